This is an optimization exercise on Yosys and OpenROAD, whose aim is small area, a short achievable clock period and few clock cycles per item, not a production implementation.
Where RTL was checked, it was by simulation tests only, not by an equivalence proof against the original.
Runs are listed by start time; runs that overlapped did not see each other's results, and the first one shown may already differ from the original design.
The series may have gaps, and a smaller design here may also do less where the tests do not look.
Function not checked in runs 9, 10, 21 and 22: the RTL went through the layout flow alone.
The clock port is modelled as an ideal driver; clocking choices that lean on that would not hold on a real chip.
Power is estimated from default activity; no workload was simulated.

==> flow/design.v <==
package tlbpt_pkg;
   localparam int TLB_ENTRIES = 4;
   localparam int PAGE_COUNT  = 16;
   localparam int FRAME_COUNT = 8;
   localparam int PAGE_BYTES  = 256;
   localparam int TLB_W    = $clog2(TLB_ENTRIES);
   localparam int PAGE_W   = $clog2(PAGE_COUNT);
   localparam int FRAME_W  = $clog2(FRAME_COUNT);
   localparam int OFFSET_W = $clog2(PAGE_BYTES);
   localparam int ADDR_W  = 12;
   localparam int PHYS_W  = 11;
   localparam int COUNT_W = 16;
endpackage
import tlbpt_pkg::*;
module tlbpt_ctrl
(
   input  logic              clock,
   input  logic              reset,
   input  logic              start,
   input  logic [ADDR_W-1:0] req_addr,
   output logic              busy,
   output logic              req_valid,
   output logic [ADDR_W-1:0] req_addr_ff
);
   always_ff @(posedge clock) begin
      if (reset) begin
         req_valid <= 1'b0;
      end else begin
         req_valid <= start;
      end
      req_addr_ff <= req_addr;
   end
   assign busy = 1'b0;
endmodule
import tlbpt_pkg::*;
module tlbpt_datapath
(
   input  logic               clock,
   input  logic               reset,
   input  logic               valid,
   input  logic [ADDR_W-1:0]  addr,
   output logic               rsp_valid,
   output logic [PHYS_W-1:0]  phys_addr,
   output logic               tlb_hit,
   output logic               page_fault,
   output logic               evicted,
   output logic [PAGE_W-1:0]  evicted_page,
   output logic [FRAME_W-1:0] frame_used,
   output logic [TLB_W-1:0]   tlb_slot,
   output logic [COUNT_W-1:0] hit_total,
   output logic [COUNT_W-1:0] fault_total
);
   logic [TLB_ENTRIES-1:0]  tlb_valid_ff;
   logic [TLB_ENTRIES-1:0][PAGE_W-1:0]      tlb_page_ff;
   logic [TLB_ENTRIES-1:0][TLB_ENTRIES-1:0] tlb_old_ff;
   logic [FRAME_COUNT-1:0]  frame_alloc_ff;           
   logic [FRAME_COUNT-1:0][PAGE_W-1:0]      frame_page_ff;
   logic [FRAME_COUNT-1:0][FRAME_COUNT-1:0] frame_old_ff;
   logic [COUNT_W-1:0]      hit_count_ff;
   logic [COUNT_W-1:0]      fault_count_ff;
   logic               rsp_valid_ff;
   logic [OFFSET_W-1:0] offset_ff;
   logic [FRAME_W-1:0] frame_ff;
   logic [TLB_W-1:0]   slot_ff;
   logic               hit_ff;
   logic               fault_ff;
   logic               ev_ff;
   logic [PAGE_W-1:0]  ev_page_ff;
   logic [PAGE_W-1:0]      page;
   logic [TLB_ENTRIES-1:0] tlb_match;
   logic                   hit;
   logic [FRAME_COUNT-1:0] frame_match;
   logic                   resident;
   logic                   full;
   logic [FRAME_COUNT-1:0] free_oh;
   logic [FRAME_COUNT-1:0] lru_frame_oh;
   logic [PAGE_W-1:0]      victim_page;
   logic                   evict;
   logic [FRAME_COUNT-1:0] use_frame_oh;
   logic [FRAME_W-1:0]     use_frame;
   logic [TLB_ENTRIES-1:0] tlb_kept;
   logic [TLB_ENTRIES-1:0] free_slot_oh;
   logic [TLB_ENTRIES-1:0] lru_slot_oh;
   logic [TLB_ENTRIES-1:0] use_slot_oh;
   logic [TLB_W-1:0]       use_slot;
   logic [TLB_ENTRIES-1:0][TLB_ENTRIES-1:0] tlb_older;
   logic [FRAME_COUNT-1:0][FRAME_COUNT-1:0] frame_older;
   always_comb begin
      tlb_older = '0;
      for (int i = 0; i < TLB_ENTRIES; i++) begin
         for (int j = i + 1; j < TLB_ENTRIES; j++) begin
            tlb_older[i][j] = tlb_old_ff[i][j];
            tlb_older[j][i] = !tlb_old_ff[i][j];
         end
      end
      frame_older = '0;
      for (int i = 0; i < FRAME_COUNT; i++) begin
         for (int j = i + 1; j < FRAME_COUNT; j++) begin
            frame_older[i][j] = frame_old_ff[i][j];
            frame_older[j][i] = !frame_old_ff[i][j];
         end
      end
   end
   assign page = addr[OFFSET_W +: PAGE_W];
   always_comb begin
      for (int i = 0; i < TLB_ENTRIES; i++) begin
         tlb_match[i] = tlb_valid_ff[i] && (tlb_page_ff[i] == page);
      end
      hit = |tlb_match;
      for (int f = 0; f < FRAME_COUNT; f++) begin
         frame_match[f] = frame_alloc_ff[f] && (frame_page_ff[f] == page);
      end
      resident = |frame_match;
      full     = frame_alloc_ff[FRAME_COUNT-1];
      for (int f = 0; f < FRAME_COUNT; f++) begin
         free_oh[f] = !frame_alloc_ff[f] && ((f == 0) || frame_alloc_ff[(f == 0) ? 0 : f - 1]);
         lru_frame_oh[f] = 1'b1;
         for (int j = 0; j < FRAME_COUNT; j++) begin
            if (j != f) lru_frame_oh[f] = lru_frame_oh[f] && frame_older[f][j];
         end
      end
      victim_page = '0;
      for (int f = 0; f < FRAME_COUNT; f++) begin
         if (lru_frame_oh[f]) victim_page = victim_page | frame_page_ff[f];
      end
      evict        = !resident && full;
      use_frame_oh = resident ? frame_match : (full ? lru_frame_oh : free_oh);
      use_frame    = '0;
      for (int f = 0; f < FRAME_COUNT; f++) begin
         if (use_frame_oh[f]) use_frame = use_frame | FRAME_W'(f);
      end
      for (int i = 0; i < TLB_ENTRIES; i++) begin
         tlb_kept[i] = tlb_valid_ff[i] && !(evict && (tlb_page_ff[i] == victim_page));
      end
      for (int i = 0; i < TLB_ENTRIES; i++) begin
         free_slot_oh[i] = !tlb_kept[i];
         for (int j = 0; j < i; j++) begin
            free_slot_oh[i] = free_slot_oh[i] && tlb_kept[j];
         end
         lru_slot_oh[i] = 1'b1;
         for (int j = 0; j < TLB_ENTRIES; j++) begin
            if (j != i) lru_slot_oh[i] = lru_slot_oh[i] && tlb_older[i][j];
         end
      end
      use_slot_oh = hit ? tlb_match : ((&tlb_kept) ? lru_slot_oh : free_slot_oh);
      use_slot    = '0;
      for (int i = 0; i < TLB_ENTRIES; i++) begin
         if (use_slot_oh[i]) use_slot = use_slot | TLB_W'(i);
      end
   end
   always_ff @(posedge clock) begin
      if (reset) begin
         tlb_valid_ff   <= '0;
         frame_alloc_ff <= '0;
         hit_count_ff   <= '0;
         fault_count_ff <= '0;
         rsp_valid_ff   <= 1'b0;
      end else begin
         rsp_valid_ff <= valid;
         if (valid) begin
            if (!hit) begin
               tlb_valid_ff <= tlb_kept | use_slot_oh;
            end
            if (!resident && !full) begin
               frame_alloc_ff <= {frame_alloc_ff[FRAME_COUNT-2:0], 1'b1};
            end
            if (hit && (hit_count_ff != '1)) begin
               hit_count_ff <= hit_count_ff + COUNT_W'(1);
            end
            if (!resident && (fault_count_ff != '1)) begin
               fault_count_ff <= fault_count_ff + COUNT_W'(1);
            end
         end
      end
   end
   always_ff @(posedge clock) begin
      if (valid) begin
         for (int i = 0; i < TLB_ENTRIES; i++) begin
            if (!hit && use_slot_oh[i]) tlb_page_ff[i] <= page;
            for (int j = i + 1; j < TLB_ENTRIES; j++) begin
               if (use_slot_oh[j])      tlb_old_ff[i][j] <= 1'b1;
               else if (use_slot_oh[i]) tlb_old_ff[i][j] <= 1'b0;
            end
         end
         for (int f = 0; f < FRAME_COUNT; f++) begin
            if (!resident && use_frame_oh[f]) frame_page_ff[f] <= page;
            for (int j = f + 1; j < FRAME_COUNT; j++) begin
               if (use_frame_oh[j])      frame_old_ff[f][j] <= 1'b1;
               else if (use_frame_oh[f]) frame_old_ff[f][j] <= 1'b0;
            end
         end
         offset_ff  <= addr[OFFSET_W-1:0];
         frame_ff   <= use_frame;
         slot_ff    <= use_slot;
         hit_ff     <= hit;
         fault_ff   <= !resident;
         ev_ff      <= evict;
         ev_page_ff <= evict ? victim_page : '0;
      end
   end
   assign rsp_valid    = rsp_valid_ff;
   assign phys_addr    = PHYS_W'({frame_ff, offset_ff});
   assign tlb_hit      = hit_ff;
   assign page_fault   = fault_ff;
   assign evicted      = ev_ff;
   assign evicted_page = ev_page_ff;
   assign frame_used   = frame_ff;
   assign tlb_slot     = slot_ff;
   assign hit_total    = hit_count_ff;
   assign fault_total  = fault_count_ff;
endmodule
import tlbpt_pkg::*;
module tlb_page_table_lru_translate_core
(
   input  logic               clock,
   input  logic               reset,
   input  logic               start,
   output logic               busy,
   input  logic [ADDR_W-1:0]  req_logical_address,
   output logic               rsp_valid,
   output logic [PHYS_W-1:0]  rsp_physical_address,
   output logic               rsp_tlb_hit,
   output logic               rsp_page_fault,
   output logic               rsp_evicted,
   output logic [PAGE_W-1:0]  rsp_evicted_page,
   output logic [FRAME_W-1:0] rsp_frame_used,
   output logic [TLB_W-1:0]   rsp_tlb_slot,
   output logic [COUNT_W-1:0] rsp_hit_total,
   output logic [COUNT_W-1:0] rsp_fault_total
);
   logic              req_valid;
   logic [ADDR_W-1:0] req_addr_ff;
   tlbpt_ctrl u_ctrl (
      .clock       (clock),
      .reset       (reset),
      .start       (start),
      .req_addr    (req_logical_address),
      .busy        (busy),
      .req_valid   (req_valid),
      .req_addr_ff (req_addr_ff)
   );
   tlbpt_datapath u_datapath (
      .clock        (clock),
      .reset        (reset),
      .valid        (req_valid),
      .addr         (req_addr_ff),
      .rsp_valid    (rsp_valid),
      .phys_addr    (rsp_physical_address),
      .tlb_hit      (rsp_tlb_hit),
      .page_fault   (rsp_page_fault),
      .evicted      (rsp_evicted),
      .evicted_page (rsp_evicted_page),
      .frame_used   (rsp_frame_used),
      .tlb_slot     (rsp_tlb_slot),
      .hit_total    (rsp_hit_total),
      .fault_total  (rsp_fault_total)
   );
endmodule
==> flow/run.sh <==
#!/bin/bash
# synth_recipe.tcl (not shown) runs the flow's synth.tcl, then flattens the netlist and writes it again
# the make line also repeats each setting of config.mk as NAME=value (left out here)
make -C /OpenROAD-flow-scripts/flow DESIGN_CONFIG=/design/flow/config.mk WORK_HOME=/design/flow/orfs CLKGATE_MAP_FILE= SYNTH_SCRIPT=/design/flow/synth_recipe.tcl finish
==> flow/config.mk <==
export PLATFORM = sky130hd
export DESIGN_NAME = tlb_page_table_lru_translate_core
export DESIGN_NICKNAME = tlb_page_table_lru_translate_core
export VERILOG_FILES = /design/flow/design.v
export SDC_FILE = /design/flow/constraint.sdc
export NUM_CORES = 4
export LEC_CHECK = 0
export CAP_MARGIN = 20
export CORE_MARGIN = 2
export CORE_UTILIZATION = 40
export SLEW_MARGIN = 20
==> flow/constraint.sdc <==
create_clock -name core_clock -period 8.5 [get_ports {clock}]
set_input_delay 1.7000 -clock core_clock [delete_from_list [all_inputs] [get_ports {clock}]]
set_output_delay 1.7000 -clock core_clock [all_outputs]
set_load 0.01 [all_outputs]
==> notes.md, run 1 <==
Yosys top cell by area: edfxtp_1
First-pass detailed-route iteration total: 5
P&R area growth vs syn: 21.1%
Most common cell after layout, fill and taps aside: edfxtp_1
Routed vias: 5284
CTS Sinks: 160
CTS tree: built
Worst Slack Setup Final: 4.80 ns
Slew at the pin closest to its max-slew limit: 1.05 ns
Avg WL per Cell: 17.9 um
CTS Buffer Depth: 2
First-pass GRT wire length: 28300 um
Synth async-reset ratio: 0
Total leakage power: 3.09 nW
FP Rows: 49
Max Clk Rate: 270 MHz
CP Max Fanout: 7
Skew-Pair Late Insertion Delay: 0.42 ns
Fin. Hold Viols: 0
Largest net degree at the start of global routing: 47
Pre-CTS setup slack: 4.51 ns
Remaining antenna violation count: 0
Syn_nets: 677
Post-CTS setup buffer count: 0
Post-CTS Hold Buffers: 0
Crit Path Category: reg2reg
Uppermost routed layer: met4
Antenna diode count: 0
Clock root buffer: clkbuf_16
TritonCTS Buffers: 17
Wire length on met1: 8170 um
CTS clk-pin slew, worst paths: 0.06 ns
Tot GR Track Use: 0.185
Synth top area share: 0.418
PD cells: 197 nW/um2
Tcrit/Tclk final: 0.436
Die area: 19400 um2
Crit path cell chain: or4b_4 > o32ai_1 > a221oi_1 > nand3_1 > or4b_4 > o41ai_4 > a41o_2 > nand3_1 > inv_1
H-tree levels: 4
Fin. max-slew vios: 0
Port buffer count: 70
Tmin final: 3.70 ns
Post-Route Setup TNS: 0 ns
Setup Skew: 0.00659 ns
Post-synth cell types: 65
Core Box Area: 18000 um2
Nature of the critical path endpoint: register
Synthesized area: 7320 um2
Die X: 139 um
Most frequent cells in the layout: edfxtp_1, nor2_1, clkdlybuf4s50_1, dfxtp_1, xor2_1
Post-synthesis sequential area ratio: 0.577
Worst VDD drop: 0.137 mV
Detailed Place HPWL: 12400 um
Met2 wire length: 7810 um
Via/cell ratio: 5.44
Initial antenna violation count: 0
Critical Path Source Type: register
Main synth FF type: edfxtp_1
FF+latch count, synth: 160
Final-report setup violation count: 0
Synth warn: 2
CP max stage delay: 0.59 ns
Number of remaining DRC errors: 0
# nets final: 747
Cells after Synth: 660
RSZ-0062 raised after global routing: no
Post-synth EDFFs: 102
Worst rel slew slack: 0.298
Top cells by area, synth: edfxtp_1, dfxtp_1, xor2_1
Final core occ: 0.493
Syn_area_per_cell: 11.1 um2
1st-iter DRT viols: 373
Vias in the first global route: 5225
Congestion Overflow GR: 0
Metal3 WL: 1120 um
Max_cap viols: 0
DIE HEIGHT: 139 um
Status: finished clean
Fin Hold WS: 0.401 ns
Placer congestion estimate: 0.936
Share of cells above drive strength 1: 0.0821
Final wirelength: 17400 um
Critical Path AT: 3.83 ns
Worst path required time: 8.63 ns
Io pins: 72
Worst hold path class: reg2reg
Crit path max-delay cell type: or4b_4
Post-cts resize count: 0
Initial Util: 0.408
-- synthesized netlist by cell type (6+ instances only) --
| master | instances |
|---|---|
| edfxtp_1 | 102 |
| nor2_1 | 86 |
| dfxtp_1 | 58 |
| xor2_1 | 51 |
| a21oi_1 | 41 |
| nand2_1 | 38 |
| nor3_1 | 30 |
| nand3_1 | 29 |
| xnor2_1 | 25 |
| inv_1 | 23 |
| nand4_1 | 17 |
| clkbuf_1 | 13 |
| o21ai_0 | 12 |
| or3_1 | 12 |
| and3_1 | 8 |
| mux2i_1 | 8 |
| nor2b_1 | 8 |
| nor3b_1 | 6 |
-- cells by family after synthesis --
| group | count (synthesis) | share of synthesized area |
|---|---|---|
| muxes | 8 | 0.0109 |
| xor gates and xnor gates | 76 | 0.0909 |
| DFF | 160 | 0.577 |
| adders and majority gates | 2 | 0.00342 |
| other | 1 | 0.000512 |
| AOI/OAI and AO/OA | 95 | 0.0961 |
| and+or+nand+nor | 270 | 0.191 |
| buffers and inverters | 48 | 0.0303 |
-- stage by stage --
| step | std cells | area, um2 | power [mW] |
|---|---|---|---|
| floorplan | 660 | 7320 | 0.916 |
| global placement | 939 | 8200 | 0.948 |
| detailed placement | 939 | 8200 | 0.950 |
| CTS | 971 | 8830 | 1.76 |
| global route | 972 | 8860 | 1.81 |
| finish | 972 | 8860 | 1.75 |
-- layer usage --
metal  vias to the layer above  global-route usage
met3                        26              0.0440
met2                       194               0.281
met1                      2534               0.262
met5                         -                   0
li1                       2530                   -
met4                         0              0.0633
-- final timing paths --
kind | from | end | slack (ns) | cells after the start
max | u_datapath.frame_old_ff[4]$_SDFFCE_PP1P_ | u_datapath.tlb_page_ff[5]$_DFFE_PP_ | 4.80 | 9
min reg2reg | u_ctrl.req_addr_ff[6]$_DFF_P_ | u_datapath.offset_ff[6]$_DFFE_PP_ | 0.40 | 0
min | u_ctrl.req_addr_ff[6]$_DFF_P_ | u_datapath.offset_ff[6]$_DFFE_PP_ | 0.40 | 0
max reg2reg | u_datapath.frame_old_ff[4]$_SDFFCE_PP1P_ | u_datapath.tlb_page_ff[5]$_DFFE_PP_ | 4.80 | 9
-- worst max-delay path, delay by kind of cell (launching register included) --
family          cells  cell delay [ns]
simple gates        4             1.37
buf+inv             1             0.17
compound gates      4             1.38
flops               1             0.48
-- cell type report --
class                      count  area [um2]
inverter                      24        90.1
clock inverter                10         158
fill                        1587        9100
sequential                   160        4230
clock buffer                  22         475
multi-input combinational    452        2880
tap                          229         287
timing repair buffer          75         753
-- sequential cells by signal, summed over array words and instances, names as in the netlist --
register                   count
u_datapath.ev_page_ff          4
u_datapath.fault_count_ff     16
u_datapath.frame_alloc_ff      8
u_datapath.slot_ff             2
u_datapath.frame_old_ff       28
u_datapath.hit_count_ff       16
u_datapath.frame_page_ff      32
u_datapath.tlb_old_ff          6
u_datapath.hit_ff              1
u_datapath.fault_ff            1
u_ctrl.req_addr_ff            12
u_datapath.offset_ff           8
u_datapath.ev_ff               1
u_datapath.frame_ff            3
u_datapath.tlb_page_ff        16
u_datapath.tlb_valid_ff        4
u_datapath.rsp_valid_ff        1
u_ctrl.req_valid               1
-- power by group --
| group | leakage, nW | switching (mW) | internal, mW |
|---|---|---|---|
| Sequential | 1.41 | 0.0110 | 0.841 |
| Clock | 0.313 | 0.295 | 0.516 |
| Combinational | 1.37 | 0.0477 | 0.0353 |
| Total | 3.09 | 0.354 | 1.39 |
Testbench counts, summed over its fixed seeds: cycles 16,016, items 16,000.
==> inputs of run 2 (changes only) <==
==> flow/design.v (replaced) <==
package tlbpt_pkg;
   localparam int TLB_ENTRIES = 4;
   localparam int PAGE_COUNT  = 16;
   localparam int FRAME_COUNT = 8;
   localparam int PAGE_BYTES  = 256;
   localparam int TLB_W    = $clog2(TLB_ENTRIES);
   localparam int PAGE_W   = $clog2(PAGE_COUNT);
   localparam int FRAME_W  = $clog2(FRAME_COUNT);
   localparam int OFFSET_W = $clog2(PAGE_BYTES);
   localparam int ADDR_W  = 12;
   localparam int PHYS_W  = 11;
   localparam int COUNT_W = 16;
endpackage
import tlbpt_pkg::*;
module tlbpt_ctrl
(
   input  logic              clock,
   input  logic              reset,
   input  logic              start,
   input  logic [ADDR_W-1:0] req_addr,
   output logic              busy,
   output logic              req_valid,
   output logic [ADDR_W-1:0] req_addr_ff
);
   always_ff @(posedge clock) begin
      if (reset) begin
         req_valid <= 1'b0;
      end else begin
         req_valid <= start;
      end
      req_addr_ff <= req_addr;
   end
   assign busy = 1'b0;
endmodule
import tlbpt_pkg::*;
module tlbpt_datapath
(
   input  logic               clock,
   input  logic               reset,
   input  logic               valid,
   input  logic [ADDR_W-1:0]  addr,
   output logic               rsp_valid,
   output logic [PHYS_W-1:0]  phys_addr,
   output logic               tlb_hit,
   output logic               page_fault,
   output logic               evicted,
   output logic [PAGE_W-1:0]  evicted_page,
   output logic [FRAME_W-1:0] frame_used,
   output logic [TLB_W-1:0]   tlb_slot,
   output logic [COUNT_W-1:0] hit_total,
   output logic [COUNT_W-1:0] fault_total
);
   logic [FRAME_COUNT-1:0]              pos_valid_ff;
   logic [FRAME_COUNT-1:0][PAGE_W-1:0]  pos_page_ff;
   logic [FRAME_COUNT-1:0][FRAME_W-1:0] pos_frame_ff;
   logic [TLB_ENTRIES-1:0][TLB_W-1:0]   pos_slot_ff;
   logic [COUNT_W-1:0]                  hit_count_ff;
   logic [COUNT_W-1:0]                  fault_count_ff;
   logic                rsp_valid_ff;
   logic [OFFSET_W-1:0] offset_ff;
   logic                hit_ff;
   logic                fault_ff;
   logic                ev_ff;
   logic [PAGE_W-1:0]   ev_page_ff;
   logic [PAGE_W-1:0]      page;
   logic [FRAME_COUNT-1:0] match;
   logic                   resident;
   logic                   hit;
   logic                   full;
   logic                   evict;
   logic [FRAME_W-1:0]     used_count;
   logic [FRAME_W-1:0]     match_frame;
   logic [TLB_W-1:0]       match_slot;
   logic [FRAME_W-1:0]     new_frame;
   logic [TLB_W-1:0]       new_slot;
   logic [FRAME_COUNT-1:0] shift;
   assign page = addr[OFFSET_W +: PAGE_W];
   always_comb begin
      for (int k = 0; k < FRAME_COUNT; k++) begin
         match[k] = pos_valid_ff[k] && (pos_page_ff[k] == page);
      end
      resident = |match;
      hit      = |match[TLB_ENTRIES-1:0];
      full     = pos_valid_ff[FRAME_COUNT-1];
      evict    = !resident && full;
      used_count = '0;
      for (int k = 0; k < FRAME_COUNT; k++) begin
         if (pos_valid_ff[k]) used_count = FRAME_W'(k + 1);
      end
      match_frame = '0;
      for (int k = 0; k < FRAME_COUNT; k++) begin
         if (match[k]) match_frame = match_frame | pos_frame_ff[k];
      end
      match_slot = '0;
      for (int k = 0; k < TLB_ENTRIES; k++) begin
         if (match[k]) match_slot = match_slot | pos_slot_ff[k];
      end
      new_frame = resident ? match_frame : (full ? pos_frame_ff[FRAME_COUNT-1] : used_count);
      new_slot  = hit ? match_slot :
                  (pos_valid_ff[TLB_ENTRIES-1] ? pos_slot_ff[TLB_ENTRIES-1] : used_count[TLB_W-1:0]);
      shift[0] = 1'b1;
      for (int k = 1; k < FRAME_COUNT; k++) begin
         shift[k] = shift[k-1] && !match[k-1];
      end
   end
   always_ff @(posedge clock) begin
      if (reset) begin
         pos_valid_ff   <= '0;
         hit_count_ff   <= '0;
         fault_count_ff <= '0;
         rsp_valid_ff   <= 1'b0;
      end else begin
         rsp_valid_ff <= valid;
         if (valid) begin
            pos_valid_ff[0] <= 1'b1;
            for (int k = 1; k < FRAME_COUNT; k++) begin
               if (shift[k]) pos_valid_ff[k] <= pos_valid_ff[k-1];
            end
            if (hit && (hit_count_ff != '1)) begin
               hit_count_ff <= hit_count_ff + COUNT_W'(1);
            end
            if (!resident && (fault_count_ff != '1)) begin
               fault_count_ff <= fault_count_ff + COUNT_W'(1);
            end
         end
      end
   end
   always_ff @(posedge clock) begin
      if (valid) begin
         pos_page_ff[0]  <= page;
         pos_frame_ff[0] <= new_frame;
         pos_slot_ff[0]  <= new_slot;
         for (int k = 1; k < FRAME_COUNT; k++) begin
            if (shift[k]) begin
               pos_page_ff[k]  <= pos_page_ff[k-1];
               pos_frame_ff[k] <= pos_frame_ff[k-1];
            end
         end
         for (int k = 1; k < TLB_ENTRIES; k++) begin
            if (shift[k]) pos_slot_ff[k] <= pos_slot_ff[k-1];
         end
      end
   end
   always_ff @(posedge clock) begin
      offset_ff  <= addr[OFFSET_W-1:0];
      hit_ff     <= hit;
      fault_ff   <= !resident;
      ev_ff      <= evict;
      ev_page_ff <= evict ? pos_page_ff[FRAME_COUNT-1] : '0;
   end
   assign rsp_valid    = rsp_valid_ff;
   assign phys_addr    = PHYS_W'({pos_frame_ff[0], offset_ff});
   assign tlb_hit      = hit_ff;
   assign page_fault   = fault_ff;
   assign evicted      = ev_ff;
   assign evicted_page = ev_page_ff;
   assign frame_used   = pos_frame_ff[0];
   assign tlb_slot     = pos_slot_ff[0];
   assign hit_total    = hit_count_ff;
   assign fault_total  = fault_count_ff;
endmodule
import tlbpt_pkg::*;
module tlb_page_table_lru_translate_core
(
   input  logic               clock,
   input  logic               reset,
   input  logic               start,
   output logic               busy,
   input  logic [ADDR_W-1:0]  req_logical_address,
   output logic               rsp_valid,
   output logic [PHYS_W-1:0]  rsp_physical_address,
   output logic               rsp_tlb_hit,
   output logic               rsp_page_fault,
   output logic               rsp_evicted,
   output logic [PAGE_W-1:0]  rsp_evicted_page,
   output logic [FRAME_W-1:0] rsp_frame_used,
   output logic [TLB_W-1:0]   rsp_tlb_slot,
   output logic [COUNT_W-1:0] rsp_hit_total,
   output logic [COUNT_W-1:0] rsp_fault_total
);
   logic              req_valid;
   logic [ADDR_W-1:0] req_addr_ff;
   tlbpt_ctrl u_ctrl (
      .clock       (clock),
      .reset       (reset),
      .start       (start),
      .req_addr    (req_logical_address),
      .busy        (busy),
      .req_valid   (req_valid),
      .req_addr_ff (req_addr_ff)
   );
   tlbpt_datapath u_datapath (
      .clock        (clock),
      .reset        (reset),
      .valid        (req_valid),
      .addr         (req_addr_ff),
      .rsp_valid    (rsp_valid),
      .phys_addr    (rsp_physical_address),
      .tlb_hit      (rsp_tlb_hit),
      .page_fault   (rsp_page_fault),
      .evicted      (rsp_evicted),
      .evicted_page (rsp_evicted_page),
      .frame_used   (rsp_frame_used),
      .tlb_slot     (rsp_tlb_slot),
      .hit_total    (rsp_hit_total),
      .fault_total  (rsp_fault_total)
   );
endmodule
==> run 2 against run 1 <==
  * Synthesized cell count shrank 30%
  * Count of clock-buffer cells in the layout grew 2
  * Routed wire length shrank 32%
  * Critical path type unchanged
  * Critical endpoint is now u_datapath.pos_page_ff[31]$_DFFE_PP_
  * Largest cell class unchanged
==> notes.md, run 2 <==
Avg WL per Cell: 16.8 um (-6.1%)
First-pass GRT wire length: 19400 um (-32%)
Post-synth cell types: 50 (-23%)
Max Clk Rate: 317 MHz (+17%)
CTS Sinks: 133 (-17%)
Worst rel slew slack: 0.322 (+0.0239)
Post-synth EDFFs: 64 (-37%)
Antenna diode count: 0 (unchanged)
Post-synthesis sequential area ratio: 0.612 (+0.0345)
First-pass detailed-route iteration total: 5 (unchanged)
Post-synth top cells: dfxtp_1, edfxtp_1, a21oi_1, or4_1, o31ai_1
Status: finished clean
DP Cell Count: 676 (-28%)
Remaining antenna violation count: 0 (unchanged)
Number of remaining DRC errors: 0 (unchanged)
Most frequent cells in the layout: clkdlybuf4s50_1, dfxtp_1, edfxtp_1, a21oi_1, or4_1
Syn_nets: 476 (-30%)
TritonCTS Buffers: 17 (unchanged)
Nature of the critical path endpoint: register
H-tree levels: 4 (unchanged)
Top cells by area, synth: edfxtp_1, dfxtp_1, or4_1
CTS tree: built
FF+latch count, synth: 133 (-17%)
Die X: 120 um (-14%)
PD cells: 228 nW/um2 (+16%)
# nets final: 536 (-28%)
Biggest regs: u_datapath.pos_page_ff x32, u_datapath.pos_frame_ff x24
Post-cts resize count: 0 (unchanged)
Post-CTS setup buffer count: 0 (unchanged)
Post-Route Setup TNS: 0 ns (unchanged)
Worst VDD drop: 0.139 mV (+1.0%)
Non-Filler Instances: 708 (-27%)
Critical Path AT: 3.19 ns (-0.64 ns)
Critical Path Source Type: register
Initial Util: 0.410 (+0.00197)
Fin Hold WS: 0.326 ns (-0.0753 ns)
Placed Area: 6160 um2 (-25%)
Most common cell after layout, fill and taps aside: clkdlybuf4s50_1
Tot GR Track Use: 0.174 (-0.0120)
# fillers: 1164 (-27%)
P&R area growth vs syn: 25.8%
Slew at the pin closest to its max-slew limit: 1.01 ns (-0.0366 ns)
Post-CTS Hold Buffers: 0 (unchanged)
Clock root buffer: clkbuf_16
Tcrit/Tclk final: 0.372 (-0.0642)
Initial antenna violation count: 0 (unchanged)
Most used cell along the critical path: nor3_1
Yosys top cell by area: edfxtp_1
Top reg by flops: u_datapath.pos_page_ff
Top-count cell post-synth: dfxtp_1
Register area: 3300 um2 (-22%)
Total leakage power: 2.34 nW (-24%)
Max_cap viols: 0 (unchanged)
CTS Buffer Depth: 2 (unchanged)
RSZ-0062 raised after global routing: no
Placer congestion estimate: 0.764 (-18%)
Worst hold path class: reg2reg
Largest register FFs: 32 (unchanged)
Final wirelength: 11900 um (-32%)
CP Max Fanout: 35 (+28)
Port buffer count: 70 (unchanged)
Setup Skew: 0.00715 ns (+0.000560 ns)
Core Box Area: 13200 um2 (-27%)
Main synth FF type: dfxtp_1
Worst path required time: 8.53 ns (-0.10 ns)
Multi-input logic area: 1850 um2 (-36%)
Synthesized area: 5400 um2 (-26%)
Total power: 1.55 mW (-11%)
Routed vias: 3866 (-27%)
Cells after Synth: 459 (-30%)
Fin. max-slew vios: 0 (unchanged)
Synth async-reset ratio: 0 (unchanged)
Skew-Pair Late Insertion Delay: 0.42 ns (about the same)
FP Rows: 42 (-14%)
Io pins: 72 (unchanged)
DIE HEIGHT: 120 um (-14%)
Crit path max-delay cell type: nor3_1
Share of cells above drive strength 1: 0.0977 (+0.0156)
CP max stage delay: 0.84 ns (+0.25 ns)
Fin. Hold Viols: 0 (unchanged)
Crit path cell chain: xor2_1 > nor3_1 > a31o_1 > or4_4 > nor3_1
Die area: 14400 um2 (-26%)
CTS clk-pin slew, worst paths: 0.05 ns (about the same)
Finished layout cell area: 6790 um2 (-23%)
Final-report setup violation count: 0 (unchanged)
Via/cell ratio: 5.46 (+0.45%)
Tmin final: 3.16 ns (-0.546 ns)
Largest net degree at the start of global routing: 44 (-6.4%)
Vias in the first global route: 3798 (-27%)
Congestion Overflow GR: 0 (unchanged)
Synth top area share: 0.356 (-0.0626)
Synth warn: 2 (unchanged)
1st-iter DRT viols: 288 (-23%)
Crit Path Category: reg2reg
Syn_area_per_cell: 11.8 um2 (+6.1%)
Detailed Place HPWL: 7970 um (-35%)
==> run 2: cell count changes after synthesis, sizes merged, moves of 11 or more <==
cell | before | now
nor2 | 86 | 15
xnor2 | 25 | 12
nand2 | 38 | 23
edfxtp | 102 | 64
dfxtp | 58 | 69
nand3 | 30 | 15
nor3 | 32 | 10
or4 | 1 | 27
xor2 | 51 | 20
o31ai | 0 | 24
==> run 2: area by class of cell <==
type | instances | share of cell area
clock buffers | 24 | 0.0851
clock inverters | 8 | 0.00755
flip-flops and latches | 133 | 0.486
multi-input cells | 278 | 0.272
inverters | 13 | 0.00718
well taps | 176 | 0.0324
repair buffers | 76 | 0.110
==> run 2: where the power goes <==
part           internal, mW  switching [mW]  leakage [nW]  total [mW]
Sequential            0.700          0.0215          1.17       0.722
Clock                 0.476           0.271         0.314       0.747
Combinational        0.0363          0.0412         0.861      0.0774
==> run 2: final timing paths <==
path                                  startpoint  depth (start not counted)                                    to  slack [ns]
setup / recovery  u_ctrl.req_addr_ff[11]$_DFF_P_                          5  u_datapath.pos_page_ff[31]$_DFFE_PP_        5.34
setup reg to reg  u_ctrl.req_addr_ff[11]$_DFF_P_                          5  u_datapath.pos_page_ff[31]$_DFFE_PP_        5.34
hold reg to reg    u_ctrl.req_addr_ff[5]$_DFF_P_                          0       u_datapath.offset_ff[5]$_DFF_P_        0.33
hold / removal     u_ctrl.req_addr_ff[5]$_DFF_P_                          0       u_datapath.offset_ff[5]$_DFF_P_        0.33
==> run 2: critical path: cells and delay by family, from the launching register on <==
family           cells  cell delay (ns)
XOR/XNOR             1             0.20
flip-flops           1             0.65
AND/OR/NAND/NOR      3             1.67
AO/OA/AOI/OAI        1             0.25
==> run 2: stage by stage <==
stage / worst slack, ns / util
after global placement: 5.27 / 0.467
final: 5.34 / 0.515
after CTS: 5.25 / 0.515
after global routing: 5.13 / 0.515
after detailed placement: 5.25 / 0.467
after floorplan: 5.78 / -
==> run 2: routing by layer <==
| metal | track usage | wire length, um | up-vias |
|---|---|---|---|
| li1 | - | - | 1852 |
| met3 | 0.0509 | 684 | 10 |
| met4 | 0.0640 | 109 | 0 |
| met2 | 0.277 | 5810 | 113 |
| met5 | 0 | 0 | - |
| met1 | 0.224 | 5320 | 1891 |
==> run 2: cell families after synthesis <==
family / after synthesis / synth area share
adder cells (fa/ha/maj): 2 / 0.00463
AO/OA/AOI/OAI: 93 / 0.115
flip-flops: 133 / 0.612
other: 1 / 0.000694
XOR/XNOR: 32 / 0.0519
AND/OR/NAND/NOR: 144 / 0.156
multiplexers: 6 / 0.0120
buffers and inverters: 48 / 0.0482
Testbench counts for the RTL of run 2, summed over its fixed seeds: cycles 16,016, items 16,000.
==> inputs of run 3 (changes only) <==
==> flow/flow/run.sh (new file) <==
#!/bin/bash
# Standard layout, with small port buffers and a clock tree without dummy loads.
set -euo pipefail
export BUFFER_PORTS_ARGS="-buffer_cell sky130_fd_sc_hd__buf_2"
export CTS_ARGS="-sink_clustering_enable -repair_clock_nets -dont_use_dummy_load"
bash standard.sh > standard.log 2>&1
==> flow/standard.sh (new file) <==
#!/bin/bash
# synth_recipe.tcl (not shown) runs the flow's synth.tcl, then flattens the netlist and writes it again
# the make line also repeats each setting of config.mk as NAME=value (left out here)
make -C /OpenROAD-flow-scripts/flow DESIGN_CONFIG=/design/flow/config.mk WORK_HOME=/design/flow/orfs CLKGATE_MAP_FILE= SYNTH_SCRIPT=/design/flow/synth_recipe.tcl "${@:-finish}"
removed: flow/run.sh
==> run 3 against run 2 <==
  * Via count down 0.49%
  * Area after synthesis unchanged
  * Global-route usage down 0.19 points
  * Critical endpoint is now u_datapath.pos_valid_ff[7]$_SDFFE_PP0P_
  * Power down 12%
  * Non-clock buffer count down 2
  * Still clean
  * Clock skew up 0.0075 ns
  * Cell area down 8.4%
  * Utilization down 4.3 points
  * Sequential power about the same
==> notes.md, run 3 <==
Status: finished clean
CTS clk-pin slew, worst paths: 0.05 ns (about the same)
Post-CTS setup buffer count: 0 (unchanged)
Setup Skew: 0.0147 ns (+0.00754 ns)
Synth warn: 2 (unchanged)
Die X: 120 um (unchanged)
Top reg by flops: u_datapath.pos_page_ff
FF+latch count, synth: 133 (unchanged)
Antenna diode count: 0 (unchanged)
Fin. max-slew vios: 0 (unchanged)
Synthesized area: 5400 um2 (unchanged)
Top-count cell post-synth: dfxtp_1
Post-CTS Hold Buffers: 0 (unchanged)
Largest net degree at the start of global routing: 44 (unchanged)
Worst rel slew slack: 0.349 (+0.0271)
Fin. Hold Viols: 0 (unchanged)
Tot GR Track Use: 0.172 (-0.00192)
Max Clk Rate: 323 MHz (+2.0%)
Pre-CTS setup slack: 5.36 ns (+0.117 ns)
Share of cells above drive strength 1: 0.204 (+0.106)
1st-iter DRT viols: 261 (-9.4%)
Total power: 1.36 mW (-12%)
First-pass GRT wire length: 19000 um (-2.0%)
Initial Util: 0.410 (unchanged)
Via/cell ratio: 5.57 (+2.0%)
Critical Path Source Type: register
PD cells: 218 nW/um2 (-4.2%)
Syn_nets: 476 (unchanged)
Tmin final: 3.10 ns (-0.0626 ns)
Biggest regs: u_datapath.pos_page_ff x32, u_datapath.pos_frame_ff x24
DIE HEIGHT: 120 um (unchanged)
Max_cap viols: 0 (unchanged)
# nets final: 534 (-0.37%)
Final wirelength: 11900 um (about the same)
CTS Sinks: 133 (unchanged)
Die area: 14400 um2 (unchanged)
Slew at the pin closest to its max-slew limit: 0.970 ns (-0.0403 ns)
Synth top area share: 0.356 (unchanged)
Critical Path AT: 3.44 ns (+0.25 ns)
Post-synthesis sequential area ratio: 0.612 (unchanged)
CTS tree: built
Syn_area_per_cell: 11.8 um2 (unchanged)
Post-synth top cells: dfxtp_1, edfxtp_1, a21oi_1, or4_1, o31ai_1
Top cells by area, synth: edfxtp_1, dfxtp_1, or4_1
Worst VDD drop: 0.165 mV (+19%)
Worst path required time: 8.85 ns (+0.32 ns)
Io pins: 72 (unchanged)
CP Max Fanout: 35 (unchanged)
First-pass detailed-route iteration total: 4 (-1)
Placed Area: 5800 um2 (-5.9%)
P&R area growth vs syn: 15.2%
Congestion Overflow GR: 0 (unchanged)
CTS Buffer Depth: 2 (unchanged)
Crit Path Category: reg2reg
Most frequent cells in the layout: buf_2, dfxtp_1, edfxtp_1, a21oi_1, or4_1
Post-cts resize count: 0 (unchanged)
Post-synth cell types: 50 (unchanged)
Port buffer count: 70 (unchanged)
Worst hold path class: reg2reg
Core Box Area: 13200 um2 (unchanged)
H-tree levels: 4 (unchanged)
Largest register FFs: 32 (unchanged)
Number of remaining DRC errors: 0 (unchanged)
Initial antenna violation count: 0 (unchanged)
Cells after Synth: 459 (unchanged)
Yosys top cell by area: edfxtp_1
Routed vias: 3847 (-0.49%)
Worst Slack Setup Final: 5.40 ns (+0.0626 ns)
Post-synth EDFFs: 64 (unchanged)
RSZ-0062 raised after global routing: no
# fillers: 1215 (+4.4%)
Skew-Pair Late Insertion Delay: 0.42 ns (about the same)
Placer congestion estimate: 0.823 (+7.7%)
Main synth FF type: dfxtp_1
Post-Route Setup TNS: 0 ns (unchanged)
Clock root buffer: clkbuf_16
Remaining antenna violation count: 0 (unchanged)
Most common cell after layout, fill and taps aside: buf_2
TritonCTS Buffers: 17 (unchanged)
Final-report setup violation count: 0 (unchanged)
Avg WL per Cell: 17.2 um (+2.4%)
Detailed Place HPWL: 8050 um (+0.94%)
Synth async-reset ratio: 0 (unchanged)
Final core occ: 0.472 (-0.0432)
Nature of the critical path endpoint: register
Total leakage power: 2.31 nW (-1.4%)
Finished layout cell area: 6220 um2 (-8.4%)
Vias in the first global route: 3732 (-1.7%)
FP Rows: 42 (unchanged)
Tcrit/Tclk final: 0.364 (-0.00736)
run 3: area by class of cell:
type                            instances  area [um2]  area share
Sequential cell                       133        3300       0.531
Multi-Input combinational cell        278        1850       0.297
Timing Repair Buffer                   74         380      0.0611
Clock buffer                           17         425      0.0683
Inverter                               13        48.8     0.00784
Tap cell                              176         220      0.0354
run 3: path summary, 6_finish.rpt:
check / from / end / slack [ns] / cells after the start
worst max-delay path: u_ctrl.req_addr_ff[9]$_DFF_P_ / u_datapath.pos_valid_ff[7]$_SDFFE_PP0P_ / 5.40 / 6
worst min-delay path: u_ctrl.req_addr_ff[3]$_DFF_P_ / u_datapath.offset_ff[3]$_DFF_P_ / 0.32 / 0
worst max register to register: u_ctrl.req_addr_ff[9]$_DFF_P_ / u_datapath.pos_valid_ff[7]$_SDFFE_PP0P_ / 5.40 / 6
worst min register to register: u_ctrl.req_addr_ff[3]$_DFF_P_ / u_datapath.offset_ff[3]$_DFF_P_ / 0.32 / 0
run 3: metrics by stage:
step           hold WS (ns)  instances
2_1_floorplan         0.310        459
3_3_place_gp          0.311        674
3_5_place_dp          0.315        674
4_1_cts               0.327        691
5_1_grt               0.331        691
6_report              0.325        691
run 3: metal layers:
metal  track usage  vias up  wire (um)
met4        0.0551        0        161
met2         0.266      114       5540
met5             0        -          0
met1         0.225     1896       5550
li1              -     1824          -
met3        0.0618       13        669
run 3: kinds of logic (layout without fill, tap and decap cells):
family / count (synthesis) / count (layout) / share of synthesized area
buf+inv: 48 / 104 / 0.0482
mux: 6 / 6 / 0.0120
simple gates: 144 / 144 / 0.156
compound gates: 93 / 93 / 0.115
xor+xnor: 32 / 32 / 0.0519
flops: 133 / 133 / 0.612
other cells: 1 / 1 / 0.000694
fa+ha+maj: 2 / 2 / 0.00463
run 3: power by group:
group          switching [mW]  internal [mW]  total, mW
Combinational          0.0407         0.0257     0.0664
Sequential             0.0221          0.701      0.724
Clock                   0.222          0.344      0.566
Total                   0.285           1.07       1.36
run 3: critical path: stages, from the launching register on:
cell and delay, ns:
dfxtp_1 0.65, xor2_1 0.19, nor3_1 0.07, a31o_1 0.25
or4_4 0.74, nor3_1 0.81, o221a_1 0.32
==> inputs of run 4 (changes only) <==
==> flow/flow/run.sh (replaced) <==
#!/bin/bash
# Standard layout, with small port buffers and a clock tree without dummy loads.
set -euo pipefail
export BUFFER_PORTS_ARGS="-buffer_cell sky130_fd_sc_hd__buf_2"
export CTS_ARGS="-sink_clustering_enable -repair_clock_nets -dont_use_dummy_load -buf_list {sky130_fd_sc_hd__clkbuf_4 sky130_fd_sc_hd__clkbuf_8} -sink_clustering_size 30 -sink_clustering_max_diameter 60"
export SETUP_SLACK_MARGIN=6.0
bash standard.sh > standard.log 2>&1
--- a/flow/config.mk
+++ b/flow/config.mk
@@ -9,3 +9,6 @@
 export CORE_MARGIN = 2
-export CORE_UTILIZATION = 40
+export CORE_UTILIZATION = 60
+export CTS_BUF_LIST = sky130_fd_sc_hd__clkbuf_4 sky130_fd_sc_hd__clkbuf_8
+export CTS_CLUSTER_DIAMETER = 60
+export CTS_CLUSTER_SIZE = 30
 export SLEW_MARGIN = 20
==> run 4 against run 3 <==
  * Clock skew increased by 0.020 ns
  * Still clean
  * Critical path depth increased by 2
  * Cell count decreased by 1.2%
  * Synthesized cell count unchanged
  * Count of clock-buffer cells in the layout unchanged
  * Via count increased by 11%
  * Maximum frequency increased by 13%
  * Power decreased by 13%
  * Hold slack got worse by 0.0012 ns
  * Largest cell class unchanged
  * Clock power decreased by 34%
  * Worst setup slack improved by 0.37 ns
  * Sequential cell count unchanged
==> notes.md, run 4 <==
Status: finished clean
Critical Path AT: 2.90 ns (-0.54 ns)
CTS clk-pin slew, worst paths: 0.08 ns (+0.03 ns)
Hold path depth: 0 (unchanged)
Remaining antenna violation count: 0 (unchanged)
Skew-Pair Late Insertion Delay: 0.44 ns (+0.02 ns)
Register area: 3390 um2 (+2.6%)
Syn_area_per_cell: 11.8 um2 (unchanged)
Antenna diode count: 0 (unchanged)
Non-Filler Instances: 683 (-1.2%)
DP Cell Count: 606 (-10%)
Tot GR Track Use: 0.262 (+0.0907)
R2R depth: 8 (+2)
Critical Path Source Type: register
Number of remaining DRC errors: 0 (unchanged)
Top cells by area, synth: edfxtp_1, dfxtp_1, or4_1
Die area: 9780 um2 (-32%)
Tmin final: 2.73 ns (-0.366 ns)
Crit path max-delay cell type: nor3_1
Synth warn: 2 (unchanged)
Core Box Area: 8720 um2 (-34%)
Top-count cell post-synth: dfxtp_1
DIE HEIGHT: 98.9 um (-18%)
First-pass GRT wire length: 20000 um (+5.3%)
Initial antenna violation count: 0 (unchanged)
Kind of cell adding the most delay to the critical path: simple AND/OR/NAND/NOR gates
Fin. Hold Viols: 0 (unchanged)
1st-iter DRT viols: 320 (+23%)
Setup Skew: 0.0352 ns (+0.0205 ns)
TritonCTS Buffers: 17 (unchanged)
Cells after Synth: 459 (unchanged)
Yosys top cell by area: edfxtp_1
Post-synth cell types: 50 (unchanged)
Final core occ: 0.787 (+0.315)
Buf+Inv Stages, Crit Path: 2 (+2)
Avg WL per Cell: 19.7 um (+15%)
Crit Path Category: reg2reg
Most common cell after layout, fill and taps aside: edfxtp_1
Post-Route Setup TNS: 0 ns (unchanged)
Min-Delay Startpoint: u_ctrl.req_addr_ff[3]$_DFF_P_
Congestion Overflow GR: 0 (unchanged)
P&R area growth vs syn: 27.0%
H-tree levels: 4 (unchanged)
Nature of the critical path endpoint: register
CP max stage delay: 0.94 ns (+0.13 ns)
Post-CTS Hold Buffers: 0 (unchanged)
Via/cell ratio: 6.24 (+12%)
CTS Sinks: 133 (unchanged)
Detailed Place HPWL: 7660 um (-4.8%)
Worst Slack Setup Final: 5.77 ns (+0.366 ns)
Syn_nets: 476 (unchanged)
Worst VDD drop: 0.123 mV (-25%)
Post-synth top cells: dfxtp_1, edfxtp_1, a21oi_1, or4_1, o31ai_1
Final wirelength: 13500 um (+13%)
Pre-CTS setup slack: 5.44 ns (+0.0803 ns)
Synthesized area: 5400 um2 (unchanged)
RR Endpoint: u_datapath.pos_frame_ff[0]$_DFFE_PP_
Max_cap viols: 0 (unchanged)
Placed Area: 5720 um2 (-1.4%)
Fin. max-slew vios: 0 (unchanged)
Vias in the first global route: 3951 (+5.9%)
Most frequent cells in the layout: edfxtp_1, buf_4, buf_6, a21oi_1, buf_2
Clock root buffer: clkbuf_8
Largest register FFs: 32 (unchanged)
Die X: 98.9 um (-18%)
Biggest regs: u_datapath.pos_page_ff x32, u_datapath.pos_frame_ff x24
Hold Crit Endpoint: u_datapath.offset_ff[3]$_DFF_P_
PD cells: 171 nW/um2 (-21%)
Total leakage power: 2.61 nW (+13%)
Multi-input logic area: 2020 um2 (+9.1%)
Routed vias: 4264 (+11%)
Synth top area share: 0.356 (unchanged)
FF+latch count, synth: 133 (unchanged)
R2r setup slk: 5.77 ns (+0.37 ns)
Finished layout cell area: 6860 um2 (+10%)
Reg-to-reg startpoint: u_ctrl.req_addr_ff[11]$_DFF_P_
Synth async-reset ratio: 0 (unchanged)
First-pass detailed-route iteration total: 5 (+1)
CTS Buffer Depth: 2 (unchanged)
Crit path cell chain: buf_4 > xnor2_1 > nand3_1 > nor3_1 > nor4_1 > nand2_1 > inv_1 > a21o_1
Io pins: 72 (unchanged)
RSZ-0062 raised after global routing: yes
Placer congestion estimate: 0.907 (+10%)
Total power: 1.18 mW (-13%)
Fin Hold WS: 0.324 ns (-0.00116 ns)
Worst path required time: 8.67 ns (-0.18 ns)
CTS tree: built
Post-synth EDFFs: 64 (unchanged)
# fillers: 554 (-54%)
Post-synthesis sequential area ratio: 0.612 (unchanged)
Port buffer count: 70 (unchanged)
Max Clk Rate: 366 MHz (+13%)
Main synth FF type: dfxtp_1
Tcrit/Tclk final: 0.321 (-0.0430)
CP Max Fanout: 9 (-74%)
Share of cells above drive strength 1: 0.384 (+0.180)
Final-report setup violation count: 0 (unchanged)
Slew at the pin closest to its max-slew limit: 1.24 ns (+0.267 ns)
Top reg by flops: u_datapath.pos_page_ff
Worst rel slew slack: 0.169 (-0.179)
Worst hold path class: reg2reg
Largest net degree at the start of global routing: 44 (unchanged)
FP Rows: 34 (-19%)
Initial Util: 0.619 (+0.210)
# nets final: 594 (+11%)
## run 4: cell counts after synthesis
No cell type changed its count.
## run 4: cell type report
class / count / share of cell area
Inverter: 13 / 0.00748
Clock buffer: 17 / 0.0341
Timing Repair Buffer: 129 / 0.151
Sequential cell: 133 / 0.494
Multi-Input combinational cell: 283 / 0.294
Tap cell: 108 / 0.0197
## run 4: cells by family after synthesis
family / after synthesis / share of synthesized area
AOI/OAI and AO/OA: 93 / 0.115
adders and majority gates: 2 / 0.00463
xor gates and xnor gates: 32 / 0.0519
DFF: 133 / 0.612
other: 1 / 0.000694
and+or+nand+nor: 144 / 0.156
muxes: 6 / 0.0120
buffers and inverters: 48 / 0.0482
## run 4: routing by layer
metal / part of all wire / track usage
met1: 0.42 / 0.356
met2: 0.47 / 0.416
met3: 0.094 / 0.0709
met4: 0.014 / 0.0801
met5: 0 / 0
## run 4: worst max path at each step
| stage | from | to | slack [ns] | cells past startpoint |
|---|---|---|---|---|
| after detailed placement | reset | u_datapath.hit_count_ff[5]$_SDFFE_PP0P_ | 5.44 | 4 |
| after CTS | u_datapath.pos_frame_ff[1]$_DFFE_PP_ | rsp_physical_address[9] | 5.76 | 1 |
| after floorplan | u_ctrl.req_addr_ff[11]$_DFF_P_ | u_datapath.pos_frame_ff[15]$_DFFE_PP_ | 6.00 | 8 |
| final | u_ctrl.req_addr_ff[11]$_DFF_P_ | u_datapath.pos_frame_ff[0]$_DFFE_PP_ | 5.77 | 8 |
| after global placement | reset | u_datapath.hit_count_ff[5]$_SDFFE_PP0P_ | 5.49 | 4 |
| after global routing | u_datapath.pos_frame_ff[1]$_DFFE_PP_ | rsp_frame_used[1] | 5.73 | 1 |
## run 4: worst register-to-register path: cells and delay by family (launching register included)
kind / cells / cell delay, ns
compound gates: 1 / 0.19
xor+xnor: 1 / 0.14
buf+inv: 2 / 0.25
flops: 1 / 0.40
simple gates: 4 / 1.48
## run 4: power breakdown
part	switching, mW	leakage, nW	internal (mW)	total [mW]
clock network	0.197	0.122	0.175	0.372
logic	0.0490	1.30	0.0367	0.0858
registers	0.0219	1.19	0.697	0.719
## run 4: timing repair
action / CTS / global route
cloned: 2 / 3
setup buffers: 37 / 18
resized for setup: 92 / 28
pin swaps: 2 / 8
setup endpoints to repair: 138 / 100
hold endpoints to repair: 0 / 0
==> inputs of run 5 (changes only) <==
--- a/flow/flow/run.sh
+++ b/flow/flow/run.sh
@@ -5,3 +5,2 @@
 export CTS_ARGS="-sink_clustering_enable -repair_clock_nets -dont_use_dummy_load -buf_list {sky130_fd_sc_hd__clkbuf_4 sky130_fd_sc_hd__clkbuf_8} -sink_clustering_size 30 -sink_clustering_max_diameter 60"
-export SETUP_SLACK_MARGIN=6.0
 bash standard.sh > standard.log 2>&1
==> run 5 against run 4 <==
  * Power fell by 1.5%
  * Largest power group unchanged
  * Non-clock buffer count fell by 53
  * Global-route usage fell by 2.1 points
  * Clock power barely moved
  * Count of clock-buffer cells in the layout did not move
  * Still clean on timing, DRC and antenna
  * Critical path depth fell by 2
  * Critical path type unchanged
  * Cell area fell by 13%
  * Sequential cell count did not move
  * Critical endpoint is now u_datapath.pos_page_ff[26]$_DFFE_PP_
==> notes.md, run 5 <==
Initial Util: 0.619 (unchanged)
Clock root buffer: clkbuf_8
Min-Delay Startpoint: u_ctrl.req_addr_ff[3]$_DFF_P_
Post-synth EDFFs: 64 (unchanged)
R2R depth: 6 (-2)
Main synth FF type: dfxtp_1
Critical Path Source Type: register
Synth async-reset ratio: 0 (unchanged)
Top cells by area, synth: edfxtp_1, dfxtp_1, or4_1
Die X: 98.9 um (unchanged)
Routed vias: 3882 (-9.0%)
Largest register FFs: 32 (unchanged)
Crit Path Category: reg2reg
Placer congestion estimate: 0.820 (-9.6%)
Final wirelength: 11400 um (-15%)
Post-synth top cells: dfxtp_1, edfxtp_1, a21oi_1, or4_1, o31ai_1
1st-iter DRT viols: 178 (-44%)
Port buffer count: 70 (unchanged)
Synth warn: 2 (unchanged)
Worst path required time: 8.63 ns (-0.04 ns)
Max_cap viols: 0 (unchanged)
Post-synthesis sequential area ratio: 0.612 (unchanged)
Worst VDD drop: 0.136 mV (+10%)
DIE HEIGHT: 98.9 um (unchanged)
CTS clk-pin slew, worst paths: 0.08 ns (about the same)
R2r setup slk: 5.34 ns (-0.43 ns)
Tmin final: 3.16 ns (+0.429 ns)
Total leakage power: 2.24 nW (-14%)
CTS Sinks: 133 (unchanged)
Reg power frac: 0.623 (+0.012)
Fin. Hold Viols: 0 (unchanged)
FP Rows: 34 (unchanged)
Fin. max-slew vios: 0 (unchanged)
Hold Crit Endpoint: u_datapath.offset_ff[3]$_DFF_P_
Tot GR Track Use: 0.242 (-0.0205)
Biggest regs: u_datapath.pos_page_ff x32, u_datapath.pos_frame_ff x24
Nature of the critical path endpoint: register
RSZ-0062 raised after global routing: no
Post-CTS setup buffer count: 0 (-100%)
Final core occ: 0.684 (-0.102)
Largest net degree at the start of global routing: 44 (unchanged)
Initial antenna violation count: 0 (unchanged)
FF+latch count, synth: 133 (unchanged)
Tcrit/Tclk final: 0.372 (+0.0504)
Cells after Synth: 459 (unchanged)
Vias in the first global route: 3687 (-6.7%)
Post-CTS Hold Buffers: 0 (unchanged)
Status: finished clean
Setup Skew: 0.0313 ns (-0.00382 ns)
Reg-to-reg startpoint: u_ctrl.req_addr_ff[11]$_DFF_P_
Syn_area_per_cell: 11.8 um2 (unchanged)
Critical Path AT: 3.29 ns (+0.39 ns)
NetSw: 257 uW (-3.8%)
CP Max Fanout: 35 (+26)
PD cells: 194 nW/um2 (+13%)
Die area: 9780 um2 (unchanged)
H-tree levels: 4 (unchanged)
Worst hold path class: reg2reg
Top reg by flops: u_datapath.pos_page_ff
Post-synth cell types: 50 (unchanged)
Synth top area share: 0.356 (unchanged)
Sw Ratio: 0.222 (-0.00532)
Number of remaining DRC errors: 0 (unchanged)
Core Box Area: 8720 um2 (unchanged)
TritonCTS Buffers: 17 (unchanged)
Top-count cell post-synth: dfxtp_1
Congestion Overflow GR: 0 (unchanged)
Yosys top cell by area: edfxtp_1
First-pass detailed-route iteration total: 4 (-1)
RR Endpoint: u_datapath.pos_page_ff[26]$_DFFE_PP_
Skew-Pair Late Insertion Delay: 0.43 ns (about the same)
First-pass GRT wire length: 18400 um (-7.7%)
Post-Route Setup TNS: 0 ns (unchanged)
Most frequent cells in the layout: buf_2, dfxtp_1, edfxtp_1, a21oi_1, or4_1
Hold path depth: 0 (unchanged)
Syn_nets: 476 (unchanged)
Share of cells above drive strength 1: 0.209 (-0.175)
Via/cell ratio: 6.21 (-0.51%)
Clock power frac: 0.319 (+0.003)
Final-report setup violation count: 0 (unchanged)
P&R area growth vs syn: 10.5%
Combinational Power Share: 0.058 (-0.015)
Post-cts resize count: 0 (-100%)
Io pins: 72 (unchanged)
CTS Buffer Depth: 2 (unchanged)
Most common cell after layout, fill and taps aside: buf_2
Antenna diode count: 0 (unchanged)
Synthesized area: 5400 um2 (unchanged)
Avg WL per Cell: 18.3 um (-7.6%)
Remaining antenna violation count: 0 (unchanged)
Worst rel slew slack: 0.213 (+0.0437)
CTS tree: built
# nets final: 536 (-9.8%)
Slew at the pin closest to its max-slew limit: 1.17 ns (-0.0658 ns)
Detailed Place HPWL: 7760 um (+1.2%)
P_int: 901 uW (-0.84%)
Max Clk Rate: 317 MHz (-14%)
run 5: changes by cell type in the layout (fill, tap and decap cells not counted), sizes merged:
| cell | change |
|---|---|
| or4 | -5 |
| buf | -53 |
run 5: worst max-delay path, stage by stage, from the launching register on:
cell     delay, ns
dfxtp_1       0.65
xor2_1        0.14
nor4_2        1.02
or4_4         0.50
inv_2         0.21
nand2_1       0.17
inv_1         0.16
run 5: stage by stage:
step | std cells | total power, mW | hold WS [ns] | worst slack (ns) | cell area (um2)
6_report | 625 | 1.16 | 0.331 | 5.34 | 5970
4_1_cts | 625 | 1.17 | 0.334 | 5.31 | 5960
2_1_floorplan | 459 | 0.780 | 0.310 | 5.78 | 5400
3_3_place_gp | 608 | 0.800 | 0.310 | 5.42 | 5730
3_5_place_dp | 608 | 0.802 | 0.313 | 5.35 | 5730
5_1_grt | 625 | 1.20 | 0.341 | 5.21 | 5970
run 5: how the worst max path moves through the flow:
stage	cells after the start	slack, ns	start	end
4_1_cts	6	5.31	u_ctrl.req_addr_ff[11]$_DFF_P_	u_datapath.pos_valid_ff[7]$_SDFFE_PP0P_
5_1_grt	6	5.21	u_ctrl.req_addr_ff[11]$_DFF_P_	u_datapath.pos_page_ff[26]$_DFFE_PP_
3_3_place_gp	5	5.42	u_ctrl.req_addr_ff[11]$_DFF_P_	u_datapath.pos_page_ff[29]$_DFFE_PP_
6_report	6	5.34	u_ctrl.req_addr_ff[11]$_DFF_P_	u_datapath.pos_page_ff[26]$_DFFE_PP_
2_1_floorplan	8	5.78	u_ctrl.req_addr_ff[11]$_DFF_P_	u_datapath.pos_frame_ff[21]$_DFFE_PP_
3_5_place_dp	5	5.35	u_ctrl.req_addr_ff[11]$_DFF_P_	u_datapath.pos_page_ff[28]$_DFFE_PP_
run 5: area by class of cell:
cell class	count	area, um2
clock buffers	17	234
fillers	688	2750
inverters	13	48.8
multi-input cells	278	1850
flip-flops and latches	133	3300
well taps	108	135
repair buffers	76	395
run 5: power by group through the flow:
stage	logic, mW	registers [mW]	clock network (mW)
after floorplan	0.0540	0.726	0
after global placement	0.0657	0.734	0
after detailed placement	0.0669	0.735	0
after CTS	0.0674	0.721	0.378
after global routing	0.0740	0.724	0.405
final	0.0674	0.722	0.370
run 5: cell families after synthesis:
family	count (synthesis)	synth area share
XOR/XNOR	32	0.0519
adder cells (fa/ha/maj)	2	0.00463
buffers and inverters	48	0.0482
flip-flops	133	0.612
multiplexers	6	0.0120
other	1	0.000694
AND/OR/NAND/NOR	144	0.156
AO/OA/AOI/OAI	93	0.115
run 5: layer usage:
layer  up-vias  part of all wire  global-route usage
li1       1833                 -                   -
met1      1882              0.45               0.337
met5         -                 0                   0
met2       157              0.48               0.384
met3        10             0.065              0.0560
met4         0            0.0076              0.0664
==> inputs of run 6 (changes only) <==
--- a/flow/flow/run.sh
+++ b/flow/flow/run.sh
@@ -5,2 +5,3 @@
 export CTS_ARGS="-sink_clustering_enable -repair_clock_nets -dont_use_dummy_load -buf_list {sky130_fd_sc_hd__clkbuf_4 sky130_fd_sc_hd__clkbuf_8} -sink_clustering_size 30 -sink_clustering_max_diameter 60"
+export SETUP_SLACK_MARGIN=5.5
 bash standard.sh > standard.log 2>&1
==> run 6 against run 5 <==
  * Still clean
  * Via count barely moved
  * First-iteration DRC count grew 32%
  * Count of clock-buffer cells in the layout did not move
  * Combinational power increased by 2%
  * Clock power is essentially flat
  * Global-route usage is 0.091 points higher
  * Sequential cell count did not move
  * Sequential power is essentially flat
  * Critical path type unchanged
==> notes.md, run 6 <==
Status: finished clean
Most frequent cells in the layout: buf_2, dfxtp_1, edfxtp_1, a21oi_1, or4_1
Post-synth top cells: dfxtp_1, edfxtp_1, a21oi_1, or4_1, o31ai_1
Total leakage power: 2.26 nW (+1.1%)
CTS Sinks: 133 (unchanged)
TritonCTS Buffers: 17 (unchanged)
FP Rows: 34 (unchanged)
# nets final: 540 (+0.75%)
Worst VDD drop: 0.137 mV (+0.46%)
Clock root buffer: clkbuf_8
Crit Path Category: reg2reg
1st-iter DRT viols: 235 (+32%)
Top reg by flops: u_datapath.pos_page_ff
Final wirelength: 11400 um (about the same)
Max_cap viols: 0 (unchanged)
H-tree levels: 4 (unchanged)
Biggest regs: u_datapath.pos_page_ff x32, u_datapath.pos_frame_ff x24
FF+latch count, synth: 133 (unchanged)
Yosys top cell by area: edfxtp_1
Skew-Pair Late Insertion Delay: 0.43 ns (about the same)
Synth top area share: 0.356 (unchanged)
Post-CTS Hold Buffers: 0 (unchanged)
Critical Path AT: 2.88 ns (-0.41 ns)
Setup Skew: 0.0310 ns (-0.000335 ns)
Top cells by area, synth: edfxtp_1, dfxtp_1, or4_1
R2r setup slk: 5.70 ns (+0.36 ns)
Post-synth cell types: 50 (unchanged)
Max Clk Rate: 358 MHz (+13%)
Post-synthesis sequential area ratio: 0.612 (unchanged)
CTS clk-pin slew, worst paths: 0.08 ns (about the same)
Routed vias: 3880 (-0.052%)
P&R area growth vs syn: 11.4%
Post-synth EDFFs: 64 (unchanged)
First-pass GRT wire length: 18500 um (+0.45%)
Largest net degree at the start of global routing: 44 (unchanged)
Port buffer count: 70 (unchanged)
Critical Path Source Type: register
First-pass detailed-route iteration total: 4 (unchanged)
Nature of the critical path endpoint: register
Synthesized area: 5400 um2 (unchanged)
Antenna diode count: 0 (unchanged)
Synth warn: 2 (unchanged)
Detailed Place HPWL: 7760 um (unchanged)
Number of remaining DRC errors: 0 (unchanged)
Die X: 98.9 um (unchanged)
Cells after Synth: 459 (unchanged)
Worst rel slew slack: 0.433 (+0.220)
Fin. max-slew vios: 0 (unchanged)
Tmin final: 2.80 ns (-0.362 ns)
DP Cell Count: 608 (unchanged)
Post-Route Setup TNS: 0 ns (unchanged)
Via/cell ratio: 6.17 (-0.69%)
Fin. Hold Viols: 0 (unchanged)
Io pins: 72 (unchanged)
Initial Util: 0.619 (unchanged)
CP Max Fanout: 35 (unchanged)
Placer congestion estimate: 0.820 (unchanged)
Vias in the first global route: 3694 (+0.19%)
Congestion Overflow GR: 0 (unchanged)
CTS tree: built
Non-Filler Instances: 629 (+0.64%)
Syn_area_per_cell: 11.8 um2 (unchanged)
Avg WL per Cell: 18.1 um (-0.57%)
DIE HEIGHT: 98.9 um (unchanged)
Synth async-reset ratio: 0 (unchanged)
Worst hold path class: reg2reg
Placed Area: 5730 um2 (unchanged)
Largest register FFs: 32 (unchanged)
Initial antenna violation count: 0 (unchanged)
Tot GR Track Use: 0.243 (+0.000911)
Syn_nets: 476 (unchanged)
RSZ-0062 raised after global routing: no
Final-report setup violation count: 0 (unchanged)
Core Box Area: 8720 um2 (unchanged)
CTS Buffer Depth: 2 (unchanged)
Remaining antenna violation count: 0 (unchanged)
Fin Hold WS: 0.331 ns (+0.0000150 ns)
PD cells: 193 nW/um2 (-0.82%)
Most common cell after layout, fill and taps aside: buf_2
Die area: 9780 um2 (unchanged)
Finished layout cell area: 6020 um2 (+0.84%)
Slew at the pin closest to its max-slew limit: 0.845 ns (-0.326 ns)
Main synth FF type: dfxtp_1
Share of cells above drive strength 1: 0.228 (+0.0195)
Tcrit/Tclk final: 0.329 (-0.0425)
Worst path required time: 8.58 ns (-0.05 ns)
Top-count cell post-synth: dfxtp_1
Final core occ: 0.690 (+0.00574)
run 6: layer usage:
layer / GRT usage / vias to the layer above / part of all wire
met2: 0.384 / 149 / 0.48
met4: 0.0727 / 0 / 0.0099
met1: 0.336 / 1873 / 0.44
met3: 0.0589 / 13 / 0.070
li1: - / 1845 / -
met5: 0 / - / 0
run 6: logic make-up after synthesis:
group,Yosys count,share of synthesized area
adders and majority gates,2,0.00463
AOI/OAI and AO/OA,93,0.115
other,1,0.000694
buffers and inverters,48,0.0482
DFF,133,0.612
xor gates and xnor gates,32,0.0519
muxes,6,0.0120
and+or+nand+nor,144,0.156
run 6: critical path, stage by stage (launching register included):
cell	delay (ns)
dfxtp_2	0.50
xor2_1	0.18
nor3_1	0.09
a31o_1	0.25
or4_4	0.73
inv_2	0.29
nand2_1	0.15
inv_1	0.24
run 6: metrics by stage:
stage,setup slack (ns),total power [mW]
finish,5.70,1.16
global route,5.57,1.20
CTS,5.50,1.17
detailed placement,5.35,0.802
global placement,5.42,0.800
floorplan,5.78,0.780
run 6: area by class of cell:
class,instances,area (um2)
flip-flops and latches,133,3310
fillers,677,2700
multi-input cells,278,1870
clock buffers,17,234
inverters,13,48.8
repair buffers,80,425
well taps,108,135
run 6: power breakdown:
group	internal (mW)	switching, mW
logic	0.0261	0.0424
clock network	0.176	0.193
registers	0.700	0.0214
total	0.902	0.257
run 6: what timing repair did:
item,in CTS,in global routing
cloned,0,0
gates resized for setup,3,6
setup buffers,0,4
pin swaps,0,1
setup endpoints to repair,16,34
run 6: final timing paths:
kind                                        from                              endpoint  cells after the start
setup / recovery  u_ctrl.req_addr_ff[11]$_DFF_P_  u_datapath.pos_page_ff[26]$_DFFE_PP_                      7
hold / removal     u_ctrl.req_addr_ff[3]$_DFF_P_       u_datapath.offset_ff[3]$_DFF_P_                      0
setup reg to reg  u_ctrl.req_addr_ff[11]$_DFF_P_  u_datapath.pos_page_ff[26]$_DFFE_PP_                      7
hold reg to reg    u_ctrl.req_addr_ff[3]$_DFF_P_       u_datapath.offset_ff[3]$_DFF_P_                      0
==> inputs of run 7 (changes only) <==
--- a/flow/flow/run.sh
+++ b/flow/flow/run.sh
@@ -5,3 +5,3 @@
 export CTS_ARGS="-sink_clustering_enable -repair_clock_nets -dont_use_dummy_load -buf_list {sky130_fd_sc_hd__clkbuf_4 sky130_fd_sc_hd__clkbuf_8} -sink_clustering_size 30 -sink_clustering_max_diameter 60"
-export SETUP_SLACK_MARGIN=5.5
+export SETUP_SLACK_MARGIN=5.7
 bash standard.sh > standard.log 2>&1
==> run 7 against run 6 <==
  * Still clean on timing, DRC and antenna
  * Highest routed layer unchanged
  * Largest power group unchanged
  * Sequential power is essentially flat
  * Count of clock-buffer cells in the layout stayed put
  * Critical endpoint is now rsp_frame_used[0]
  * Combinational power rose by 2%
==> notes.md, run 7 <==
Via/cell ratio: 6.22 (+0.77%)
Syn_nets: 476 (unchanged)
Port buffer count: 70 (unchanged)
Crit Path Category: reg2out
Worst path required time: 6.80 ns (-1.78 ns)
First-pass GRT wire length: 18500 um (unchanged)
PD cells: 192 nW/um2 (-0.12%)
Nature of the critical path endpoint: output port
Io pins: 72 (unchanged)
Kind of cell adding the most delay to the critical path: flip-flops
Worst rel slew slack: 0.405 (-0.0278)
Max_cap viols: 0 (unchanged)
Worst VDD drop: 0.137 mV (about the same)
CP Max Fanout: 4 (-89%)
Syn_area_per_cell: 11.8 um2 (unchanged)
Critical Path Source Type: register
Synth warn: 2 (unchanged)
Main synth FF type: dfxtp_1
DIE HEIGHT: 98.9 um (unchanged)
Largest register FFs: 32 (unchanged)
Most common cell after layout, fill and taps aside: buf_2
Post-synthesis sequential area ratio: 0.612 (unchanged)
Tmin final: 2.73 ns (-0.0630 ns)
Buf+Inv Stages, Crit Path: 1 (-1)
FF+latch count, synth: 133 (unchanged)
Fin. max-slew vios: 0 (unchanged)
FP Rows: 34 (unchanged)
Synthesized area: 5400 um2 (unchanged)
First-pass detailed-route iteration total: 5 (+1)
Skew-Pair Late Insertion Delay: 0.43 ns (about the same)
Crit path max-delay cell type: edfxtp_1
Congestion Overflow GR: 0 (unchanged)
Tcrit/Tclk final: 0.322 (-0.00742)
Post-synth EDFFs: 64 (unchanged)
Crit path cell chain: buf_2
# nets final: 540 (unchanged)
CTS clk-pin slew, worst paths: 0.08 ns (about the same)
Detailed Place HPWL: 7760 um (unchanged)
Status: finished clean
P&R area growth vs syn: 11.7%
Post-CTS Hold Buffers: 0 (unchanged)
Top-count cell post-synth: dfxtp_1
Die X: 98.9 um (unchanged)
Biggest regs: u_datapath.pos_page_ff x32, u_datapath.pos_frame_ff x24
Vias in the first global route: 3694 (unchanged)
Share of cells above drive strength 1: 0.234 (+0.00576)
Final-report setup violation count: 0 (unchanged)
Max Clk Rate: 366 MHz (+2.3%)
1st-iter DRT viols: 240 (+2.1%)
CP max stage delay: 0.45 ns (-0.28 ns)
Synth async-reset ratio: 0 (unchanged)
Cells after Synth: 459 (unchanged)
Synth top area share: 0.356 (unchanged)
Final wirelength: 11700 um (+2.5%)
Placer congestion estimate: 0.820 (unchanged)
Total leakage power: 2.25 nW (-0.32%)
CTS Buffer Depth: 2 (unchanged)
CTS Sinks: 133 (unchanged)
CTS tree: built
Avg WL per Cell: 18.6 um (+2.5%)
Setup Skew: 0.0308 ns (-0.000195 ns)
Core Box Area: 8720 um2 (unchanged)
Uppermost routed layer: met4
Metal3 WL: 811 um (+0.87%)
Final core occ: 0.692 (+0.00172)
Met2 wire length: 5690 um (+4.6%)
Top reg by flops: u_datapath.pos_page_ff
Number of remaining DRC errors: 0 (unchanged)
Post-synth cell types: 50 (unchanged)
RSZ-0062 raised after global routing: no
Most frequent cells in the layout: buf_2, edfxtp_1, dfxtp_1, a21oi_1, or4_1
Critical Path AT: 1.03 ns (-1.85 ns)
Initial antenna violation count: 0 (unchanged)
Clock root buffer: clkbuf_8
H-tree levels: 4 (unchanged)
Antenna diode count: 0 (unchanged)
Wire length on met1: 5110 um (+1.1%)
Fin. Hold Viols: 0 (unchanged)
Tot GR Track Use: 0.243 (about the same)
Post-Route Setup TNS: 0 ns (unchanged)
Worst hold path class: reg2reg
Routed vias: 3910 (+0.77%)
Yosys top cell by area: edfxtp_1
Die area: 9780 um2 (unchanged)
Top cells by area, synth: edfxtp_1, dfxtp_1, or4_1
Slew at the pin closest to its max-slew limit: 0.886 ns (+0.0414 ns)
TritonCTS Buffers: 17 (unchanged)
Post-synth top cells: dfxtp_1, edfxtp_1, a21oi_1, or4_1, o31ai_1
Initial Util: 0.619 (unchanged)
Largest net degree at the start of global routing: 44 (unchanged)
Remaining antenna violation count: 0 (unchanged)
-- run 7: cell counts after synthesis --
Identical to the previous run, type by type.
-- run 7: area by class of cell --
cell class	instances	area, um2
Inverter	13	50.0
Sequential cell	133	3310
Timing Repair Buffer	79	418
Multi-Input combinational cell	279	1880
Fill cell	677	2690
Tap cell	108	135
Clock buffer	17	234
-- run 7: what timing repair did --
item | 4_1_cts | 5_1_grt
endpoints found under the hold margin | 0 | 0
gates cloned | 0 | 1
gates resized for setup | 10 | 4
pin swaps | 0 | 2
setup buffers | 0 | 3
endpoints found under the setup margin | 69 | 23
-- run 7: final timing paths --
check	cells after the start	slack [ns]	to	startpoint
min reg2reg	0	0.33	u_datapath.offset_ff[3]$_DFF_P_	u_ctrl.req_addr_ff[3]$_DFF_P_
max reg2reg	7	5.83	u_datapath.pos_page_ff[26]$_DFFE_PP_	u_ctrl.req_addr_ff[9]$_DFF_P_
max	1	5.77	rsp_frame_used[0]	u_datapath.pos_frame_ff[0]$_DFFE_PP_
min	0	0.33	u_datapath.offset_ff[3]$_DFF_P_	u_ctrl.req_addr_ff[3]$_DFF_P_
-- run 7: worst register-to-register path: stages (launching register included) --
cell and delay, ns:
dfxtp_2 0.50, xor2_1 0.29, nor4_4 0.08, buf_4 0.17, or4_4 0.68, clkinv_2 0.23, nand2_1 0.14, inv_1 0.24
-- run 7: routing by layer --
layer	vias to the layer above	track usage
li1	1842	-
met1	1899	0.336
met2	161	0.384
met3	8	0.0589
met4	0	0.0727
met5	-	0
-- run 7: stage by stage --
stage / hold WS, ns / total power [mW] / instances / setup slack [ns] / area [um2]
after floorplan: 0.310 / 0.780 / 459 / 5.78 / 5400
after global placement: 0.310 / 0.800 / 608 / 5.42 / 5730
after detailed placement: 0.313 / 0.802 / 608 / 5.35 / 5730
after CTS: 0.334 / 1.17 / 625 / 5.70 / 5990
after global routing: 0.341 / 1.21 / 629 / 5.71 / 6030
final: 0.331 / 1.16 / 629 / 5.77 / 6030
-- run 7: kinds of logic (layout without fill, tap and decap cells) --
logic type	count (synthesis)	in the layout	share of synthesized area
mux	6	6	0.0120
compound gates	93	93	0.115
buf+inv	48	109	0.0482
other cells	1	1	0.000694
xor+xnor	32	32	0.0519
simple gates	144	145	0.156
flops	133	133	0.612
fa+ha+maj	2	2	0.00463
-- run 7: where the power goes --
group          switching, mW  total [mW]  leakage, nW  internal, mW
Clock                  0.193       0.369        0.122         0.176
Combinational         0.0434      0.0699        0.964        0.0265
Sequential            0.0215       0.722         1.17         0.700
==> inputs of run 8 (changes only) <==
--- a/flow/design.v
+++ b/flow/design.v
@@ -22,2 +22,3 @@
    output logic              req_valid,
+   output logic              state_reset,
    output logic [ADDR_W-1:0] req_addr_ff
@@ -31,2 +32,3 @@
       req_addr_ff <= req_addr;
+      state_reset <= reset;
    end
@@ -39,2 +41,3 @@
    input  logic               reset,
+   input  logic               state_reset,
    input  logic               valid,
@@ -106,9 +109,8 @@
    always_ff @(posedge clock) begin
-      if (reset) begin
-         pos_valid_ff   <= '0;
-         hit_count_ff   <= '0;
-         fault_count_ff <= '0;
-         rsp_valid_ff   <= 1'b0;
+      rsp_valid_ff <= valid && !reset;
+   end
+   always_ff @(posedge clock) begin
+      if (state_reset) begin
+         pos_valid_ff <= '0;
       end else begin
-         rsp_valid_ff <= valid;
          if (valid) begin
@@ -118,8 +120,2 @@
             end
-            if (hit && (hit_count_ff != '1)) begin
-               hit_count_ff <= hit_count_ff + COUNT_W'(1);
-            end
-            if (!resident && (fault_count_ff != '1)) begin
-               fault_count_ff <= fault_count_ff + COUNT_W'(1);
-            end
          end
@@ -127,2 +123,14 @@
    end
+   tlbpt_counter u_hit_count (
+      .clock (clock),
+      .reset (state_reset),
+      .inc   (valid && hit),
+      .count (hit_count_ff)
+   );
+   tlbpt_counter u_fault_count (
+      .clock (clock),
+      .reset (state_reset),
+      .inc   (valid && !resident),
+      .count (fault_count_ff)
+   );
    always_ff @(posedge clock) begin
@@ -160,2 +168,17 @@
    assign fault_total  = fault_count_ff;
+endmodule
+module tlbpt_counter
+(
+   input  logic               clock,
+   input  logic               reset,
+   input  logic               inc,
+   output logic [COUNT_W-1:0] count
+);
+   always_ff @(posedge clock) begin
+      if (reset) begin
+         count <= '0;
+      end else if (inc && (count != '1)) begin
+         count <= count + COUNT_W'(1);
+      end
+   end
 endmodule
@@ -181,2 +204,3 @@
    logic              req_valid;
+   logic              state_reset;
    logic [ADDR_W-1:0] req_addr_ff;
@@ -189,2 +213,3 @@
       .req_valid   (req_valid),
+      .state_reset (state_reset),
       .req_addr_ff (req_addr_ff)
@@ -194,2 +219,3 @@
       .reset        (reset),
+      .state_reset  (state_reset),
       .valid        (req_valid),
--- a/flow/flow/run.sh
+++ b/flow/flow/run.sh
@@ -5,3 +5,3 @@
 export CTS_ARGS="-sink_clustering_enable -repair_clock_nets -dont_use_dummy_load -buf_list {sky130_fd_sc_hd__clkbuf_4 sky130_fd_sc_hd__clkbuf_8} -sink_clustering_size 30 -sink_clustering_max_diameter 60"
-export SETUP_SLACK_MARGIN=5.7
+export SETUP_SLACK_MARGIN=5.85
 bash standard.sh > standard.log 2>&1
==> run 8 against run 7 <==
  * Count of clock-buffer cells in the layout is the same
  * Clock power is essentially flat
  * First-iteration DRC count shrank 15%
  * Power grew 0.15%
  * Clock skew shrank 0.011 ns
  * Synthesized cell count shrank 4.8%
  * Hold slack lost 0.0029 ns
  * Sequential power is essentially flat
  * Combinational power grew 2%
  * Sequential share of layout area shrank 0.57 points
  * Area after synthesis shrank 1.6%
  * Critical endpoint unchanged
==> notes.md, run 8 <==
P&R area growth vs syn: 17.9%
Tot GR Track Use: 0.223 (-0.0193)
Synth top area share: 0.362 (+0.00586)
Crit path max-delay cell type: edfxtp_1
Total power: 1.16 mW (+0.15%)
Avg WL per Cell: 17.2 um (-7.3%)
Remaining antenna violation count: 0 (unchanged)
1st-iter DRT viols: 205 (-15%)
H-tree levels: 4 (unchanged)
Initial antenna violation count: 0 (unchanged)
Sw Ratio: 0.219 (-0.00285)
Post-Route Setup TNS: 0 ns (unchanged)
Die area: 9630 um2 (-1.6%)
Tcrit/Tclk final: 0.316 (-0.00534)
Post-synth EDFFs: 64 (unchanged)
Fin. max-slew vios: 0 (unchanged)
Synth async-reset ratio: 0 (unchanged)
CTS clk-pin slew, worst paths: 0.06 ns (-0.02 ns)
Most frequent cells in the layout: edfxtp_1, buf_2, dfxtp_1, nor2_1, buf_4
Nature of the critical path endpoint: output port
Post-synth cell types: 46 (-8.0%)
TritonCTS Buffers: 17 (unchanged)
Syn_nets: 454 (-4.6%)
CP Max Fanout: 3 (-1)
Post-CTS Hold Buffers: 0 (unchanged)
Die X: 98.1 um (-0.78%)
RSZ-0062 raised after global routing: yes
Placer congestion estimate: 0.827 (+0.88%)
# nets final: 549 (+1.7%)
Slew at the pin closest to its max-slew limit: 1.09 ns (+0.207 ns)
Worst Slack Setup Final: 5.81 ns (+0.0454 ns)
# fillers: 643 (-5.0%)
Register area: 3400 um2 (+2.8%)
Largest net degree at the start of global routing: 28 (-36%)
Congestion Overflow GR: 0 (unchanged)
CTS tree: built
Initial Util: 0.615 (-0.00404)
Port buffer count: 70 (unchanged)
Yosys top cell by area: edfxtp_1
Main synth FF type: dfxtp_1
Clock power frac: 0.316 (-0.002)
Combinational Power Share: 0.061 (about the same)
Post-synthesis sequential area ratio: 0.625 (+0.0138)
Multi-input logic area: 1820 um2 (-3.4%)
First-pass GRT wire length: 16600 um (-10%)
Fin. Hold Viols: 0 (unchanged)
Top reg by flops: u_datapath.pos_page_ff
Total leakage power: 2.42 nW (+7.5%)
CP max stage delay: 0.42 ns (-0.03 ns)
Finished layout cell area: 6270 um2 (+3.9%)
Critical Path AT: 0.99 ns (-0.04 ns)
Crit path cell chain: buf_2
Number of remaining DRC errors: 0 (unchanged)
First-pass detailed-route iteration total: 5 (unchanged)
Status: finished clean
Tmin final: 2.69 ns (-0.0454 ns)
CTS Buffer Depth: 2 (unchanged)
Top-count cell post-synth: dfxtp_1
Max Clk Rate: 372 MHz (+1.7%)
Io pins: 72 (unchanged)
P_int: 907 uW (+0.52%)
Final-report setup violation count: 0 (unchanged)
Critical Path Source Type: register
Crit Path Category: reg2out
Top cells by area, synth: edfxtp_1, dfxtp_1, xnor2_1
NetSw: 255 uW (-1.1%)
Syn_area_per_cell: 12.2 um2 (+3.3%)
Detailed Place HPWL: 7140 um (-8.0%)
Worst VDD drop: 0.0977 mV (-29%)
Biggest regs: u_datapath.pos_page_ff x32, u_datapath.pos_frame_ff x24
Antenna diode count: 0 (unchanged)
Share of cells above drive strength 1: 0.330 (+0.0960)
Clock root buffer: clkbuf_8
Kind of cell adding the most delay to the critical path: flip-flops
Post-synth top cells: dfxtp_1, edfxtp_1, nor2_1, nand2_1, xnor2_1
CTS Sinks: 134 (+0.75%)
Largest register FFs: 32 (unchanged)
Vias in the first global route: 3358 (-9.1%)
Core Box Area: 8640 um2 (-0.98%)
Worst rel slew slack: 0.265 (-0.140)
Synthesized area: 5310 um2 (-1.6%)
Pre-CTS setup slack: 5.38 ns (+0.0245 ns)
PD cells: 185 nW/um2 (-3.6%)
Most common cell after layout, fill and taps aside: edfxtp_1
Worst path required time: 6.80 ns (about the same)
Fin Hold WS: 0.328 ns (-0.00286 ns)
Setup Skew: 0.0195 ns (-0.0113 ns)
Reg power frac: 0.622 (about the same)
Final wirelength: 11000 um (-6.0%)
Cells after Synth: 437 (-4.8%)
Synth warn: 3 (+1)
Via/cell ratio: 5.71 (-8.1%)
FF+latch count, synth: 134 (+0.75%)
FP Rows: 34 (unchanged)
Max_cap viols: 0 (unchanged)
Placed Area: 5650 um2 (-1.4%)
DIE HEIGHT: 98.1 um (-0.78%)
Routed vias: 3643 (-6.8%)
Skew-Pair Late Insertion Delay: 0.42 ns (about the same)
Worst hold path class: reg2reg
Buf+Inv Stages, Crit Path: 1 (unchanged)
==> run 8: cell types whose count changed after synthesis, moves of 8 or more <==
cell / delta
o31ai_1: -23
or4_1: -23
nor2_1: +18
xnor2_1: +13
a21oi_1: -10
o21ai_0: +9
or3_1: +9
and3_1: +8
clkbuf_1: -8
nand4_1: -8
==> run 8: routing by layer <==
metal  vias up  track usage  wire, um
met2       154        0.349      5250
met1      1719        0.293      4740
li1       1751            -         -
met3        19       0.0659       827
met4         0       0.0951       183
met5         -            0         0
==> run 8: per-stage QoR <==
step,cells,util
after global placement,594,0.654
final,638,0.726
after CTS,616,0.693
after global routing,638,0.726
after detailed placement,594,0.654
after floorplan,437,-
==> run 8: final cells by class <==
class | instances | area share
clock buffer | 17 | 0.0373
inverter | 12 | 0.00779
tap | 108 | 0.0216
sequential | 134 | 0.543
timing repair buffer | 99 | 0.0996
multi-input combinational | 268 | 0.290
==> run 8: kinds of logic after synthesis <==
| kind of cell | after synthesis | share of synthesized area |
|---|---|---|
| multiplexers | 5 | 0.00989 |
| adder cells (fa/ha/maj) | 2 | 0.00471 |
| XOR/XNOR | 45 | 0.0770 |
| AND/OR/NAND/NOR | 149 | 0.160 |
| other | 1 | 0.000706 |
| buffers and inverters | 36 | 0.0410 |
| AO/OA/AOI/OAI | 65 | 0.0810 |
| flip-flops | 134 | 0.625 |
==> run 8: power groups by stage <==
stage	clock, mW	sequential (mW)	combinational, mW
after floorplan	0	0.732	0.0523
after global placement	0	0.741	0.0610
after detailed placement	0	0.741	0.0623
after CTS	0.377	0.727	0.0664
after global routing	0.405	0.726	0.0771
final	0.368	0.723	0.0714
==> run 8: final timing paths <==
kind         cells after the start                                   end                                  from  slack (ns)
max                              1                     rsp_frame_used[0]  u_datapath.pos_frame_ff[0]$_DFFE_PP_        5.81
max reg2reg                      6  u_datapath.pos_frame_ff[1]$_DFFE_PP_         u_ctrl.req_addr_ff[9]$_DFF_P_        5.94
min reg2reg                      0       u_datapath.offset_ff[3]$_DFF_P_         u_ctrl.req_addr_ff[3]$_DFF_P_        0.33
min                              0       u_datapath.offset_ff[3]$_DFF_P_         u_ctrl.req_addr_ff[3]$_DFF_P_        0.33
==> run 8: repair_timing <==
action,4_1_cts,5_1_grt
endpoints found under the hold margin,0,0
resized for setup,36,31
cloned,0,1
endpoints found under the setup margin,93,74
setup buffers,5,21
pin swaps,1,3
Testbench counts for the RTL of run 8, summed over its fixed seeds: cycles 16,016, items 16,000.
==> inputs of run 9 (changes only) <==
--- a/flow/design.v
+++ b/flow/design.v
@@ -67,2 +67,4 @@
    logic [PAGE_W-1:0]   ev_page_ff;
+   logic [FRAME_W-1:0]  frame_ff;       
+   logic [TLB_W-1:0]    slot_ff;        
    logic [PAGE_W-1:0]      page;
@@ -157,5 +159,7 @@
       ev_page_ff <= evict ? pos_page_ff[FRAME_COUNT-1] : '0;
+      frame_ff   <= new_frame;
+      slot_ff    <= new_slot;
    end
    assign rsp_valid    = rsp_valid_ff;
-   assign phys_addr    = PHYS_W'({pos_frame_ff[0], offset_ff});
+   assign phys_addr    = PHYS_W'({frame_ff, offset_ff});
    assign tlb_hit      = hit_ff;
@@ -164,4 +168,4 @@
    assign evicted_page = ev_page_ff;
-   assign frame_used   = pos_frame_ff[0];
-   assign tlb_slot     = pos_slot_ff[0];
+   assign frame_used   = frame_ff;
+   assign tlb_slot     = slot_ff;
    assign hit_total    = hit_count_ff;
--- a/flow/flow/run.sh
+++ b/flow/flow/run.sh
@@ -5,3 +5,3 @@
 export CTS_ARGS="-sink_clustering_enable -repair_clock_nets -dont_use_dummy_load -buf_list {sky130_fd_sc_hd__clkbuf_4 sky130_fd_sc_hd__clkbuf_8} -sink_clustering_size 30 -sink_clustering_max_diameter 60"
-export SETUP_SLACK_MARGIN=5.85
+export SETUP_SLACK_MARGIN=5.8
 bash standard.sh > standard.log 2>&1
==> run 9 against run 8 <==
  * Still clean
  * Worst setup slack gained 0.031 ns
  * Cell area shrank 2.2%
  * Area after synthesis grew 0.19%
  * First-iteration DRC count grew 20%
  * Register-to-register slack lost 0.05 ns
  * Cell count shrank 1.3%
  * Critical endpoint is now rsp_hit_total[7]
  * Highest routed layer unchanged
==> notes.md, run 9 <==
Via/cell ratio: 5.97 (+4.5%)
Setup Skew: 0.0332 ns (+0.0136 ns)
Crit path cell chain: buf_2
Area share of and/or/nand/nor cells after synthesis: 0.153 (-0.00735)
FF+latch count, synth: 139 (+3.7%)
Pre-CTS setup slack: 5.44 ns (+0.0631 ns)
Tot GR Track Use: 0.232 (+0.00884)
Max_cap viols: 0 (unchanged)
Antenna diode count: 0 (unchanged)
Buf+Inv Stages, Crit Path: 1 (unchanged)
Post-Route Setup TNS: 0 ns (unchanged)
Slew at the pin closest to its max-slew limit: 0.852 ns (-0.241 ns)
Synth async-reset ratio: 0 (unchanged)
# nets final: 541 (-1.5%)
First-pass detailed-route iteration total: 5 (unchanged)
CTS tree: built
Tcrit/Tclk final: 0.313 (-0.00368)
Top reg by flops: u_datapath.pos_page_ff
Most common cell after layout, fill and taps aside: buf_2
Biggest regs: u_datapath.pos_page_ff x32, u_datapath.pos_frame_ff x24
Critical Path AT: 0.96 ns (-0.03 ns)
Max Clk Rate: 376 MHz (+1.2%)
Largest register FFs: 32 (unchanged)
R2r setup slk: 5.89 ns (-0.05 ns)
Total leakage power: 2.32 nW (-4.4%)
R2R depth: 7 (+1)
Skew-Pair Late Insertion Delay: 0.43 ns (about the same)
RR Endpoint: u_datapath.u_fault_count.count[5]$_SDFFE_PP0P_
Main synth FF type: dfxtp_1
Synth warn: 3 (unchanged)
Avg WL per Cell: 17.5 um (+1.5%)
H-tree levels: 4 (unchanged)
Die area: 9640 um2 (+0.17%)
Vias in the first global route: 3535 (+5.3%)
Final-report setup violation count: 0 (unchanged)
Largest net degree at the start of global routing: 39 (+39%)
Post-synthesis mux area share: 0.0136 (+0.00374)
1st-iter DRT viols: 247 (+20%)
Crit Path Category: reg2out
Compound-Gate Fraction of Synth Area: 0.0780 (-0.00297)
Syn_area_per_cell: 12.1 um2 (-0.49%)
Cells after Synth: 440 (+0.69%)
FP Rows: 34 (unchanged)
TritonCTS Buffers: 17 (unchanged)
CTS Sinks: 139 (+3.7%)
Yosys top cell by area: edfxtp_1
Io pins: 72 (unchanged)
Worst setup path endpoint: rsp_hit_total[7]
Post-synth top cells: dfxtp_1, edfxtp_1, nor2_1, xnor2_1
Initial antenna violation count: 0 (unchanged)
Worst hold path class: reg2reg
Post-synth cell types: 48 (+4.3%)
CP Max Fanout: 4 (+1)
CTS clk-pin slew, worst paths: 0.06 ns (about the same)
Detailed Place HPWL: 7290 um (+2.1%)
Reg-to-reg startpoint: u_ctrl.req_addr_ff[9]$_DFF_P_
Fin. Hold Viols: 0 (unchanged)
Critical Path Source Type: register
Remaining antenna violation count: 0 (unchanged)
Fin. max-slew vios: 0 (unchanged)
Fin Hold WS: 0.328 ns (+0.0000660 ns)
Crit path max-delay cell type: dfxtp_1
Initial Util: 0.613 (-0.00186)
PD cells: 197 nW/um2 (+6.4%)
Number of remaining DRC errors: 0 (unchanged)
Post-synthesis sequential area ratio: 0.643 (+0.0176)
Status: finished clean
Xor/xnor share of the synthesized area: 0.0771 (+0.0000903)
Worst rel slew slack: 0.428 (+0.163)
Top cells by area, synth: edfxtp_1, dfxtp_1, xnor2_1
Final wirelength: 11000 um (+0.26%)
CTS Buffer Depth: 2 (unchanged)
Synthesized area: 5320 um2 (+0.19%)
Routed vias: 3760 (+3.2%)
Placer congestion estimate: 0.874 (+5.7%)
Most frequent cells in the layout: buf_2, edfxtp_1, dfxtp_1, nor2_1
Top-count cell post-synth: dfxtp_1
Kind of cell adding the most delay to the critical path: flip-flops
Share of cells above drive strength 1: 0.287 (-0.0428)
Syn_nets: 457 (+0.66%)
Tmin final: 2.66 ns (-0.0313 ns)
Worst path depth: 1 (unchanged)
Adder-cell share of the synthesized area: 0.00470 (-0.00000885)
DIE HEIGHT: 98.2 um (about the same)
Synth top area share: 0.361 (-0.000680)
RSZ-0062 raised after global routing: no
Core Box Area: 8680 um2 (+0.49%)
Die X: 98.2 um (about the same)
P&R area growth vs syn: 15.2%
First-pass GRT wire length: 17500 um (+5.6%)
Port buffer count: 70 (unchanged)
Worst setup path start: u_datapath.u_hit_count.count[7]$_SDFFE_PP0P_
Clock root buffer: clkbuf_8
Congestion Overflow GR: 0 (unchanged)
Post-synth EDFFs: 64 (unchanged)
Worst Slack Setup Final: 5.84 ns (+0.0313 ns)
Worst VDD drop: 0.113 mV (+16%)
CP max stage delay: 0.39 ns (-0.03 ns)
Main combinational cell family by area after synthesis: simple AND/OR/NAND/NOR gates
Nature of the critical path endpoint: output port
Worst path required time: 6.80 ns (about the same)
[run 9: per-stage QoR]
step	power (mW)	utilization	instances	instance area, um2
after floorplan	0.813	-	440	5320
after global placement	0.837	0.661	606	5740
after detailed placement	0.839	0.662	606	5750
after CTS	1.21	0.696	623	6040
after global routing	1.25	0.706	630	6130
final	1.21	0.706	630	6130
[run 9: timing repair]
item	4_1_cts	5_1_grt
pin swaps	1	1
setup buffers	0	7
setup endpoints to repair	81	48
gates cloned	0	0
hold buffers	0	0
gates resized for setup	21	22
[run 9: worst min-delay path by stage]
| stage | slack, ns | endpoint | from | cells past startpoint |
|---|---|---|---|---|
| floorplan | 0.31 | u_datapath.offset_ff[0]$_DFF_P_ | u_ctrl.req_addr_ff[0]$_DFF_P_ | 0 |
| global placement | 0.31 | u_datapath.offset_ff[4]$_DFF_P_ | u_ctrl.req_addr_ff[4]$_DFF_P_ | 0 |
| detailed placement | 0.32 | u_datapath.offset_ff[7]$_DFF_P_ | u_ctrl.req_addr_ff[7]$_DFF_P_ | 0 |
| CTS | 0.33 | u_datapath.offset_ff[4]$_DFF_P_ | u_ctrl.req_addr_ff[4]$_DFF_P_ | 0 |
| global route | 0.34 | u_datapath.offset_ff[4]$_DFF_P_ | u_ctrl.req_addr_ff[4]$_DFF_P_ | 0 |
| finish | 0.33 | u_datapath.offset_ff[4]$_DFF_P_ | u_ctrl.req_addr_ff[4]$_DFF_P_ | 0 |
[run 9: area by class of cell]
class	count	area, um2
clock buffer	17	234
fill	646	2550
inverter	12	48.8
multi-input combinational	271	1790
sequential	139	3470
tap	108	135
timing repair buffer	83	448
[run 9: cell families (layout without fill, tap and decap cells)]
kind of cell             after synthesis  count (layout)
AO/OA/AOI/OAI                         63              63
XOR/XNOR                              46              46
adder cells (fa/ha/maj)                2               2
buffers and inverters                 30             112
flip-flops                           139             139
multiplexers                           7               7
other                                  1               1
AND/OR/NAND/NOR                      152             152
[run 9: per-layer routing]
| metal | up-vias | global-route usage | part of all wire |
|---|---|---|---|
| met5 | - | 0 | 0 |
| met2 | 162 | 0.363 | 0.48 |
| met1 | 1821 | 0.328 | 0.44 |
| met3 | 12 | 0.0573 | 0.075 |
| met4 | 0 | 0.0653 | 0.0098 |
| li1 | 1765 | - | - |
[run 9: where the power goes]
group	internal, mW	switching (mW)	leakage (nW)
Combinational	0.0301	0.0459	0.966
Sequential	0.732	0.0201	1.23
Clock	0.176	0.205	0.122
Total	0.938	0.271	2.32
==> inputs of run 10 (changes only) <==
--- a/flow/flow/run.sh
+++ b/flow/flow/run.sh
@@ -5,3 +5,3 @@
 export CTS_ARGS="-sink_clustering_enable -repair_clock_nets -dont_use_dummy_load -buf_list {sky130_fd_sc_hd__clkbuf_4 sky130_fd_sc_hd__clkbuf_8} -sink_clustering_size 30 -sink_clustering_max_diameter 60"
-export SETUP_SLACK_MARGIN=5.8
+export SETUP_SLACK_MARGIN=5.9
 bash standard.sh > standard.log 2>&1
==> run 10 against run 9 <==
  * Still clean on timing, DRC and antenna
  * Via count up 6.0%
  * Clock skew up 0.0016 ns
  * Maximum frequency up 2.0%
  * Routed wire length up 7.4%
==> notes.md, run 10 <==
Status: finished clean
Via/cell ratio: 5.96 (-0.17%)
Tot GR Track Use: 0.246 (+0.0138)
Nature of the critical path endpoint: output port
Post-synth cell types: 48 (unchanged)
Total leakage power: 2.55 nW (+10%)
Initial Util: 0.613 (unchanged)
Crit path cell chain: buf_6
CTS clk-pin slew, worst paths: 0.07 ns (about the same)
Reg-to-reg startpoint: u_ctrl.req_addr_ff[11]$_DFF_P_
Remaining antenna violation count: 0 (unchanged)
Hold Crit Endpoint: u_datapath.offset_ff[4]$_DFF_P_
TritonCTS Buffers: 17 (unchanged)
Synth warn: 3 (unchanged)
Worst hold path class: reg2reg
P&R area growth vs syn: 24.4%
CTS Sinks: 139 (unchanged)
Die area: 9640 um2 (unchanged)
RR Endpoint: u_datapath.u_fault_count.count[8]$_SDFFE_PP0P_
R2r setup slk: 5.95 ns (+0.06 ns)
Core Box Area: 8680 um2 (unchanged)
Final wirelength: 11800 um (+7.4%)
Antenna diode count: 0 (unchanged)
Routed vias: 3986 (+6.0%)
Share of cells above drive strength 1: 0.360 (+0.0727)
Main synth FF type: dfxtp_1
Biggest regs: u_datapath.pos_page_ff x32, u_datapath.pos_frame_ff x24
Reg power frac: 0.616 (-0.006)
Synthesized area: 5320 um2 (unchanged)
Most frequent cells in the layout: edfxtp_1, buf_4, buf_2, dfxtp_1, nor2_1
Slew at the pin closest to its max-slew limit: 0.842 ns (-0.00974 ns)
Final-report setup violation count: 0 (unchanged)
Setup Skew: 0.0347 ns (+0.00156 ns)
Worst VDD drop: 0.111 mV (-1.5%)
Synth async-reset ratio: 0 (unchanged)
Port buffer count: 70 (unchanged)
# fillers: 578 (-11%)
CP max stage delay: 0.36 ns (-0.03 ns)
First-pass GRT wire length: 18700 um (+6.5%)
Io pins: 72 (unchanged)
Congestion Overflow GR: 0 (unchanged)
Cells after Synth: 440 (unchanged)
Min-Delay Startpoint: u_ctrl.req_addr_ff[4]$_DFF_P_
Largest register FFs: 32 (unchanged)
Vias in the first global route: 3749 (+6.1%)
Most common cell after layout, fill and taps aside: edfxtp_1
Post-synth top cells: dfxtp_1, edfxtp_1, nor2_1, xnor2_1
Buf+Inv Stages, Crit Path: 1 (unchanged)
R2R depth: 8 (+1)
Placer congestion estimate: 0.874 (unchanged)
Top reg by flops: u_datapath.pos_page_ff
Avg WL per Cell: 17.7 um (+1.1%)
Clock power frac: 0.316 (about the same)
1st-iter DRT viols: 278 (+13%)
Hold path depth: 0 (unchanged)
Syn_area_per_cell: 12.1 um2 (unchanged)
First-pass detailed-route iteration total: 4 (-1)
NetSw: 275 uW (+1.3%)
Multi-input logic area: 1820 um2 (+1.3%)
Yosys top cell by area: edfxtp_1
P_int: 939 uW (+0.17%)
DIE HEIGHT: 98.2 um (unchanged)
CP Max Fanout: 4 (unchanged)
Placed Area: 5750 um2 (unchanged)
CTS tree: built
Final core occ: 0.763 (+0.0569)
FF+latch count, synth: 139 (unchanged)
Critical Path AT: 0.91 ns (-0.05 ns)
Top-count cell post-synth: dfxtp_1
Kind of cell adding the most delay to the critical path: flip-flops
Max_cap viols: 0 (unchanged)
Finished layout cell area: 6630 um2 (+8.1%)
Fin. Hold Viols: 0 (unchanged)
Crit Path Category: reg2out
FP Rows: 34 (unchanged)
Tmin final: 2.61 ns (-0.0512 ns)
RSZ-0062 raised after global routing: yes
CTS Buffer Depth: 2 (unchanged)
Worst Slack Setup Final: 5.89 ns (+0.0512 ns)
Detailed Place HPWL: 7290 um (unchanged)
Top cells by area, synth: edfxtp_1, dfxtp_1, xnor2_1
Crit path max-delay cell type: dfxtp_4
# nets final: 580 (+7.2%)
Register area: 3510 um2 (+1.0%)
Post-Route Setup TNS: 0 ns (unchanged)
Worst path depth: 1 (unchanged)
Tcrit/Tclk final: 0.307 (-0.00602)
PD cells: 183 nW/um2 (-7.1%)
Worst path required time: 6.80 ns (about the same)
Critical Path Source Type: register
Fin. max-slew vios: 0 (unchanged)
Number of remaining DRC errors: 0 (unchanged)
Combinational Power Share: 0.068 (+0.005)
H-tree levels: 4 (unchanged)
Pre-CTS setup slack: 5.44 ns (unchanged)
Max Clk Rate: 384 MHz (+2.0%)
Largest net degree at the start of global routing: 39 (unchanged)
Initial antenna violation count: 0 (unchanged)
Worst rel slew slack: 0.434 (+0.00654)
Skew-Pair Late Insertion Delay: 0.43 ns (about the same)
Clock root buffer: clkbuf_8
Synth top area share: 0.361 (unchanged)
Post-synthesis sequential area ratio: 0.643 (unchanged)
Syn_nets: 457 (unchanged)
Sw Ratio: 0.226 (+0.00200)
Die X: 98.2 um (unchanged)
Post-synth EDFFs: 64 (unchanged)
run 10: cell count changes in the layout (fill, tap and decap cells not counted), moves of 9 or more:
cell / delta
buf_2: -21
dfxtp_1: -10
buf_4: +38
dfxtp_4: +9
buf_6: +21
run 10: metrics by stage:
step	std cells	power [mW]	hold slack (ns)
final	669	1.21	0.328
after global routing	669	1.26	0.336
after CTS	655	1.21	0.332
after detailed placement	606	0.839	0.316
after global placement	606	0.837	0.310
after floorplan	440	0.813	0.310
run 10: layout make-up:
cell class,instances,area share
multi-input combinational,271,0.274
timing repair buffer,122,0.134
clock buffer,17,0.0353
tap,108,0.0204
sequential,139,0.529
inverter,12,0.00737
run 10: power by group through the flow:
stage	logic (mW)	registers (mW)	clock network, mW
detailed placement	0.0717	0.767	0
floorplan	0.0497	0.763	0
global placement	0.0701	0.767	0
CTS	0.0786	0.748	0.387
global route	0.0899	0.751	0.415
finish	0.0826	0.748	0.383
run 10: kinds of logic (layout without fill, tap and decap cells):
| kind of cell | after synthesis | count (layout) | share of synthesized area |
|---|---|---|---|
| flip-flops | 139 | 139 | 0.643 |
| other | 1 | 1 | 0.000704 |
| buffers and inverters | 30 | 151 | 0.0298 |
| AND/OR/NAND/NOR | 152 | 152 | 0.153 |
| AO/OA/AOI/OAI | 63 | 63 | 0.0780 |
| XOR/XNOR | 46 | 46 | 0.0771 |
| adder cells (fa/ha/maj) | 2 | 2 | 0.00470 |
| multiplexers | 7 | 7 | 0.0136 |
run 10: what timing repair did:
action                                  CTS  global route
endpoints found under the setup margin  124            77
setup buffers                            32            14
hold buffers                              0             0
gates resized for setup                  67            22
pin swaps                                 2             1
run 10: worst max-delay path by stage:
stage / start / endpoint / slack (ns)
floorplan: u_ctrl.req_addr_ff[9]$_DFF_P_ / u_datapath.pos_frame_ff[21]$_DFFE_PP_ / 6.04
global route: u_ctrl.req_addr_ff[11]$_DFF_P_ / u_datapath.u_fault_count.count[8]$_SDFFE_PP0P_ / 5.80
finish: u_datapath.u_hit_count.count[5]$_SDFFE_PP0P_ / rsp_hit_total[5] / 5.89
detailed placement: u_ctrl.req_addr_ff[9]$_DFF_P_ / u_datapath.pos_page_ff[28]$_DFFE_PP_ / 5.44
global placement: u_ctrl.req_addr_ff[9]$_DFF_P_ / u_datapath.pos_page_ff[28]$_DFFE_PP_ / 5.52
CTS: u_datapath.u_hit_count.count[5]$_SDFFE_PP0P_ / rsp_hit_total[5] / 5.88
run 10: routing by layer:
metal	track usage	wire length, um	share of wire	up-vias
li1	-	-	-	1844
met1	0.347	5080	0.43	1917
met2	0.390	5640	0.48	210
met3	0.0573	1000	0.085	15
met4	0.0664	112	0.0095	0
met5	0	0	0	-
==> inputs of run 11 (changes only) <==
--- a/flow/design.v
+++ b/flow/design.v
@@ -67,4 +67,2 @@
    logic [PAGE_W-1:0]   ev_page_ff;
-   logic [FRAME_W-1:0]  frame_ff;       
-   logic [TLB_W-1:0]    slot_ff;        
    logic [PAGE_W-1:0]      page;
@@ -159,7 +157,5 @@
       ev_page_ff <= evict ? pos_page_ff[FRAME_COUNT-1] : '0;
-      frame_ff   <= new_frame;
-      slot_ff    <= new_slot;
    end
    assign rsp_valid    = rsp_valid_ff;
-   assign phys_addr    = PHYS_W'({frame_ff, offset_ff});
+   assign phys_addr    = PHYS_W'({pos_frame_ff[0], offset_ff});
    assign tlb_hit      = hit_ff;
@@ -168,4 +164,4 @@
    assign evicted_page = ev_page_ff;
-   assign frame_used   = frame_ff;
-   assign tlb_slot     = slot_ff;
+   assign frame_used   = pos_frame_ff[0];
+   assign tlb_slot     = pos_slot_ff[0];
    assign hit_total    = hit_count_ff;
--- a/flow/flow/run.sh
+++ b/flow/flow/run.sh
@@ -5,3 +5,3 @@
 export CTS_ARGS="-sink_clustering_enable -repair_clock_nets -dont_use_dummy_load -buf_list {sky130_fd_sc_hd__clkbuf_4 sky130_fd_sc_hd__clkbuf_8} -sink_clustering_size 30 -sink_clustering_max_diameter 60"
-export SETUP_SLACK_MARGIN=5.9
+export SETUP_SLACK_MARGIN=5.75
 bash standard.sh > standard.log 2>&1
==> run 11 against run 10 <==
  * Via count down 11%
  * Clock power down 4%
  * Count of clock-buffer cells in the layout unchanged
  * Sequential share of layout area up 2.8 points
  * Non-clock buffer count down 43
  * Critical path depth unchanged
  * Synthesized cell count down 0.68%
  * Maximum frequency down 4.0%
  * Hold slack about the same
  * Register-to-register slack about the same
  * Cell area down 9.7%
  * Largest power group unchanged
==> notes.md, run 11 <==
Status: finished clean
Post-Route Setup TNS: 0 ns (unchanged)
Hold path depth: 0 (unchanged)
Antenna diode count: 0 (unchanged)
Crit path cell chain: buf_2
FP Rows: 34 (unchanged)
PD cells: 194 nW/um2 (+5.8%)
P&R area growth vs syn: 12.6%
Avg WL per Cell: 17.0 um (-4.0%)
Routed vias: 3539 (-11%)
Fin. Hold Viols: 0 (unchanged)
Vias in the first global route: 3339 (-11%)
Yosys top cell by area: edfxtp_1
Die X: 98.1 um (about the same)
Nature of the critical path endpoint: output port
Buf+Inv Stages, Crit Path: 1 (unchanged)
Total leakage power: 2.29 nW (-10%)
Share of cells above drive strength 1: 0.251 (-0.109)
Min-Delay Startpoint: u_ctrl.req_addr_ff[3]$_DFF_P_
# nets final: 529 (-8.8%)
R2r setup slk: 5.94 ns (about the same)
Skew-Pair Late Insertion Delay: 0.42 ns (about the same)
Non-Filler Instances: 618 (-7.6%)
CP Max Fanout: 4 (unchanged)
Pre-CTS setup slack: 5.38 ns (-0.0631 ns)
First-pass GRT wire length: 16500 um (-12%)
Slew at the pin closest to its max-slew limit: 1.06 ns (+0.217 ns)
Largest net degree at the start of global routing: 28 (-28%)
Clock root buffer: clkbuf_8
Synthesized area: 5310 um2 (-0.19%)
Hold Crit Endpoint: u_datapath.offset_ff[3]$_DFF_P_
Setup Skew: 0.0196 ns (-0.0151 ns)
Post-synth top cells: dfxtp_1, edfxtp_1, nor2_1, nand2_1, xnor2_1
Kind of cell adding the most delay to the critical path: flip-flops
Placer congestion estimate: 0.827 (-5.4%)
RR Endpoint: u_datapath.u_fault_count.count[15]$_SDFFE_PP0P_
R2R depth: 6 (-2)
Worst Slack Setup Final: 5.78 ns (-0.109 ns)
Final wirelength: 10500 um (-11%)
Worst VDD drop: 0.0927 mV (-17%)
Remaining antenna violation count: 0 (unchanged)
Reg-to-reg startpoint: u_ctrl.req_addr_ff[9]$_DFF_P_
Initial Util: 0.615 (+0.00186)
Critical Path AT: 1.02 ns (+0.11 ns)
Tcrit/Tclk final: 0.319 (+0.0129)
Cells after Synth: 437 (-0.68%)
Port buffer count: 70 (unchanged)
CTS clk-pin slew, worst paths: 0.06 ns (about the same)
Crit path max-delay cell type: edfxtp_1
Top reg by flops: u_datapath.pos_page_ff
Wire length on met1: 4580 um (-10%)
# fillers: 679 (+17%)
Via/cell ratio: 5.73 (-3.9%)
CTS Buffer Depth: 2 (unchanged)
1st-iter DRT viols: 165 (-41%)
CP max stage delay: 0.44 ns (+0.08 ns)
Initial antenna violation count: 0 (unchanged)
Final-report setup violation count: 0 (unchanged)
First-pass detailed-route iteration total: 6 (+2)
Post-synthesis sequential area ratio: 0.625 (-0.0176)
Uppermost routed layer: met4
Worst path depth: 1 (unchanged)
Tmin final: 2.72 ns (+0.109 ns)
DP Cell Count: 594 (-2.0%)
Synth async-reset ratio: 0 (unchanged)
TritonCTS Buffers: 17 (unchanged)
Met2 wire length: 5020 um (-11%)
Fin. max-slew vios: 0 (unchanged)
FF+latch count, synth: 134 (-3.6%)
Detailed Place HPWL: 7140 um (-2.1%)
Io pins: 72 (unchanged)
Top cells by area, synth: edfxtp_1, dfxtp_1, xnor2_1
Tot GR Track Use: 0.222 (-0.0241)
Critical Path Source Type: register
Post-synth cell types: 46 (-4.2%)
Max_cap viols: 0 (unchanged)
Worst hold path class: reg2reg
Largest register FFs: 32 (unchanged)
Post-synth EDFFs: 64 (unchanged)
Core Box Area: 8640 um2 (-0.49%)
Die area: 9630 um2 (-0.17%)
Syn_area_per_cell: 12.2 um2 (+0.50%)
Biggest regs: u_datapath.pos_page_ff x32, u_datapath.pos_frame_ff x24
Most common cell after layout, fill and taps aside: buf_2
CTS tree: built
DIE HEIGHT: 98.1 um (about the same)
CTS Sinks: 134 (-3.6%)
Synth top area share: 0.362 (+0.000680)
Syn_nets: 454 (-0.66%)
Number of remaining DRC errors: 0 (unchanged)
Top-count cell post-synth: dfxtp_1
Congestion Overflow GR: 0 (unchanged)
Main synth FF type: dfxtp_1
Max Clk Rate: 368 MHz (-4.0%)
RSZ-0062 raised after global routing: yes
Synth warn: 3 (unchanged)
Most frequent cells in the layout: buf_2, edfxtp_1, dfxtp_1, nor2_1, nand2_1
Worst path required time: 6.80 ns (about the same)
H-tree levels: 4 (unchanged)
Worst rel slew slack: 0.288 (-0.146)
Metal3 WL: 707 um (-29%)
Crit Path Category: reg2out
run 11: cell count changes after synthesis, sizes merged, moves of 4 or more:
cell	before	now
and3	9	17
buf	10	17
o21ai	8	15
dfxtp	75	70
nand2	22	27
nand3	18	13
o31ai	6	1
nor4	15	11
or4	7	3
run 11: layout make-up:
type / instances / area, um2 / share of cell area
Sequential cell: 134 / 3340 / 0.558
Multi-Input combinational cell: 268 / 1810 / 0.303
Timing Repair Buffer: 79 / 418 / 0.0699
Clock buffer: 17 / 234 / 0.0391
Tap cell: 108 / 135 / 0.0226
Inverter: 12 / 48.8 / 0.00816
run 11: worst max path at each step:
stage / start / to
after floorplan: u_ctrl.req_addr_ff[9]$_DFF_P_ / u_datapath.pos_frame_ff[15]$_DFFE_PP_
after global placement: u_ctrl.req_addr_ff[10]$_DFF_P_ / u_datapath.pos_page_ff[20]$_DFFE_PP_
after detailed placement: u_ctrl.req_addr_ff[10]$_DFF_P_ / u_datapath.pos_page_ff[20]$_DFFE_PP_
after CTS: u_ctrl.req_addr_ff[8]$_DFF_P_ / u_datapath.u_fault_count.count[15]$_SDFFE_PP0P_
after global routing: u_datapath.pos_frame_ff[1]$_DFFE_PP_ / rsp_frame_used[1]
final: u_datapath.pos_frame_ff[0]$_DFFE_PP_ / rsp_frame_used[0]
run 11: stage by stage:
| stage | power, mW | area (um2) | hold WS, ns | util |
|---|---|---|---|---|
| final | 1.16 | 5980 | 0.328 | 0.693 |
| after global routing | 1.21 | 5980 | 0.335 | 0.693 |
| after CTS | 1.17 | 5910 | 0.332 | 0.685 |
| after detailed placement | 0.804 | 5650 | 0.315 | 0.654 |
| after global placement | 0.802 | 5650 | 0.310 | 0.654 |
| after floorplan | 0.784 | 5310 | 0.310 | - |
run 11: what timing repair did:
| item | 4_1_cts | 5_1_grt |
|---|---|---|
| endpoints found under the setup margin | 42 | 65 |
| gates cloned | 0 | 1 |
| setup buffers | 1 | 5 |
| pin swaps | 1 | 2 |
| resized for setup | 8 | 9 |
| hold buffers | 0 | 0 |
run 11: logic make-up after synthesis:
family                     synth area share
AOI/OAI and AO/OA                    0.0810
xor gates and xnor gates             0.0770
adders and majority gates           0.00471
buffers and inverters                0.0410
DFF                                   0.625
muxes                               0.00989
other                              0.000706
and+or+nand+nor                       0.160
run 11: metal layers:
metal	track usage	vias to the layer above
met5	0	-
met2	0.346	120
li1	-	1715
met3	0.0659	23
met4	0.0940	0
met1	0.292	1681
run 11: report_power, final:
| part | switching [mW] | internal [mW] |
|---|---|---|
| clock | 0.192 | 0.176 |
| sequential | 0.0226 | 0.705 |
| combinational | 0.0385 | 0.0270 |
| total | 0.253 | 0.908 |
Testbench counts for the RTL of run 11, summed over its fixed seeds: cycles 16,016, items 16,000.
==> inputs of run 12 (changes only) <==
==> flow/flow/run.sh (replaced) <==
#!/bin/bash
# Standard layout with small port buffers, a clock tree of small leaf buffers
# under one strong root buffer and no dummy loads, and timing repair aimed
# below the design's period.
set -euo pipefail
export BUFFER_PORTS_ARGS="-buffer_cell sky130_fd_sc_hd__buf_2"
export CTS_ARGS="-repair_clock_nets -dont_use_dummy_load -buf_list sky130_fd_sc_hd__clkbuf_4 -root_buf sky130_fd_sc_hd__clkbuf_16"
export SETUP_SLACK_MARGIN=5.9
bash standard.sh > standard.log 2>&1
==> run 12 against run 11 <==
  * Still clean
  * Sequential cell count stayed put
  * Combinational power is 8.6% higher
  * Power is 6.5% lower
  * First-iteration DRC count is 21% higher
  * Sequential share of layout area is 0.28 points lower
  * Global-route usage is 0.60 points higher
  * Die area stayed put
  * Critical path type unchanged
  * Largest cell class unchanged
==> notes.md, run 12 <==
Biggest regs: u_datapath.pos_page_ff x32, u_datapath.pos_frame_ff x24
Setup Skew: 0.0301 ns (+0.0105 ns)
Max_cap viols: 0 (unchanged)
CTS clk-pin slew, worst paths: 0.11 ns (+0.05 ns)
Skew-Pair Late Insertion Delay: 0.36 ns (-0.06 ns)
Combinational Power Share: 0.065 (+0.009)
Worst rel slew slack: 0.332 (+0.0442)
Final-report setup violation count: 0 (unchanged)
P_int: 839 uW (-7.5%)
Post-synth cell types: 46 (unchanged)
# fillers: 658 (-3.1%)
Largest register FFs: 32 (unchanged)
Metal3 WL: 781 um (+10%)
Core Box Area: 8640 um2 (unchanged)
CTS Buffer Depth: 2 (unchanged)
1st-iter DRT viols: 199 (+21%)
Die area: 9630 um2 (unchanged)
First-pass GRT wire length: 17000 um (+3.2%)
Vias in the first global route: 3424 (+2.5%)
DP Cell Count: 594 (unchanged)
CP max stage delay: 0.42 ns (-0.02 ns)
Post-synth top cells: dfxtp_1, edfxtp_1, nor2_1, nand2_1, xnor2_1
Status: finished clean
Crit path max-delay cell type: edfxtp_1
Initial Util: 0.615 (unchanged)
Finished layout cell area: 6130 um2 (+2.5%)
DIE HEIGHT: 98.1 um (unchanged)
H-tree levels: 4 (unchanged)
Number of remaining DRC errors: 0 (unchanged)
Share of cells above drive strength 1: 0.325 (+0.0741)
Total power: 1.09 mW (-6.5%)
Kind of cell adding the most delay to the critical path: flip-flops
Top-count cell post-synth: dfxtp_1
Placed Area: 5650 um2 (unchanged)
Initial antenna violation count: 0 (unchanged)
CP Max Fanout: 3 (-1)
Synth top area share: 0.362 (unchanged)
Port buffer count: 70 (unchanged)
Main synth FF type: dfxtp_1
Met2 wire length: 5240 um (+4.4%)
TritonCTS Buffers: 17 (unchanged)
Io pins: 72 (unchanged)
Tmin final: 2.64 ns (-0.0750 ns)
Top cells by area, synth: edfxtp_1, dfxtp_1, xnor2_1
Die X: 98.1 um (unchanged)
Fin. max-slew vios: 0 (unchanged)
Largest net degree at the start of global routing: 22 (-21%)
PD cells: 177 nW/um2 (-8.7%)
Clock root buffer: clkbuf_16
First-pass detailed-route iteration total: 4 (-2)
CTS Sinks: 134 (unchanged)
Synthesized area: 5310 um2 (unchanged)
Crit path cell chain: buf_2
Non-Filler Instances: 634 (+2.6%)
Crit Path Category: reg2out
Post-synth EDFFs: 64 (unchanged)
Antenna diode count: 0 (unchanged)
Avg WL per Cell: 17.4 um (+2.7%)
Buf+Inv Stages, Crit Path: 1 (unchanged)
Tcrit/Tclk final: 0.311 (-0.00883)
P&R area growth vs syn: 15.4%
Synth warn: 3 (unchanged)
CTS tree: built
Placer congestion estimate: 0.827 (unchanged)
Fin. Hold Viols: 0 (unchanged)
Post-Route Setup TNS: 0 ns (unchanged)
Total leakage power: 2.36 nW (+2.9%)
Congestion Overflow GR: 0 (unchanged)
Fin Hold WS: 0.336 ns (+0.00803 ns)
Via/cell ratio: 5.76 (+0.67%)
Detailed Place HPWL: 7140 um (unchanged)
FP Rows: 34 (unchanged)
Sw Ratio: 0.227 (+0.00876)
Most frequent cells in the layout: buf_2, edfxtp_1, dfxtp_1, nor2_1, nand2_1
Syn_nets: 454 (unchanged)
Critical Path AT: 0.94 ns (-0.08 ns)
RSZ-0062 raised after global routing: yes
Tot GR Track Use: 0.228 (+0.00603)
NetSw: 246 uW (-2.7%)
Nature of the critical path endpoint: output port
Syn_area_per_cell: 12.2 um2 (unchanged)
Remaining antenna violation count: 0 (unchanged)
Top reg by flops: u_datapath.pos_page_ff
Cells after Synth: 437 (unchanged)
Worst hold path class: reg2reg
Most common cell after layout, fill and taps aside: buf_2
Max Clk Rate: 379 MHz (+2.8%)
Final wirelength: 11100 um (+5.3%)
Worst path required time: 6.80 ns (about the same)
Routed vias: 3655 (+3.3%)
Wire length on met1: 4840 um (+5.8%)
Slew at the pin closest to its max-slew limit: 0.994 ns (-0.0647 ns)
Critical Path Source Type: register
FF+latch count, synth: 134 (unchanged)
# nets final: 545 (+3.0%)
Uppermost routed layer: met4
Post-synthesis sequential area ratio: 0.625 (unchanged)
Synth async-reset ratio: 0 (unchanged)
Worst VDD drop: 0.0857 mV (-7.6%)
Clock power frac: 0.268 (-0.049)
Yosys top cell by area: edfxtp_1
Post-CTS Hold Buffers: 0 (unchanged)
Reg power frac: 0.666 (+0.039)
-- run 12: changes by cell type in the layout (fill, tap and decap cells not counted), sizes merged --
cell | previous run | this run
buf | 79 | 93
nand4 | 10 | 11
o41ai | 2 | 3
-- run 12: cell type report --
type / instances / area [um2] / share of cell area
Timing Repair Buffer: 93 / 536 / 0.0874
Tap cell: 108 / 135 / 0.0220
Inverter: 12 / 48.8 / 0.00796
Multi-Input combinational cell: 270 / 1860 / 0.304
Clock buffer: 17 / 145 / 0.0237
Sequential cell: 134 / 3400 / 0.555
-- run 12: worst reg2reg max path, cell delays in order, from the launching register on --
cell	delay [ns]
edfxtp_1	0.43
xor2_1	0.17
nor4_2	0.87
nor4_4	0.18
and3b_1	0.37
nor2_1	0.22
a21oi_1	0.06
-- run 12: final timing paths --
check                                       startpoint                              endpoint  slack, ns  depth (start not counted)
setup / recovery  u_datapath.pos_frame_ff[1]$_DFFE_PP_                     rsp_frame_used[1]       5.86                          1
hold reg to reg          u_ctrl.req_addr_ff[7]$_DFF_P_       u_datapath.offset_ff[7]$_DFF_P_       0.34                          0
setup reg to reg  u_datapath.pos_page_ff[18]$_DFFE_PP_  u_datapath.pos_frame_ff[2]$_DFFE_PP_       5.94                          6
hold / removal           u_ctrl.req_addr_ff[7]$_DFF_P_       u_datapath.offset_ff[7]$_DFF_P_       0.34                          0
-- run 12: power by group through the flow --
stage | Combinational [mW] | Sequential, mW | Clock [mW]
final | 0.0710 | 0.723 | 0.291
after global routing | 0.0766 | 0.726 | 0.325
after CTS | 0.0674 | 0.726 | 0.299
after detailed placement | 0.0623 | 0.741 | 0
after global placement | 0.0610 | 0.741 | 0
after floorplan | 0.0523 | 0.732 | 0
-- run 12: routing by layer --
layer,up-vias,GRT usage
li1,1756,-
met1,1747,0.301
met2,133,0.359
met3,19,0.0666
met4,0,0.0876
met5,-,0
-- run 12: timing repair --
item,4_1_cts,5_1_grt
pin swaps,3,5
cloned,1,2
endpoints found under the setup margin,92,87
gates resized for setup,29,31
setup buffers,6,14
-- run 12: cells by family after synthesis --
kind of cell / count (synthesis) / synth area share
fa+ha+maj: 2 / 0.00471
flops: 134 / 0.625
buf+inv: 36 / 0.0410
mux: 5 / 0.00989
simple gates: 149 / 0.160
compound gates: 65 / 0.0810
xor+xnor: 45 / 0.0770
other cells: 1 / 0.000706
-- run 12: stage by stage --
stage / setup WS (ns) / utilization
floorplan: 6.04 / -
global placement: 5.47 / 0.654
detailed placement: 5.38 / 0.654
CTS: 5.85 / 0.684
global route: 5.79 / 0.710
finish: 5.86 / 0.710
==> inputs of run 13 (changes only) <==
--- a/flow/flow/run.sh
+++ b/flow/flow/run.sh
@@ -7,3 +7,3 @@
 export CTS_ARGS="-repair_clock_nets -dont_use_dummy_load -buf_list sky130_fd_sc_hd__clkbuf_4 -root_buf sky130_fd_sc_hd__clkbuf_16"
-export SETUP_SLACK_MARGIN=5.9
+export SETUP_SLACK_MARGIN=5.8
 bash standard.sh > standard.log 2>&1
==> run 13 against run 12 <==
  * Still clean
  * Sequential power hardly changed
  * Cell count decreased by 2.7%
  * Area after synthesis stayed put
  * Largest power group unchanged
==> notes.md, run 13 <==
Avg WL per Cell: 17.0 um (-2.7%)
Via/cell ratio: 5.75 (-0.28%)
Final wirelength: 10500 um (-5.3%)
Congestion Overflow GR: 0 (unchanged)
Post-CTS Hold Buffers: 0 (unchanged)
Syn_nets: 454 (unchanged)
Tcrit/Tclk final: 0.311 (+0.000405)
Placer congestion estimate: 0.827 (unchanged)
Post-Route Setup TNS: 0 ns (unchanged)
Multi-input logic area: 1820 um2 (-2.6%)
Biggest regs: u_datapath.pos_page_ff x32, u_datapath.pos_frame_ff x24
1st-iter DRT viols: 181 (-9.0%)
Placed Area: 5650 um2 (unchanged)
Skew-Pair Late Insertion Delay: 0.35 ns (about the same)
Xor/xnor share of the synthesized area: 0.0770 (unchanged)
Critical Path AT: 0.94 ns (about the same)
Nature of the critical path endpoint: output port
Share of cells above drive strength 1: 0.246 (-0.0795)
Main synth FF type: dfxtp_1
Synth async-reset ratio: 0 (unchanged)
Worst rel slew slack: 0.281 (-0.0509)
Most common cell after layout, fill and taps aside: buf_2
Fin Hold WS: 0.332 ns (-0.00421 ns)
Top reg by flops: u_datapath.pos_page_ff
Die X: 98.1 um (unchanged)
Synthesized area: 5310 um2 (unchanged)
Top cells by area, synth: edfxtp_1, dfxtp_1, xnor2_1
Syn_area_per_cell: 12.2 um2 (unchanged)
Setup Skew: 0.0308 ns (+0.000698 ns)
Initial antenna violation count: 0 (unchanged)
Tmin final: 2.64 ns (+0.00344 ns)
Slew at the pin closest to its max-slew limit: 1.07 ns (+0.0748 ns)
TritonCTS Buffers: 17 (unchanged)
# nets final: 528 (-3.1%)
Finished layout cell area: 5890 um2 (-3.9%)
Area share of and/or/nand/nor cells after synthesis: 0.160 (unchanged)
Remaining antenna violation count: 0 (unchanged)
CTS clk-pin slew, worst paths: 0.11 ns (about the same)
Adder-cell share of the synthesized area: 0.00471 (unchanged)
Status: finished clean
CP max stage delay: 0.45 ns (+0.03 ns)
Post-synthesis mux area share: 0.00989 (unchanged)
First-pass GRT wire length: 16600 um (-2.4%)
Fin. max-slew vios: 0 (unchanged)
Largest net degree at the start of global routing: 28 (+27%)
Crit Path Category: reg2out
Top-count cell post-synth: dfxtp_1
FF+latch count, synth: 134 (unchanged)
PD cells: 183 nW/um2 (+3.5%)
Buf+Inv Stages, Crit Path: 1 (unchanged)
Crit path max-delay cell type: edfxtp_1
Kind of cell adding the most delay to the critical path: flip-flops
FP Rows: 34 (unchanged)
Synth top area share: 0.362 (unchanged)
Largest register FFs: 32 (unchanged)
Main combinational cell family by area after synthesis: simple AND/OR/NAND/NOR gates
Total leakage power: 2.25 nW (-4.6%)
Compound-Gate Fraction of Synth Area: 0.0810 (unchanged)
RSZ-0062 raised after global routing: yes
Max Clk Rate: 378 MHz (-0.13%)
R2r setup slk: 5.94 ns (about the same)
Vias in the first global route: 3372 (-1.5%)
Worst VDD drop: 0.0851 mV (-0.70%)
H-tree levels: 4 (unchanged)
Critical Path Source Type: register
Die area: 9630 um2 (unchanged)
Synth warn: 3 (unchanged)
Worst path required time: 6.80 ns (about the same)
Max_cap viols: 0 (unchanged)
Fin. Hold Viols: 0 (unchanged)
First-pass detailed-route iteration total: 5 (+1)
Clock root buffer: clkbuf_16
Cells after Synth: 437 (unchanged)
CP Max Fanout: 4 (+1)
Tot GR Track Use: 0.222 (-0.00588)
Routed vias: 3547 (-3.0%)
Initial Util: 0.615 (unchanged)
Post-synth top cells: dfxtp_1, edfxtp_1, nor2_1, nand2_1, xnor2_1
DIE HEIGHT: 98.1 um (unchanged)
P&R area growth vs syn: 10.8%
Port buffer count: 70 (unchanged)
CTS tree: built
Crit path cell chain: buf_2
# fillers: 685 (+4.1%)
Yosys top cell by area: edfxtp_1
CTS Buffer Depth: 2 (unchanged)
Number of remaining DRC errors: 0 (unchanged)
Core Box Area: 8640 um2 (unchanged)
Detailed Place HPWL: 7140 um (unchanged)
Final-report setup violation count: 0 (unchanged)
Post-synthesis sequential area ratio: 0.625 (unchanged)
Post-synth cell types: 46 (unchanged)
Worst hold path class: reg2reg
Most frequent cells in the layout: buf_2, edfxtp_1, dfxtp_1, nor2_1, nand2_1
Register area: 3330 um2 (-2.0%)
Io pins: 72 (unchanged)
Post-synth EDFFs: 64 (unchanged)
Total power: 1.08 mW (-0.61%)
Antenna diode count: 0 (unchanged)
CTS Sinks: 134 (unchanged)
-- run 13: worst paths after layout --
path | start | endpoint | cells after the start
setup / recovery | u_datapath.pos_frame_ff[0]$_DFFE_PP_ | rsp_frame_used[0] | 1
hold / removal | u_ctrl.req_addr_ff[7]$_DFF_P_ | u_datapath.offset_ff[7]$_DFF_P_ | 0
setup reg to reg | u_ctrl.req_addr_ff[9]$_DFF_P_ | u_datapath.pos_frame_ff[1]$_DFFE_PP_ | 6
hold reg to reg | u_ctrl.req_addr_ff[7]$_DFF_P_ | u_datapath.offset_ff[7]$_DFF_P_ | 0
-- run 13: through the flow --
stage,std cells,setup slack [ns],utilization
2_1_floorplan,437,6.04,-
3_3_place_gp,594,5.47,0.654
3_5_place_dp,594,5.38,0.654
4_1_cts,613,5.83,0.676
5_1_grt,617,5.77,0.682
6_report,617,5.86,0.682
-- run 13: report_power, final --
| part | switching [mW] | total, mW | internal (mW) |
|---|---|---|---|
| sequential | 0.0227 | 0.726 | 0.704 |
| clock | 0.178 | 0.287 | 0.109 |
| combinational | 0.0384 | 0.0654 | 0.0269 |
-- run 13: repair_timing --
item                                    in CTS  in global routing
gates cloned                                 0                  1
resized for setup                           11                  5
pin swaps                                    2                  2
endpoints found under the setup margin      54                 18
setup buffers                                2                  3
-- run 13: layout make-up --
type                            count  share of cell area
Sequential cell                   134               0.566
Multi-Input combinational cell    268               0.308
Timing Repair Buffer               78              0.0697
Clock buffer                       17              0.0246
Tap cell                          108              0.0229
Inverter                           12             0.00829
-- run 13: cells by family (layout without fill, tap and decap cells) --
group                      Yosys count  count (layout)
and+or+nand+nor                    149             150
muxes                                5               5
other                                1               1
xor gates and xnor gates            45              45
buffers and inverters               36             107
AOI/OAI and AO/OA                   65              65
DFF                                134             134
adders and majority gates            2               2
-- run 13: routing by layer --
metal	vias up	GRT usage	routed length [um]
li1	1715	-	-
met1	1687	0.292	4560
met2	129	0.351	4980
met3	16	0.0659	758
met4	0	0.0855	168
met5	-	0	0
-- run 13: worst register-to-register path, stage by stage (launching register included) --
cell     delay, ns
dfxtp_2       0.52
xor2_1        0.11
nor4_1        0.92
nor3_4        0.13
and3b_1       0.39
nand2_1       0.11
nand4_1       0.11
==> inputs of run 14 (changes only) <==
--- a/flow/flow/run.sh
+++ b/flow/flow/run.sh
@@ -7,3 +7,3 @@
 export CTS_ARGS="-repair_clock_nets -dont_use_dummy_load -buf_list sky130_fd_sc_hd__clkbuf_4 -root_buf sky130_fd_sc_hd__clkbuf_16"
-export SETUP_SLACK_MARGIN=5.8
+export SETUP_SLACK_MARGIN=5.85
 bash standard.sh > standard.log 2>&1
==> run 14 against run 13 <==
  * Global-route usage is 0.13 points higher
  * Synthesized cell count stayed put
  * Combinational power increased by 7.3%
  * Sequential power is essentially flat
  * Area after synthesis stayed put
  * Via count rose by 0.65%
==> notes.md, run 14 <==
Status: finished clean
Crit path max-delay cell type: edfxtp_1
First-pass detailed-route iteration total: 4 (-1)
Setup Skew: 0.0316 ns (+0.000770 ns)
R2R depth: 6 (unchanged)
Syn_nets: 454 (unchanged)
Die X: 98.1 um (unchanged)
Synthesized area: 5310 um2 (unchanged)
Largest register FFs: 32 (unchanged)
Synth async-reset ratio: 0 (unchanged)
Hold path depth: 0 (unchanged)
Worst hold path class: reg2reg
Post-synth top cells: dfxtp_1, edfxtp_1, nor2_1, nand2_1, xnor2_1
Initial antenna violation count: 0 (unchanged)
TritonCTS Buffers: 17 (unchanged)
Antenna diode count: 0 (unchanged)
1st-iter DRT viols: 200 (+10%)
Max_cap viols: 0 (unchanged)
Max Clk Rate: 380 MHz (+0.36%)
RR Endpoint: u_datapath.pos_frame_ff[1]$_DFFE_PP_
CTS clk-pin slew, worst paths: 0.11 ns (about the same)
Congestion Overflow GR: 0 (unchanged)
Largest net degree at the start of global routing: 28 (unchanged)
Io pins: 72 (unchanged)
Cells after Synth: 437 (unchanged)
CP Max Fanout: 3 (-1)
Crit path cell chain: buf_2
Post-synthesis sequential area ratio: 0.625 (unchanged)
Synth warn: 3 (unchanged)
Critical Path AT: 0.93 ns (about the same)
FF+latch count, synth: 134 (unchanged)
P&R area growth vs syn: 13.0%
Share of cells above drive strength 1: 0.283 (+0.0377)
Final-report setup violation count: 0 (unchanged)
Buf+Inv Stages, Crit Path: 1 (unchanged)
# nets final: 538 (+1.9%)
Detailed Place HPWL: 7140 um (unchanged)
Worst rel slew slack: 0.299 (+0.0183)
DIE HEIGHT: 98.1 um (unchanged)
Biggest regs: u_datapath.pos_page_ff x32, u_datapath.pos_frame_ff x24
Worst VDD drop: 0.0840 mV (-1.3%)
CTS Buffer Depth: 2 (unchanged)
Top reg by flops: u_datapath.pos_page_ff
Most frequent cells in the layout: buf_2, edfxtp_1, dfxtp_1, nor2_1, nand2_1
Main synth FF type: dfxtp_1
Tmin final: 2.63 ns (-0.00942 ns)
Critical Path Source Type: register
Final core occ: 0.695 (+0.0135)
Post-synth EDFFs: 64 (unchanged)
Post-Route Setup TNS: 0 ns (unchanged)
Min-Delay Startpoint: u_ctrl.req_addr_ff[7]$_DFF_P_
Yosys top cell by area: edfxtp_1
Total leakage power: 2.31 nW (+2.7%)
Port buffer count: 70 (unchanged)
Final wirelength: 10600 um (+1.0%)
Slew at the pin closest to its max-slew limit: 1.04 ns (-0.0272 ns)
Routed vias: 3570 (+0.65%)
Die area: 9630 um2 (unchanged)
Skew-Pair Late Insertion Delay: 0.36 ns (about the same)
Hold Crit Endpoint: u_datapath.offset_ff[7]$_DFF_P_
Fin. Hold Viols: 0 (unchanged)
Crit Path Category: reg2out
CTS tree: built
Core Box Area: 8640 um2 (unchanged)
Tcrit/Tclk final: 0.310 (-0.00111)
Non-Filler Instances: 627 (+1.6%)
Clock root buffer: clkbuf_16
Worst path required time: 6.80 ns (about the same)
Kind of cell adding the most delay to the critical path: flip-flops
Top cells by area, synth: edfxtp_1, dfxtp_1, xnor2_1
Tot GR Track Use: 0.223 (+0.00126)
Post-synth cell types: 46 (unchanged)
Initial Util: 0.615 (unchanged)
CTS Sinks: 134 (unchanged)
Placer congestion estimate: 0.827 (unchanged)
# fillers: 668 (-2.5%)
Vias in the first global route: 3383 (+0.33%)
Syn_area_per_cell: 12.2 um2 (unchanged)
H-tree levels: 4 (unchanged)
Avg WL per Cell: 16.9 um (-0.57%)
DP Cell Count: 594 (unchanged)
Most common cell after layout, fill and taps aside: buf_2
PD cells: 181 nW/um2 (-1.3%)
First-pass GRT wire length: 16700 um (+0.45%)
CP max stage delay: 0.42 ns (-0.03 ns)
Remaining antenna violation count: 0 (unchanged)
FP Rows: 34 (unchanged)
Top-count cell post-synth: dfxtp_1
Via/cell ratio: 5.69 (-0.96%)
Total power: 1.09 mW (+0.70%)
Number of remaining DRC errors: 0 (unchanged)
Synth top area share: 0.362 (unchanged)
Reg-to-reg startpoint: u_datapath.pos_valid_ff[7]$_SDFFE_PP0P_
Nature of the critical path endpoint: output port
RSZ-0062 raised after global routing: yes
R2r setup slk: 5.97 ns (+0.03 ns)
Fin. max-slew vios: 0 (unchanged)
-- run 14: timing repair --
action                                  4_1_cts  5_1_grt
setup buffers                                 6        9
pin swaps                                     3        2
hold buffers                                  0        0
gates resized for setup                      13       17
gates cloned                                  0        1
endpoints found under the setup margin       71       46
-- run 14: through the flow --
stage	instance area (um2)	hold slack (ns)	setup WS (ns)
final	6000	0.332	5.87
after global placement	5650	0.310	5.47
after global routing	6000	0.343	5.79
after detailed placement	5650	0.315	5.38
after CTS	5870	0.340	5.85
after floorplan	5310	0.310	6.04
-- run 14: final cells by class --
| type | count | area [um2] | share of cell area |
|---|---|---|---|
| Sequential cell | 134 | 3350 | 0.558 |
| Multi-Input combinational cell | 268 | 1830 | 0.305 |
| Timing Repair Buffer | 88 | 498 | 0.0829 |
| Clock buffer | 17 | 145 | 0.0242 |
| Tap cell | 108 | 135 | 0.0225 |
| Inverter | 12 | 48.8 | 0.00813 |
-- run 14: logic make-up after synthesis --
kind of cell    count (synthesis)  share of synthesized area
mux                             5                    0.00989
simple gates                  149                      0.160
flops                         134                      0.625
fa+ha+maj                       2                    0.00471
compound gates                 65                     0.0810
xor+xnor                       45                     0.0770
other cells                     1                   0.000706
buf+inv                        36                     0.0410
-- run 14: layer usage --
layer  vias up  routed length, um  track usage
li1       1740                  -            -
met1      1705               4600        0.293
met2       113               5060        0.355
met3        12                768       0.0659
met4         0                145       0.0855
met5         -                  0            0
-- run 14: power breakdown --
group | total, mW | switching [mW] | internal, mW
clock | 0.290 | 0.181 | 0.109
combinational | 0.0702 | 0.0399 | 0.0303
sequential | 0.726 | 0.0224 | 0.704
-- run 14: worst max path at each step --
stage,from,to,slack (ns),depth (start not counted)
floorplan,u_ctrl.req_addr_ff[9]$_DFF_P_,u_datapath.pos_frame_ff[15]$_DFFE_PP_,6.04,7
global placement,u_ctrl.req_addr_ff[10]$_DFF_P_,u_datapath.pos_page_ff[20]$_DFFE_PP_,5.47,7
detailed placement,u_ctrl.req_addr_ff[10]$_DFF_P_,u_datapath.pos_page_ff[20]$_DFFE_PP_,5.38,7
CTS,u_datapath.pos_frame_ff[1]$_DFFE_PP_,rsp_frame_used[1],5.85,1
global route,u_datapath.pos_frame_ff[1]$_DFFE_PP_,rsp_frame_used[1],5.79,1
finish,u_datapath.pos_frame_ff[1]$_DFFE_PP_,rsp_frame_used[1],5.87,1
==> inputs of run 15 (changes only) <==
==> flow/flow/run.sh (replaced) <==
#!/bin/bash
# Standard layout with: an area-oriented ABC script in synthesis, small port
# buffers, a clock tree of small leaf buffers under one strong root buffer
# and no dummy loads, and timing repair aimed below the design's period.
set -euo pipefail
W="$(pwd)"
export AREA_ABC_SCRIPT="$W/flow/area.abc"
export FLOW_SYNTH_TCL="$W/synth_recipe.tcl"
export BUFFER_PORTS_ARGS="-buffer_cell sky130_fd_sc_hd__buf_2"
export CTS_ARGS="-repair_clock_nets -dont_use_dummy_load -buf_list sky130_fd_sc_hd__clkbuf_4 -root_buf sky130_fd_sc_hd__clkbuf_16"
export SETUP_SLACK_MARGIN=5.8
bash standard.sh SYNTH_SCRIPT="$W/flow/area_synth.tcl" synth > synth.log 2>&1
bash standard.sh > standard.log 2>&1
==> flow/flow/area.abc (new file) <==
strash
dch
map -a
topo
==> flow/flow/area_synth.tcl (new file) <==
# synth_recipe.tcl (the standard synthesis) with an area-oriented ABC mapping
# script in place of ORFS's: only the combinational mapping changes, the
# registers are the standard synthesis's.
proc abc {args} {
  set i [lsearch -exact $args -script]
  if {$i >= 0} {
    lset args [expr {$i + 1}] $::env(AREA_ABC_SCRIPT)
  }
  yosys abc {*}$args
}
source $::env(FLOW_SYNTH_TCL)
==> run 15 against run 14 <==
  * Utilization is 2.0 points higher
  * Cell area shrank 2.2%
  * Sequential cell count did not move
  * Clock skew increased by 0.010 ns
  * Global-route usage grew 2.7 points
  * Sequential share of layout area grew 0.92 points
  * Combinational power increased by about 20%
  * Power is 1.7% higher
  * Maximum frequency down 1.7%
  * Die area shrank 3.8%
  * Critical endpoint is now rsp_frame_used[0]
  * Largest cell class unchanged
  * Largest power group unchanged
==> notes.md, run 15 <==
Status: finished clean
Antenna diode count: 0 (unchanged)
Biggest regs: u_datapath.pos_page_ff x32, u_datapath.pos_frame_ff x24
Largest register FFs: 32 (unchanged)
Max_cap viols: 0 (unchanged)
First-pass detailed-route iteration total: 5 (+1)
Syn_area_per_cell: 10.4 um2 (-14%)
Skew-Pair Late Insertion Delay: 0.37 ns (about the same)
Port buffer count: 70 (unchanged)
Worst hold path class: reg2reg
Max Clk Rate: 373 MHz (-1.7%)
Syn_nets: 507 (+12%)
Reg-to-reg startpoint: u_ctrl.req_addr_ff[8]$_DFF_P_
Tcrit/Tclk final: 0.315 (+0.00537)
Top cells by area, synth: edfxtp_1, dfxtp_1, clkinv_1
Cells after Synth: 490 (+12%)
Crit Path Category: reg2out
# nets final: 596 (+11%)
Via/cell ratio: 5.72 (+0.38%)
Hold Crit Endpoint: u_datapath.offset_ff[4]$_DFF_P_
Finished layout cell area: 5870 um2 (-2.2%)
Setup Skew: 0.0418 ns (+0.0102 ns)
CTS Buffer Depth: 2 (unchanged)
# fillers: 629 (-5.8%)
Share of cells above drive strength 1: 0.215 (-0.0683)
Worst path required time: 6.80 ns (about the same)
Vias in the first global route: 3574 (+5.6%)
Post-CTS Hold Buffers: 0 (unchanged)
Congestion Overflow GR: 0 (unchanged)
Number of remaining DRC errors: 0 (unchanged)
Slew at the pin closest to its max-slew limit: 0.521 ns (-0.520 ns)
Placer congestion estimate: 0.850 (+2.7%)
Yosys top cell by area: edfxtp_1
FP Rows: 33 (-2.9%)
FF+latch count, synth: 134 (unchanged)
Fin. max-slew vios: 0 (unchanged)
Total leakage power: 2.13 nW (-7.8%)
DIE HEIGHT: 96.2 um (-1.9%)
RSZ-0062 raised after global routing: yes
Post-synth EDFFs: 64 (unchanged)
DP Cell Count: 657 (+11%)
RR Endpoint: u_datapath.u_fault_count.count[15]$_SDFFE_PP0P_
1st-iter DRT viols: 280 (+40%)
CTS clk-pin slew, worst paths: 0.12 ns (about the same)
Non-Filler Instances: 682 (+8.8%)
Post-synth top cells: clkinv_1, dfxtp_1, edfxtp_1, nor2_1, a21oi_1
Clock root buffer: clkbuf_16
Synth warn: 3 (unchanged)
Post-synthesis sequential area ratio: 0.651 (+0.0258)
Nature of the critical path endpoint: output port
Io pins: 72 (unchanged)
Worst VDD drop: 0.0974 mV (+16%)
Crit path cell chain: buf_2
Most common cell after layout, fill and taps aside: buf_2
TritonCTS Buffers: 17 (unchanged)
CP Max Fanout: 3 (unchanged)
Multi-input logic area: 1540 um2 (-16%)
Die area: 9260 um2 (-3.8%)
Buf+Inv Stages, Crit Path: 1 (unchanged)
Tmin final: 2.68 ns (+0.0456 ns)
Post-Route Setup TNS: 0 ns (unchanged)
Core Box Area: 8220 um2 (-4.9%)
R2r setup slk: 5.93 ns (-0.04 ns)
Avg WL per Cell: 16.0 um (-5.1%)
Detailed Place HPWL: 7680 um (+7.6%)
Crit path max-delay cell type: edfxtp_1
Final-report setup violation count: 0 (unchanged)
Placed Area: 5560 um2 (-1.6%)
Die X: 96.2 um (-1.9%)
Initial Util: 0.621 (+0.00581)
PD cells: 188 nW/um2 (+4.0%)
Synth top area share: 0.377 (+0.0149)
Total power: 1.10 mW (+1.7%)
First-pass GRT wire length: 17200 um (+2.9%)
P&R area growth vs syn: 15.1%
Register area: 3330 um2 (-0.56%)
Kind of cell adding the most delay to the critical path: flip-flops
Most frequent cells in the layout: buf_2, clkinv_1, dfxtp_1, edfxtp_1, nor2_1
Min-Delay Startpoint: u_ctrl.req_addr_ff[4]$_DFF_P_
H-tree levels: 4 (unchanged)
CP max stage delay: 0.45 ns (+0.03 ns)
Remaining antenna violation count: 0 (unchanged)
Routed vias: 3898 (+9.2%)
Critical Path Source Type: register
Synth async-reset ratio: 0 (unchanged)
Critical Path AT: 0.98 ns (+0.05 ns)
Fin. Hold Viols: 0 (unchanged)
Main synth FF type: dfxtp_1
Hold path depth: 0 (unchanged)
Top-count cell post-synth: clkinv_1
Largest net degree at the start of global routing: 24 (-14%)
Initial antenna violation count: 0 (unchanged)
Synthesized area: 5100 um2 (-4.0%)
Final wirelength: 10900 um (+3.2%)
CTS Sinks: 134 (unchanged)
Post-synth cell types: 27 (-41%)
CTS tree: built
Tot GR Track Use: 0.250 (+0.0269)
Worst rel slew slack: 0.649 (+0.350)
Top reg by flops: u_datapath.pos_page_ff
R2R depth: 14 (+8)
run 15: cell count changes after synthesis, sizes merged, moves of 8 or more:
cell,change
xnor2,-22
nor3,+13
a21oi,+20
inv,-12
nor2,+29
o21ai,+8
o22ai,+8
clkinv,+76
buf,-8
xor2,-12
or3,-12
and3,-17
run 15: stage by stage:
stage          worst slack (ns)   util  hold WS [ns]
6_report                   5.82  0.715         0.336
3_3_place_gp               4.94  0.677         0.309
3_5_place_dp               4.90  0.677         0.316
5_1_grt                    5.70  0.715         0.328
4_1_cts                    5.78  0.709         0.330
2_1_floorplan              5.71      -         0.310
run 15: worst max path at each step:
stage,slack (ns),end,start,cells after the start
3_5_place_dp,4.90,u_datapath.u_fault_count.count[15]$_SDFFE_PP0P_,u_ctrl.req_addr_ff[9]$_DFF_P_,14
6_report,5.82,rsp_frame_used[0],u_datapath.pos_frame_ff[0]$_DFFE_PP_,1
5_1_grt,5.70,u_datapath.u_hit_count.count[14]$_SDFFE_PP0P_,u_ctrl.req_addr_ff[8]$_DFF_P_,14
4_1_cts,5.78,u_datapath.pos_slot_ff[5]$_DFFE_PP_,u_ctrl.req_valid$_SDFF_PP0_,4
3_3_place_gp,4.94,u_datapath.u_fault_count.count[15]$_SDFFE_PP0P_,u_ctrl.req_addr_ff[9]$_DFF_P_,14
2_1_floorplan,5.71,u_datapath.u_fault_count.count[15]$_SDFFE_PP0P_,u_ctrl.req_addr_ff[8]$_DFF_P_,14
run 15: report_power, final:
group	switching, mW	internal [mW]	total (mW)
clock	0.182	0.109	0.292
sequential	0.0214	0.707	0.729
combinational	0.0534	0.0309	0.0842
run 15: per-layer routing:
| layer | track usage | wire length (um) |
|---|---|---|
| met4 | 0.0857 | 97 |
| met2 | 0.400 | 5380 |
| met1 | 0.330 | 4810 |
| met5 | 0 | 0 |
| met3 | 0.0689 | 627 |
run 15: logic make-up after synthesis:
| kind of cell | synth area share |
|---|---|
| AND/OR/NAND/NOR | 0.123 |
| flip-flops | 0.651 |
| AO/OA/AOI/OAI | 0.132 |
| buffers and inverters | 0.0691 |
| XOR/XNOR | 0.0189 |
| adder cells (fa/ha/maj) | 0.00490 |
| other | 0.000735 |
run 15: cell type report:
class | instances | area share
Multi-Input combinational cell | 271 | 0.263
Clock buffer | 17 | 0.0247
Timing Repair Buffer | 79 | 0.0711
Inverter | 76 | 0.0524
Sequential cell | 134 | 0.567
Tap cell | 105 | 0.0224
run 15: repair_timing:
item,4_1_cts,5_1_grt
endpoints found under the setup margin,79,62
pin swaps,4,0
setup buffers,5,3
gates resized for setup,26,9
==> inputs of run 16 (changes only) <==
--- a/flow/flow/run.sh
+++ b/flow/flow/run.sh
@@ -12,2 +12,3 @@
 bash standard.sh SYNTH_SCRIPT="$W/flow/area_synth.tcl" synth > synth.log 2>&1
+export POST_GLOBAL_ROUTE_TCL="$W/flow/recover.tcl"
 bash standard.sh > standard.log 2>&1
==> flow/flow/recover.tcl (new file) <==
# After global routing: downsize gates off the critical paths, then repair
# timing again to the same margin, and reroute the nets that changed.
global_route -start_incremental
repair_timing -recover_power 100 -verbose
repair_timing -setup_margin $::env(SETUP_SLACK_MARGIN) -repair_tns 100 -verbose
detailed_placement
global_route -end_incremental
estimate_parasitics -global_routing
report_design_area
report_worst_slack -max
==> run 16 against run 15 <==
  * Critical endpoint unchanged
  * Synthesized cell count did not move
  * First-iteration DRC count fell by 1.8%
  * Critical path depth did not move
  * Register-to-register slack improved by 0.04 ns
==> notes.md, run 16 <==
Vias in the first global route: 3574 (unchanged)
Final-report setup violation count: 0 (unchanged)
Slew at the pin closest to its max-slew limit: 0.525 ns (+0.00366 ns)
Detailed Place HPWL: 7680 um (unchanged)
Port buffer count: 70 (unchanged)
# fillers: 663 (+5.4%)
Syn_nets: 507 (unchanged)
Core Box Area: 8220 um2 (unchanged)
Crit path max-delay cell type: edfxtp_1
Share of cells above drive strength 1: 0.132 (-0.0831)
PD cells: 188 nW/um2 (about the same)
Most common cell after layout, fill and taps aside: clkinv_1
First-pass GRT wire length: 17200 um (unchanged)
Sw Ratio: 0.235 (+0.00181)
CTS Sinks: 134 (unchanged)
Post-synthesis sequential area ratio: 0.651 (unchanged)
Die area: 9260 um2 (unchanged)
Clock power frac: 0.265 (about the same)
Post-synth cell types: 27 (unchanged)
Critical Path AT: 0.97 ns (about the same)
Final wirelength: 11000 um (+0.59%)
Setup Skew: 0.0422 ns (+0.000398 ns)
Via/cell ratio: 5.68 (-0.69%)
Register area: 3330 um2 (about the same)
Post-synthesis mux area share: 0 (unchanged)
Post-CTS Hold Buffers: 0 (unchanged)
Kind of cell adding the most delay to the critical path: flip-flops
Largest net degree at the start of global routing: 24 (unchanged)
Global Route met1 Usage: 0.330 (unchanged)
Synth top area share: 0.377 (unchanged)
TritonCTS Buffers: 17 (unchanged)
Reg power frac: 0.659 (about the same)
Crit Path Category: reg2out
FF+latch count, synth: 134 (unchanged)
# nets final: 603 (+1.2%)
Max Clk Rate: 374 MHz (+0.26%)
Tot GR Track Use: 0.250 (unchanged)
Placer congestion estimate: 0.850 (unchanged)
NetSw: 259 uW (+0.93%)
Initial Util: 0.621 (unchanged)
Met3 global-route usage: 0.0689 (unchanged)
Crit path cell chain: clkbuf_2
Congestion Overflow GR: 0 (unchanged)
Yosys top cell by area: edfxtp_1
Main combinational cell family by area after synthesis: compound AO/OA/AOI/OAI gates
Routed vias: 3911 (+0.33%)
Status: finished clean
Post-cts resize count: 26 (unchanged)
CTS clk-pin slew, worst paths: 0.12 ns (about the same)
Cells after Synth: 490 (unchanged)
Synthesized area: 5100 um2 (unchanged)
P&R area growth vs syn: 15.2%
Buf+Inv Stages, Crit Path: 1 (unchanged)
Worst hold path class: reg2reg
Tcrit/Tclk final: 0.315 (-0.000808)
Post-synth EDFFs: 64 (unchanged)
Top cells by area, synth: edfxtp_1, dfxtp_1, clkinv_1
Main synth FF type: dfxtp_1
Top-count cell post-synth: clkinv_1
Fin. Hold Viols: 0 (unchanged)
Top reg by flops: u_datapath.pos_page_ff
Compound-Gate Fraction of Synth Area: 0.132 (unchanged)
Post-CTS setup buffer count: 5 (unchanged)
Fin. max-slew vios: 0 (unchanged)
Worst VDD drop: 0.0975 mV (+0.14%)
CP Max Fanout: 3 (unchanged)
Worst path required time: 6.80 ns (about the same)
Remaining antenna violation count: 0 (unchanged)
Nature of the critical path endpoint: output port
Worst rel slew slack: 0.647 (-0.00246)
Post-Route Setup TNS: 0 ns (unchanged)
P_int: 847 uW (about the same)
First-pass detailed-route iteration total: 5 (unchanged)
Number of remaining DRC errors: 0 (unchanged)
H-tree levels: 4 (unchanged)
Combinational Power Share: 0.076 (about the same)
Max_cap viols: 0 (unchanged)
Met2 GRT Util: 0.400 (unchanged)
Io pins: 72 (unchanged)
Critical Path Source Type: register
FP Rows: 33 (unchanged)
Syn_area_per_cell: 10.4 um2 (unchanged)
DIE HEIGHT: 96.2 um (unchanged)
Biggest regs: u_datapath.pos_page_ff x32, u_datapath.pos_frame_ff x24
Antenna diode count: 0 (unchanged)
Area share of and/or/nand/nor cells after synthesis: 0.123 (unchanged)
Total leakage power: 1.96 nW (-8.0%)
CTS tree: built
Adder-cell share of the synthesized area: 0.00490 (unchanged)
Post-synth top cells: clkinv_1, dfxtp_1, edfxtp_1, nor2_1, a21oi_1
Multi-input logic area: 1550 um2 (+0.41%)
GRT busiest layer: met2
Largest register FFs: 32 (unchanged)
Synth warn: 3 (unchanged)
Most frequent cells in the layout: clkinv_1, dfxtp_1, edfxtp_1, clkbuf_1, nor2_1
CP max stage delay: 0.45 ns (about the same)
Tmin final: 2.67 ns (-0.00687 ns)
Synth async-reset ratio: 0 (unchanged)
Die X: 96.2 um (unchanged)
Avg WL per Cell: 15.9 um (-0.44%)
CTS Buffer Depth: 2 (unchanged)
Xor/xnor share of the synthesized area: 0.0189 (unchanged)
1st-iter DRT viols: 275 (-1.8%)
Clock root buffer: clkbuf_16
Final core occ: 0.716 (+0.000762)
Skew-Pair Late Insertion Delay: 0.37 ns (about the same)
Initial antenna violation count: 0 (unchanged)
==> run 16: cell counts after synthesis <==
No cell type changed its count.
==> run 16: kinds of logic after synthesis <==
logic type / after synthesis
other: 1
AO/OA/AOI/OAI: 113
flip-flops: 134
XOR/XNOR: 11
AND/OR/NAND/NOR: 144
adder cells (fa/ha/maj): 2
buffers and inverters: 85
==> run 16: per-layer routing <==
metal / up-vias / routed length [um] / part of all wire
li1: 1911 / - / -
met1: 1842 / 4780 / 0.44
met2: 142 / 5420 / 0.49
met3: 16 / 653 / 0.059
met4: 0 / 132 / 0.012
met5: - / 0 / 0
==> run 16: final cells by class <==
cell class / count / area share
clock buffers: 17 / 0.0247
inverters: 76 / 0.0530
repair buffers: 86 / 0.0700
multi-input cells: 271 / 0.263
well taps: 105 / 0.0223
flip-flops and latches: 134 / 0.567
==> run 16: worst paths after layout <==
| check | from | depth (start not counted) | slack (ns) | to |
|---|---|---|---|---|
| setup / recovery | u_datapath.pos_frame_ff[0]$_DFFE_PP_ | 1 | 5.83 | rsp_frame_used[0] |
| hold / removal | u_ctrl.req_addr_ff[1]$_DFF_P_ | 0 | 0.33 | u_datapath.offset_ff[1]$_DFF_P_ |
| setup reg to reg | u_ctrl.req_addr_ff[9]$_DFF_P_ | 16 | 5.97 | u_datapath.u_fault_count.count[15]$_SDFFE_PP0P_ |
| hold reg to reg | u_ctrl.req_addr_ff[1]$_DFF_P_ | 0 | 0.33 | u_datapath.offset_ff[1]$_DFF_P_ |
==> run 16: power groups by stage <==
stage / clock network [mW] / logic [mW] / registers (mW)
CTS: 0.301 / 0.0810 / 0.729
global placement: 0 / 0.0740 / 0.743
floorplan: 0 / 0.0496 / 0.739
finish: 0.293 / 0.0844 / 0.729
detailed placement: 0 / 0.0750 / 0.743
==> run 16: through the flow <==
stage | std cells | power [mW] | cell area [um2] | hold WS [ns] | setup WS [ns]
global placement | 657 | 0.817 | 5560 | 0.309 | 4.94
floorplan | 490 | 0.788 | 5140 | 0.310 | 5.71
finish | 689 | 1.11 | 5880 | 0.333 | 5.83
detailed placement | 657 | 0.818 | 5560 | 0.316 | 4.90
CTS | 679 | 1.11 | 5820 | 0.330 | 5.78
==> inputs of run 17 (changes only) <==
==> flow/flow/run.sh (replaced) <==
#!/bin/bash
# Standard layout with small port buffers, a clock tree of small leaf buffers
# under one strong root buffer and no dummy loads, and timing repair aimed
# below the design's period.
set -euo pipefail
export BUFFER_PORTS_ARGS="-buffer_cell sky130_fd_sc_hd__buf_2"
export CTS_ARGS="-repair_clock_nets -dont_use_dummy_load -buf_list sky130_fd_sc_hd__clkbuf_4 -root_buf sky130_fd_sc_hd__clkbuf_16"
export SETUP_SLACK_MARGIN=5.8
export POST_GLOBAL_ROUTE_TCL="$(pwd)/flow/recover.tcl"
bash standard.sh > standard.log 2>&1
--- a/flow/config.mk
+++ b/flow/config.mk
@@ -9,3 +9,3 @@
 export CORE_MARGIN = 2
-export CORE_UTILIZATION = 60
+export CORE_UTILIZATION = 50
 export CTS_BUF_LIST = sky130_fd_sc_hd__clkbuf_4 sky130_fd_sc_hd__clkbuf_8
removed: flow/flow/area.abc
removed: flow/flow/area_synth.tcl
==> run 17 against run 16 <==
  * Sequential cell count stayed put
  * Clock skew is 0.0056 ns lower
  * Sequential power hardly changed
  * Utilization is 15 points lower
  * Hold slack better by 0.00085 ns
  * Cell area is 0.28% lower
  * Die area is 24% higher
  * Still clean on timing, DRC and antenna
  * Highest routed layer unchanged
  * First-iteration DRC count is 30% lower
  * Critical path type unchanged
  * Largest cell class unchanged
  * Global-route usage is 4.9 points lower
==> notes.md, run 17 <==
# nets final: 538 (-11%)
TritonCTS Buffers: 17 (unchanged)
Most frequent cells in the layout: edfxtp_1, clkbuf_1, dfxtp_1, nor2_1, nand2_1
H-tree levels: 4 (unchanged)
Worst VDD drop: 0.122 mV (+25%)
Critical Path Source Type: register
Remaining antenna violation count: 0 (unchanged)
Port buffer count: 70 (unchanged)
Largest net degree at the start of global routing: 28 (+17%)
Post-synth top cells: dfxtp_1, edfxtp_1, nor2_1, nand2_1, xnor2_1
Cells after Synth: 437 (-11%)
Reg power frac: 0.670 (+0.011)
Synth async-reset ratio: 0 (unchanged)
Synth warn: 3 (unchanged)
Synthesized area: 5310 um2 (+4.1%)
Finished layout cell area: 5860 um2 (-0.28%)
Final wirelength: 10900 um (-0.69%)
Clock power frac: 0.271 (+0.006)
Total leakage power: 2.05 nW (+4.5%)
Initial Util: 0.515 (-0.106)
Register area: 3340 um2 (+0.19%)
PD cells: 185 nW/um2 (-1.6%)
Total power: 1.09 mW (-1.9%)
Final-report setup violation count: 0 (unchanged)
First-pass detailed-route iteration total: 4 (-1)
Critical Path AT: 0.95 ns (-0.02 ns)
CTS Buffer Depth: 2 (unchanged)
FP Rows: 37 (+12%)
Post-synth cell types: 46 (+70%)
Initial antenna violation count: 0 (unchanged)
Kind of cell adding the most delay to the critical path: flip-flops
Yosys top cell by area: edfxtp_1
Top cells by area, synth: edfxtp_1, dfxtp_1, xnor2_1
CTS clk-pin slew, worst paths: 0.09 ns (-0.03 ns)
CP Max Fanout: 3 (unchanged)
Status: finished clean
Post-CTS Hold Buffers: 0 (unchanged)
NetSw: 246 uW (-5.0%)
CTS Sinks: 134 (unchanged)
Max_cap viols: 0 (unchanged)
Post-synth EDFFs: 64 (unchanged)
Tot GR Track Use: 0.201 (-0.0494)
Crit path max-delay cell type: edfxtp_1
Detailed Place HPWL: 7290 um (-5.0%)
Number of remaining DRC errors: 0 (unchanged)
Top-count cell post-synth: dfxtp_1
Worst hold path class: reg2reg
Fin. max-slew vios: 0 (unchanged)
FF+latch count, synth: 134 (unchanged)
Syn_nets: 454 (-10%)
Post-Route Setup TNS: 0 ns (unchanged)
Worst rel slew slack: 0.292 (-0.355)
Share of cells above drive strength 1: 0.154 (+0.0223)
Routed vias: 3558 (-9.0%)
Multi-input logic area: 1760 um2 (+14%)
Main synth FF type: dfxtp_1
Combinational Power Share: 0.059 (-0.017)
Max Clk Rate: 378 MHz (+0.93%)
Buf+Inv Stages, Crit Path: 1 (unchanged)
Io pins: 72 (unchanged)
CTS tree: built
Skew-Pair Late Insertion Delay: 0.37 ns (about the same)
Nature of the critical path endpoint: output port
Slew at the pin closest to its max-slew limit: 1.06 ns (+0.537 ns)
Top reg by flops: u_datapath.pos_page_ff
P&R area growth vs syn: 10.4%
# fillers: 927 (+40%)
CP max stage delay: 0.44 ns (about the same)
Syn_area_per_cell: 12.2 um2 (+17%)
Die X: 107 um (+11%)
Sw Ratio: 0.227 (-0.00745)
Placed Area: 5690 um2 (+2.3%)
DIE HEIGHT: 107 um (+11%)
Post-cts resize count: 8 (-69%)
Fin. Hold Viols: 0 (unchanged)
1st-iter DRT viols: 193 (-30%)
Most common cell after layout, fill and taps aside: edfxtp_1
Tcrit/Tclk final: 0.312 (-0.00289)
P_int: 839 uW (-0.94%)
Clock root buffer: clkbuf_16
Worst path required time: 6.80 ns (about the same)
Vias in the first global route: 3321 (-7.1%)
Tmin final: 2.65 ns (-0.0246 ns)
Die area: 11500 um2 (+24%)
Avg WL per Cell: 16.6 um (+4.5%)
Congestion Overflow GR: 0 (unchanged)
Core Box Area: 10300 um2 (+26%)
Synth top area share: 0.362 (-0.0149)
Crit Path Category: reg2out
Crit path cell chain: clkbuf_1
Post-CTS setup buffer count: 3 (-2)
Biggest regs: u_datapath.pos_page_ff x32, u_datapath.pos_frame_ff x24
First-pass GRT wire length: 17100 um (-0.44%)
Antenna diode count: 0 (unchanged)
Fin Hold WS: 0.334 ns (+0.000848 ns)
Post-synthesis sequential area ratio: 0.625 (-0.0258)
Placer congestion estimate: 0.778 (-8.4%)
Largest register FFs: 32 (unchanged)
Via/cell ratio: 5.43 (-4.3%)
Setup Skew: 0.0366 ns (-0.00558 ns)
[run 17: cell families (layout without fill, tap and decap cells)]
| family | Yosys count | after routing | synth area share |
|---|---|---|---|
| multiplexers | 5 | 5 | 0.00989 |
| AO/OA/AOI/OAI | 65 | 65 | 0.0810 |
| XOR/XNOR | 45 | 45 | 0.0770 |
| buffers and inverters | 36 | 117 | 0.0410 |
| AND/OR/NAND/NOR | 149 | 150 | 0.160 |
| flip-flops | 134 | 134 | 0.625 |
| other | 1 | 1 | 0.000706 |
| adder cells (fa/ha/maj) | 2 | 2 | 0.00471 |
[run 17: metrics by stage]
step           std cells  utilization  worst slack [ns]
4_1_cts              643        0.570              5.80
2_1_floorplan        437            -              6.04
3_5_place_dp         623        0.551              5.24
6_report             655        0.568              5.85
3_3_place_gp         623        0.551              5.44
[run 17: per-layer routing]
| layer | GRT usage | wire (um) | vias to the layer above | share of wire |
|---|---|---|---|---|
| li1 | - | - | 1740 | - |
| met1 | 0.276 | 5080 | 1687 | 0.47 |
| met2 | 0.301 | 4890 | 119 | 0.45 |
| met3 | 0.0571 | 773 | 12 | 0.071 |
| met4 | 0.0807 | 167 | 0 | 0.015 |
| met5 | 0 | 0 | - | 0 |
[run 17: path summary, 6_finish.rpt]
check	start	end	cells past startpoint	slack, ns
worst max-delay path	u_datapath.pos_slot_ff[0]$_DFFE_PP_	rsp_tlb_slot[0]	1	5.85
worst min-delay path	u_ctrl.req_addr_ff[4]$_DFF_P_	u_datapath.offset_ff[4]$_DFF_P_	0	0.33
worst max register to register	u_ctrl.req_addr_ff[11]$_DFF_P_	u_datapath.u_fault_count.count[15]$_SDFFE_PP0P_	7	5.96
worst min register to register	u_ctrl.req_addr_ff[4]$_DFF_P_	u_datapath.offset_ff[4]$_DFF_P_	0	0.33
[run 17: power groups by stage]
stage                     sequential, mW  clock [mW]  combinational [mW]
after floorplan                    0.732           0              0.0523
after global placement             0.742           0              0.0621
after detailed placement           0.742           0              0.0627
after CTS                          0.727       0.304              0.0649
final                              0.727       0.294              0.0645
[run 17: area by class of cell]
cell class | instances | area share
Clock buffer | 17 | 0.0247
Sequential cell | 134 | 0.569
Inverter | 12 | 0.00832
Multi-Input combinational cell | 268 | 0.301
Timing Repair Buffer | 88 | 0.0678
Tap cell | 136 | 0.0290
==> inputs of run 18 (changes only) <==
--- a/flow/config.mk
+++ b/flow/config.mk
@@ -9,3 +9,3 @@
 export CORE_MARGIN = 2
-export CORE_UTILIZATION = 50
+export CORE_UTILIZATION = 60
 export CTS_BUF_LIST = sky130_fd_sc_hd__clkbuf_4 sky130_fd_sc_hd__clkbuf_8
==> run 18 against run 17 <==
  * Still clean
  * Cell count shrank 5.0%
  * Maximum frequency grew 0.32%
  * Global-route usage grew 2.1 points
  * Area after synthesis is the same
  * Via count grew 0.70%
  * Largest power group unchanged
==> notes.md, run 18 <==
First-pass detailed-route iteration total: 5 (+1)
Min-Delay Startpoint: u_ctrl.req_addr_ff[7]$_DFF_P_
Reg-to-reg startpoint: u_ctrl.req_addr_ff[10]$_DFF_P_
Die X: 98.1 um (-8.4%)
Critical Path AT: 0.94 ns (about the same)
Post-synthesis sequential area ratio: 0.625 (unchanged)
Total leakage power: 2.05 nW (-0.17%)
Largest net degree at the start of global routing: 28 (unchanged)
Post-CTS setup buffer count: 2 (-1)
Cells after Synth: 437 (unchanged)
Hold path depth: 0 (unchanged)
CP max stage delay: 0.43 ns (about the same)
Skew-Pair Late Insertion Delay: 0.35 ns (-0.02 ns)
Slew at the pin closest to its max-slew limit: 1.07 ns (+0.00501 ns)
Synth warn: 3 (unchanged)
Post-CTS Hold Buffers: 0 (unchanged)
Status: finished clean
# nets final: 533 (-0.93%)
Vias in the first global route: 3372 (+1.5%)
RR Endpoint: u_datapath.pos_page_ff[31]$_DFFE_PP_
Post-synth top cells: dfxtp_1, edfxtp_1, nor2_1, nand2_1, xnor2_1
Final-report setup violation count: 0 (unchanged)
Tot GR Track Use: 0.222 (+0.0212)
Buf+Inv Stages, Crit Path: 1 (unchanged)
Die area: 9630 um2 (-16%)
Tcrit/Tclk final: 0.311 (-0.00100)
CTS tree: built
DIE HEIGHT: 98.1 um (-8.4%)
Syn_area_per_cell: 12.2 um2 (unchanged)
Pre-CTS setup slack: 5.38 ns (+0.132 ns)
Worst hold path class: reg2reg
Synth top area share: 0.362 (unchanged)
Syn_nets: 454 (unchanged)
Max Clk Rate: 379 MHz (+0.32%)
Synth async-reset ratio: 0 (unchanged)
Clock root buffer: clkbuf_16
Fin. max-slew vios: 0 (unchanged)
Biggest regs: u_datapath.pos_page_ff x32, u_datapath.pos_frame_ff x24
Crit path cell chain: clkbuf_1
Nature of the critical path endpoint: output port
FF+latch count, synth: 134 (unchanged)
Kind of cell adding the most delay to the critical path: flip-flops
Antenna diode count: 0 (unchanged)
Final wirelength: 10500 um (-3.5%)
R2r setup slk: 5.94 ns (-0.02 ns)
# fillers: 721 (-22%)
Initial Util: 0.615 (+0.101)
H-tree levels: 4 (unchanged)
Post-synth EDFFs: 64 (unchanged)
CP Max Fanout: 5 (+2)
Register area: 3330 um2 (-0.11%)
FP Rows: 34 (-8.1%)
Remaining antenna violation count: 0 (unchanged)
Hold Crit Endpoint: u_datapath.offset_ff[7]$_DFF_P_
Top reg by flops: u_datapath.pos_page_ff
Post-synth cell types: 46 (unchanged)
Worst path required time: 6.80 ns (about the same)
Placer congestion estimate: 0.827 (+6.3%)
Avg WL per Cell: 16.9 um (+1.6%)
Main synth FF type: dfxtp_1
Worst VDD drop: 0.0831 mV (-32%)
Most common cell after layout, fill and taps aside: edfxtp_1
Largest register FFs: 32 (unchanged)
Crit path max-delay cell type: dfxtp_1
Yosys top cell by area: edfxtp_1
Core Box Area: 8640 um2 (-16%)
First-pass GRT wire length: 16600 um (-2.8%)
Tmin final: 2.64 ns (-0.00851 ns)
Congestion Overflow GR: 0 (unchanged)
Port buffer count: 70 (unchanged)
Most frequent cells in the layout: edfxtp_1, dfxtp_1, clkbuf_1, nor2_1, nand2_1
Max_cap viols: 0 (unchanged)
CTS Buffer Depth: 2 (unchanged)
Multi-input logic area: 1770 um2 (+0.14%)
P&R area growth vs syn: 9.23%
1st-iter DRT viols: 145 (-25%)
Io pins: 72 (unchanged)
CTS Sinks: 134 (unchanged)
Crit Path Category: reg2out
Post-Route Setup TNS: 0 ns (unchanged)
Critical Path Source Type: register
Synthesized area: 5310 um2 (unchanged)
PD cells: 185 nW/um2 (+0.19%)
Worst Slack Setup Final: 5.86 ns (+0.00851 ns)
Top cells by area, synth: edfxtp_1, dfxtp_1, xnor2_1
CTS clk-pin slew, worst paths: 0.11 ns (+0.02 ns)
Initial antenna violation count: 0 (unchanged)
Post-cts resize count: 11 (+3)
TritonCTS Buffers: 17 (unchanged)
R2R depth: 7 (unchanged)
Number of remaining DRC errors: 0 (unchanged)
Worst rel slew slack: 0.282 (-0.00990)
Fin. Hold Viols: 0 (unchanged)
Via/cell ratio: 5.76 (+6.0%)
Routed vias: 3583 (+0.70%)
Setup Skew: 0.0319 ns (-0.00479 ns)
Detailed Place HPWL: 7140 um (-2.1%)
Top-count cell post-synth: dfxtp_1
Share of cells above drive strength 1: 0.146 (-0.00823)
-- run 18: cell types whose count changed in the layout (fill, tap and decap cells not counted), moves of 2 or more --
| cell | change |
|---|---|
| clkbuf_1 | -5 |
| dfxtp_1 | +3 |
| dfxtp_2 | -3 |
| nor4_2 | -3 |
| nor4_1 | +2 |
-- run 18: through the flow --
stage / total power [mW] / util / instances / hold slack [ns] / instance area, um2
3_5_place_dp: 0.804 / 0.654 / 594 / 0.315 / 5650
4_1_cts: 1.09 / 0.676 / 613 / 0.340 / 5840
3_3_place_gp: 0.802 / 0.654 / 594 / 0.310 / 5650
6_report: 1.08 / 0.672 / 622 / 0.332 / 5800
2_1_floorplan: 0.784 / - / 437 / 0.310 / 5310
-- run 18: final cells by class --
class                   instances  area share
clock buffers                  17      0.0250
well taps                     108      0.0233
multi-input cells             268       0.304
inverters                      12     0.00841
repair buffers                 83      0.0645
flip-flops and latches        134       0.574
-- run 18: how the worst max path moves through the flow --
stage,end,cells after the start,startpoint
finish,rsp_fault_total[14],1,u_datapath.u_fault_count.count[14]$_SDFFE_PP0P_
detailed placement,u_datapath.pos_page_ff[20]$_DFFE_PP_,7,u_ctrl.req_addr_ff[10]$_DFF_P_
floorplan,u_datapath.pos_frame_ff[15]$_DFFE_PP_,7,u_ctrl.req_addr_ff[9]$_DFF_P_
global placement,u_datapath.pos_page_ff[20]$_DFFE_PP_,7,u_ctrl.req_addr_ff[10]$_DFF_P_
CTS,rsp_frame_used[1],1,u_datapath.pos_frame_ff[1]$_DFFE_PP_
-- run 18: logic make-up (layout without fill, tap and decap cells) --
group                      count (synthesis)  after routing  share of synthesized area
DFF                                      134            134                      0.625
xor gates and xnor gates                  45             45                     0.0770
buffers and inverters                     36            112                     0.0410
adders and majority gates                  2              2                    0.00471
other                                      1              1                   0.000706
and+or+nand+nor                          149            150                      0.160
AOI/OAI and AO/OA                         65             65                     0.0810
muxes                                      5              5                    0.00989
-- run 18: power by group --
| part | switching [mW] | leakage, nW | internal (mW) |
|---|---|---|---|
| logic | 0.0379 | 0.783 | 0.0249 |
| registers | 0.0227 | 1.18 | 0.704 |
| clock network | 0.178 | 0.0859 | 0.109 |
| total | 0.238 | 2.05 | 0.838 |
-- run 18: per-layer routing --
| layer | part of all wire | global-route usage |
|---|---|---|
| met4 | 0.014 | 0.0855 |
| met1 | 0.44 | 0.292 |
| met2 | 0.48 | 0.351 |
| met3 | 0.066 | 0.0659 |
| met5 | 0 | 0 |
==> inputs of run 19 (changes only) <==
--- a/flow/flow/run.sh
+++ b/flow/flow/run.sh
@@ -7,3 +7,3 @@
 export CTS_ARGS="-repair_clock_nets -dont_use_dummy_load -buf_list sky130_fd_sc_hd__clkbuf_4 -root_buf sky130_fd_sc_hd__clkbuf_16"
-export SETUP_SLACK_MARGIN=5.8
+export SETUP_SLACK_MARGIN=5.75
 export POST_GLOBAL_ROUTE_TCL="$(pwd)/flow/recover.tcl"
==> run 19 against run 18 <==
  * Still clean
  * Synthesized cell count unchanged
  * Maximum frequency down 0.79%
  * Register-to-register slack worse by 0.08 ns
  * Largest cell class unchanged
  * Critical endpoint is now rsp_hit_total[4]
  * Area after synthesis unchanged
  * Largest power group unchanged
  * Combinational power down 2%
  * Non-clock buffer count up 2
==> notes.md, run 19 <==
Nature of the critical path endpoint: output port
Post-synth cell types: 46 (unchanged)
Synth warn: 3 (unchanged)
Detailed Place HPWL: 7140 um (unchanged)
CTS clk-pin slew, worst paths: 0.11 ns (about the same)
CP Max Fanout: 5 (unchanged)
Synth top area share: 0.362 (unchanged)
Finished layout cell area: 5810 um2 (about the same)
Fin. Hold Viols: 0 (unchanged)
Crit Path Category: reg2out
Synth async-reset ratio: 0 (unchanged)
FF+latch count, synth: 134 (unchanged)
First-pass GRT wire length: 16600 um (-0.38%)
Number of remaining DRC errors: 0 (unchanged)
PD cells: 185 nW/um2 (about the same)
Die area: 9630 um2 (unchanged)
Worst path required time: 6.80 ns (about the same)
Syn_area_per_cell: 12.2 um2 (unchanged)
Post-CTS setup buffer count: 1 (-1)
Antenna diode count: 0 (unchanged)
Placed Area: 5650 um2 (unchanged)
Worst hold path class: reg2reg
Final-report setup violation count: 0 (unchanged)
Critical Path Source Type: register
Total power: 1.08 mW (about the same)
CP max stage delay: 0.43 ns (about the same)
Slew at the pin closest to its max-slew limit: 1.05 ns (-0.0171 ns)
Congestion Overflow GR: 0 (unchanged)
Crit path cell chain: clkbuf_1
Final core occ: 0.672 (about the same)
Most common cell after layout, fill and taps aside: dfxtp_1
Worst rel slew slack: 0.293 (+0.0115)
Clock root buffer: clkbuf_16
Tcrit/Tclk final: 0.313 (+0.00247)
Initial Util: 0.615 (unchanged)
Post-Route Setup TNS: 0 ns (unchanged)
Post-CTS Hold Buffers: 0 (unchanged)
CTS Buffer Depth: 2 (unchanged)
Status: finished clean
Biggest regs: u_datapath.pos_page_ff x32, u_datapath.pos_frame_ff x24
Max Clk Rate: 376 MHz (-0.79%)
Fin. max-slew vios: 0 (unchanged)
Hold path depth: 0 (unchanged)
Placer congestion estimate: 0.827 (unchanged)
Avg WL per Cell: 16.8 um (-0.64%)
Crit path max-delay cell type: dfxtp_1
Critical Path AT: 0.96 ns (+0.02 ns)
Core Box Area: 8640 um2 (unchanged)
H-tree levels: 4 (unchanged)
CTS Sinks: 134 (unchanged)
Worst path depth: 1 (unchanged)
Syn_nets: 454 (unchanged)
Main synth FF type: dfxtp_1
Total leakage power: 2.03 nW (-0.60%)
Largest net degree at the start of global routing: 28 (unchanged)
Post-synth EDFFs: 64 (unchanged)
Skew-Pair Late Insertion Delay: 0.35 ns (about the same)
Worst Slack Setup Final: 5.84 ns (-0.0210 ns)
Setup Skew: 0.0322 ns (+0.000318 ns)
Tmin final: 2.66 ns (+0.0210 ns)
Tot GR Track Use: 0.222 (-0.000307)
Synthesized area: 5310 um2 (unchanged)
Post-cts resize count: 9 (-2)
FP Rows: 34 (unchanged)
# nets final: 535 (+0.38%)
Largest register FFs: 32 (unchanged)
Die X: 98.1 um (unchanged)
Yosys top cell by area: edfxtp_1
Final wirelength: 10500 um (-0.32%)
Share of cells above drive strength 1: 0.126 (-0.0199)
Max_cap viols: 0 (unchanged)
CTS tree: built
Buf+Inv Stages, Crit Path: 1 (unchanged)
P&R area growth vs syn: 9.28% (about the same)
Routed vias: 3567 (-0.45%)
Post-synth top cells: dfxtp_1, edfxtp_1, nor2_1, nand2_1, xnor2_1
Top cells by area, synth: edfxtp_1, dfxtp_1, xnor2_1
Io pins: 72 (unchanged)
Port buffer count: 70 (unchanged)
Via/cell ratio: 5.72 (-0.77%)
TritonCTS Buffers: 17 (unchanged)
R2R depth: 9 (+2)
First-pass detailed-route iteration total: 8 (+3)
Vias in the first global route: 3382 (+0.30%)
Cells after Synth: 437 (unchanged)
Top-count cell post-synth: dfxtp_1
Most frequent cells in the layout: dfxtp_1, edfxtp_1, clkbuf_1, nor2_1, nand2_1
Top reg by flops: u_datapath.pos_page_ff
1st-iter DRT viols: 176 (+21%)
Worst VDD drop: 0.0840 mV (+1.1%)
Kind of cell adding the most delay to the critical path: flip-flops
Pre-CTS setup slack: 5.38 ns (unchanged)
Post-synthesis sequential area ratio: 0.625 (unchanged)
DIE HEIGHT: 98.1 um (unchanged)
Initial antenna violation count: 0 (unchanged)
Remaining antenna violation count: 0 (unchanged)
## run 19: layout make-up
| class | count | area [um2] |
|---|---|---|
| inverter | 12 | 48.8 |
| timing repair buffer | 85 | 380 |
| tap | 108 | 135 |
| multi-input combinational | 268 | 1770 |
| sequential | 134 | 3330 |
| fill | 721 | 2830 |
| clock buffer | 17 | 145 |
## run 19: worst paths after layout
| check | startpoint | endpoint | slack, ns |
|---|---|---|---|
| hold / removal | u_ctrl.req_addr_ff[3]$_DFF_P_ | u_datapath.offset_ff[3]$_DFF_P_ | 0.34 |
| setup / recovery | u_datapath.u_hit_count.count[4]$_SDFFE_PP0P_ | rsp_hit_total[4] | 5.84 |
| setup reg to reg | u_ctrl.req_addr_ff[10]$_DFF_P_ | u_datapath.u_hit_count.count[4]$_SDFFE_PP0P_ | 5.86 |
| hold reg to reg | u_ctrl.req_addr_ff[3]$_DFF_P_ | u_datapath.offset_ff[3]$_DFF_P_ | 0.34 |
## run 19: per-layer routing
| layer | vias to the layer above | track usage | share of wire |
|---|---|---|---|
| met2 | 118 | 0.351 | 0.48 |
| li1 | 1730 | - | - |
| met3 | 12 | 0.0702 | 0.065 |
| met5 | - | 0 | 0 |
| met1 | 1707 | 0.290 | 0.44 |
| met4 | 0 | 0.0812 | 0.015 |
## run 19: power breakdown
| part | internal (mW) | switching, mW |
|---|---|---|
| logic | 0.0242 | 0.0371 |
| clock network | 0.109 | 0.180 |
| registers | 0.704 | 0.0230 |
## run 19: metrics by stage
stage	cells	hold slack (ns)
floorplan	437	0.310
global placement	594	0.310
detailed placement	594	0.315
CTS	612	0.340
finish	624	0.336
## run 19: kinds of logic after synthesis
group	Yosys count	share of synthesized area
AND/OR/NAND/NOR	149	0.160
flip-flops	134	0.625
AO/OA/AOI/OAI	65	0.0810
XOR/XNOR	45	0.0770
buffers and inverters	36	0.0410
multiplexers	5	0.00989
adder cells (fa/ha/maj)	2	0.00471
other	1	0.000706
==> inputs of run 20 (changes only) <==
--- a/flow/flow/run.sh
+++ b/flow/flow/run.sh
@@ -7,3 +7,3 @@
 export CTS_ARGS="-repair_clock_nets -dont_use_dummy_load -buf_list sky130_fd_sc_hd__clkbuf_4 -root_buf sky130_fd_sc_hd__clkbuf_16"
-export SETUP_SLACK_MARGIN=5.75
+export SETUP_SLACK_MARGIN=5.85
 export POST_GLOBAL_ROUTE_TCL="$(pwd)/flow/recover.tcl"
==> run 20 against run 19 <==
  * Synthesized cell count stayed put
  * Count of clock-buffer cells in the layout stayed put
  * Non-clock buffer count is 7 higher
  * Die area stayed put
  * Critical path type unchanged
  * Critical endpoint is now rsp_frame_used[1]
  * Largest power group unchanged
==> notes.md, run 20 <==
P&R area growth vs syn: 12.2%
Post-cts resize count: 13 (+4)
CTS tree: built
Placer congestion estimate: 0.827 (unchanged)
Pre-CTS setup slack: 5.38 ns (unchanged)
Sw Ratio: 0.225 (+0.00260)
Final wirelength: 10800 um (+2.8%)
1st-iter DRT viols: 192 (+9.1%)
Worst path depth: 1 (unchanged)
H-tree levels: 4 (unchanged)
CP max stage delay: 0.43 ns (about the same)
Fin. max-slew vios: 0 (unchanged)
Worst Slack Setup Final: 5.87 ns (+0.0283 ns)
Clock power frac: 0.268 (about the same)
FP Rows: 34 (unchanged)
R2r setup slk: 5.87 ns (about the same)
Kind of cell adding the most delay to the critical path: flip-flops
RR Endpoint: u_datapath.pos_frame_ff[2]$_DFFE_PP_
Port buffer count: 70 (unchanged)
PD cells: 182 nW/um2 (-1.8%)
Fin Hold WS: 0.332 ns (-0.00378 ns)
Syn_nets: 454 (unchanged)
Post-Route Setup TNS: 0 ns (unchanged)
Synth warn: 3 (unchanged)
Most frequent cells in the layout: edfxtp_1, dfxtp_1, clkbuf_1, nor2_1, buf_2
Avg WL per Cell: 17.1 um (+1.7%)
Nature of the critical path endpoint: output port
Combinational Power Share: 0.063 (+0.006)
Post-synth cell types: 46 (unchanged)
Final-report setup violation count: 0 (unchanged)
Crit path cell chain: clkbuf_2
Post-CTS setup buffer count: 6 (+5)
Top cells by area, synth: edfxtp_1, dfxtp_1, xnor2_1
Worst path required time: 6.80 ns (about the same)
Crit Path Category: reg2out
Setup Skew: 0.0313 ns (-0.000844 ns)
Tcrit/Tclk final: 0.310 (-0.00333)
Core Box Area: 8640 um2 (unchanged)
Max_cap viols: 0 (unchanged)
Synth async-reset ratio: 0 (unchanged)
Largest register FFs: 32 (unchanged)
TritonCTS Buffers: 17 (unchanged)
Initial antenna violation count: 0 (unchanged)
P_int: 841 uW (+0.47%)
Worst rel slew slack: 0.265 (-0.0287)
First-pass GRT wire length: 16700 um (+0.83%)
Die area: 9630 um2 (unchanged)
Biggest regs: u_datapath.pos_page_ff x32, u_datapath.pos_frame_ff x24
Skew-Pair Late Insertion Delay: 0.36 ns (about the same)
Top-count cell post-synth: dfxtp_1
Via/cell ratio: 5.77 (+0.97%)
Vias in the first global route: 3383 (+0.030%)
Post-CTS Hold Buffers: 0 (unchanged)
NetSw: 244 uW (+2.0%)
Status: finished clean
Placed Area: 5650 um2 (unchanged)
Largest net degree at the start of global routing: 28 (unchanged)
Synthesized area: 5310 um2 (unchanged)
Remaining antenna violation count: 0 (unchanged)
CTS Buffer Depth: 2 (unchanged)
Syn_area_per_cell: 12.2 um2 (unchanged)
Yosys top cell by area: edfxtp_1
Worst setup path start: u_datapath.pos_frame_ff[1]$_DFFE_PP_
Synth top area share: 0.362 (unchanged)
Antenna diode count: 0 (unchanged)
Worst hold path class: reg2reg
Tot GR Track Use: 0.223 (+0.00157)
Worst setup path endpoint: rsp_frame_used[1]
Most common cell after layout, fill and taps aside: edfxtp_1
Io pins: 72 (unchanged)
Slew at the pin closest to its max-slew limit: 1.09 ns (+0.0427 ns)
Top reg by flops: u_datapath.pos_page_ff
Die X: 98.1 um (unchanged)
Buf+Inv Stages, Crit Path: 1 (unchanged)
Finished layout cell area: 5960 um2 (+2.7%)
Reg power frac: 0.669 (-0.006)
# nets final: 542 (+1.3%)
DIE HEIGHT: 98.1 um (unchanged)
Main synth FF type: dfxtp_1
Reg-to-reg startpoint: u_datapath.pos_valid_ff[7]$_SDFFE_PP0P_
Critical Path Source Type: register
Post-synth top cells: dfxtp_1, edfxtp_1, nor2_1, nand2_1, xnor2_1
Fin. Hold Viols: 0 (unchanged)
Total leakage power: 2.17 nW (+6.7%)
CTS Sinks: 134 (unchanged)
Tmin final: 2.63 ns (-0.0283 ns)
Min-Delay Startpoint: u_ctrl.req_addr_ff[7]$_DFF_P_
Number of remaining DRC errors: 0 (unchanged)
R2R depth: 6 (-3)
Crit path max-delay cell type: edfxtp_1
Worst VDD drop: 0.0812 mV (-3.3%)
Critical Path AT: 0.93 ns (-0.03 ns)
Clock root buffer: clkbuf_16
Initial Util: 0.615 (unchanged)
Share of cells above drive strength 1: 0.241 (+0.115)
First-pass detailed-route iteration total: 4 (-4)
CTS clk-pin slew, worst paths: 0.11 ns (about the same)
Post-synth EDFFs: 64 (unchanged)
Detailed Place HPWL: 7140 um (unchanged)
Cells after Synth: 437 (unchanged)
CP Max Fanout: 3 (-2)
Routed vias: 3642 (+2.1%)
Congestion Overflow GR: 0 (unchanged)
Max Clk Rate: 380 MHz (+1.1%)
FF+latch count, synth: 134 (unchanged)
Post-synthesis sequential area ratio: 0.625 (unchanged)
==> run 20: cell families (layout without fill, tap and decap cells) <==
kind of cell | after synthesis | in the layout | synth area share
mux | 5 | 5 | 0.00989
other cells | 1 | 1 | 0.000706
xor+xnor | 45 | 45 | 0.0770
buf+inv | 36 | 121 | 0.0410
flops | 134 | 134 | 0.625
simple gates | 149 | 150 | 0.160
fa+ha+maj | 2 | 2 | 0.00471
compound gates | 65 | 65 | 0.0810
==> run 20: how the worst min path moves through the flow <==
stage	endpoint	slack [ns]	cells past startpoint
global placement	u_datapath.offset_ff[5]$_DFF_P_	0.31	0
floorplan	u_datapath.offset_ff[0]$_DFF_P_	0.31	0
finish	u_datapath.offset_ff[7]$_DFF_P_	0.33	0
CTS	u_datapath.offset_ff[2]$_DFF_P_	0.34	0
detailed placement	u_datapath.offset_ff[2]$_DFF_P_	0.31	0
==> run 20: cell type report <==
| class | instances | area, um2 |
|---|---|---|
| flip-flops and latches | 134 | 3360 |
| well taps | 108 | 135 |
| fillers | 692 | 2670 |
| inverters | 12 | 52.6 |
| repair buffers | 92 | 458 |
| clock buffers | 17 | 145 |
| multi-input cells | 268 | 1810 |
==> run 20: worst reg2reg max path: stages (launching register included) <==
cell and delay [ns]:
dfxtp_1 0.66, nand2_1 0.09, nor4_1 0.84, nor3_4 0.13, and3b_1 0.39, nor2_1 0.21, a21oi_1 0.06
==> run 20: power by group through the flow <==
stage / clock (mW) / sequential (mW) / combinational [mW]
2_1_floorplan: 0 / 0.732 / 0.0523
3_3_place_gp: 0 / 0.741 / 0.0610
3_5_place_dp: 0 / 0.741 / 0.0623
4_1_cts: 0.299 / 0.726 / 0.0666
6_report: 0.291 / 0.726 / 0.0684
==> run 20: stage by stage <==
stage / util / power (mW) / std cells
after detailed placement: 0.654 / 0.804 / 594
after global placement: 0.654 / 0.802 / 594
final: 0.690 / 1.09 / 631
after CTS: 0.680 / 1.09 / 617
after floorplan: - / 0.784 / 437
==> run 20: layer usage <==
layer / routed length (um) / part of all wire / GRT usage
met5: 0 / 0 / 0
met4: 162 / 0.015 / 0.0855
met3: 651 / 0.060 / 0.0659
met2: 5190 / 0.48 / 0.355
met1: 4770 / 0.44 / 0.293
==> inputs of run 21 (changes only) <==
--- a/flow/design.v
+++ b/flow/design.v
@@ -67,2 +67,4 @@
    logic [PAGE_W-1:0]   ev_page_ff;
+   logic [FRAME_W-1:0]  frame_ff;       
+   logic [TLB_W-1:0]    slot_ff;        
    logic [PAGE_W-1:0]      page;
@@ -157,5 +159,7 @@
       ev_page_ff <= evict ? pos_page_ff[FRAME_COUNT-1] : '0;
+      frame_ff   <= new_frame;
+      slot_ff    <= new_slot;
    end
    assign rsp_valid    = rsp_valid_ff;
-   assign phys_addr    = PHYS_W'({pos_frame_ff[0], offset_ff});
+   assign phys_addr    = PHYS_W'({frame_ff, offset_ff});
    assign tlb_hit      = hit_ff;
@@ -164,4 +168,4 @@
    assign evicted_page = ev_page_ff;
-   assign frame_used   = pos_frame_ff[0];
-   assign tlb_slot     = pos_slot_ff[0];
+   assign frame_used   = frame_ff;
+   assign tlb_slot     = slot_ff;
    assign hit_total    = hit_count_ff;
--- a/flow/flow/run.sh
+++ b/flow/flow/run.sh
@@ -6,4 +6,4 @@
 export BUFFER_PORTS_ARGS="-buffer_cell sky130_fd_sc_hd__buf_2"
-export CTS_ARGS="-repair_clock_nets -dont_use_dummy_load -buf_list sky130_fd_sc_hd__clkbuf_4 -root_buf sky130_fd_sc_hd__clkbuf_16"
-export SETUP_SLACK_MARGIN=5.85
+export CTS_ARGS="-repair_clock_nets -dont_use_dummy_load -buf_list sky130_fd_sc_hd__clkbuf_8 -root_buf sky130_fd_sc_hd__clkbuf_16"
+export SETUP_SLACK_MARGIN=6.05
 export POST_GLOBAL_ROUTE_TCL="$(pwd)/flow/recover.tcl"
==> run 21 against run 20 <==
  * Still clean
  * Synthesized cell count up 0.69%
  * Register-to-register slack better by 0.17 ns
  * Die area up 0.17%
  * Largest cell class unchanged
  * Largest power group unchanged
  * Highest routed layer unchanged
==> notes.md, run 21 <==
CTS tree: built
Main synth FF type: dfxtp_1
Biggest regs: u_datapath.pos_page_ff x32, u_datapath.pos_frame_ff x24
Post-cts resize count: 110 (+97)
CP Max Fanout: 5 (+2)
Placed Area: 5750 um2 (+1.8%)
Max_cap viols: 0 (unchanged)
Finished layout cell area: 7020 um2 (+18%)
Port buffer count: 70 (unchanged)
R2R depth: 7 (+1)
Final wirelength: 12400 um (+15%)
Number of remaining DRC errors: 0 (unchanged)
Post-synthesis sequential area ratio: 0.643 (+0.0176)
Post-Route Setup TNS: 0 ns (unchanged)
Met2 GRT Util: 0.397 (+0.0421)
Synthesized area: 5320 um2 (+0.19%)
Skew-Pair Late Insertion Delay: 0.37 ns (about the same)
Placer congestion estimate: 0.796 (-3.8%)
Reg-to-reg startpoint: u_ctrl.req_addr_ff[9]$_DFF_P_
P&R area growth vs syn: 31.9%
Critical Path AT: 0.81 ns (-0.12 ns)
Antenna diode count: 0 (unchanged)
CP max stage delay: 0.36 ns (-0.07 ns)
Total leakage power: 2.67 nW (+23%)
Largest register FFs: 32 (unchanged)
Clock root buffer: clkbuf_16
# nets final: 601 (+11%)
Most common cell after layout, fill and taps aside: edfxtp_1
Fin Hold WS: 0.330 ns (-0.00235 ns)
TritonCTS Buffers: 17 (unchanged)
CTS Buffer Depth: 2 (unchanged)
First-pass GRT wire length: 18700 um (+12%)
First-pass detailed-route iteration total: 5 (+1)
Detailed Place HPWL: 7150 um (+0.18%)
Synth top area share: 0.361 (-0.000680)
Worst path depth: 1 (unchanged)
Post-synth EDFFs: 64 (unchanged)
Top cells by area, synth: edfxtp_1, dfxtp_1, xnor2_1
Post-synth cell types: 48 (+4.3%)
Fin. Hold Viols: 0 (unchanged)
Worst VDD drop: 0.137 mV (+68%)
Avg WL per Cell: 17.9 um (+4.8%)
FP Rows: 34 (unchanged)
Kind of cell adding the most delay to the critical path: flip-flops
Via/cell ratio: 5.83 (+1.1%)
Status: finished clean
Routed vias: 4026 (+11%)
R2r setup slk: 6.04 ns (+0.17 ns)
Fin. max-slew vios: 0 (unchanged)
Post-synth top cells: dfxtp_1, edfxtp_1, nor2_1, xnor2_1
Top reg by flops: u_datapath.pos_page_ff
Die X: 98.2 um (about the same)
Nature of the critical path endpoint: output port
Io pins: 72 (unchanged)
Critical Path Source Type: register
Syn_nets: 457 (+0.66%)
Worst setup path endpoint: rsp_fault_total[9]
Most frequent cells in the layout: edfxtp_1, buf_4, buf_6, dfxtp_2, nor2_1
CTS clk-pin slew, worst paths: 0.06 ns (-0.05 ns)
Synth warn: 3 (unchanged)
Worst setup path start: u_datapath.u_fault_count.count[9]$_SDFFE_PP0P_
Final-report setup violation count: 0 (unchanged)
Synth async-reset ratio: 0 (unchanged)
Largest net degree at the start of global routing: 39 (+39%)
Initial Util: 0.613 (-0.00186)
PD cells: 177 nW/um2 (-2.8%)
Vias in the first global route: 3830 (+13%)
Top-count cell post-synth: dfxtp_1
Setup Skew: 0.0376 ns (+0.00629 ns)
Global Route met1 Usage: 0.335 (+0.0420)
Worst path required time: 6.80 ns (about the same)
Met3 global-route usage: 0.0501 (-0.0157)
Remaining antenna violation count: 0 (unchanged)
1st-iter DRT viols: 270 (+41%)
Slew at the pin closest to its max-slew limit: 0.915 ns (-0.179 ns)
Crit path cell chain: buf_6
Die area: 9640 um2 (+0.17%)
Worst rel slew slack: 0.390 (+0.126)
FF+latch count, synth: 139 (+3.7%)
Initial antenna violation count: 0 (unchanged)
H-tree levels: 4 (unchanged)
Tmin final: 2.51 ns (-0.118 ns)
DIE HEIGHT: 98.2 um (about the same)
Worst hold path class: reg2reg
Post-CTS Hold Buffers: 0 (unchanged)
Crit Path Category: reg2out
Core Box Area: 8680 um2 (+0.49%)
GRT busiest layer: met2
Yosys top cell by area: edfxtp_1
Congestion Overflow GR: 0 (unchanged)
Tcrit/Tclk final: 0.296 (-0.0139)
Syn_area_per_cell: 12.1 um2 (-0.49%)
Buf+Inv Stages, Crit Path: 1 (unchanged)
Tot GR Track Use: 0.244 (+0.0202)
Crit path max-delay cell type: dfxtp_4
Cells after Synth: 440 (+0.69%)
RR Endpoint: u_datapath.u_fault_count.count[5]$_SDFFE_PP0P_
Post-CTS setup buffer count: 34 (+28)
Share of cells above drive strength 1: 0.402 (+0.161)
Max Clk Rate: 398 MHz (+4.7%)
CTS Sinks: 139 (+3.7%)
run 21: cell count changes after synthesis, moves of 4 or more:
cell,change
and3_1,-8
buf_4,-6
dfxtp_1,+5
nand2_1,-5
nand3_1,+4
nor4_1,+6
o21ai_0,-7
o31ai_1,+5
or3_1,-4
xor2_1,+4
run 21: how the worst min path moves through the flow:
stage | start | endpoint | slack (ns) | cells after the start
floorplan | u_ctrl.req_addr_ff[0]$_DFF_P_ | u_datapath.offset_ff[0]$_DFF_P_ | 0.31 | 0
global placement | u_ctrl.req_addr_ff[7]$_DFF_P_ | u_datapath.offset_ff[7]$_DFF_P_ | 0.31 | 0
detailed placement | u_ctrl.req_addr_ff[0]$_DFF_P_ | u_datapath.offset_ff[0]$_DFF_P_ | 0.31 | 0
CTS | u_ctrl.req_addr_ff[6]$_DFF_P_ | u_datapath.offset_ff[6]$_DFF_P_ | 0.34 | 0
finish | u_ctrl.req_addr_ff[2]$_DFF_P_ | u_datapath.offset_ff[2]$_DFF_P_ | 0.33 | 0
run 21: logic make-up (layout without fill, tap and decap cells):
group / count (synthesis) / in the layout / synth area share
other: 1 / 1 / 0.000704
adder cells (fa/ha/maj): 2 / 2 / 0.00470
AO/OA/AOI/OAI: 63 / 63 / 0.0780
AND/OR/NAND/NOR: 152 / 152 / 0.153
XOR/XNOR: 46 / 46 / 0.0771
multiplexers: 7 / 7 / 0.0136
flip-flops: 139 / 139 / 0.643
buffers and inverters: 30 / 172 / 0.0298
run 21: final cells by class:
class,count,area [um2]
Sequential cell,139,3490
Multi-Input combinational cell,271,1920
Clock buffer,17,245
Tap cell,108,135
Fill cell,514,1660
Timing Repair Buffer,143,1170
Inverter,12,50.0
run 21: through the flow:
step	worst slack (ns)	utilization	instances	total power [mW]
floorplan	6.13	-	440	0.813
global placement	5.64	0.663	607	0.836
detailed placement	5.59	0.663	607	0.838
CTS	5.96	0.770	658	1.23
finish	5.99	0.809	690	1.24
run 21: report_power, final:
part	total (mW)	switching, mW	internal (mW)
logic	0.0992	0.0514	0.0478
clock network	0.389	0.201	0.188
registers	0.755	0.0222	0.733
run 21: metal layers:
layer,vias up,part of all wire
met2,187,0.50
met4,0,0.020
met5,-,0
li1,1874,-
met1,1939,0.40
met3,26,0.079
==> inputs of run 22 (changes only) <==
--- a/flow/flow/run.sh
+++ b/flow/flow/run.sh
@@ -7,3 +7,3 @@
 export CTS_ARGS="-repair_clock_nets -dont_use_dummy_load -buf_list sky130_fd_sc_hd__clkbuf_8 -root_buf sky130_fd_sc_hd__clkbuf_16"
-export SETUP_SLACK_MARGIN=6.05
+export SETUP_SLACK_MARGIN=5.95
 export POST_GLOBAL_ROUTE_TCL="$(pwd)/flow/recover.tcl"
==> run 22 against run 21 <==
  * Worst setup slack got worse by 0.021 ns
  * Highest routed layer unchanged
  * Sequential share of layout area is 2.6 points higher
  * Maximum frequency decreased by 0.82%
  * Clock power is 2% higher
  * Sequential cell count unchanged
  * First-iteration DRC count up 9.6%
  * Sequential power is 0.7% lower
==> notes.md, run 22 <==
Status: finished clean
Die X: 98.2 um (unchanged)
Placer congestion estimate: 0.874 (+9.9%)
Synth top area share: 0.361 (unchanged)
Initial Util: 0.613 (unchanged)
Main synth FF type: dfxtp_1
First-pass detailed-route iteration total: 5 (unchanged)
Top cells by area, synth: edfxtp_1, dfxtp_1, xnor2_1
CTS tree: built
Vias in the first global route: 3710 (-3.1%)
Worst path required time: 6.80 ns (about the same)
Congestion Overflow GR: 0 (unchanged)
Fin. Hold Viols: 0 (unchanged)
Die area: 9640 um2 (unchanged)
Buf+Inv Stages, Crit Path: 1 (unchanged)
Top reg by flops: u_datapath.pos_page_ff
Avg WL per Cell: 18.2 um (+1.4%)
Post-synthesis sequential area ratio: 0.643 (unchanged)
Clock power frac: 0.321 (+0.008)
NetSw: 278 uW (+1.5%)
Kind of cell adding the most delay to the critical path: flip-flops
Placed Area: 5750 um2 (-0.11%)
Post-synth top cells: dfxtp_1, edfxtp_1, nor2_1, xnor2_1
Io pins: 72 (unchanged)
Most frequent cells in the layout: edfxtp_1, buf_4, dfxtp_1, nor2_1, clkbuf_2
FP Rows: 34 (unchanged)
Setup Skew: 0.0325 ns (-0.00510 ns)
Worst rel slew slack: 0.388 (-0.00240)
Largest register FFs: 32 (unchanged)
Reg power frac: 0.609 (+0.002)
Cells after Synth: 440 (unchanged)
Yosys top cell by area: edfxtp_1
Register area: 3500 um2 (about the same)
Tot GR Track Use: 0.244 (+0.000853)
Crit path max-delay cell type: dfxtp_4
Final wirelength: 12300 um (-0.50%)
Critical Path Source Type: register
Synth warn: 3 (unchanged)
Number of remaining DRC errors: 0 (unchanged)
Skew-Pair Late Insertion Delay: 0.36 ns (about the same)
Post-CTS Hold Buffers: 0 (unchanged)
Combinational Power Share: 0.070 (-0.010)
Tcrit/Tclk final: 0.298 (+0.00245)
Total power: 1.23 mW (-1.0%)
Post-synth cell types: 48 (unchanged)
Post-cts resize count: 63 (-43%)
Total leakage power: 2.51 nW (-6.0%)
Core Box Area: 8680 um2 (unchanged)
Most common cell after layout, fill and taps aside: edfxtp_1
Top-count cell post-synth: dfxtp_1
H-tree levels: 4 (unchanged)
Post-Route Setup TNS: 0 ns (unchanged)
Final-report setup violation count: 0 (unchanged)
Clock root buffer: clkbuf_16
# fillers: 563 (+9.5%)
Critical Path AT: 0.84 ns (+0.03 ns)
Slew at the pin closest to its max-slew limit: 0.918 ns (+0.00360 ns)
Crit path cell chain: buf_6
Syn_nets: 457 (unchanged)
TritonCTS Buffers: 17 (unchanged)
DIE HEIGHT: 98.2 um (unchanged)
CTS Sinks: 139 (unchanged)
Worst hold path class: reg2reg
GRT busiest layer: met2
Crit Path Category: reg2out
Biggest regs: u_datapath.pos_page_ff x32, u_datapath.pos_frame_ff x24
Routed vias: 4009 (-0.42%)
Synth async-reset ratio: 0 (unchanged)
1st-iter DRT viols: 296 (+9.6%)
Antenna diode count: 0 (unchanged)
Syn_area_per_cell: 12.1 um2 (unchanged)
P_int: 952 uW (-1.7%)
Nature of the critical path endpoint: output port
Sw Ratio: 0.226 (+0.00565)
Share of cells above drive strength 1: 0.348 (-0.0541)
Fin. max-slew vios: 0 (unchanged)
CTS Buffer Depth: 2 (unchanged)
P&R area growth vs syn: 25.5%
Largest net degree at the start of global routing: 39 (unchanged)
Met2 GRT Util: 0.390 (-0.00632)
Multi-input logic area: 1920 um2 (-0.13%)
Max_cap viols: 0 (unchanged)
Detailed Place HPWL: 7290 um (+1.9%)
Via/cell ratio: 5.92 (+1.5%)
CP max stage delay: 0.36 ns (about the same)
Synthesized area: 5320 um2 (unchanged)
# nets final: 588 (-2.2%)
PD cells: 184 nW/um2 (+4.0%)
Tmin final: 2.54 ns (+0.0208 ns)
FF+latch count, synth: 139 (unchanged)
Post-synth EDFFs: 64 (unchanged)
Fin Hold WS: 0.328 ns (-0.00210 ns)
Port buffer count: 70 (unchanged)
Max Clk Rate: 394 MHz (-0.82%)
CTS clk-pin slew, worst paths: 0.07 ns (about the same)
Finished layout cell area: 6680 um2 (-4.9%)
Global Route met1 Usage: 0.339 (+0.00416)
CP Max Fanout: 4 (-1)
Remaining antenna violation count: 0 (unchanged)
Post-CTS setup buffer count: 28 (-18%)
Worst VDD drop: 0.113 mV (-17%)
Initial antenna violation count: 0 (unchanged)
Met3 global-route usage: 0.0601 (+0.0100)
First-pass GRT wire length: 18500 um (-0.96%)
[run 22: area by class of cell]
class / instances / area share
multi-input cells: 271 / 0.288
clock buffers: 17 / 0.0367
repair buffers: 130 / 0.125
flip-flops and latches: 139 / 0.523
inverters: 12 / 0.00731
well taps: 108 / 0.0202
[run 22: stage by stage]
step           worst slack (ns)  cells  utilization
2_1_floorplan              6.04    440            -
4_1_cts                    5.91    651        0.733
6_report                   5.96    677        0.770
3_5_place_dp               5.44    606        0.662
3_3_place_gp               5.52    606        0.661
[run 22: logic make-up after synthesis]
group / synth area share
compound gates: 0.0780
mux: 0.0136
simple gates: 0.153
buf+inv: 0.0298
xor+xnor: 0.0771
other cells: 0.000704
fa+ha+maj: 0.00470
flops: 0.643
[run 22: power by group through the flow]
stage | Sequential (mW) | Clock (mW) | Combinational [mW]
CTS | 0.748 | 0.399 | 0.0814
finish | 0.750 | 0.395 | 0.0856
floorplan | 0.763 | 0 | 0.0497
detailed placement | 0.767 | 0 | 0.0717
global placement | 0.767 | 0 | 0.0701
[run 22: path summary, 6_finish.rpt]
| kind | from | endpoint | slack (ns) | cells after the start |
|---|---|---|---|---|
| max reg2reg | u_ctrl.req_addr_ff[8]$_DFF_P_ | u_datapath.u_fault_count.count[5]$_SDFFE_PP0P_ | 6.02 | 11 |
| min reg2reg | u_ctrl.req_addr_ff[4]$_DFF_P_ | u_datapath.offset_ff[4]$_DFF_P_ | 0.33 | 0 |
| min | u_ctrl.req_addr_ff[4]$_DFF_P_ | u_datapath.offset_ff[4]$_DFF_P_ | 0.33 | 0 |
| max | u_datapath.u_hit_count.count[5]$_SDFFE_PP0P_ | rsp_hit_total[5] | 5.96 | 1 |
[run 22: per-layer routing]
layer | vias to the layer above | share of wire
met5 | - | 0
met1 | 1922 | 0.41
met2 | 212 | 0.49
met4 | 0 | 0.018
met3 | 24 | 0.083
li1 | 1851 | -
==> inputs of run 23 (changes only) <==
--- a/flow/design.v
+++ b/flow/design.v
@@ -67,4 +67,2 @@
    logic [PAGE_W-1:0]   ev_page_ff;
-   logic [FRAME_W-1:0]  frame_ff;       
-   logic [TLB_W-1:0]    slot_ff;        
    logic [PAGE_W-1:0]      page;
@@ -159,7 +157,5 @@
       ev_page_ff <= evict ? pos_page_ff[FRAME_COUNT-1] : '0;
-      frame_ff   <= new_frame;
-      slot_ff    <= new_slot;
    end
    assign rsp_valid    = rsp_valid_ff;
-   assign phys_addr    = PHYS_W'({frame_ff, offset_ff});
+   assign phys_addr    = PHYS_W'({pos_frame_ff[0], offset_ff});
    assign tlb_hit      = hit_ff;
@@ -168,4 +164,4 @@
    assign evicted_page = ev_page_ff;
-   assign frame_used   = frame_ff;
-   assign tlb_slot     = slot_ff;
+   assign frame_used   = pos_frame_ff[0];
+   assign tlb_slot     = pos_slot_ff[0];
    assign hit_total    = hit_count_ff;
--- a/flow/flow/run.sh
+++ b/flow/flow/run.sh
@@ -6,4 +6,5 @@
 export BUFFER_PORTS_ARGS="-buffer_cell sky130_fd_sc_hd__buf_2"
-export CTS_ARGS="-repair_clock_nets -dont_use_dummy_load -buf_list sky130_fd_sc_hd__clkbuf_8 -root_buf sky130_fd_sc_hd__clkbuf_16"
-export SETUP_SLACK_MARGIN=5.95
+export CTS_ARGS="-repair_clock_nets -dont_use_dummy_load -buf_list sky130_fd_sc_hd__clkbuf_4 -root_buf sky130_fd_sc_hd__clkbuf_16"
+export SETUP_SLACK_MARGIN=5.8
+export POST_CTS_TCL="$(pwd)/flow/recover_cts.tcl"
 export POST_GLOBAL_ROUTE_TCL="$(pwd)/flow/recover.tcl"
==> flow/flow/recover_cts.tcl (new file) <==
# After clock tree synthesis and its timing repair: downsize gates off the
# critical paths, repair timing again to the same margin, legalize.
repair_timing -recover_power 100 -verbose
repair_timing -setup_margin $::env(SETUP_SLACK_MARGIN) -repair_tns 100 -verbose
detailed_placement
estimate_parasitics -placement
report_design_area
report_worst_slack -max
==> run 23 against run 22 <==
  * Sequential cell count shrank 5
  * Power down 12%
  * Hold slack better by 0.0072 ns
  * Cell area shrank 12%
  * Die area decreased by 0.17%
  * Maximum frequency decreased by 4.0%
  * Critical path depth is the same
  * Critical endpoint is now rsp_frame_used[1]
  * Largest power group unchanged
==> notes.md, run 23 <==
Post-synth top cells: dfxtp_1, edfxtp_1, nor2_1, nand2_1, xnor2_1
Crit path cell chain: clkbuf_2
Biggest regs: u_datapath.pos_page_ff x32, u_datapath.pos_frame_ff x24
Avg WL per Cell: 16.9 um (-6.9%)
Most common cell after layout, fill and taps aside: edfxtp_1
CTS clk-pin slew, worst paths: 0.11 ns (+0.04 ns)
Placer congestion estimate: 0.827 (-5.4%)
Syn_area_per_cell: 12.2 um2 (+0.50%)
Die X: 98.1 um (about the same)
R2r setup slk: 5.93 ns (-0.09 ns)
Share of cells above drive strength 1: 0.151 (-0.197)
Synth top area share: 0.362 (+0.000680)
Post-synthesis sequential area ratio: 0.625 (-0.0176)
Number of remaining DRC errors: 0 (unchanged)
Cells after Synth: 437 (-0.68%)
1st-iter DRT viols: 191 (-35%)
Worst Slack Setup Final: 5.86 ns (-0.106 ns)
Buf+Inv Stages, Crit Path: 1 (unchanged)
CTS tree: built
Top-count cell post-synth: dfxtp_1
Fin. max-slew vios: 0 (unchanged)
Post-Route Setup TNS: 0 ns (unchanged)
Antenna diode count: 0 (unchanged)
Detailed Place HPWL: 7140 um (-2.1%)
Core Box Area: 8640 um2 (-0.49%)
Main synth FF type: dfxtp_1
Top cells by area, synth: edfxtp_1, dfxtp_1, xnor2_1
Largest net degree at the start of global routing: 22 (-44%)
Io pins: 72 (unchanged)
Final-report setup violation count: 0 (unchanged)
Slew at the pin closest to its max-slew limit: 0.947 ns (+0.0286 ns)
Port buffer count: 70 (unchanged)
Final core occ: 0.678 (-0.0911)
NetSw: 241 uW (-13%)
P_int: 838 uW (-12%)
PD cells: 184 nW/um2 (about the same)
Via/cell ratio: 5.75 (-2.9%)
Post-synth cell types: 46 (-4.2%)
Nature of the critical path endpoint: output port
Crit path max-delay cell type: edfxtp_1
Critical Path AT: 0.94 ns (+0.10 ns)
Vias in the first global route: 3424 (-7.7%)
FP Rows: 34 (unchanged)
Non-Filler Instances: 630 (-6.9%)
FF+latch count, synth: 134 (-3.6%)
# nets final: 541 (-8.0%)
DP Cell Count: 594 (-2.0%)
CP Max Fanout: 4 (unchanged)
Syn_nets: 454 (-0.66%)
Largest register FFs: 32 (unchanged)
CTS Sinks: 134 (-3.6%)
DIE HEIGHT: 98.1 um (about the same)
Synthesized area: 5310 um2 (-0.19%)
Combinational Power Share: 0.059 (-0.011)
First-pass detailed-route iteration total: 7 (+2)
Most frequent cells in the layout: edfxtp_1, dfxtp_1, clkbuf_1, nor2_1, nand2_1
Yosys top cell by area: edfxtp_1
First-pass GRT wire length: 17200 um (-7.1%)
Final wirelength: 10700 um (-13%)
Top reg by flops: u_datapath.pos_page_ff
Tmin final: 2.64 ns (+0.106 ns)
Max_cap viols: 0 (unchanged)
Total power: 1.08 mW (-12%)
Worst hold path class: reg2reg
Synth warn: 3 (unchanged)
Synth async-reset ratio: 0 (unchanged)
Die area: 9630 um2 (-0.17%)
Initial antenna violation count: 0 (unchanged)
Finished layout cell area: 5860 um2 (-12%)
Routed vias: 3624 (-9.6%)
CP max stage delay: 0.44 ns (+0.08 ns)
Reg power frac: 0.673 (+0.064)
Fin Hold WS: 0.335 ns (+0.00722 ns)
Worst VDD drop: 0.0819 mV (-28%)
Crit Path Category: reg2out
Tcrit/Tclk final: 0.311 (+0.0125)
Sw Ratio: 0.223 (-0.00294)
Congestion Overflow GR: 0 (unchanged)
Max Clk Rate: 379 MHz (-4.0%)
Placed Area: 5650 um2 (-1.7%)
Pre-CTS setup slack: 5.38 ns (-0.0631 ns)
Fin. Hold Viols: 0 (unchanged)
Initial Util: 0.615 (+0.00186)
P&R area growth vs syn: 10.3%
Clock power frac: 0.267 (-0.054)
Worst path required time: 6.80 ns (about the same)
Skew-Pair Late Insertion Delay: 0.35 ns (about the same)
Total leakage power: 2.06 nW (-18%)
Tot GR Track Use: 0.229 (-0.0153)
Setup Skew: 0.0317 ns (-0.000848 ns)
Critical Path Source Type: register
Post-synth EDFFs: 64 (unchanged)
Remaining antenna violation count: 0 (unchanged)
Status: finished clean
Worst rel slew slack: 0.369 (-0.0191)
Kind of cell adding the most delay to the critical path: flip-flops
==> run 23: cell types whose count changed in the layout (fill, tap and decap cells not counted), sizes merged, moves of 4 or more <==
cell / change
nand2: +5
nand3: -5
buf: -55
clkbuf: +16
nor4: -4
o21ai: +7
dfxtp: -5
o31ai: -5
or4: -4
and3: +8
==> run 23: routing by layer <==
metal,wire length [um],track usage
met1,4650,0.305
met2,5080,0.361
met3,768,0.0651
met4,149,0.0855
met5,0,0
==> run 23: cell families after synthesis <==
group	synth area share
and+or+nand+nor	0.160
AOI/OAI and AO/OA	0.0810
adders and majority gates	0.00471
other	0.000706
muxes	0.00989
DFF	0.625
buffers and inverters	0.0410
xor gates and xnor gates	0.0770
==> run 23: cell type report <==
| class | count | area, um2 |
|---|---|---|
| Sequential cell | 134 | 3340 |
| Clock buffer | 17 | 145 |
| Tap cell | 108 | 135 |
| Multi-Input combinational cell | 268 | 1780 |
| Fill cell | 710 | 2780 |
| Timing Repair Buffer | 91 | 408 |
| Inverter | 12 | 48.8 |
==> run 23: final timing paths <==
kind	from	to	cells past startpoint
worst min register to register	u_ctrl.req_addr_ff[7]$_DFF_P_	u_datapath.offset_ff[7]$_DFF_P_	0
worst max-delay path	u_datapath.pos_frame_ff[1]$_DFFE_PP_	rsp_frame_used[1]	1
worst min-delay path	u_ctrl.req_addr_ff[7]$_DFF_P_	u_datapath.offset_ff[7]$_DFF_P_	0
worst max register to register	u_ctrl.req_addr_ff[10]$_DFF_P_	u_datapath.pos_frame_ff[17]$_DFFE_PP_	7
==> run 23: power groups by stage <==
stage	Sequential, mW	Clock, mW	Combinational, mW
after floorplan	0.732	0	0.0523
after global placement	0.741	0	0.0610
after detailed placement	0.741	0	0.0623
final	0.726	0.288	0.0640
Testbench counts for the RTL of run 23, summed over its fixed seeds: cycles 16,016, items 16,000.
==> inputs of run 24 (changes only) <==
--- a/flow/flow/run.sh
+++ b/flow/flow/run.sh
@@ -8,3 +8,2 @@
 export SETUP_SLACK_MARGIN=5.8
-export POST_CTS_TCL="$(pwd)/flow/recover_cts.tcl"
 export POST_GLOBAL_ROUTE_TCL="$(pwd)/flow/recover.tcl"
--- a/flow/config.mk
+++ b/flow/config.mk
@@ -13,2 +13,3 @@
 export CTS_CLUSTER_SIZE = 30
+export GPL_TIMING_DRIVEN = 0
 export SLEW_MARGIN = 20
removed: flow/flow/recover_cts.tcl
==> run 24 against run 23 <==
  * First-iteration DRC count grew 19%
  * Clock skew grew 0.0077 ns
  * Utilization grew 4.4 points
  * Sequential cell count is the same
  * Maximum frequency shrank 8.5%
  * Clock power grew 2%
  * Count of clock-buffer cells in the layout is the same
  * Cell area grew 6.6%
  * Combinational power grew 45%
==> notes.md, run 24 <==
Post-CTS setup buffer count: 5
Sw Ratio: 0.228 (+0.00423)
First-pass detailed-route iteration total: 4 (-3)
Fin. Hold Viols: 0 (unchanged)
Via/cell ratio: 5.66 (-1.6%)
Slew at the pin closest to its max-slew limit: 0.729 ns (-0.218 ns)
Initial antenna violation count: 0 (unchanged)
CTS Buffer Depth: 2
First-pass GRT wire length: 16900 um (-1.4%)
Top reg by flops: u_datapath.pos_page_ff
Combinational Power Share: 0.084 (+0.025)
Clock root buffer: clkbuf_16
Largest register FFs: 32 (unchanged)
Io pins: 72 (unchanged)
Worst path required time: 6.80 ns (about the same)
Cells after Synth: 437 (unchanged)
Most frequent cells in the layout: dfxtp_1, edfxtp_1, clkbuf_1, nor2_1, nand2_1
Final-report setup violation count: 0 (unchanged)
Yosys top cell by area: edfxtp_1
Remaining antenna violation count: 0 (unchanged)
Worst setup path endpoint: rsp_physical_address[10]
PD cells: 177 nW/um2 (-3.9%)
Most common cell after layout, fill and taps aside: dfxtp_1
Die area: 9630 um2 (unchanged)
H-tree levels: 4
Synthesized area: 5310 um2 (unchanged)
Non-Filler Instances: 664 (+5.4%)
Synth async-reset ratio: 0 (unchanged)
Antenna diode count: 0 (unchanged)
Max Clk Rate: 346 MHz (-8.5%)
# fillers: 660 (-7.0%)
Top cells by area, synth: edfxtp_1, dfxtp_1, xnor2_1
Number of remaining DRC errors: 0 (unchanged)
R2r setup slk: 5.93 ns (about the same)
Main synth FF type: dfxtp_1
Placer congestion estimate: 0.820 (-0.91%)
Placed Area: 5810 um2 (+2.9%)
RR Endpoint: u_datapath.u_fault_count.count[7]$_SDFFE_PP0P_
Port buffer count: 70 (unchanged)
Syn_nets: 454 (unchanged)
CTS tree: built
FP Rows: 34 (unchanged)
Post-cts resize count: 15
Share of cells above drive strength 1: 0.210 (+0.0591)
Top-count cell post-synth: dfxtp_1
Syn_area_per_cell: 12.2 um2 (unchanged)
Crit Path Category: reg2out
Initial Util: 0.615 (unchanged)
Clock power frac: 0.265 (-0.002)
P&R area growth vs syn: 17.5%
Post-synth top cells: dfxtp_1, edfxtp_1, nor2_1, nand2_1, xnor2_1
DIE HEIGHT: 98.1 um (unchanged)
Final wirelength: 10900 um (+2.1%)
Post-Route Setup TNS: 0 ns (unchanged)
Pre-CTS setup slack: 5.42 ns (+0.0414 ns)
Tot GR Track Use: 0.225 (-0.00400)
Post-synth cell types: 46 (unchanged)
Tmin final: 2.89 ns (+0.245 ns)
Skew-Pair Late Insertion Delay: 0.36 ns (about the same)
Post-CTS Hold Buffers: 0
Worst Slack Setup Final: 5.61 ns (-0.245 ns)
Post-synthesis sequential area ratio: 0.625 (unchanged)
Worst hold path class: reg2reg
Worst rel slew slack: 0.511 (+0.142)
NetSw: 251 uW (+4.4%)
Nature of the critical path endpoint: output port
Reg power frac: 0.651 (-0.022)
Worst setup path start: u_datapath.pos_frame_ff[2]$_DFFE_PP_
Tcrit/Tclk final: 0.340 (+0.0288)
Largest net degree at the start of global routing: 17 (-23%)
Reg-to-reg startpoint: u_ctrl.req_addr_ff[9]$_DFF_P_
Status: finished clean
Critical Path AT: 1.19 ns (+0.25 ns)
DP Cell Count: 616 (+3.7%)
1st-iter DRT viols: 228 (+19%)
CP Max Fanout: 4 (unchanged)
Core Box Area: 8640 um2 (unchanged)
# nets final: 575 (+6.3%)
Worst VDD drop: 0.110 mV (+34%)
Synth warn: 3 (unchanged)
Fin Hold WS: 0.317 ns (-0.0181 ns)
Fin. max-slew vios: 0 (unchanged)
Finished layout cell area: 6240 um2 (+6.6%)
Post-synth EDFFs: 64 (unchanged)
Congestion Overflow GR: 0 (unchanged)
Detailed Place HPWL: 7520 um (+5.4%)
Setup Skew: 0.0394 ns (+0.00769 ns)
TritonCTS Buffers: 17
Critical Path Source Type: register
Biggest regs: u_datapath.pos_page_ff x32, u_datapath.pos_frame_ff x24
Max_cap viols: 0 (unchanged)
FF+latch count, synth: 134 (unchanged)
CTS Sinks: 134 (unchanged)
Die X: 98.1 um (unchanged)
Routed vias: 3757 (+3.7%)
R2R depth: 10 (+3)
Total leakage power: 2.30 nW (+12%)
Avg WL per Cell: 16.4 um (-3.1%)
Synth top area share: 0.362 (unchanged)
CTS clk-pin slew, worst paths: 0.11 ns (about the same)
P_int: 854 uW (+1.9%)
Vias in the first global route: 3557 (+3.9%)
-- run 24: cell counts after synthesis --
Identical to the previous run, type by type.
-- run 24: through the flow --
step                 util  power (mW)
global placement    0.672       0.810
finish              0.723        1.11
CTS                 0.703        1.11
detailed placement  0.673       0.813
floorplan               -       0.784
-- run 24: cell type report --
class / instances / area [um2] / share of cell area
buffer: 24 / 163 / 0.0261
clock buffer: 17 / 145 / 0.0232
multi-input combinational: 267 / 1840 / 0.295
timing repair buffer: 102 / 581 / 0.0930
inverter: 12 / 48.8 / 0.00782
sequential: 134 / 3330 / 0.533
tap: 108 / 135 / 0.0216
-- run 24: cell families (layout without fill, tap and decap cells) --
family / Yosys count / count (layout) / share of synthesized area
AO/OA/AOI/OAI: 65 / 65 / 0.0810
XOR/XNOR: 45 / 45 / 0.0770
adder cells (fa/ha/maj): 2 / 2 / 0.00471
buffers and inverters: 36 / 155 / 0.0410
flip-flops: 134 / 134 / 0.625
multiplexers: 5 / 5 / 0.00989
other: 1 / 1 / 0.000706
AND/OR/NAND/NOR: 149 / 149 / 0.160
-- run 24: worst max-delay path, cell delays in order (launching register included) --
cell and delay, ns:
edfxtp_1 0.48, buf_6 0.16, buf_6 0.10, buf_6 0.11
-- run 24: power by group through the flow --
stage | clock [mW] | combinational (mW) | sequential (mW)
3_3_place_gp | 0 | 0.0769 | 0.733
2_1_floorplan | 0 | 0.0523 | 0.732
3_5_place_dp | 0 | 0.0786 | 0.734
4_1_cts | 0.300 | 0.0866 | 0.719
6_report | 0.293 | 0.0927 | 0.720
-- run 24: how the worst min path moves through the flow --
| stage | cells past startpoint | startpoint | end | slack, ns |
|---|---|---|---|---|
| 2_1_floorplan | 0 | u_ctrl.req_addr_ff[0]$_DFF_P_ | u_datapath.offset_ff[0]$_DFF_P_ | 0.31 |
| 3_3_place_gp | 0 | u_ctrl.req_addr_ff[1]$_DFF_P_ | u_datapath.offset_ff[1]$_DFF_P_ | 0.31 |
| 3_5_place_dp | 0 | u_ctrl.req_addr_ff[7]$_DFF_P_ | u_datapath.offset_ff[7]$_DFF_P_ | 0.31 |
| 4_1_cts | 0 | u_ctrl.req_addr_ff[1]$_DFF_P_ | u_datapath.offset_ff[1]$_DFF_P_ | 0.32 |
| 6_report | 0 | u_ctrl.req_addr_ff[1]$_DFF_P_ | u_datapath.offset_ff[1]$_DFF_P_ | 0.32 |
-- run 24: routing by layer --
layer  up-vias  wire length, um  GRT usage
met2       130             5630      0.385
met3        10              663     0.0565
met1      1810             4480      0.280
li1       1807                -          -
met4         0              110     0.0769
met5         -                0          0
==> inputs of run 25 (changes only) <==
--- a/flow/flow/run.sh
+++ b/flow/flow/run.sh
@@ -8,2 +8,3 @@
 export SETUP_SLACK_MARGIN=5.8
+export SETUP_MOVE_SEQUENCE="unbuffer,sizeup,swap"
 export POST_GLOBAL_ROUTE_TCL="$(pwd)/flow/recover.tcl"
--- a/flow/config.mk
+++ b/flow/config.mk
@@ -13,3 +13,2 @@
 export CTS_CLUSTER_SIZE = 30
-export GPL_TIMING_DRIVEN = 0
 export SLEW_MARGIN = 20
==> run 25 against run 24 <==
  * Sequential cell count stayed put
  * Area after synthesis stayed put
  * Power down 2.5%
  * Worst setup slack improved by 0.25 ns
  * Sequential power rose by 1%
  * Die area unchanged
  * Highest routed layer unchanged
  * Critical path depth decreased by 2
  * Maximum frequency up 9.5%
  * Synthesized cell count unchanged
  * Non-clock buffer count decreased by 37
==> notes.md, run 25 <==
Nature of the critical path endpoint: output port
CP Max Fanout: 4 (unchanged)
# nets final: 539 (-6.3%)
Top-count cell post-synth: dfxtp_1
Critical Path AT: 0.94 ns (-0.25 ns)
Main combinational cell family by area after synthesis: simple AND/OR/NAND/NOR gates
Worst hold path class: reg2reg
Congestion Overflow GR: 0 (unchanged)
CTS Buffer Depth: 2 (unchanged)
Post-Route Setup TNS: 0 ns (unchanged)
Status: finished clean
Top cells by area, synth: edfxtp_1, dfxtp_1, xnor2_1
Worst rel slew slack: 0.364 (-0.147)
Max Clk Rate: 379 MHz (+9.5%)
Non-Filler Instances: 628 (-5.4%)
Placer congestion estimate: 0.827 (+0.91%)
Crit path cell chain: clkbuf_2
Post-synth cell types: 46 (unchanged)
NetSw: 238 uW (-5.2%)
Post-CTS Hold Buffers: 0 (unchanged)
Syn_nets: 454 (unchanged)
Core Box Area: 8640 um2 (unchanged)
Antenna diode count: 0 (unchanged)
Tmin final: 2.64 ns (-0.250 ns)
Post-synth top cells: dfxtp_1, edfxtp_1, nor2_1, nand2_1, xnor2_1
Port buffer count: 70 (unchanged)
CTS tree: built
Tot GR Track Use: 0.221 (-0.00384)
Syn_area_per_cell: 12.2 um2 (unchanged)
CP max stage delay: 0.44 ns (-0.04 ns)
Slew at the pin closest to its max-slew limit: 0.954 ns (+0.226 ns)
Worst path required time: 6.80 ns (about the same)
Area share of and/or/nand/nor cells after synthesis: 0.160 (unchanged)
DIE HEIGHT: 98.1 um (unchanged)
Xor/xnor share of the synthesized area: 0.0770 (unchanged)
Worst VDD drop: 0.0838 mV (-24%)
Post-synthesis sequential area ratio: 0.625 (unchanged)
CTS Sinks: 134 (unchanged)
Kind of cell adding the most delay to the critical path: flip-flops
Synthesized area: 5310 um2 (unchanged)
First-pass detailed-route iteration total: 4 (unchanged)
Biggest regs: u_datapath.pos_page_ff x32, u_datapath.pos_frame_ff x24
PD cells: 184 nW/um2 (+3.9%)
Adder-cell share of the synthesized area: 0.00471 (unchanged)
Avg WL per Cell: 16.7 um (+1.9%)
Largest net degree at the start of global routing: 28 (+11)
FF+latch count, synth: 134 (unchanged)
Combinational Power Share: 0.060 (-0.024)
Most frequent cells in the layout: edfxtp_1, dfxtp_1, clkbuf_1, nor2_1, nand2_1
P_int: 839 uW (-1.7%)
Tcrit/Tclk final: 0.310 (-0.0294)
Total leakage power: 2.09 nW (-9.1%)
Crit path max-delay cell type: edfxtp_1
Max_cap viols: 0 (unchanged)
Share of cells above drive strength 1: 0.154 (-0.0566)
Die area: 9630 um2 (unchanged)
Routed vias: 3597 (-4.3%)
Io pins: 72 (unchanged)
1st-iter DRT viols: 190 (-17%)
Top reg by flops: u_datapath.pos_page_ff
Die X: 98.1 um (unchanged)
Crit Path Category: reg2out
Most common cell after layout, fill and taps aside: edfxtp_1
Initial antenna violation count: 0 (unchanged)
Post-synth EDFFs: 64 (unchanged)
Reg power frac: 0.674 (+0.023)
FP Rows: 34 (unchanged)
P&R area growth vs syn: 10.3%
Synth warn: 3 (unchanged)
DP Cell Count: 594 (-3.6%)
Post-synthesis mux area share: 0.00989 (unchanged)
Yosys top cell by area: edfxtp_1
Critical Path Source Type: register
Detailed Place HPWL: 7140 um (-5.1%)
Synth top area share: 0.362 (unchanged)
Skew-Pair Late Insertion Delay: 0.35 ns (about the same)
Initial Util: 0.615 (unchanged)
Fin. max-slew vios: 0 (unchanged)
TritonCTS Buffers: 17 (unchanged)
Final wirelength: 10500 um (-3.6%)
First-pass GRT wire length: 16500 um (-2.4%)
Largest register FFs: 32 (unchanged)
Clock root buffer: clkbuf_16
Setup Skew: 0.0322 ns (-0.00711 ns)
Cells after Synth: 437 (unchanged)
Remaining antenna violation count: 0 (unchanged)
Post-CTS setup buffer count: 0 (-5)
Via/cell ratio: 5.73 (+1.2%)
Vias in the first global route: 3380 (-5.0%)
CTS clk-pin slew, worst paths: 0.11 ns (about the same)
H-tree levels: 4 (unchanged)
Sw Ratio: 0.221 (-0.00627)
Clock power frac: 0.265 (about the same)
Final-report setup violation count: 0 (unchanged)
Main synth FF type: dfxtp_1
Fin. Hold Viols: 0 (unchanged)
Post-cts resize count: 11 (-4)
Number of remaining DRC errors: 0 (unchanged)
Compound-Gate Fraction of Synth Area: 0.0810 (unchanged)
Synth async-reset ratio: 0 (unchanged)
Buf+Inv Stages, Crit Path: 1 (-2)
-- run 25: cell counts after synthesis --
Identical to the previous run, type by type.
-- run 25: layout make-up --
type                       count  area, um2
sequential                   134       3330
fill                         710       2770
multi-input combinational    268       1780
timing repair buffer          89        417
clock buffer                  17        145
tap                          108        135
inverter                      12       48.8
-- run 25: worst paths after layout --
check                                                     startpoint                                              end  slack [ns]  cells past startpoint
worst max-delay path            u_datapath.pos_frame_ff[1]$_DFFE_PP_                                rsp_frame_used[1]        5.86                      1
worst min-delay path                   u_ctrl.req_addr_ff[7]$_DFF_P_                  u_datapath.offset_ff[7]$_DFF_P_        0.33                      0
worst max register to register         u_ctrl.req_addr_ff[9]$_DFF_P_  u_datapath.u_fault_count.count[15]$_SDFFE_PP0P_        5.93                      8
worst min register to register         u_ctrl.req_addr_ff[7]$_DFF_P_                  u_datapath.offset_ff[7]$_DFF_P_        0.33                      0
-- run 25: cells by family (layout without fill, tap and decap cells) --
family	Yosys count	after routing
AOI/OAI and AO/OA	65	65
buffers and inverters	36	118
adders and majority gates	2	2
DFF	134	134
and+or+nand+nor	149	150
other	1	1
xor gates and xnor gates	45	45
muxes	5	5
-- run 25: power by group through the flow --
stage / clock network (mW) / registers (mW) / logic [mW]
2_1_floorplan: 0 / 0.732 / 0.0523
3_3_place_gp: 0 / 0.741 / 0.0610
3_5_place_dp: 0 / 0.741 / 0.0623
4_1_cts: 0.299 / 0.726 / 0.0638
6_report: 0.286 / 0.727 / 0.0651
-- run 25: through the flow --
step / util / cell area (um2) / hold WS, ns / power (mW) / setup WS [ns]
after detailed placement: 0.654 / 5650 / 0.315 / 0.804 / 5.38
after global placement: 0.654 / 5650 / 0.310 / 0.802 / 5.47
after CTS: 0.674 / 5820 / 0.340 / 1.09 / 5.81
after floorplan: - / 5310 / 0.310 / 0.784 / 6.04
final: 0.679 / 5860 / 0.329 / 1.08 / 5.86
-- run 25: routing by layer --
layer / share of wire / vias to the layer above / track usage
li1: - / 1737 / -
met1: 0.44 / 1713 / 0.290
met2: 0.48 / 136 / 0.350
met3: 0.070 / 11 / 0.0702
met4: 0.014 / 0 / 0.0812
met5: 0 / - / 0

re-timing with driven ports:
How much do the figures lean on ideal ports? The routed layouts below were timed once more, with nothing changed but the port constraints.
Step 1 sets driving cells, clkbuf_16 on the clock port and buf_2 on the other inputs (assumed; they add their load-dependent delay and slew).
Step 2 also shifts input and output timing later by t, the mid clock arrival at the registers, as if the neighbouring blocks saw the same clock.
Slacks: no drivers / after step 1 / after step 2; pairs: no drivers / after step 1.
| run | shift t [ns] | slack for setup (ns) | worst setup path after step 2 | latest minus earliest clock arrival (ns) |
|---|---|---|---|---|
| run 1 | 0.460 | 4.796 / 4.796 / 4.796 | register to register | 0.007 / 0.006 |
| run 2 | 0.453 | 5.342 / 5.313 / 5.217 | input to register | 0.007 / 0.007 |
| run 3 | 0.450 | 5.404 / 5.404 / 5.399 | input to register | 0.015 / 0.015 |
| run 4 | 0.457 | 5.770 / 5.739 / 5.679 | input to register | 0.035 / 0.035 |
| run 5 | 0.447 | 5.341 / 5.341 / 5.341 | register to register | 0.033 / 0.032 |
| run 6 | 0.445 | 5.703 / 5.703 / 5.380 | input to register | 0.033 / 0.032 |
| run 7 | 0.445 | 5.766 / 5.735 / 5.376 | input to register | 0.033 / 0.032 |
| run 8 | 0.445 | 5.811 / 5.779 / 5.935 | register to register | 0.019 / 0.019 |
| run 9 | 0.448 | 5.843 / 5.811 / 5.890 | register to register | 0.034 / 0.034 |
| run 10 | 0.451 | 5.894 / 5.861 / 5.949 | register to register | 0.035 / 0.035 |
| run 11 | 0.445 | 5.784 / 5.753 / 5.939 | register to register | 0.020 / 0.019 |
| run 12 | 0.380 | 5.859 / 5.822 / 5.941 | register to register | 0.030 / 0.030 |
| run 13 | 0.372 | 5.856 / 5.819 / 5.943 | register to register | 0.031 / 0.031 |
| run 14 | 0.377 | 5.865 / 5.830 / 5.967 | register to register | 0.032 / 0.032 |
| run 15 | 0.384 | 5.820 / 5.780 / 5.935 | register to register | 0.042 / 0.042 |
| run 16 | 0.386 | 5.827 / 5.787 / 5.967 | register to register | 0.042 / 0.042 |
| run 17 | 0.392 | 5.851 / 5.813 / 5.965 | register to register | 0.036 / 0.037 |
| run 18 | 0.373 | 5.860 / 5.822 / 5.941 | register to register | 0.032 / 0.031 |
| run 19 | 0.374 | 5.839 / 5.803 / 5.858 | register to register | 0.032 / 0.032 |
| run 20 | 0.378 | 5.867 / 5.831 / 5.872 | register to register | 0.031 / 0.031 |
| run 21 | 0.387 | 5.985 / 5.946 / 6.038 | register to register | 0.038 / 0.038 |
| run 22 | 0.386 | 5.964 / 5.927 / 6.020 | register to register | 0.033 / 0.033 |
| run 23 | 0.376 | 5.858 / 5.821 / 5.928 | register to register | 0.031 / 0.032 |
| run 24 | 0.378 | 5.613 / 5.574 / 5.931 | register to register | 0.040 / 0.039 |
| run 25 | 0.372 | 5.863 / 5.826 / 5.932 | register to register | 0.032 / 0.032 |
After both steps setup and hold are still met in every run listed. The setup slack of run 7, which loses most, moves by -0.031 ns with the drivers and by -0.390 ns with both steps.
